This design comes from an exercise in tuning for small area, a short achievable clock period and few clock cycles per item on the open sky130 flow, not from production work. Where RTL was checked, it was by simulation tests only, not by an equivalence proof against the original. The runs stand in the order in which they began. Some may have run side by side, so a run need not build on the results above it, and the first need not be the original design. The series may have gaps, and a smaller design here may also do less where the tests do not look. The RTL of runs 5 to 9 was laid out without a check of its function. Power figures rest on the tool's default switching activity, not on a simulated workload.

--- flow/config.mk ---
export PLATFORM = sky130hd
export DESIGN_NAME = ica_conv_top
export DESIGN_NICKNAME = ica_conv_top
export VERILOG_FILES = /design/flow/design.v
export SDC_FILE = /design/flow/constraint.sdc
export NUM_CORES = 4
export LEC_CHECK = 0
export CAP_MARGIN = 20
export CORE_MARGIN = 2
export CORE_UTILIZATION = 40
export PLACE_DENSITY = 0.6
export SLEW_MARGIN = 20
--- flow/constraint.sdc ---
create_clock -name core_clock -period 9.0 [get_ports {clk}]
set_input_delay 1.8000 -clock core_clock [delete_from_list [all_inputs] [get_ports {clk}]]
set_output_delay 1.8000 -clock core_clock [all_outputs]
set_load 0.01 [all_outputs]
--- flow/design.v ---
`default_nettype none
package ica_pkg;
    localparam int DIM          = 4;
    localparam int SAMPLE_WIDTH = 16;
    localparam int NORM_WIDTH   = 18;
    localparam logic [NORM_WIDTH-1:0] THRESHOLD = NORM_WIDTH'(32);
    localparam logic [2:0] IDLE   = 3'd0;
    localparam logic [2:0] LOAD   = 3'd1;
    localparam logic [2:0] DIFF   = 3'd2;
    localparam logic [2:0] NORM   = 3'd3;
    localparam logic [2:0] REPORT = 3'd4;
endpackage
`default_nettype wire
`default_nettype none
package cordic_pkg;
    localparam int CORDIC_WIDTH  = 22;
    localparam int CORDIC_STAGES = 16;
    localparam int GUARD_BITS    = 2;
    localparam int GAIN_WIDTH = 16;
    localparam logic [GAIN_WIDTH-1:0] GAIN_INV = 16'd39797;
endpackage
`default_nettype wire
`timescale 1ns/1ps
`default_nettype none
import ica_pkg::*;
module sample_loader (
    input  logic                                clk,
    input  logic                                nreset,
    input  logic                                load_en,
    input  logic [SAMPLE_WIDTH-1:0]             sample_in,
    input  logic                                sample_valid,
    output logic                                sample_ready,
    output logic [DIM-1:0][SAMPLE_WIDTH-1:0]    vec,
    output logic                                loaded
);
    localparam int CNT_W = $clog2(DIM + 1);
    localparam int IDX_W = $clog2(DIM);
    logic [CNT_W-1:0] count;
    logic             take;
    assign sample_ready = load_en && (count < CNT_W'(DIM));
    assign take         = sample_valid && sample_ready;
    assign loaded       = (count == CNT_W'(DIM));
    always_ff @(posedge clk) begin
        if (!nreset) begin
            count <= '0;
        end else if (!load_en) begin
            count <= '0;
        end else if (take) begin
            count <= count + 1'b1;
        end
    end
    always_ff @(posedge clk) begin
        if (take) begin
            vec[count[IDX_W-1:0]] <= sample_in;
        end
    end
endmodule
`default_nettype wire
`timescale 1ns/1ps
`default_nettype none
import ica_pkg::*;
module conv_control (
    input  logic                                clk,
    input  logic                                nreset,
    input  logic                                start,
    input  logic                                loaded,
    input  logic [DIM-1:0][SAMPLE_WIDTH-1:0]    vec,
    input  logic                                norm_ack,
    input  logic [NORM_WIDTH-1:0]               norm,
    output logic                                load_en,
    output logic                                norm_req,
    output logic [DIM-1:0][SAMPLE_WIDTH:0]      diff_vec,
    output logic                                done,
    output logic [NORM_WIDTH-1:0]               diff_norm,
    output logic                                converged
);
    logic [2:0]                         state;
    logic [DIM-1:0][SAMPLE_WIDTH-1:0]   prev;
    logic                               norm_taken;
    assign load_en    = (state == LOAD);
    assign norm_req   = (state == NORM);
    assign norm_taken = norm_req && norm_ack;
    always_ff @(posedge clk) begin
        if (!nreset) begin
            state     <= IDLE;
            done      <= 1'b0;
            converged <= 1'b0;
            prev      <= '0;
        end else begin
            case (state)
                IDLE: begin
                    if (start) begin
                        state <= LOAD;
                    end
                end
                LOAD: begin
                    if (loaded) begin
                        state <= DIFF;
                    end
                end
                DIFF: begin
                    state <= NORM;
                end
                NORM: begin
                    if (norm_ack) begin
                        state     <= REPORT;
                        done      <= 1'b1;
                        converged <= (norm <= THRESHOLD);
                        prev      <= vec;
                    end
                end
                REPORT: begin
                    if (!start) begin
                        state <= IDLE;
                        done  <= 1'b0;
                    end
                end
                default: begin
                    state <= IDLE;
                    done  <= 1'b0;
                end
            endcase
        end
    end
    always_ff @(posedge clk) begin
        if (state == DIFF) begin
            for (int i = 0; i < DIM; i++) begin
                diff_vec[i] <= {vec[i][SAMPLE_WIDTH-1], vec[i]} - {prev[i][SAMPLE_WIDTH-1], prev[i]};
            end
        end
    end
    always_ff @(posedge clk) begin
        if (norm_taken) begin
            diff_norm <= norm;
        end
    end
endmodule
`default_nettype wire
`timescale 1ns/1ps
`default_nettype none
import cordic_pkg::*;
module cordic_vec (
    input  logic    clk,
    input  logic    nreset,
    input  logic signed [CORDIC_WIDTH-1:0] srv_x,
    input  logic signed [CORDIC_WIDTH-1:0] srv_y,
    input  logic    srv_req,
    output logic    srv_ack,
    output logic signed [CORDIC_WIDTH-1:0] srv_mag
);
    localparam int STAGE_W = $clog2(CORDIC_STAGES + 1);
    logic signed [CORDIC_WIDTH-1:0]            x_q;
    logic signed [CORDIC_WIDTH-1:0]            y_q;
    logic signed [CORDIC_WIDTH-1:0]            x_in;
    logic signed [CORDIC_WIDTH-1:0]            y_in;
    logic [STAGE_W-1:0] stage;
    logic               busy;
    logic               ack_q;
    logic               accept;
    assign accept = srv_req && !busy && !ack_q;
    always_comb begin
        x_in = srv_x <<< GUARD_BITS;
        y_in = srv_y <<< GUARD_BITS;
        if (srv_x < 0) begin
            x_in = -x_in;
            y_in = -y_in;
        end
    end
    always_ff @(posedge clk) begin
        if (!nreset) begin
            busy  <= 1'b0;
            ack_q <= 1'b0;
            stage <= '0;
        end else if (busy) begin
            if (stage == STAGE_W'(CORDIC_STAGES)) begin
                busy  <= 1'b0;
                ack_q <= 1'b1;
            end else begin
                stage <= stage + 1'b1;
            end
        end else if (ack_q) begin
            if (!srv_req) begin
                ack_q <= 1'b0;
            end
        end else if (srv_req) begin
            busy  <= 1'b1;
            stage <= '0;
        end
    end
    always_ff @(posedge clk) begin
        if (accept) begin
            x_q <= x_in;
            y_q <= y_in;
        end else if (busy && stage != STAGE_W'(CORDIC_STAGES)) begin
            if (!y_q[CORDIC_WIDTH-1]) begin
                x_q <= x_q + (y_q >>> stage);
                y_q <= y_q - (x_q >>> stage);
            end else begin
                x_q <= x_q - (y_q >>> stage);
                y_q <= y_q + (x_q >>> stage);
            end
        end
    end
    assign srv_mag = x_q;
    assign srv_ack = ack_q;
endmodule
`default_nettype wire
`timescale 1ns/1ps
`default_nettype none
import ica_pkg::*;
import cordic_pkg::*;
module vector_norm (
    input  logic                            clk,
    input  logic                            nreset,
    input  logic                            norm_req,
    input  logic [DIM-1:0][SAMPLE_WIDTH:0]  diff_vec,
    output logic                            norm_ack,
    output logic [NORM_WIDTH-1:0]           norm,
    output logic signed [CORDIC_WIDTH-1:0]                         cli_x,
    output logic signed [CORDIC_WIDTH-1:0]                         cli_y,
    output logic                            cli_req,
    input  logic                            cli_ack,
    input  logic signed [CORDIC_WIDTH-1:0]                         cli_mag
);
    localparam int IDX_W  = $clog2(DIM);
    localparam int PROD_W = CORDIC_WIDTH + GAIN_WIDTH;
    localparam int SHIFT  = GAIN_WIDTH + GUARD_BITS;
    localparam logic [1:0] N_IDLE = 2'd0;
    localparam logic [1:0] N_REQ  = 2'd1;
    localparam logic [1:0] N_REL  = 2'd2;
    localparam logic [1:0] N_DONE = 2'd3;
    logic [1:0]              state;
    logic [IDX_W-1:0]        idx;
    logic [NORM_WIDTH-1:0]   running;
    logic [SAMPLE_WIDTH:0]   first_abs;
    logic [SAMPLE_WIDTH:0]   cur;
    logic [PROD_W-1:0]       prod;
    logic [NORM_WIDTH-1:0]   scaled;
    assign first_abs = diff_vec[0][SAMPLE_WIDTH] ? -diff_vec[0] : diff_vec[0];
    assign prod   = PROD_W'(unsigned'(cli_mag)) * PROD_W'(GAIN_INV);
    assign scaled = NORM_WIDTH'((prod + (PROD_W'(1) << (SHIFT - 1))) >> SHIFT);
    assign cur     = diff_vec[idx];
    assign cli_x   = CORDIC_WIDTH'(running);
    assign cli_y   = {{(CORDIC_WIDTH-SAMPLE_WIDTH-1){cur[SAMPLE_WIDTH]}}, cur};
    assign cli_req = (state == N_REQ);
    assign norm_ack = (state == N_DONE);
    assign norm     = running;
    always_ff @(posedge clk) begin
        if (!nreset) begin
            state <= N_IDLE;
            idx   <= '0;
        end else begin
            case (state)
                N_IDLE: begin
                    if (norm_req) begin
                        idx   <= IDX_W'(1);
                        state <= N_REQ;
                    end
                end
                N_REQ: begin
                    if (cli_ack) begin
                        state <= N_REL;
                    end
                end
                N_REL: begin
                    if (!cli_ack) begin
                        if (idx == IDX_W'(DIM - 1)) begin
                            state <= N_DONE;
                        end else begin
                            idx   <= idx + 1'b1;
                            state <= N_REQ;
                        end
                    end
                end
                N_DONE: begin
                    if (!norm_req) begin
                        state <= N_IDLE;
                    end
                end
                default: state <= N_IDLE;
            endcase
        end
    end
    always_ff @(posedge clk) begin
        if (state == N_IDLE && norm_req) begin
            running <= NORM_WIDTH'(first_abs);
        end else if (state == N_REQ && cli_ack) begin
            running <= scaled;
        end
    end
endmodule
`default_nettype wire
`timescale 1ns/1ps
`default_nettype none
import ica_pkg::*;
import cordic_pkg::*;
module ica_conv_top (
    input  logic                    clk,
    input  logic                    nreset,
    input  logic                    start,
    input  logic [SAMPLE_WIDTH-1:0] sample_in,
    input  logic                    sample_valid,
    output logic                    sample_ready,
    output logic                    done,
    output logic [NORM_WIDTH-1:0]   diff_norm,
    output logic                    converged
);
    logic                               load_en;
    logic                               loaded;
    logic [DIM-1:0][SAMPLE_WIDTH-1:0]   vec;
    logic                               norm_req;
    logic                               norm_ack;
    logic [DIM-1:0][SAMPLE_WIDTH:0]     diff_vec;
    logic [NORM_WIDTH-1:0]              norm;
    logic signed [CORDIC_WIDTH-1:0] cif_x;
    logic signed [CORDIC_WIDTH-1:0] cif_y;
    logic    cif_req;
    logic    cif_ack;
    logic signed [CORDIC_WIDTH-1:0] cif_mag;
    sample_loader u_loader (
        .clk          (clk),
        .nreset       (nreset),
        .load_en      (load_en),
        .sample_in    (sample_in),
        .sample_valid (sample_valid),
        .sample_ready (sample_ready),
        .vec          (vec),
        .loaded       (loaded)
    );
    conv_control u_ctrl (
        .clk       (clk),
        .nreset    (nreset),
        .start     (start),
        .loaded    (loaded),
        .vec       (vec),
        .norm_ack  (norm_ack),
        .norm      (norm),
        .load_en   (load_en),
        .norm_req  (norm_req),
        .diff_vec  (diff_vec),
        .done      (done),
        .diff_norm (diff_norm),
        .converged (converged)
    );
    vector_norm u_norm (
        .clk      (clk),
        .nreset   (nreset),
        .norm_req (norm_req),
        .diff_vec (diff_vec),
        .norm_ack (norm_ack),
        .norm     (norm),
        .cli_x    (cif_x),
        .cli_y    (cif_y),
        .cli_req  (cif_req),
        .cli_ack  (cif_ack),
        .cli_mag  (cif_mag)
    );
    cordic_vec u_cordic (
        .clk     (clk),
        .nreset  (nreset),
        .srv_x   (cif_x),
        .srv_y   (cif_y),
        .srv_req (cif_req),
        .srv_ack (cif_ack),
        .srv_mag (cif_mag)
    );
endmodule
`default_nettype wire
--- flow/run.sh ---
#!/bin/bash
# synth_recipe.tcl (not shown) runs the flow's synth.tcl, then flattens the netlist and writes it again
# the make line also repeats each setting of config.mk as NAME=value (left out here)
make -C /OpenROAD-flow-scripts/flow DESIGN_CONFIG=/design/flow/config.mk WORK_HOME=/design/flow/orfs CLKGATE_MAP_FILE= SYNTH_SCRIPT=/design/flow/synth_recipe.tcl finish
==> results.sh, run 1 <==
export IMPL_status="complete, no violations"
export IMPL_cts_buffer_depth=3
export IMPL_synth_cell_types=83
export IMPL_vias=20600
export IMPL_gp_congestion=0.947
export IMPL_grt_pass1_vias=20700
export IMPL_fp_dieW_um=263
export IMPL_routed_via_density=5.53
export IMPL_post_route_drc_count=0
export IMPL_utilization_pct=44.5
export IMPL_synth_warnings=4
export IMPL_antenna_cells=0
export IMPL_drive_above_1_share_pct=6.96
export IMPL_drt_wl_total_mm=71.7
export IMPL_total_power_mw=7.22
export IMPL_p_leak_nw=11.8
export IMPL_seq_area_um2=8020
export IMPL_clk_pin_slew_ps=60
export IMPL_cts_sinks=295
export IMPL_cpPeakStageDelay_ps=710
export IMPL_fillers=6267
export IMPL_netlist_area_um2=26800
export IMPL_grt_overflow=0
export IMPL_cts_hold_buf=0
export IMPL_grt_use_total_pct=20.9
export IMPL_finalHoldViolCount=0
export IMPL_ys_seq_elements=295
export IMPL_grt_start_max_net_pins=82
export IMPL_crit_type="register to register"
export IMPL_ys_flop_type="edfxtp_1"
export IMPL_max_freq_ghz=0.134
export IMPL_first_pass_iters=5
export IMPL_routedWlPerCell_um=19.3
export IMPL_crit_path_cell_trace="inv_1 -> fa_1 -> fa_1 -> inv_1 -> fa_1 -> inv_1 -> fa_1 -> inv_1 -> fa_1 -> inv_1 -> fa_1 -> inv_1 -> ha_1 -> o21ai_0 -> nor3_1 -> a22o_1 -> o41a_1 -> a21oi_1 -> o211ai_1 -> o221ai_1 -> mux2i_1 -> a221oi_1 -> o32ai_1"
export IMPL_rows=94
export IMPL_port_buffers=40
export IMPL_antenna_found_initial=2
export IMPL_clk_latency_ps=570
export IMPL_cts_root_buf="clkbuf_16"
export IMPL_post_cts_buffers=0
export IMPL_grt_pass1_wl_mm=115
export IMPL_cp_end_kind="register"
export IMPL_stdcell_area_um2=29300
export IMPL_report_final_slew_viol_count=0
export IMPL_synth_edf_count=211
export IMPL_slowest_stage="edfxtp_1"
export IMPL_ys_seq_area_share_pct=29.9
export IMPL_post_place_cells=3654
export IMPL_startpoint_type="register"
export IMPL_cts_buffers=38
export IMPL_die_y_um=263
export IMPL_crit_buf_inv=6
export IMPL_slew_headroom_pct=32.9
export IMPL_start_util_pct=40.6
export IMPL_cp_data_arrival_time_ps=7900
export IMPL_setup_viol=0
export IMPL_rsz0062_at_grt="false"
export IMPL_pin_count=41
export IMPL_ant_nets=0
export IMPL_setup_tns_ps=0
export IMPL_worstMarginPinSlew_ps=997
export IMPL_synthesis_nets=3253
export IMPL_clock_skew_ps=24.5
export IMPL_areaGrowthSynthToFinish_pct=9.55
export IMPL_nNetsFinal=3263
export IMPL_cts_resized=0
export IMPL_htree_levels=2
export IMPL_drtIter0Drc=1493
export IMPL_period_needed_ps=7440
export IMPL_place_area_um2=28100
export IMPL_postSynthCellCount=2820
export IMPL_cts_tree="built"
export IMPL_critPathRequiredTime_ps=9460
export IMPL_irDropWorstVdd_uv=316
export IMPL_dieArea_um2=69000
export IMPL_cp_max_fo=12
export IMPL_async_flop_share_pct=0
export IMPL_hp_class="register to register"
export IMPL_p_per_area_nw_per_um2=246
export IMPL_cap_violations=0
export IMPL_stdcell_count=3724
export IMPL_multiInputGateArea_um2=16800
export IMPL_crit_family="adder cells"
export IMPL_dp_hpwl_mm=54.7
export IMPL_fin_crit_sh_pct=82.7
export IMPL_post_synth_cell_area_avg_um2=9.49
export IMPL_core_region_area_um2=66000
## where the power goes
part	internal [mW]	switching (mW)	leakage (nW)
Sequential	1.70	0.0997	2.60
Combinational	1.66	2.22	8.59
Clock	0.906	0.641	0.599
## through the flow
step	hold WS, ps	worst slack, ps
global route	486	1060
CTS	466	1550
floorplan	441	2620
global placement	452	1840
detailed placement	459	1590
finish	461	1560
## sequential cells by signal, summed over array words and instances (netlist names), 5 cells and up
signal,count
u_cordic.stage,5
u_cordic.x_q,22
u_cordic.y_q,22
u_ctrl.diff_norm,18
u_ctrl.diff_vec,68
u_ctrl.prev,64
u_loader.vec,64
u_norm.running,18
## cell usage after synthesis (5+ instances only)
| master | n | area share [%] |
|---|---|---|
| o2111ai_1 | 5 | 0.16 |
| mux2i_1 | 40 | 1.5 |
| nand2_1 | 338 | 4.7 |
| a211o_1 | 5 | 0.16 |
| nor3_1 | 60 | 1.1 |
| buf_2 | 16 | 0.30 |
| mux4_2 | 66 | 5.6 |
| a21o_1 | 22 | 0.62 |
| inv_1 | 406 | 5.7 |
| buf_1 | 12 | 0.17 |
| o31ai_1 | 17 | 0.48 |
| a221oi_1 | 7 | 0.23 |
| o311ai_0 | 5 | 0.16 |
| nand3_1 | 48 | 0.90 |
| or2_2 | 5 | 0.12 |
| o41ai_1 | 5 | 0.16 |
| o22ai_1 | 6 | 0.14 |
| nand4_1 | 8 | 0.19 |
| o21bai_1 | 7 | 0.20 |
| clkbuf_1 | 65 | 0.91 |
| dfxtp_1 | 84 | 6.3 |
| nor3b_1 | 11 | 0.31 |
| fa_1 | 155 | 12 |
| mux2_2 | 11 | 0.46 |
| a21oi_1 | 120 | 2.2 |
| o211ai_1 | 12 | 0.34 |
| o21a_1 | 11 | 0.31 |
| a31oi_1 | 11 | 0.26 |
| nor2b_1 | 34 | 0.79 |
| nor4_1 | 10 | 0.23 |
| ha_1 | 258 | 12 |
| xor2_1 | 36 | 1.2 |
| or3_1 | 21 | 0.49 |
| edfxtp_1 | 211 | 24 |
| a211oi_1 | 21 | 0.59 |
| and3_1 | 19 | 0.44 |
| and2_1 | 18 | 0.42 |
| nor2_1 | 160 | 2.2 |
| xnor2_1 | 80 | 2.6 |
| nand2b_1 | 23 | 0.54 |
| or4_1 | 8 | 0.22 |
| a21boi_0 | 89 | 2.5 |
| o21ai_0 | 193 | 3.6 |
## kinds of logic after synthesis
group / count (synthesis) / synth area share [%]
and+or+nand+nor: 779 / 13.4
AOI/OAI and AO/OA: 587 / 14.1
buffers and inverters: 510 / 7.34
adders and majority gates: 413 / 23.6
DFF: 295 / 29.9
muxes: 120 / 7.79
xor gates and xnor gates: 116 / 3.79
## layout by cell type (no fill, tap or decap), drive strengths merged, types with 11 or more instances in the layout
cell type and count:
inv 410, nand2 339, ha 258, edfxtp 211, o21ai 194, nor2 160
fa 155, a21oi 120, a21boi 89, dfxtp 84, xnor2 80, mux4 68
nor3 61, nand3 48, clkbuf 48, mux2i 41, clkdlybuf4s50 39, xor2 36
nor2b 34, buf 30, nand2b 23, a21o 22, or3 21, a211oi 21
and3 19, and2 19, o31ai 18, clkinv 15, nor4 13, o211ai 12
o21a 11, mux2 11, a31oi 11, nor3b 11
## metal layers
metal | track usage (%) | vias up | part of all wire, %
met2 | 35.5 | 534 | 48
met5 | 0 | - | 0
met1 | 27.7 | 10100 | 44
li1 | - | 9827 | -
met4 | 6.34 | 0 | 3.0
met3 | 2.71 | 123 | 5.2
## path summary, 6_finish.rpt
path	start	endpoint	slack (ps)	depth (start not counted)
hold / removal	u_ctrl.prev[2]	u_ctrl.prev[2]	460	2
setup reg to reg	u_cordic.x_q[6]	u_norm.running[17]	1560	23
setup / recovery	u_cordic.x_q[6]	u_norm.running[17]	1560	23
hold reg to reg	u_ctrl.prev[2]	u_ctrl.prev[2]	460	2
## layout make-up
class	instances	share of cell area, %
sequential	295	27.4
inverter	411	5.26
timing repair buffer	69	2.09
clock buffer	48	3.51
tap	864	3.69
multi-input combinational	2015	57.4
clock inverter	22	0.747
## tightest hold or removal path, delay by kind of cell, from the launching register on
family / cells / cell delay (ps)
and+or+nand+nor: 1 / 40
AOI/OAI and AO/OA: 1 / 60
DFF: 1 / 300
Testbench counts, summed over its fixed seeds: cycles 38,384, runs 512.
==> run 2: changes to the inputs <==
==> flow/design.v (replaced) <==
`default_nettype none
package ica_pkg;
    localparam int DIM          = 4;
    localparam int SAMPLE_WIDTH = 16;
    localparam int NORM_WIDTH   = 18;
    localparam logic [NORM_WIDTH-1:0] THRESHOLD = NORM_WIDTH'(32);
    localparam logic [2:0] IDLE   = 3'd0;
    localparam logic [2:0] LOAD   = 3'd1;
    localparam logic [2:0] DIFF   = 3'd2;
    localparam logic [2:0] NORM   = 3'd3;
    localparam logic [2:0] REPORT = 3'd4;
endpackage
`default_nettype wire
`default_nettype none
package cordic_pkg;
    localparam int CORDIC_WIDTH  = 22;
    localparam int CORDIC_STAGES = 16;
    localparam int GUARD_BITS    = 2;
    localparam int GAIN_WIDTH = 16;
    localparam logic [GAIN_WIDTH-1:0] GAIN_INV = 16'd39797;
endpackage
`default_nettype wire
`timescale 1ns/1ps
`default_nettype none
module ica_conv_top (
    input  logic        clk,
    input  logic        nreset,
    input  logic        start,
    input  logic [15:0] sample_in,
    input  logic        sample_valid,
    output logic        sample_ready,
    output logic        done,
    output logic [17:0] diff_norm,
    output logic        converged
);
    localparam logic [2:0] P_IDLE = 3'd0;
    localparam logic [2:0] P_S0   = 3'd1;   
    localparam logic [2:0] P_S1   = 3'd2;   
    localparam logic [2:0] P_ROT  = 3'd3;   
    localparam logic [2:0] P_M1   = 3'd4;   
    localparam logic [2:0] P_M2   = 3'd5;   
    localparam logic [2:0] P_DONE = 3'd6;
    logic [2:0]  phase, phase_n;
    logic [3:0]  s, s_n;           
    logic [1:0]  stp, stp_n;       
    logic [2:0]  ntaken, ntaken_n;
    logic        sv, sv_n;         
    logic        ready_q, ready_n;
    logic        done_q, done_n;
    logic [15:0] smp;              
    logic [15:0] p0, p1, p2, p3;   
    logic [19:0] x;                
    logic signed [19:0] y;
    logic        take;
    logic        consume;
    assign take = ready_q && sample_valid;
    logic signed [16:0] d;
    logic        neg;
    logic [19:0] xs;
    logic signed [19:0] ys;
    logic [19:0] x_rot;
    logic signed [19:0] y_rot;
    logic signed [19:0] lo;
    logic [17:0] run_new;
    assign d   = {smp[15], smp} - {p0[15], p0};
    assign neg = y[19];
    assign xs  = x >> s;
    assign ys  = y >>> s;
    assign x_rot = neg ? x - ys : x + ys;
    assign y_rot = neg ? y + signed'(xs) : y - signed'(xs);
    logic signed [25:0] m1_sum;
    assign m1_sum = signed'({6'b0, x}) + signed'({4'b0, x, 2'b0}) - signed'({2'b0, x, 4'b0});
    assign lo = m1_sum[24:5];
    logic signed [32:0] m2_sum;
    assign m2_sum = signed'({{13{y[19]}}, y})
                  + signed'({3'b0, x, 10'b0})
                  + signed'({5'b0, x, 8'b0})
                  - signed'({8'b0, x, 5'b0})
                  - signed'({11'b0, x, 2'b0})
                  + 33'sd4096;
    assign run_new = m2_sum[30:13];
    always_ff @(posedge clk) begin
        if (take) smp <= sample_in;
    end
    always_ff @(posedge clk) begin
        if (!nreset) begin
            p0 <= '0; p1 <= '0; p2 <= '0; p3 <= '0;
        end else if (consume) begin
            p0 <= p1; p1 <= p2; p2 <= p3; p3 <= smp;
        end
    end
    always_ff @(posedge clk) begin
        case (phase)
            P_S0: if (sv) begin
                x <= '0;
                y <= {{1{d[16]}}, d, 2'b0};
            end
            P_S1: if (sv) begin
                x <= x_rot;                  
                y <= {{1{d[16]}}, d, 2'b0};
            end
            P_ROT: begin
                x <= x_rot;
                y <= y_rot;
            end
            P_M1: y <= lo;
            P_M2: if (sv || stp == 2'd3) begin
                x <= {run_new, 2'b0};
                y <= {{1{d[16]}}, d, 2'b0};
            end
            default: ;
        endcase
    end
    always_comb begin
        phase_n  = phase;
        s_n      = s;
        stp_n    = stp;
        ntaken_n = ntaken + (take ? 3'd1 : 3'd0);
        done_n   = done_q;
        consume  = 1'b0;
        case (phase)
            P_IDLE: begin
                ntaken_n = '0;
                if (start) phase_n = P_S0;
            end
            P_S0: if (sv) begin
                consume = 1'b1;
                phase_n = P_S1;
            end
            P_S1: if (sv) begin
                consume = 1'b1;
                phase_n = P_ROT;
                s_n     = '0;
                stp_n   = 2'd1;
            end
            P_ROT: begin
                s_n = s + 4'd1;
                if (s == 4'd15) phase_n = P_M1;
            end
            P_M1: phase_n = P_M2;
            P_M2: begin
                if (stp == 2'd3) begin
                    phase_n = P_DONE;
                    done_n  = 1'b1;
                end else if (sv) begin
                    consume = 1'b1;
                    phase_n = P_ROT;
                    stp_n   = stp + 2'd1;
                end
            end
            P_DONE: if (!start) begin
                phase_n = P_IDLE;
                done_n  = 1'b0;
            end
            default: phase_n = P_IDLE;
        endcase
        sv_n = (sv && !consume) || take;
        ready_n = (phase_n != P_IDLE) && (phase_n != P_DONE) && (ntaken_n != 3'd4) &&
                  (!sv_n || phase_n == P_S0 || phase_n == P_S1 ||
                   (phase_n == P_M2 && stp_n != 2'd3));
    end
    always_ff @(posedge clk) begin
        if (!nreset) begin
            phase   <= P_IDLE;
            s       <= '0;
            stp     <= '0;
            ntaken  <= '0;
            sv      <= 1'b0;
            ready_q <= 1'b0;
            done_q  <= 1'b0;
        end else begin
            phase   <= phase_n;
            s       <= s_n;
            stp     <= stp_n;
            ntaken  <= ntaken_n;
            sv      <= sv_n;
            ready_q <= ready_n;
            done_q  <= done_n;
        end
    end
    assign sample_ready = ready_q;
    assign done         = done_q;
    assign diff_norm    = x[19:2];
    assign converged    = (x[19:2] <= 18'd32);
endmodule
`default_nettype wire
==> run 2 against run 1 <==
Against the previous run:
- count of clock-buffer cells in the layout is 29 lower
- still clean
- worst setup slack better by 1600 ps
- power is 69% lower
- critical path depth is 3 lower
- synthesized cell count decreased by 35%
- global-route usage rose by 1.0 points
- critical path type unchanged
- sequential power decreased by 62%
- fmax rose by 28%
- highest routed layer unchanged
- cell area down 42%
- clock skew decreased by 10 ps
==> results.sh, run 2 <==
export IMPL_clock_skew_ps=14.4
export IMPL_post_route_drc_count=0
export IMPL_dp_hpwl_mm=32.8
export IMPL_seq_area_um2=3270
export IMPL_startpoint="s[1]"
export IMPL_synth_most_common_cell="inv_1"
export IMPL_swShare_pct=37.3
export IMPL_reg2reg_depth=20
export IMPL_synth_edf_count=56
export IMPL_netlist_area_um2=15600
export IMPL_worst_r2r_setup_slack_ps=3200
export IMPL_p_per_area_nw_per_um2=131
export IMPL_max_freq_ghz=0.172
export IMPL_crit_type="register to register"
export IMPL_routed_via_density=5.60
export IMPL_port_buffers=40
export IMPL_fp_dieW_um=201
export IMPL_synthesis_nets=2086
export IMPL_irDropWorstVdd_uv=134
export IMPL_whs_path_depth=2
export IMPL_antenna_found_initial=0
export IMPL_cts_root_buf="clkbuf_16"
export IMPL_antenna_cells=0
export IMPL_final_cell_mix="228 x inv_1, 221 x nand2_1, 169 x ha_1, 97 x a21oi_1, 86 x nor2_1"
export IMPL_core_region_area_um2=38600
export IMPL_fin_crit_sh_pct=64.5
export IMPL_worstHoldStart="p1[0]"
export IMPL_seqPwrFrac_pct=30.7
export IMPL_cts_hold_buf=0
export IMPL_clk_pin_slew_ps=70
export IMPL_cts_resized=0
export IMPL_p_leak_nw=7.13
export IMPL_first_pass_iters=6
export IMPL_gp_congestion=0.917
export IMPL_synth_area_leaders="ha_1 14%, edfxtp_1 11%, dfxtp_1 10%, fa_1 9.3%, inv_1 5.5%"
export IMPL_start_util_pct=40.4
export IMPL_drtIter0Drc=1053
export IMPL_dieArea_um2=40500
export IMPL_synth_commonest_cells="228 x inv_1, 221 x nand2_1, 169 x ha_1, 97 x a21oi_1, 87 x nor2_1"
export IMPL_nNetsFinal=2094
export IMPL_slew_headroom_pct=27.3
export IMPL_post_synth_cell_area_avg_um2=8.53
export IMPL_r2r_start="s[1]"
export IMPL_synth_top_area_share_pct=13.6
export IMPL_cts_buffers=17
export IMPL_routedWlPerCell_um=18.4
export IMPL_rsz0062_at_grt="false"
export IMPL_internal_power_mw=1.40
export IMPL_setup_viol=0
export IMPL_grt_pass1_vias=12900
export IMPL_startpoint_type="register"
export IMPL_ant_nets=0
export IMPL_ys_seq_area_share_pct=21.0
export IMPL_cp_end_kind="register"
export IMPL_period_needed_ps=5800
export IMPL_pwr_share_clk_pct=31.2
export IMPL_stdcell_area_um2=17000
export IMPL_status="complete, no violations"
export IMPL_pin_count=41
export IMPL_cts_tree="built"
export IMPL_rows=72
export IMPL_ys_flop_type="dfxtp_1"
export IMPL_drt_wl_total_mm=43.5
export IMPL_synth_top_area_cell="ha_1"
export IMPL_final_common_cell="inv_1"
export IMPL_ys_seq_elements=135
export IMPL_power_switching_mw=0.832
export IMPL_cp_max_fo=32
export IMPL_finalHoldViolCount=0
export IMPL_grt_start_max_net_pins=80
export IMPL_worstMarginPinSlew_ps=1090
export IMPL_cts_sinks=135
export IMPL_place_area_um2=16500
export IMPL_die_y_um=201
export IMPL_cap_violations=0
export IMPL_postSynthCellCount=1825
export IMPL_critPathRequiredTime_ps=9150
export IMPL_drive_above_1_share_pct=6.34
export IMPL_areaGrowthSynthToFinish_pct=9.48
export IMPL_cp_data_arrival_time_ps=5960
export IMPL_synth_warnings=1
export IMPL_report_final_slew_viol_count=0
export IMPL_cts_buffer_depth=2
export IMPL_async_flop_share_pct=0
export IMPL_grt_overflow=0
export IMPL_fillers=3916
export IMPL_multiInputGateArea_um2=11100
export IMPL_comb_power_share_pct=38.1
export IMPL_post_cts_buffers=0
export IMPL_clk_latency_ps=450
export IMPL_grt_use_total_pct=21.9
export IMPL_hp_class="register to register"
export IMPL_grt_pass1_wl_mm=70.6
export IMPL_vias=13200
export IMPL_synth_cell_types=88
export IMPL_setup_tns_ps=0
export IMPL_htree_levels=4
-- run 2: stage by stage --
stage               power [mW]  hold WS, ps  util [%]  worst slack, ps  std cells
floorplan                 1.32          441         -             4140       1825
global placement          1.53          449      42.7             3340       2332
detailed placement        1.54          458      42.7             3210       2332
global route              2.38          470      44.2             2750       2364
CTS                       2.24          456      44.2             3210       2364
finish                    2.23          447      44.2             3200       2364
-- run 2: layout make-up --
cell class / instances / area share (%)
clock buffer: 19 / 2.60
clock inverter: 13 / 0.698
inverter: 230 / 5.07
multi-input combinational: 1388 / 65.4
sequential: 135 / 19.2
tap: 518 / 3.80
timing repair buffer: 61 / 3.25
-- run 2: cell families after synthesis --
kind of cell	Yosys count	synth area share [%]
adders and majority gates	241	22.8
AOI/OAI and AO/OA	463	20.1
DFF	135	21.0
buffers and inverters	302	7.60
and+or+nand+nor	501	15.1
muxes	82	7.57
xor gates and xnor gates	101	5.77
-- run 2: final timing paths --
kind,end
worst max register to register,x[18]
worst min register to register,p0[0]
worst max-delay path,x[18]
worst min-delay path,p0[0]
-- run 2: worst max-delay path, cell delays in order, from the launching register on --
cell     delay [ps]
dfxtp_2         790
buf_4           460
mux4_2          600
and2_1          200
or3_1           300
and2_1          170
inv_1            80
ha_1            190
and3b_1         220
a21oi_1          90
xor2_1          190
ha_1            350
and4_1          250
o21ai_0          80
a21oi_1          90
o41ai_1         550
o21ai_0         260
a31oi_1         320
o21ai_0         120
o31ai_1          70
o22ai_1         100
-- run 2: routing by layer --
metal / GRT usage (%) / up-vias / share of wire [%]
li1: - / 6395 / -
met1: 29.9 / 6382 / 46
met2: 35.7 / 396 / 46
met3: 3.11 / 67 / 5.4
met4: 7.33 / 0 / 2.8
met5: 0 / - / 0
-- run 2: power groups by stage --
stage          clock (mW)  combinational [mW]  sequential (mW)
2_1_floorplan           0               0.629            0.687
3_3_place_gp            0               0.828            0.698
3_5_place_dp            0               0.839            0.698
4_1_cts             0.706               0.847            0.685
5_1_grt             0.736               0.954            0.687
6_report            0.695               0.849            0.686
Testbench counts for the RTL of run 2, summed over its fixed seeds: cycles 31,216, runs 512.
==> run 3: changes to the inputs <==
--- a/flow/config.mk
+++ b/flow/config.mk
@@ -8,5 +8,6 @@
 export CAP_MARGIN = 20
 export CORE_MARGIN = 2
-export CORE_UTILIZATION = 40
-export PLACE_DENSITY = 0.6
+export CORE_UTILIZATION = 60
+export PLACE_DENSITY = 0.7
+export SETUP_SLACK_MARGIN = 5
 export SLEW_MARGIN = 20
==> run 3 against run 2 <==
Against the previous run:
- clock skew up 6.1 ps
- first-iteration DRC count up 37%
- routed wire length up 16%
- cell area up 14%
- still clean on timing, DRC and antenna
- largest cell class unchanged
- final cell count down 0.63%
- sequential power down 2%
- via count up 12%
- fmax up 24%
- combinational power up 44%
==> results.sh, run 3 <==
export IMPL_ys_seq_elements=135
export IMPL_fin_crit_sh_pct=51.8
export IMPL_cp_end_kind="register"
export IMPL_synth_comb_area_leader="adder cells"
export IMPL_clk_latency_ps=450
export IMPL_synth_xor_area_share_pct=5.77
export IMPL_rsz0062_at_grt="true"
export IMPL_final_cell_mix="216 x nand2_1, 209 x inv_1, 158 x buf_4, 147 x ha_1, 76 x dfxtp_1"
export IMPL_irDropWorstVdd_uv=139
export IMPL_cts_root_buf="clkbuf_16"
export IMPL_postSynthCellCount=1825
export IMPL_synthesis_nets=2086
export IMPL_synth_warnings=1
export IMPL_post_route_drc_count=0
export IMPL_hold_slack_ps=460
export IMPL_p_per_area_nw_per_um2=134
export IMPL_grt_pass1_wl_mm=76.1
export IMPL_vias=14900
export IMPL_post_synth_cell_area_avg_um2=8.53
export IMPL_cap_violations=0
export IMPL_cts_sinks=135
export IMPL_routedWlPerCell_um=21.5
export IMPL_synth_commonest_cells="228 x inv_1, 221 x nand2_1, 169 x ha_1, 97 x a21oi_1, 87 x nor2_1"
export IMPL_synth_area_leaders="ha_1 14%, edfxtp_1 11%, dfxtp_1 10%, fa_1 9.3%, inv_1 5.5%"
export IMPL_dp_hpwl_mm=31.7
export IMPL_synthAdderAreaFrac_pct=22.8
export IMPL_clock_skew_ps=20.5
export IMPL_synth_cell_types=88
export IMPL_drtIter0Drc=1440
export IMPL_dieArea_um2=27200
export IMPL_yosys_area_share_simple_pct=15.1
export IMPL_period_needed_ps=4660
export IMPL_setup_viol=0
export IMPL_final_common_cell="nand2_1"
export IMPL_gp_congestion=0.932
export IMPL_netlist_area_um2=15600
export IMPL_fillers=1769
export IMPL_clk_pin_slew_ps=80
export IMPL_antenna_found_initial=0
export IMPL_p_leak_nw=8.28
export IMPL_grt_overflow=0
export IMPL_max_freq_ghz=0.214
export IMPL_ys_seq_area_share_pct=21.0
export IMPL_cts_buffers=17
export IMPL_nNetsFinal=2267
export IMPL_cp_data_arrival_time_ps=4830
export IMPL_drive_above_1_share_pct=22.7
export IMPL_fp_dieW_um=165
export IMPL_critPathRequiredTime_ps=9160
export IMPL_areaGrowthSynthToFinish_pct=25.3
export IMPL_rows=58
export IMPL_grt_pass1_vias=14100
export IMPL_crit_type="register to register"
export IMPL_worstMarginPinSlew_ps=1050
export IMPL_finalHoldViolCount=0
export IMPL_cp_max_fo=5
export IMPL_ys_flop_type="dfxtp_1"
export IMPL_synth_top_area_share_pct=13.6
export IMPL_grt_start_max_net_pins=80
export IMPL_grt_use_total_pct=36.5
export IMPL_start_util_pct=61.4
export IMPL_core_region_area_um2=25300
export IMPL_synth_edf_count=56
export IMPL_status="complete, no violations"
export IMPL_cts_hold_buf=0
export IMPL_synth_top_area_cell="ha_1"
export IMPL_first_pass_iters=6
export IMPL_synth_compound_area_share_pct=20.1
export IMPL_slew_headroom_pct=29.9
export IMPL_htree_levels=4
export IMPL_report_final_slew_viol_count=0
export IMPL_setup_tns_ps=0
export IMPL_synthMuxAreaShare_pct=7.57
export IMPL_die_y_um=165
export IMPL_drt_wl_total_mm=50.4
export IMPL_cts_buffer_depth=2
export IMPL_synth_most_common_cell="inv_1"
export IMPL_routed_via_density=6.34
export IMPL_antenna_cells=0
export IMPL_ant_nets=0
export IMPL_port_buffers=40
export IMPL_cts_tree="built"
export IMPL_async_flop_share_pct=0
export IMPL_hp_class="register to register"
export IMPL_pin_count=41
export IMPL_startpoint_type="register"
## run 3: cell count changes in the layout (fill, tap and decap cells not counted), sizes merged
cell	delta
clkinvlp	+1
buf	+168
clkinv	+1
clkbuf	-1
bufbuf	+6
bufinv	-1
clkdlybuf4s50	-1
## run 3: final timing paths
check / startpoint / endpoint / slack (ps) / depth (start not counted)
max: x[11] / x[17] / 4340 / 18
min: p1[10] / p0[10] / 460 / 2
max reg2reg: x[11] / x[17] / 4340 / 18
min reg2reg: p1[10] / p0[10] / 460 / 2
## run 3: metal layers
layer,share of wire [%],vias to the layer above,GRT usage [%]
li1,-,6756,-
met1,40,7154,46.9
met2,45,774,58.6
met3,8.6,197,7.29
met4,5.9,0,18.4
met5,0,-,0
## run 3: through the flow
step                      power [mW]  instance area (um^2)  utilization (%)  setup WS (ps)  std cells
after floorplan                 1.37                 15800                -           4650       1825
after global placement          1.58                 16400             64.7           3870       2139
after detailed placement        1.60                 16400             64.8           3830       2139
after CTS                       2.48                 18800             74.4           4470       2313
after global routing            2.74                 19500             77.0           4200       2349
final                           2.62                 19500             77.0           4340       2349
## run 3: cells by family after synthesis
group / Yosys count
buf+inv: 302
fa+ha+maj: 241
compound gates: 463
xor+xnor: 101
mux: 82
simple gates: 501
flops: 135
## run 3: worst max-delay path, cell delays in order (launching register included)
cell and delay [ps]:
edfxtp_1 420, buf_6 160, buf_6 130, fa_1 480, inv_1 60, fa_1 470
inv_1 50, fa_1 500, inv_2 50, ha_4 270, a21o_1 190, a21o_1 170
a22o_1 270, o21ai_2 220, nand4b_1 290, a211oi_2 260, o21ai_1 100, xnor2_1 180
o22ai_1 110
## run 3: what timing repair did
item	CTS	global route
setup buffers	135	36
gates resized for setup	144	87
cloned	7	0
pin swaps	83	72
endpoints found under the setup margin	34	32
## run 3: final cells by class
class	count	area, um^2	share of cell area (%)
clock inverter	14	133	0.680
clock buffer	18	450	2.31
multi-input combinational	1388	12100	62.2
tap	330	413	2.12
sequential	135	3270	16.8
timing repair buffer	234	2230	11.4
inverter	230	882	4.52
## run 3: power breakdown
| part | switching (mW) | internal, mW |
|---|---|---|
| sequential | 0.0190 | 0.656 |
| combinational | 0.668 | 0.547 |
| clock | 0.346 | 0.383 |
==> run 4: changes to the inputs <==
--- a/flow/config.mk
+++ b/flow/config.mk
@@ -10,4 +10,3 @@
 export CORE_UTILIZATION = 60
 export PLACE_DENSITY = 0.7
-export SETUP_SLACK_MARGIN = 5
 export SLEW_MARGIN = 20
==> run 4 against run 3 <==
Against the previous run:
- sequential share of layout area increased by 2.6 points
- critical path depth increased by 1
- largest power group unchanged
- utilization decreased by 10 points
- critical path type unchanged
- clock power increased by 1%
- first-iteration DRC count decreased by 31%
- non-clock buffer count decreased by 173
- combinational power decreased by about 30%
- via count decreased by 10%
- count of clock-buffer cells in the layout decreased by 1
- clock skew decreased by 3.8 ps
- sequential power increased by 1%
- largest cell class unchanged
==> results.sh, run 4 <==
export IMPL_worstMarginPinSlew_ps=1010
export IMPL_irDropWorstVdd_uv=115
export IMPL_setup_tns_ps=0
export IMPL_whs_path_depth=2
export IMPL_setup_viol=0
export IMPL_stdcell_count=2176
export IMPL_clk_latency_ps=440
export IMPL_cts_sinks=135
export IMPL_dieArea_um2=27200
export IMPL_routedWlPerCell_um=19.6
export IMPL_cp_max_fo=37
export IMPL_max_freq_ghz=0.174
export IMPL_synth_cell_types=88
export IMPL_core_region_area_um2=25300
export IMPL_routed_via_density=6.14
export IMPL_startpoint_type="register"
export IMPL_finalHoldViolCount=0
export IMPL_grt_start_max_net_pins=80
export IMPL_hold_slack_ps=456
export IMPL_ys_seq_elements=135
export IMPL_status="complete, no violations"
export IMPL_rows=58
export IMPL_reg2reg_depth=19
export IMPL_final_common_cell="inv_1"
export IMPL_port_buffers=40
export IMPL_p_per_area_nw_per_um2=135
export IMPL_die_y_um=165
export IMPL_crit_type="register to register"
export IMPL_clock_skew_ps=16.7
export IMPL_drt_wl_total_mm=42.6
export IMPL_post_route_drc_count=0
export IMPL_slew_headroom_pct=32.3
export IMPL_cap_violations=0
export IMPL_dp_hpwl_mm=32.6
export IMPL_clk_pin_slew_ps=70
export IMPL_synth_warnings=1
export IMPL_drtIter0Drc=999
export IMPL_crit_path_cell_trace="buf_4 -> mux4_2 -> and2_1 -> or3_1 -> and2_1 -> inv_1 -> ha_1 -> nor2_1 -> xnor2_1 -> ha_1 -> nor2b_1 -> o31ai_1 -> a21oi_1 -> o41ai_1 -> o21ai_0 -> a31oi_1 -> o21ai_0 -> o31ai_1 -> o22ai_1"
export IMPL_place_area_um2=16200
export IMPL_slowest_stage="dfxtp_2"
export IMPL_synth_most_common_cell="inv_1"
export IMPL_htree_levels=4
export IMPL_postSynthCellCount=1825
export IMPL_worst_r2r_setup_slack_ps=3240
export IMPL_fin_crit_sh_pct=64.0
export IMPL_antenna_found_initial=0
export IMPL_vias=13400
export IMPL_synthesis_nets=2086
export IMPL_post_cts_buffers=0
export IMPL_areaGrowthSynthToFinish_pct=8.27
export IMPL_synth_edf_count=56
export IMPL_post_synth_cell_area_avg_um2=8.53
export IMPL_grt_overflow=0
export IMPL_netlist_area_um2=15600
export IMPL_gp_congestion=0.942
export IMPL_cts_buffer_depth=2
export IMPL_nNetsFinal=2094
export IMPL_cts_hold_buf=0
export IMPL_ys_flop_type="dfxtp_1"
export IMPL_report_final_slew_viol_count=0
export IMPL_start_util_pct=61.4
export IMPL_cts_tree="built"
export IMPL_antenna_cells=0
export IMPL_rsz0062_at_grt="false"
export IMPL_ant_nets=0
export IMPL_async_flop_share_pct=0
export IMPL_synth_area_leaders="ha_1 14%, edfxtp_1 11%, dfxtp_1 10%, fa_1 9.3%, inv_1 5.5%"
export IMPL_p_leak_nw=7.15
export IMPL_critPathRequiredTime_ps=9140
export IMPL_synth_commonest_cells="228 x inv_1, 221 x nand2_1, 169 x ha_1, 97 x a21oi_1, 87 x nor2_1"
export IMPL_cts_buffers=17
export IMPL_fp_dieW_um=165
export IMPL_grt_pass1_wl_mm=66.5
export IMPL_period_needed_ps=5760
export IMPL_cts_root_buf="clkbuf_16"
export IMPL_cts_resized=0
export IMPL_final_cell_mix="228 x inv_1, 221 x nand2_1, 169 x ha_1, 97 x a21oi_1, 86 x nor2_1"
export IMPL_pin_count=41
export IMPL_grt_pass1_vias=12500
export IMPL_stdcell_area_um2=16800
export IMPL_drive_above_1_share_pct=6.34
export IMPL_grt_use_total_pct=31.7
export IMPL_first_pass_iters=6
export IMPL_synth_top_area_cell="ha_1"
export IMPL_synth_top_area_share_pct=13.6
export IMPL_cp_data_arrival_time_ps=5910
export IMPL_hp_class="register to register"
export IMPL_cp_end_kind="register"
export IMPL_post_place_cells=2144
export IMPL_cpPeakStageDelay_ps=840
export IMPL_ys_seq_area_share_pct=21.0
run 4: final timing paths:
| check | from | endpoint |
|---|---|---|
| setup reg to reg | s[1] | x[18] |
| hold reg to reg | p3[4] | p2[4] |
| setup / recovery | s[1] | x[18] |
| hold / removal | p3[4] | p2[4] |
run 4: metal layers:
metal | routed length [um] | GRT usage [%]
met5 | 0 | 0
met4 | 1460 | 11.8
met3 | 3250 | 5.72
met2 | 19800 | 53.3
met1 | 18100 | 41.0
run 4: cell families after synthesis:
kind of cell | share of synthesized area, %
AND/OR/NAND/NOR | 15.1
XOR/XNOR | 5.77
buffers and inverters | 7.60
AO/OA/AOI/OAI | 20.1
flip-flops | 21.0
multiplexers | 7.57
adder cells (fa/ha/maj) | 22.8
run 4: critical path, delay by kind of cell, from the launching register on:
family | cells | cell delay [ps]
compound gates | 8 | 1980
xor+xnor | 1 | 150
fa+ha+maj | 2 | 510
buf+inv | 2 | 500
flops | 1 | 840
mux | 1 | 590
simple gates | 5 | 880
run 4: per-stage QoR:
stage	total power [mW]	worst slack, ps	util, %
finish	2.28	3240	66.5
global route	2.40	2850	66.5
global placement	1.52	3390	64.1
detailed placement	1.53	3330	64.1
floorplan	1.32	4140	-
CTS	2.27	3310	66.5
run 4: where the power goes:
group	switching (mW)	leakage [nW]	internal [mW]
logic	0.502	5.70	0.349
registers	0.0284	1.16	0.656
clock network	0.340	0.290	0.399
total	0.871	7.15	1.40
run 4: cell type report:
class | count | area (um^2)
flip-flops and latches | 135 | 3270
clock buffers | 17 | 425
well taps | 330 | 413
clock inverters | 15 | 178
inverters | 230 | 863
repair buffers | 61 | 556
multi-input cells | 1388 | 11100
fillers | 2181 | 8480
==> run 5: changes to the inputs <==
==> flow/design.v (replaced) <==
`default_nettype none
package ica_pkg;
    localparam int DIM          = 4;
    localparam int SAMPLE_WIDTH = 16;
    localparam int NORM_WIDTH   = 18;
    localparam logic [NORM_WIDTH-1:0] THRESHOLD = NORM_WIDTH'(32);
    localparam logic [2:0] IDLE   = 3'd0;
    localparam logic [2:0] LOAD   = 3'd1;
    localparam logic [2:0] DIFF   = 3'd2;
    localparam logic [2:0] NORM   = 3'd3;
    localparam logic [2:0] REPORT = 3'd4;
endpackage
`default_nettype wire
`default_nettype none
package cordic_pkg;
    localparam int CORDIC_WIDTH  = 22;
    localparam int CORDIC_STAGES = 16;
    localparam int GUARD_BITS    = 2;
    localparam int GAIN_WIDTH = 16;
    localparam logic [GAIN_WIDTH-1:0] GAIN_INV = 16'd39797;
endpackage
`default_nettype wire
`timescale 1ns/1ps
`default_nettype none
module ica_conv_top (
    input  logic        clk,
    input  logic        nreset,
    input  logic        start,
    input  logic [15:0] sample_in,
    input  logic        sample_valid,
    output logic        sample_ready,
    output logic        done,
    output logic [17:0] diff_norm,
    output logic        converged
);
    localparam logic [2:0] P_IDLE = 3'd0;   
    localparam logic [2:0] P_S1   = 3'd1;   
    localparam logic [2:0] P_ROT  = 3'd2;   
    localparam logic [2:0] P_LA   = 3'd3;   
    localparam logic [2:0] P_LB   = 3'd4;   
    localparam logic [2:0] P_M1   = 3'd5;   
    localparam logic [2:0] P_M2   = 3'd6;   
    logic [2:0]  phase, phase_n;
    logic [3:0]  s, s_n;           
    logic [1:0]  stp, stp_n;       
    logic        want_q, want_n;   
    logic        done_q, done_n;
    logic        pval, pval_n;     
    logic [15:0] p0, p1, p2, p3;   
    logic [19:0] x;                
    logic signed [19:0] y;
    logic        lo_h;             
    logic        take;
    assign sample_ready = start && want_q;
    assign take         = sample_ready && sample_valid;
    logic [15:0] pref;
    logic signed [16:0] d;
    logic signed [19:0] d4;
    assign pref = pval ? p0 : 16'd0;
    assign d    = {sample_in[15], sample_in} - {pref[15], pref};
    assign d4   = {d[16], d, 2'b0};
    logic        neg;
    logic [19:0] xs;
    logic signed [19:0] ys;
    logic [20:0] x_sum, y_sum;
    logic [19:0] x_rot;
    logic signed [19:0] y_rot;
    assign neg   = y[19];
    assign xs    = x >> s;
    assign ys    = y >>> s;
    assign x_sum = {x, 1'b1} + {ys ^ {20{neg}}, neg};
    assign y_sum = {y, 1'b1} + {xs ^ {20{!neg}}, !neg};
    assign x_rot = x_sum[20:1];
    assign y_rot = y_sum[20:1];
    logic [19:0] x_p1, x_p2, x_p3;
    assign x_p1 = x + 20'd1;
    assign x_p2 = x + 20'd2;
    assign x_p3 = x + 20'd3;
    logic        la_e0, la_e1, la_c;
    logic signed [11:0] la_y0, la_y1, la_y2;
    logic [12:0] la_s0, la_s1;
    logic [19:0] la_x;
    assign la_y0 = y[11:0];
    assign la_e0 = y[19];
    assign la_s0 = {la_y0, 1'b1} + {12'(x >> 11) ^ {12{!la_e0}}, !la_e0};
    assign la_y1 = la_s0[12:1];
    assign la_e1 = la_y1[11];
    assign la_c  = la_e0 && (&x[11:0]);
    assign la_s1 = {la_y1, 1'b1} + {12'(x >> 12) ^ {12{!la_e1}}, la_e1 ? la_c : !la_c};
    assign la_y2 = la_s1[12:1];
    assign la_x  = (la_e0 && la_e1) ? x_p2 : (la_e0 || la_e1) ? x_p1 : x;
    logic        lb_e0, lb_e1, lb_e2, lb_c;
    logic signed [9:0] lb_y0, lb_y1, lb_y2;
    logic [10:0] lb_s0, lb_s1;
    logic [19:0] lb_x;
    assign lb_y0 = y[9:0];
    assign lb_e0 = y[19];
    assign lb_s0 = {lb_y0, 1'b1} + {10'(x >> 13) ^ {10{!lb_e0}}, !lb_e0};
    assign lb_y1 = lb_s0[10:1];
    assign lb_e1 = lb_y1[9];
    assign lb_c  = lb_e0 && (&x[13:0]);
    assign lb_s1 = {lb_y1, 1'b1} + {10'(x >> 14) ^ {10{!lb_e1}}, lb_e1 ? lb_c : !lb_c};
    assign lb_y2 = lb_s1[10:1];
    assign lb_e2 = lb_y2[9];
    always_comb begin
        case ({lb_e0, lb_e1, lb_e2})
            3'b000:                      lb_x = x;
            3'b001, 3'b010, 3'b100:      lb_x = x_p1;
            3'b011, 3'b101, 3'b110:      lb_x = x_p2;
            default:                     lb_x = x_p3;
        endcase
    end
    logic signed [28:0] m1_sum;
    logic signed [20:0] lo;
    assign m1_sum = signed'({9'b0, x}) + signed'({7'b0, x, 2'b0})
                  - signed'({5'b0, x, 4'b0}) - signed'({2'b0, x, 7'b0});
    assign lo = m1_sum[27:7];
    logic signed [30:0] m2_sum;
    logic [17:0] run_new;
    assign m2_sum = signed'({{10{lo_h}}, lo_h, y})
                  + signed'({3'b0, x, 8'b0})
                  + signed'({5'b0, x, 6'b0})
                  - signed'({8'b0, x, 3'b0})
                  + 31'sd1024;
    assign run_new = m2_sum[28:11];
    always_ff @(posedge clk) begin
        if (take) begin
            p0 <= p1; p1 <= p2; p2 <= p3; p3 <= sample_in;
        end
    end
    always_ff @(posedge clk) begin
        case (phase)
            P_IDLE: if (take) begin
                x <= '0;
                y <= d4;
            end
            P_S1: if (take) begin
                x <= x_rot;                  
                y <= d4;
            end
            P_ROT: begin
                x <= x_rot;
                y <= y_rot;
            end
            P_LA: begin
                x <= la_x;
                y <= 20'(la_y2);
            end
            P_LB: x <= lb_x;
            P_M1: begin
                y    <= lo[19:0];
                lo_h <= lo[20];
            end
            P_M2: if (take || stp == 2'd3) begin
                x <= {run_new, 2'b0};
                y <= d4;
            end
            default: ;
        endcase
    end
    always_comb begin
        phase_n = phase;
        s_n     = s;
        stp_n   = stp;
        done_n  = done_q;
        pval_n  = pval;
        case (phase)
            P_IDLE: begin
                if (!start) done_n = 1'b0;
                if (take) phase_n = P_S1;
            end
            P_S1: if (take) begin
                phase_n = P_ROT;
                stp_n   = 2'd1;
            end
            P_ROT: begin
                s_n = s + 4'd1;
                if (s == 4'd10) begin
                    phase_n = P_LA;
                    s_n     = '0;
                end
            end
            P_LA: phase_n = P_LB;
            P_LB: phase_n = P_M1;
            P_M1: phase_n = P_M2;
            P_M2: begin
                if (stp == 2'd3) begin
                    phase_n = P_IDLE;
                    done_n  = 1'b1;
                    pval_n  = 1'b1;
                end else if (take) begin
                    phase_n = P_ROT;
                    stp_n   = stp + 2'd1;
                end
            end
            default: phase_n = P_IDLE;
        endcase
        want_n = (phase_n == P_IDLE && !done_n) || phase_n == P_S1 ||
                 (phase_n == P_M2 && stp_n != 2'd3);
    end
    always_ff @(posedge clk) begin
        if (!nreset) begin
            phase  <= P_IDLE;
            s      <= '0;
            stp    <= '0;
            want_q <= 1'b0;
            done_q <= 1'b0;
            pval   <= 1'b0;
        end else begin
            phase  <= phase_n;
            s      <= s_n;
            stp    <= stp_n;
            want_q <= want_n;
            done_q <= done_n;
            pval   <= pval_n;
        end
    end
    assign done      = done_q && start;
    assign diff_norm = x[19:2];
    assign converged = (x[19:2] <= 18'd32);
endmodule
`default_nettype wire
--- a/flow/config.mk
+++ b/flow/config.mk
@@ -10,3 +10,4 @@
 export CORE_UTILIZATION = 60
 export PLACE_DENSITY = 0.7
+export SETUP_SLACK_MARGIN = 5
 export SLEW_MARGIN = 20
==> run 5 against run 4 <==
Against the previous run:
- critical path depth is 4 higher
- area after synthesis increased by 13%
- via count grew 41%
- power increased by 41%
- sequential share of layout area fell by 4.3 points
- clock skew fell by 4.8 ps
- die area increased by 13%
- register-to-register slack improved by 240 ps
- hold slack lost 40 ps
- fmax is 4.3% higher
- global-route usage is 12 points higher
- cell area rose by 33%
==> results.sh, run 5 <==
export IMPL_status="complete, no violations"
export IMPL_hold_slack_ps=416
export IMPL_routed_via_density=7.00
export IMPL_nNetsFinal=2569
export IMPL_dr_wl_met2_mm=30.3
export IMPL_cts_hold_buf=0
export IMPL_synthesis_nets=2382
export IMPL_period_needed_ps=5520
export IMPL_maxUsedRoutingLayer="met4"
export IMPL_p_per_area_nw_per_um2=143
export IMPL_cap_violations=0
export IMPL_clock_skew_ps=11.9
export IMPL_clk_latency_ps=440
export IMPL_die_y_um=176
export IMPL_start_util_pct=61.2
export IMPL_pin_count=41
export IMPL_cp_max_fo=4
export IMPL_setup_viol=0
export IMPL_slew_headroom_pct=22.9
export IMPL_vias=18800
export IMPL_synth_top_area_cell="edfxtp_1"
export IMPL_wl_met3_mm=8.74
export IMPL_drtIter0Drc=2476
export IMPL_wl_met1_mm=25.7
export IMPL_drive_above_1_share_pct=22.5
export IMPL_grt_start_max_net_pins=73
export IMPL_htree_levels=4
export IMPL_antenna_found_initial=1
export IMPL_startpoint_type="register"
export IMPL_port_buffers=40
export IMPL_cts_sinks=117
export IMPL_stdcell_count=2684
export IMPL_async_flop_share_pct=0
export IMPL_rows=62
export IMPL_irDropWorstVdd_uv=158
export IMPL_cpPeakStageDelay_ps=600
export IMPL_areaGrowthSynthToFinish_pct=27.3
export IMPL_max_freq_ghz=0.181
export IMPL_p_leak_nw=9.29
export IMPL_fp_dieW_um=176
export IMPL_grt_overflow=0
export IMPL_dieArea_um2=30800
export IMPL_total_power_mw=3.22
export IMPL_netlist_area_um2=17700
export IMPL_dp_hpwl_mm=45.1
export IMPL_crit_type="register to register"
export IMPL_worstMarginPinSlew_ps=1150
export IMPL_grt_pass1_wl_mm=102
export IMPL_ant_nets=0
export IMPL_finalHoldViolCount=0
export IMPL_post_place_cells=2470
export IMPL_grt_use_total_pct=43.5
export IMPL_synth_top_area_share_pct=17.9
export IMPL_synth_area_leaders="edfxtp_1 18%, ha_1 15%, xnor2_1 7.8%, fa_1 6.2%, a21oi_1 5.1%"
export IMPL_stdcell_area_um2=22500
export IMPL_cts_root_buf="clkbuf_16"
export IMPL_cp_end_kind="register"
export IMPL_fin_crit_sh_pct=61.4
export IMPL_grt_pass1_vias=17700
export IMPL_gp_congestion=0.992
export IMPL_ys_seq_elements=117
export IMPL_clk_pin_slew_ps=70
export IMPL_cts_buffer_depth=2
export IMPL_core_region_area_um2=28900
export IMPL_crit_path_cell_trace="clkinvlp_4 -> fa_1 -> inv_2 -> ha_4 -> o211ai_1 -> a211oi_2 -> o21a_2 -> a311oi_4 -> o21a_2 -> o21bai_1 -> a21oi_2 -> xnor2_1 -> ha_1 -> and3_4 -> o211ai_1 -> buf_4 -> a21oi_4 -> o2111ai_4 -> buf_6 -> nand4_1 -> nand2_2 -> a221oi_2 -> a21oi_1"
export IMPL_drt_wl_total_mm=71.2
export IMPL_cts_buffers=17
export IMPL_final_common_cell="ha_1"
export IMPL_synth_most_common_cell="ha_1"
export IMPL_slowest_stage="fa_1"
export IMPL_post_route_drc_count=0
export IMPL_report_final_slew_viol_count=0
export IMPL_synth_edf_count=105
export IMPL_cp_data_arrival_time_ps=5660
export IMPL_final_cell_mix="182 x ha_1, 156 x nor2_1, 151 x buf_4, 146 x a21oi_1"
export IMPL_synth_warnings=1
export IMPL_post_synth_cell_area_avg_um2=8.41
export IMPL_synth_cell_types=88
export IMPL_ys_flop_type="edfxtp_1"
export IMPL_postSynthCellCount=2099
export IMPL_synth_commonest_cells="208 x ha_1, 180 x a21oi_1, 162 x nor2_1, 158 x xnor2_1, 157 x inv_1"
export IMPL_setup_tns_ps=0
export IMPL_cts_tree="built"
export IMPL_rsz0062_at_grt="true"
export IMPL_critPathRequiredTime_ps=9130
export IMPL_place_area_um2=18600
export IMPL_hp_class="register to register"
export IMPL_routedWlPerCell_um=26.5
export IMPL_first_pass_iters=6
export IMPL_ys_seq_area_share_pct=19.2
-- run 5: changes by cell type in the layout (fill, tap and decap cells not counted), sizes merged, moves of 29 or more --
cell	change
xnor2	+111
nand2	-79
ha	+39
inv	-88
a21boi	-57
a21oi	+83
nor2	+75
buf	+191
mux2i	+35
edfxtp	+49
o21ai	+29
dfxtp	-67
-- run 5: through the flow --
step                worst slack [ps]  utilization [%]
global route                    3380             77.9
floorplan                       3570                -
detailed placement              1900             64.6
finish                          3480             77.9
global placement                2030             64.6
CTS                             3690             74.0
-- run 5: cells by family after synthesis --
group / after synthesis / share of synthesized area, %
buffers and inverters: 253 / 5.54
xor gates and xnor gates: 206 / 10.3
adders and majority gates: 264 / 21.0
and+or+nand+nor: 564 / 15.4
DFF: 117 / 19.2
muxes: 89 / 6.02
AOI/OAI and AO/OA: 606 / 22.5
-- run 5: critical path: cells and delay by family, from the launching register on --
family / cells / cell delay (ps)
xor+xnor: 1 / 140
simple gates: 3 / 450
compound gates: 12 / 2180
fa+ha+maj: 3 / 1320
buf+inv: 4 / 640
flops: 1 / 460
-- run 5: area by class of cell --
| cell class | instances | area [um^2] |
|---|---|---|
| clock inverter | 13 | 97.6 |
| inverter | 164 | 683 |
| sequential | 117 | 3400 |
| tap | 384 | 480 |
| multi-input combinational | 1732 | 14900 |
| antenna | 1 | 2.50 |
| fill | 1937 | 6380 |
| clock buffer | 19 | 454 |
| timing repair buffer | 254 | 2470 |
-- run 5: final timing paths --
check / startpoint / end / slack [ps] / depth (start not counted)
max reg2reg: x[5] / y[16] / 3480 / 23
min reg2reg: p1[14] / p0[14] / 420 / 0
min: p1[14] / p0[14] / 420 / 0
max: x[5] / y[16] / 3480 / 23
-- run 5: metal layers --
layer  vias up  track usage (%)
li1       8065                -
met1      8804             53.3
met2      1447             66.5
met3       479             10.7
met4         0             32.1
met5         -                0
-- run 5: where the power goes --
part           leakage [nW]  switching, mW  internal (mW)  total [mW]
sequential             1.07         0.0205          0.611       0.631
clock                 0.278          0.296          0.372       0.668
combinational          7.94           1.07          0.850        1.92
total                  9.29           1.39           1.83        3.22
-- run 5: what timing repair did --
action	in CTS	in global routing
pin swaps	85	138
setup buffers	117	57
gates resized for setup	237	148
endpoints found under the setup margin	84	82
gates cloned	6	1
==> run 6: changes to the inputs <==
--- a/flow/config.mk
+++ b/flow/config.mk
@@ -10,4 +10,3 @@
 export CORE_UTILIZATION = 60
 export PLACE_DENSITY = 0.7
-export SETUP_SLACK_MARGIN = 5
 export SLEW_MARGIN = 20
==> run 6 against run 5 <==
Against the previous run:
- still clean on timing, DRC and antenna
- sequential share of layout area rose by 2.7 points
- global-route usage shrank 2.9 points
- final cell count fell by 6.5%
- clock skew rose by 2.8 ps
- die area is the same
- routed wire length is 13% lower
- non-clock buffer count decreased by 170
- register-to-register slack worse by 990 ps
==> results.sh, run 6 <==
export IMPL_status="complete, no violations"
export IMPL_met3_usage_pct=8.14
export IMPL_period_needed_ps=6520
export IMPL_whs_path_depth=0
export IMPL_p_per_area_nw_per_um2=142
export IMPL_drtIter0Drc=2047
export IMPL_rows=62
export IMPL_clk_pin_slew_ps=70
export IMPL_startpoint_type="register"
export IMPL_grt_overflow=0
export IMPL_p_leak_nw=8.06
export IMPL_seqPwrFrac_pct=23.3
export IMPL_die_y_um=176
export IMPL_synth_top_area_share_pct=17.9
export IMPL_dieArea_um2=30800
export IMPL_fillers=2442
export IMPL_stdcell_count=2510
export IMPL_busiest_layer="met2"
export IMPL_dp_hpwl_mm=46.5
export IMPL_cp_data_arrival_time_ps=6700
export IMPL_cts_buffer_depth=2
export IMPL_ys_seq_elements=117
export IMPL_synth_cell_types=88
export IMPL_clock_skew_ps=14.7
export IMPL_total_power_mw=2.71
export IMPL_synth_most_common_cell="ha_1"
export IMPL_routedWlPerCell_um=24.8
export IMPL_cp_max_fo=17
export IMPL_startpoint="x[9]"
export IMPL_rsz0062_at_grt="false"
export IMPL_grt_use_met1_pct=51.4
export IMPL_synthesis_nets=2382
export IMPL_crit_path_cell_trace="inv_1 -> fa_1 -> inv_1 -> ha_1 -> a21o_1 -> a21o_1 -> a21oi_1 -> nor2b_1 -> a311oi_1 -> xnor2_1 -> ha_1 -> a2111o_1 -> o311ai_0 -> a21oi_1 -> o41ai_1 -> o21ai_0 -> xnor2_1 -> nor2_1 -> or4_1"
export IMPL_cts_root_buf="clkbuf_16"
export IMPL_htree_levels=4
export IMPL_pin_count=41
export IMPL_finalHoldViolCount=0
export IMPL_fin_ws_ps=2480
export IMPL_grt_pass1_wl_mm=95.3
export IMPL_drt_wl_total_mm=62.1
export IMPL_setup_viol=0
export IMPL_pre_cts_ws_ps=2640
export IMPL_post_route_drc_count=0
export IMPL_cap_violations=0
export IMPL_gp_congestion=1.06
export IMPL_post_synth_cell_area_avg_um2=8.41
export IMPL_vias=17100
export IMPL_irDropWorstVdd_uv=112
export IMPL_start_util_pct=61.2
export IMPL_cts_tree="built"
export IMPL_cp_end_kind="register"
export IMPL_synth_edf_count=105
export IMPL_fin_crit_sh_pct=72.4
export IMPL_max_freq_ghz=0.153
export IMPL_postSynthCellCount=2099
export IMPL_crit_type="register to register"
export IMPL_antenna_cells=0
export IMPL_post_place_cells=2478
export IMPL_report_final_slew_viol_count=0
export IMPL_slew_headroom_pct=24.1
export IMPL_async_flop_share_pct=0
export IMPL_post_cts_buffers=0
export IMPL_synth_area_leaders="edfxtp_1 18%, ha_1 15%, xnor2_1 7.8%, fa_1 6.2%, a21oi_1 5.1%"
export IMPL_worstHoldStart="p1[14]"
export IMPL_synth_warnings=1
export IMPL_comb_power_share_pct=50.3
export IMPL_netlist_area_um2=17700
export IMPL_fp_dieW_um=176
export IMPL_antenna_found_initial=0
export IMPL_nNetsFinal=2396
export IMPL_ys_flop_type="edfxtp_1"
export IMPL_ys_seq_area_share_pct=19.2
export IMPL_cts_sinks=117
export IMPL_drive_above_1_share_pct=6.02
export IMPL_core_region_area_um2=28900
export IMPL_worstMarginPinSlew_ps=1140
export IMPL_hp_class="register to register"
export IMPL_internal_power_mw=1.55
export IMPL_worst_r2r_setup_slack_ps=2480
export IMPL_critPathRequiredTime_ps=9180
export IMPL_ant_nets=0
export IMPL_port_buffers=40
export IMPL_first_pass_iters=6
export IMPL_final_cell_mix="208 x ha_1, 180 x a21oi_1, 162 x nor2_1, 158 x xnor2_1, 157 x inv_1"
export IMPL_clk_latency_ps=440
export IMPL_cts_buffers=17
export IMPL_grt_pass1_vias=16600
export IMPL_use_met2_pct=62.6
export IMPL_setup_tns_ps=0
export IMPL_pwr_share_clk_pct=26.4
export IMPL_power_switching_mw=1.16
export IMPL_synth_top_area_cell="edfxtp_1"
export IMPL_areaGrowthSynthToFinish_pct=8.21
export IMPL_r2r_start="x[9]"
export IMPL_reg2reg_depth=19
export IMPL_swShare_pct=42.8
export IMPL_r2r_end="y[19]"
export IMPL_cpPeakStageDelay_ps=830
export IMPL_routed_via_density=6.80
export IMPL_grt_start_max_net_pins=71
export IMPL_synth_commonest_cells="208 x ha_1, 180 x a21oi_1, 162 x nor2_1, 158 x xnor2_1, 157 x inv_1"
export IMPL_grt_use_total_pct=40.5
export IMPL_min_to="p0[14]"
export IMPL_slowest_stage="edfxtp_1"
export IMPL_cts_resized=0
export IMPL_final_common_cell="ha_1"
export IMPL_cts_hold_buf=0
-- run 6: changes by cell type in the layout (fill, tap and decap cells not counted), sizes merged, moves of 2 or more --
cell           change
buf              -169
inv               +17
clkinvlp          -11
clkinv             -6
bufbuf             -4
clkdlybuf4s50      +4
clkbuf             -2
o21a               -2
-- run 6: logic make-up (layout without fill, tap and decap cells) --
kind of cell | count (synthesis) | after routing | share of synthesized area (%)
buffers and inverters | 253 | 280 | 5.54
adders and majority gates | 264 | 264 | 21.0
and+or+nand+nor | 564 | 564 | 15.4
AOI/OAI and AO/OA | 606 | 606 | 22.5
xor gates and xnor gates | 206 | 206 | 10.3
muxes | 89 | 89 | 6.02
DFF | 117 | 117 | 19.2
-- run 6: layout make-up --
type / count / area (um^2) / area share, %
Multi-Input combinational cell: 1729 / 13300 / 69.6
Sequential cell: 117 / 3400 / 17.8
Timing Repair Buffer: 84 / 731 / 3.82
Inverter: 164 / 618 / 3.23
Tap cell: 384 / 480 / 2.51
Clock buffer: 18 / 450 / 2.36
Clock inverter: 14 / 134 / 0.701
-- run 6: per-layer routing --
layer,vias up,part of all wire (%),wire [um]
met5,-,0,0
met4,0,8.2,5090
met3,285,10,6250
met2,1015,43,26700
met1,8067,39,24100
li1,7694,-,-
-- run 6: power groups by stage --
stage	sequential, mW	combinational [mW]	clock, mW
6_report	0.632	1.36	0.717
5_1_grt	0.632	1.48	0.733
4_1_cts	0.630	1.32	0.717
3_5_place_dp	0.642	1.31	0
3_3_place_gp	0.641	1.29	0
2_1_floorplan	0.637	0.964	0
-- run 6: critical path: cells and delay by family (launching register included) --
| family | cells | cell delay (ps) |
|---|---|---|
| AO/OA/AOI/OAI | 9 | 2800 |
| adder cells (fa/ha/maj) | 3 | 1250 |
| flip-flops | 1 | 830 |
| AND/OR/NAND/NOR | 3 | 590 |
| buffers and inverters | 2 | 440 |
| XOR/XNOR | 2 | 360 |
-- run 6: stage by stage --
step	util (%)	hold slack (ps)	instance area, um^2
floorplan	-	400	17700
global placement	64.2	401	18500
detailed placement	64.2	405	18500
CTS	66.2	415	19100
global route	66.2	428	19100
finish	66.2	416	19100
-- run 6: how the worst max path moves through the flow --
stage,to,cells after the start
global route,y[19],22
detailed placement,y[19],19
floorplan,x[0],25
finish,y[19],19
CTS,y[19],19
global placement,y[19],19
==> run 7: changes to the inputs <==
==> flow/design.v (replaced) <==
`default_nettype none
package ica_pkg;
    localparam int DIM          = 4;
    localparam int SAMPLE_WIDTH = 16;
    localparam int NORM_WIDTH   = 18;
    localparam logic [NORM_WIDTH-1:0] THRESHOLD = NORM_WIDTH'(32);
    localparam logic [2:0] IDLE   = 3'd0;
    localparam logic [2:0] LOAD   = 3'd1;
    localparam logic [2:0] DIFF   = 3'd2;
    localparam logic [2:0] NORM   = 3'd3;
    localparam logic [2:0] REPORT = 3'd4;
endpackage
`default_nettype wire
`default_nettype none
package cordic_pkg;
    localparam int CORDIC_WIDTH  = 22;
    localparam int CORDIC_STAGES = 16;
    localparam int GUARD_BITS    = 2;
    localparam int GAIN_WIDTH = 16;
    localparam logic [GAIN_WIDTH-1:0] GAIN_INV = 16'd39797;
endpackage
`default_nettype wire
`timescale 1ns/1ps
`default_nettype none
module ica_conv_top (
    input  logic        clk,
    input  logic        nreset,
    input  logic        start,
    input  logic [15:0] sample_in,
    input  logic        sample_valid,
    output logic        sample_ready,
    output logic        done,
    output logic [17:0] diff_norm,
    output logic        converged
);
    localparam logic [2:0] P_IDLE = 3'd0;   
    localparam logic [2:0] P_S1   = 3'd1;   
    localparam logic [2:0] P_ROT  = 3'd2;   
    localparam logic [2:0] P_M1   = 3'd3;   
    localparam logic [2:0] P_M2   = 3'd4;   
    localparam logic [2:0] P_M3   = 3'd5;   
    logic [2:0]  phase, phase_n;
    logic [3:0]  sx, sx_n;         
    logic [3:0]  sy, sy_n;         
    logic [1:0]  stp, stp_n;       
    logic        want_q, want_n;   
    logic        done_q, done_n;
    logic        pval, pval_n;     
    logic [15:0] p0, p1, p2, p3;   
    logic [19:0] x;                
    logic signed [19:0] y;
    logic        take;
    assign sample_ready = start && want_q;
    assign take         = sample_ready && sample_valid;
    logic [15:0] pref;
    logic signed [16:0] d;
    logic signed [19:0] d4;
    assign pref = pval ? p0 : 16'd0;
    assign d    = {sample_in[15], sample_in} - {pref[15], pref};
    assign d4   = {d[16], d, 2'b0};
    logic        neg;
    logic [19:0] xs;
    logic signed [19:0] ys;
    logic [20:0] x_sum, y_sum;
    logic [19:0] x_rot;
    logic signed [19:0] y_rot;
    assign neg   = y[19];
    assign xs    = x >> sx;
    assign ys    = y >>> sy;
    assign x_sum = {x, 1'b1} + {ys ^ {20{neg}}, neg};
    assign y_sum = {y, 1'b1} + {xs ^ {20{!neg}}, !neg};
    assign x_rot = x_sum[20:1];
    assign y_rot = y_sum[20:1];
    logic signed [25:0] m1_sum;
    logic signed [27:0] m2_sum;
    logic signed [24:0] m3_sum;
    assign m1_sum = signed'({6'b0, x}) + signed'({4'b0, x, 2'b0}) - signed'({2'b0, x, 4'b0});
    assign m2_sum = signed'({{8{y[19]}}, y}) - signed'({6'b0, x, 2'b0}) - signed'({3'b0, x, 5'b0});
    assign m3_sum = signed'({{5{y[19]}}, y}) + signed'({5'b0, x}) + signed'({3'b0, x, 2'b0}) + 25'sd16;
    always_ff @(posedge clk) begin
        if (take) begin
            p0 <= p1; p1 <= p2; p2 <= p3; p3 <= sample_in;
        end
    end
    always_ff @(posedge clk) begin
        case (phase)
            P_IDLE: if (take) begin
                x <= '0;
                y <= d4;
            end
            P_S1: if (take) begin
                x <= x_rot;                  
                y <= d4;
            end
            P_ROT: begin
                x <= x_rot;
                y <= y_rot;
            end
            P_M1: y <= m1_sum[24:5];
            P_M2: y <= m2_sum[27:8];
            P_M3: if (take || stp == 2'd3) begin
                x <= {m3_sum[22:5], 2'b0};
                y <= d4;
            end
            default: ;
        endcase
    end
    always_comb begin
        phase_n = phase;
        sx_n    = sx;
        sy_n    = sy;
        stp_n   = stp;
        done_n  = done_q;
        pval_n  = pval;
        case (phase)
            P_IDLE: begin
                if (!start) done_n = 1'b0;
                if (take) phase_n = P_S1;
            end
            P_S1: if (take) begin
                phase_n = P_ROT;
                stp_n   = 2'd1;
            end
            P_ROT: begin
                sx_n = sx + 4'd1;
                sy_n = sy + 4'd1;
                if (sx == 4'd15) phase_n = P_M1;
            end
            P_M1: phase_n = P_M2;
            P_M2: phase_n = P_M3;
            P_M3: begin
                if (stp == 2'd3) begin
                    phase_n = P_IDLE;
                    done_n  = 1'b1;
                    pval_n  = 1'b1;
                end else if (take) begin
                    phase_n = P_ROT;
                    stp_n   = stp + 2'd1;
                end
            end
            default: phase_n = P_IDLE;
        endcase
        want_n = (phase_n == P_IDLE && !done_n) || phase_n == P_S1 ||
                 (phase_n == P_M3 && stp_n != 2'd3);
    end
    always_ff @(posedge clk) begin
        if (!nreset) begin
            phase  <= P_IDLE;
            sx     <= '0;
            sy     <= '0;
            stp    <= '0;
            want_q <= 1'b0;
            done_q <= 1'b0;
            pval   <= 1'b0;
        end else begin
            phase  <= phase_n;
            sx     <= sx_n;
            sy     <= sy_n;
            stp    <= stp_n;
            want_q <= want_n;
            done_q <= done_n;
            pval   <= pval_n;
        end
    end
    assign done      = done_q && start;
    assign diff_norm = x[19:2];
    assign converged = (x[19:2] <= 18'd32);
endmodule
`default_nettype wire
==> run 7 against run 6 <==
Against the previous run:
- routed wire length fell by 41%
- worst setup slack better by 1500 ps
- non-clock buffer count fell by 35
- critical endpoint is now y[18]
==> results.sh, run 7 <==
export IMPL_rsz0062_at_grt="false"
export IMPL_ys_seq_elements=120
export IMPL_netlist_area_um2=13600
export IMPL_clk_latency_ps=430
export IMPL_swShare_pct=39.0
export IMPL_dieArea_um2=23800
export IMPL_hp_class="register to register"
export IMPL_irDropWorstVdd_uv=87.6
export IMPL_pwr_share_clk_pct=30.7
export IMPL_first_pass_iters=13
export IMPL_nNetsFinal=1725
export IMPL_clock_skew_ps=19.0
export IMPL_worstMarginPinSlew_ps=1200
export IMPL_cts_resized=0
export IMPL_report_final_slew_viol_count=0
export IMPL_post_synth_cell_area_avg_um2=9.17
export IMPL_synth_area_leaders="edfxtp_1 23%, ha_1 14%, fa_1 7.7%, xnor2_1 6.0%, a21oi_1 4.1%"
export IMPL_synthesis_nets=1708
export IMPL_vias=11400
export IMPL_post_place_cells=1763
export IMPL_async_flop_share_pct=0
export IMPL_drive_above_1_share_pct=5.70
export IMPL_cts_root_buf="clkbuf_16"
export IMPL_cp_end_kind="register"
export IMPL_cap_violations=0
export IMPL_synth_edf_count=104
export IMPL_post_route_drc_count=0
export IMPL_worst_r2r_setup_slack_ps=4020
export IMPL_stdcell_area_um2=14800
export IMPL_synth_most_common_cell="ha_1"
export IMPL_cp_data_arrival_time_ps=5180
export IMPL_fillers=1899
export IMPL_stdcell_count=1795
export IMPL_status="complete, no violations"
export IMPL_startpoint_type="input pin"
export IMPL_synth_warnings=1
export IMPL_start_util_pct=60.5
export IMPL_place_area_um2=14200
export IMPL_clk_pin_slew_ps=80
export IMPL_p_per_area_nw_per_um2=153
export IMPL_synth_commonest_cells="156 x ha_1, 129 x inv_1, 122 x nand2_1, 112 x a21oi_1, 106 x nor2_1"
export IMPL_period_needed_ps=4990
export IMPL_ant_nets=0
export IMPL_grt_pass1_vias=10500
export IMPL_cts_buffer_depth=2
export IMPL_final_common_cell="ha_1"
export IMPL_slew_headroom_pct=19.5
export IMPL_cp_max_fo=4
export IMPL_power_switching_mw=0.880
export IMPL_gp_congestion=0.960
export IMPL_comb_power_share_pct=39.8
export IMPL_internal_power_mw=1.38
export IMPL_synth_cell_types=71
export IMPL_antenna_found_initial=0
export IMPL_areaGrowthSynthToFinish_pct=8.86
export IMPL_pin_count=41
export IMPL_p_leak_nw=6.04
export IMPL_grt_overflow=0
export IMPL_post_cts_buffers=0
export IMPL_critPathRequiredTime_ps=9190
export IMPL_core_region_area_um2=22400
export IMPL_ys_seq_area_share_pct=25.4
export IMPL_htree_levels=4
export IMPL_postSynthCellCount=1480
export IMPL_drt_wl_total_mm=36.8
export IMPL_cts_tree="built"
export IMPL_drtIter0Drc=1180
export IMPL_rows=55
export IMPL_synth_top_area_cell="edfxtp_1"
export IMPL_cts_hold_buf=0
export IMPL_crit_type="input pin to register"
export IMPL_grt_start_max_net_pins=73
export IMPL_finalHoldViolCount=0
export IMPL_fin_crit_sh_pct=55.5
export IMPL_antenna_cells=0
export IMPL_fp_dieW_um=154
export IMPL_cts_buffers=17
export IMPL_ys_flop_type="edfxtp_1"
export IMPL_cts_sinks=120
export IMPL_grt_pass1_wl_mm=57.9
export IMPL_routed_via_density=6.34
export IMPL_die_y_um=154
export IMPL_max_freq_ghz=0.200
export IMPL_synth_top_area_share_pct=23.0
export IMPL_final_cell_mix="156 x ha_1, 129 x inv_1, 122 x nand2_1, 111 x a21oi_1, 106 x nor2_1"
export IMPL_grt_use_total_pct=31.2
export IMPL_setup_tns_ps=0
export IMPL_seqPwrFrac_pct=29.5
export IMPL_port_buffers=40
export IMPL_routedWlPerCell_um=20.5
export IMPL_setup_viol=0
export IMPL_dp_hpwl_mm=27.1
==> run 7: cell types whose count changed after synthesis, sizes merged, moves of 16 or more <==
cell / change
mux2i: -36
nand3: -23
buf: -17
a21o: -20
nor2: -55
inv: -29
clkbuf: -21
xnor2: -65
nand2: -20
o21ai: -45
ha: -52
nand2b: -16
a21oi: -67
==> run 7: final timing paths <==
check                                  start    end  cells after the start
worst min-delay path                   p3[7]  p2[7]                      0
worst min register to register         p3[7]  p2[7]                      0
worst max register to register         sy[2]  x[13]                     13
worst max-delay path            sample_in[0]  y[18]                     13
==> run 7: per-stage QoR <==
step / worst slack (ps) / hold WS, ps / power (mW) / util (%)
after floorplan: 3120 / 400 / 1.33 / -
final: 4010 / 416 / 2.26 / 65.9
after CTS: 3990 / 413 / 2.25 / 65.9
after detailed placement: 3540 / 405 / 1.55 / 63.3
after global placement: 3620 / 400 / 1.54 / 63.3
after global routing: 3660 / 420 / 2.38 / 65.9
==> run 7: critical path: stages <==
cell and delay, ps:
clkdlybuf4s50_1 470, inv_1 40, ha_1 230, fa_1 420
nor2b_1 180, o31ai_1 160, a2111oi_0 700, nor3_1 180
o31ai_1 350, nand2_1 120, a21oi_1 150, o31ai_1 100
a221o_1 280
==> run 7: area by class of cell <==
| type | count | area (um^2) | area share (%) |
|---|---|---|---|
| repair buffers | 49 | 468 | 3.17 |
| inverters | 131 | 492 | 3.33 |
| well taps | 285 | 357 | 2.41 |
| flip-flops and latches | 120 | 3440 | 23.3 |
| multi-input cells | 1178 | 9450 | 63.9 |
| clock inverters | 15 | 144 | 0.974 |
| clock buffers | 17 | 425 | 2.88 |
==> run 7: routing by layer <==
metal | global-route usage, % | routed length, um | vias to the layer above
met2 | 47.8 | 16100 | 491
met3 | 4.01 | 3020 | 61
met1 | 46.3 | 16600 | 5396
met4 | 9.74 | 1100 | 0
li1 | - | - | 5425
met5 | 0 | 0 | -
==> run 7: kinds of logic (layout without fill, tap and decap cells) <==
| kind of cell | count (synthesis) | count (layout) | synth area share [%] |
|---|---|---|---|
| DFF | 120 | 120 | 25.4 |
| AOI/OAI and AO/OA | 376 | 376 | 17.9 |
| and+or+nand+nor | 392 | 392 | 13.5 |
| buffers and inverters | 182 | 212 | 5.11 |
| muxes | 64 | 64 | 7.13 |
| adders and majority gates | 208 | 208 | 22.1 |
| xor gates and xnor gates | 138 | 138 | 8.90 |
==> run 7: power by group through the flow <==
stage	Clock [mW]	Sequential, mW	Combinational, mW
final	0.693	0.665	0.899
after floorplan	0	0.661	0.674
after CTS	0.701	0.664	0.884
after global routing	0.723	0.667	0.993
after global placement	0	0.675	0.865
after detailed placement	0	0.676	0.874
==> run 8: changes to the inputs <==
--- a/flow/config.mk
+++ b/flow/config.mk
@@ -10,3 +10,4 @@
 export CORE_UTILIZATION = 60
 export PLACE_DENSITY = 0.7
+export SETUP_SLACK_MARGIN = 5
 export SLEW_MARGIN = 20
==> run 8 against run 7 <==
Against the previous run:
- non-clock buffer count is 166 higher
- cell area is 16% higher
- fmax is 16% higher
==> results.sh, run 8 <==
export IMPL_stdcell_area_um2=17100
export IMPL_gp_congestion=0.958
export IMPL_grt_pass1_vias=11700
export IMPL_startpoint_type="register"
export IMPL_fin_crit_sh_pct=47.8
export IMPL_irDropWorstVdd_uv=102
export IMPL_drt_wl_total_mm=44.5
export IMPL_rsz0062_at_grt="true"
export IMPL_cts_buffer_depth=2
export IMPL_grt_use_total_pct=35.3
export IMPL_synthMuxAreaShare_pct=7.13
export IMPL_synth_compound_area_share_pct=17.9
export IMPL_fp_dieW_um=154
export IMPL_core_region_area_um2=22400
export IMPL_ys_flop_type="edfxtp_1"
export IMPL_postSynthCellCount=1480
export IMPL_cp_max_fo=4
export IMPL_slew_headroom_pct=35.1
export IMPL_p_leak_nw=6.96
export IMPL_setup_tns_ps=0
export IMPL_port_buffers=40
export IMPL_vias=12900
export IMPL_clk_latency_ps=440
export IMPL_routedWlPerCell_um=22.7
export IMPL_grt_start_max_net_pins=73
export IMPL_max_freq_ghz=0.232
export IMPL_drtIter0Drc=1442
export IMPL_antenna_cells=0
export IMPL_final_common_cell="buf_4"
export IMPL_finalHoldViolCount=0
export IMPL_synthesis_nets=1708
export IMPL_cts_buffers=17
export IMPL_cp_data_arrival_time_ps=4480
export IMPL_synth_comb_area_leader="adder cells"
export IMPL_yosys_area_share_simple_pct=13.5
export IMPL_dieArea_um2=23800
export IMPL_cts_root_buf="clkbuf_16"
export IMPL_setup_viol=0
export IMPL_synthAdderAreaFrac_pct=22.1
export IMPL_clk_pin_slew_ps=60
export IMPL_die_y_um=154
export IMPL_cp_end_kind="register"
export IMPL_r2r_start="x[7]"
export IMPL_synth_cell_types=71
export IMPL_drive_above_1_share_pct=23.8
export IMPL_grt_overflow=0
export IMPL_report_final_slew_viol_count=0
export IMPL_start_util_pct=60.5
export IMPL_htree_levels=4
export IMPL_ys_seq_elements=120
export IMPL_antenna_found_initial=0
export IMPL_utilization_pct=76.2
export IMPL_place_area_um2=14300
export IMPL_period_needed_ps=4310
export IMPL_clock_skew_ps=14.0
export IMPL_ant_nets=0
export IMPL_worstHoldStart="p3[1]"
export IMPL_crit_type="register to register"
export IMPL_synth_area_leaders="edfxtp_1 23%, ha_1 14%, fa_1 7.7%, xnor2_1 6.0%, a21oi_1 4.1%"
export IMPL_hp_class="register to register"
export IMPL_min_to="p2[1]"
export IMPL_routed_via_density=6.56
export IMPL_cap_violations=0
export IMPL_post_synth_cell_area_avg_um2=9.17
export IMPL_netlist_area_um2=13600
export IMPL_async_flop_share_pct=0
export IMPL_synth_warnings=1
export IMPL_r2r_end="y[18]"
export IMPL_synth_top_area_share_pct=23.0
export IMPL_dp_hpwl_mm=27.7
export IMPL_worstMarginPinSlew_ps=970
export IMPL_synth_xor_area_share_pct=8.90
export IMPL_whs_path_depth=0
export IMPL_final_cell_mix="155 x buf_4, 137 x ha_1, 122 x nand2_1, 114 x inv_1, 104 x edfxtp_1"
export IMPL_cts_tree="built"
export IMPL_ys_seq_area_share_pct=25.4
export IMPL_status="complete, no violations"
export IMPL_synth_commonest_cells="156 x ha_1, 129 x inv_1, 122 x nand2_1, 112 x a21oi_1, 106 x nor2_1"
export IMPL_cts_sinks=120
export IMPL_worst_r2r_setup_slack_ps=4690
export IMPL_nNetsFinal=1891
export IMPL_areaGrowthSynthToFinish_pct=25.9
export IMPL_p_per_area_nw_per_um2=144
export IMPL_post_route_drc_count=0
export IMPL_synth_most_common_cell="ha_1"
export IMPL_critPathRequiredTime_ps=9180
export IMPL_rows=55
export IMPL_hold_slack_ps=411
export IMPL_first_pass_iters=7
export IMPL_synth_edf_count=104
export IMPL_synth_top_area_cell="edfxtp_1"
export IMPL_pin_count=41
export IMPL_grt_pass1_wl_mm=65.2
export IMPL_reg2reg_depth=14
run 8: kinds of logic after synthesis:
| group | count (synthesis) |
|---|---|
| buffers and inverters | 182 |
| adders and majority gates | 208 |
| and+or+nand+nor | 392 |
| DFF | 120 |
| AOI/OAI and AO/OA | 376 |
| xor gates and xnor gates | 138 |
| muxes | 64 |
run 8: worst max-delay path, stage by stage (launching register included):
cell and delay, ps:
edfxtp_1 490, buf_4 180, mux4_2 460, mux4_2 510, xnor2_1 150, ha_1 300, nor2b_4 140, o31a_1 310
o211ai_1 260, a21o_1 230, nand3_2 130, a2111oi_4 320, nor2_1 90, xor2_1 150, a221o_1 340
run 8: how the worst max path moves through the flow:
stage                             from  slack [ps]  cells after the start     to
final                             x[7]        4690                     14  y[18]
after CTS                        x[12]        4790                     13  y[18]
after global routing              x[7]        4570                     14  y[18]
after floorplan           sample_in[0]        4880                     12  y[18]
after detailed placement  sample_in[0]        3950                     13  y[18]
after global placement    sample_in[0]        3950                     13  y[18]
run 8: what timing repair did:
action                     in CTS  in global routing
setup buffers                 125                 38
setup endpoints to repair      33                 25
hold buffers                    0                  0
resized for setup             144                106
cloned                          2                  0
pin swaps                      58                 77
run 8: final cells by class:
| type | count | area (um^2) |
|---|---|---|
| Timing Repair Buffer | 215 | 1880 |
| Tap cell | 285 | 357 |
| Sequential cell | 120 | 3460 |
| Clock inverter | 14 | 113 |
| Clock buffer | 18 | 429 |
| Multi-Input combinational cell | 1178 | 10300 |
| Inverter | 131 | 553 |
| Fill cell | 1513 | 5350 |
run 8: metal layers:
metal	vias to the layer above	wire length [um]	track usage, %
li1	5765	-	-
met1	6169	17700	48.9
met2	751	19900	55.6
met3	173	4320	5.60
met4	0	2590	14.5
met5	-	0	0
run 8: metrics by stage:
| stage | setup slack, ps | total power, mW | std cells |
|---|---|---|---|
| after floorplan | 4880 | 1.34 | 1480 |
| after global placement | 3950 | 1.54 | 1764 |
| after detailed placement | 3950 | 1.56 | 1764 |
| after CTS | 4790 | 2.32 | 1923 |
| after global routing | 4570 | 2.58 | 1961 |
| final | 4690 | 2.47 | 1961 |
run 8: power by group:
part | switching [mW] | leakage (nW) | total (mW) | internal (mW)
combinational | 0.646 | 5.61 | 1.15 | 0.505
sequential | 0.0224 | 1.10 | 0.650 | 0.627
clock | 0.308 | 0.263 | 0.667 | 0.359
==> run 9: changes to the inputs <==
--- a/flow/design.v
+++ b/flow/design.v
@@ -72,10 +72,30 @@
     assign x_rot = x_sum[20:1];
     assign y_rot = y_sum[20:1];
-    logic signed [25:0] m1_sum;
-    logic signed [27:0] m2_sum;
-    logic signed [24:0] m3_sum;
-    assign m1_sum = signed'({6'b0, x}) + signed'({4'b0, x, 2'b0}) - signed'({2'b0, x, 4'b0});
-    assign m2_sum = signed'({{8{y[19]}}, y}) - signed'({6'b0, x, 2'b0}) - signed'({3'b0, x, 5'b0});
-    assign m3_sum = signed'({{5{y[19]}}, y}) + signed'({5'b0, x}) + signed'({3'b0, x, 2'b0}) + 25'sd16;
+    logic signed [27:0] ma, mb, mc, mk, m_sum;
+    logic signed [19:0] m_res;
+    always_comb begin
+        case (phase)
+            P_M1: begin
+                ma = 28'({8'b0, x});
+                mb = 28'({6'b0, x, 2'b0});
+                mc = ~(28'({4'b0, x, 4'b0}));
+                mk = neg ? -(28'sd10) : 28'sd1;
+            end
+            P_M2: begin
+                ma = 28'(y);
+                mb = ~(28'({6'b0, x, 2'b0}));
+                mc = ~(28'({3'b0, x, 5'b0}));
+                mk = 28'sd2;
+            end
+            default: begin
+                ma = 28'(y);
+                mb = 28'({8'b0, x});
+                mc = 28'({6'b0, x, 2'b0});
+                mk = 28'sd16;
+            end
+        endcase
+        m_sum = ma + mb + mc + mk;
+        m_res = (phase == P_M2) ? m_sum[27:8] : m_sum[24:5];
+    end
     always_ff @(posedge clk) begin
         if (take) begin
@@ -97,8 +117,11 @@
                 y <= y_rot;
             end
-            P_M1: y <= m1_sum[24:5];
-            P_M2: y <= m2_sum[27:8];
+            P_M1: begin
+                x <= x_rot;
+                y <= m_res;
+            end
+            P_M2: y <= m_res;
             P_M3: if (take || stp == 2'd3) begin
-                x <= {m3_sum[22:5], 2'b0};
+                x <= {m_res[17:0], 2'b0};
                 y <= d4;
             end
@@ -125,7 +148,11 @@
                 sx_n = sx + 4'd1;
                 sy_n = sy + 4'd1;
-                if (sx == 4'd15) phase_n = P_M1;
+                if (sx == 4'd14) phase_n = P_M1;
             end
-            P_M1: phase_n = P_M2;
+            P_M1: begin
+                phase_n = P_M2;
+                sx_n    = '0;
+                sy_n    = '0;
+            end
             P_M2: phase_n = P_M3;
             P_M3: begin
==> run 9 against run 8 <==
Against the previous run:
- global-route usage increased by 2.2 points
- largest power group unchanged
- cell area decreased by 5.1%
- utilization decreased by 1.4 points
- still clean
- highest routed layer is now met5
- die area decreased by 3.1%
- via count decreased by 1.1%
- hold slack improved by 1.3 ps
- register-to-register slack got worse by 580 ps
- critical endpoint is now y[17]
- largest cell class unchanged
- area after synthesis decreased by 3.2%
- critical path depth increased by 6
- power increased by 19%
==> results.sh, run 9 <==
export IMPL_status="complete, no violations"
export IMPL_core_region_area_um2=21700
export IMPL_startpoint="phase[1]"
export IMPL_swShare_pct=41.2
export IMPL_pwr_share_clk_pct=24.3
export IMPL_p_leak_nw=6.59
export IMPL_worst_r2r_setup_slack_ps=4120
export IMPL_setup_viol=0
export IMPL_rows=54
export IMPL_netlist_area_um2=13100
export IMPL_grt_pass1_wl_mm=67.7
export IMPL_cp_max_fo=6
export IMPL_synth_comb_area_leader="compound AO/OA/AOI/OAI gates"
export IMPL_routed_via_density=6.68
export IMPL_cp_end_kind="register"
export IMPL_yosys_area_share_simple_pct=14.9
export IMPL_comb_power_share_pct=52.5
export IMPL_clk_latency_ps=440
export IMPL_cts_sinks=120
export IMPL_max_freq_ghz=0.205
export IMPL_cts_buffer_depth=2
export IMPL_grt_overflow=0
export IMPL_synth_xor_area_share_pct=7.66
export IMPL_report_final_slew_viol_count=0
export IMPL_synthAdderAreaFrac_pct=15.8
export IMPL_slew_headroom_pct=33.8
export IMPL_gp_congestion=0.995
export IMPL_grt_use_met1_pct=50.2
export IMPL_multiInputGateArea_um2=9560
export IMPL_finalHoldViolCount=0
export IMPL_grt_use_total_pct=37.5
export IMPL_reg2reg_depth=20
export IMPL_htree_levels=4
export IMPL_seqPwrFrac_pct=23.2
export IMPL_synth_top_area_cell="edfxtp_1"
export IMPL_internal_power_mw=1.72
export IMPL_dp_hpwl_mm=29.2
export IMPL_met3_usage_pct=9.38
export IMPL_whs_path_depth=0
export IMPL_postSynthCellCount=1528
export IMPL_busiest_layer="met2"
export IMPL_drive_above_1_share_pct=20.2
export IMPL_ys_flop_type="edfxtp_1"
export IMPL_cap_violations=0
export IMPL_post_route_drc_count=0
export IMPL_synth_most_common_cell="nand2_1"
export IMPL_setup_tns_ps=0
export IMPL_post_synth_cell_area_avg_um2=8.60
export IMPL_total_power_mw=2.93
export IMPL_synth_compound_area_share_pct=20.8
export IMPL_seq_area_um2=3450
export IMPL_crit_type="register to register"
export IMPL_synth_area_leaders="edfxtp_1 24%, ha_1 8.4%, fa_1 7.5%, nand2_1 6.7%, xnor2_1 5.2%"
export IMPL_min_to="p0[5]"
export IMPL_antenna_cells=0
export IMPL_stdcell_count=1905
export IMPL_synthMuxAreaShare_pct=7.49
export IMPL_grt_start_max_net_pins=65
export IMPL_fin_ws_ps=4120
export IMPL_ys_seq_area_share_pct=26.2
export IMPL_r2r_start="phase[1]"
export IMPL_use_met2_pct=56.2
export IMPL_vias=12700
export IMPL_drt_wl_total_mm=45.5
export IMPL_period_needed_ps=4880
export IMPL_critPathRequiredTime_ps=9190
export IMPL_post_place_cells=1757
export IMPL_die_y_um=152
export IMPL_first_pass_iters=6
export IMPL_worstMarginPinSlew_ps=994
export IMPL_cts_root_buf="clkbuf_16"
export IMPL_startpoint_type="register"
export IMPL_grt_pass1_vias=12000
export IMPL_synth_warnings=1
export IMPL_synthesis_nets=1685
export IMPL_cts_tree="built"
export IMPL_final_common_cell="nand2_1"
export IMPL_pre_cts_ws_ps=2490
export IMPL_synth_commonest_cells="236 x nand2_1, 121 x o21ai_0, 107 x inv_1, 104 x edfxtp_1, 88 x ha_1"
export IMPL_p_per_area_nw_per_um2=181
export IMPL_power_switching_mw=1.21
export IMPL_ant_nets=0
export IMPL_final_cell_mix="227 x nand2_1, 105 x buf_4, 104 x edfxtp_1, 101 x inv_1, 98 x o21ai_0"
export IMPL_pin_count=41
export IMPL_nNetsFinal=1769
export IMPL_clk_pin_slew_ps=70
export IMPL_drtIter0Drc=1776
export IMPL_cp_data_arrival_time_ps=5080
export IMPL_synth_cell_types=77
export IMPL_clock_skew_ps=14.1
export IMPL_rsz0062_at_grt="true"
export IMPL_synth_top_area_share_pct=23.8
export IMPL_fillers=1554
export IMPL_areaGrowthSynthToFinish_pct=23.4
export IMPL_dieArea_um2=23100
export IMPL_r2r_end="y[17]"
export IMPL_async_flop_share_pct=0
export IMPL_fin_crit_sh_pct=54.2
export IMPL_hp_class="register to register"
export IMPL_routedWlPerCell_um=23.9
export IMPL_synth_edf_count=104
export IMPL_fp_dieW_um=152
export IMPL_cts_buffers=17
export IMPL_cts_hold_buf=0
export IMPL_start_util_pct=60.6
export IMPL_antenna_found_initial=1
export IMPL_ys_seq_elements=120
export IMPL_worstHoldStart="p1[5]"
export IMPL_port_buffers=40
export IMPL_irDropWorstVdd_uv=124
run 9: cell count changes after synthesis, sizes merged, moves of 15 or more:
cell | previous run | this run
nor2 | 107 | 78
inv | 130 | 109
clkbuf | 38 | 72
o21ai | 67 | 125
xnor2 | 93 | 78
nor3 | 34 | 18
nand2 | 122 | 236
buf | 13 | 40
a21oi | 113 | 86
ha | 156 | 88
run 9: worst max-delay path: stages, from the launching register on:
cell and delay [ps]:
dfxtp_2 350, buf_12 120, buf_4 120, nand3b_1 190, buf_6 200, buf_12 130, nand2_1 60, o21ai_1 80
fa_1 570, fa_1 430, ha_1 280, or4b_4 480, o211a_1 260, o211ai_1 190, buf_4 200, a21oi_4 90
o31ai_4 230, buf_4 180, xnor2_2 120, o22ai_1 100, a211o_1 240
run 9: logic make-up (layout without fill, tap and decap cells):
family,Yosys count,after routing
adder cells (fa/ha/maj),137,137
multiplexers,75,75
buffers and inverters,222,318
flip-flops,120,120
XOR/XNOR,115,115
AND/OR/NAND/NOR,440,441
AO/OA/AOI/OAI,419,419
run 9: worst max path at each step:
stage | to
floorplan | y[15]
global placement | y[19]
detailed placement | y[19]
CTS | y[19]
global route | y[19]
finish | y[17]
run 9: routing by layer:
layer  routed length [um]  vias up  share of wire [%]
met2                19500      885                 43
met5                   11        -              0.024
li1                     -     5622                  -
met3                 5470      213                 12
met1                17600     5996                 39
met4                 2930        2                6.4
run 9: power groups by stage:
stage | logic [mW] | clock network [mW] | registers (mW)
global route | 1.63 | 0.739 | 0.680
detailed placement | 1.12 | 0 | 0.702
global placement | 1.11 | 0 | 0.702
finish | 1.54 | 0.711 | 0.679
CTS | 1.37 | 0.711 | 0.684
floorplan | 0.852 | 0 | 0.667
run 9: repair_timing:
item	CTS	global route
gates cloned	6	5
gates resized for setup	127	58
pin swaps	30	41
setup buffers	64	41
setup endpoints to repair	41	39
run 9: stage by stage:
step / util [%] / instance area (um^2) / hold slack, ps
floorplan: - / 13300 / 400
global placement: 63.1 / 13700 / 401
detailed placement: 63.1 / 13700 / 405
CTS: 71.6 / 15500 / 413
global route: 74.8 / 16200 / 422
finish: 74.8 / 16200 / 412
run 9: area by class of cell:
| class | instances | share of cell area [%] |
|---|---|---|
| clock buffers | 17 | 2.62 |
| clock inverters | 15 | 1.09 |
| repair buffers | 176 | 11.1 |
| well taps | 280 | 2.16 |
| multi-input cells | 1187 | 58.9 |
| flip-flops and latches | 120 | 21.3 |
| inverters | 110 | 2.76 |
==> run 10: changes to the inputs <==
==> flow/design.v (replaced) <==
`default_nettype none
package ica_pkg;
    localparam int DIM          = 4;
    localparam int SAMPLE_WIDTH = 16;
    localparam int NORM_WIDTH   = 18;
    localparam logic [NORM_WIDTH-1:0] THRESHOLD = NORM_WIDTH'(32);
    localparam logic [2:0] IDLE   = 3'd0;
    localparam logic [2:0] LOAD   = 3'd1;
    localparam logic [2:0] DIFF   = 3'd2;
    localparam logic [2:0] NORM   = 3'd3;
    localparam logic [2:0] REPORT = 3'd4;
endpackage
`default_nettype wire
`default_nettype none
package cordic_pkg;
    localparam int CORDIC_WIDTH  = 22;
    localparam int CORDIC_STAGES = 16;
    localparam int GUARD_BITS    = 2;
    localparam int GAIN_WIDTH = 16;
    localparam logic [GAIN_WIDTH-1:0] GAIN_INV = 16'd39797;
endpackage
`default_nettype wire
`timescale 1ns/1ps
`default_nettype none
module ica_conv_top (
    input  logic        clk,
    input  logic        nreset,
    input  logic        start,
    input  logic [15:0] sample_in,
    input  logic        sample_valid,
    output logic        sample_ready,
    output logic        done,
    output logic [17:0] diff_norm,
    output logic        converged
);
    localparam logic [2:0] P_IDLE = 3'd0;   
    localparam logic [2:0] P_S1   = 3'd1;   
    localparam logic [2:0] P_ROT  = 3'd2;   
    localparam logic [2:0] P_R15  = 3'd3;   
    localparam logic [2:0] P_MUL  = 3'd4;   
    logic [2:0]  phase, phase_n;
    logic [3:0]  sx, sx_n;         
    logic [3:0]  sy, sy_n;         
    logic [2:0]  mk, mk_n;         
    logic        minv, minv_n;     
    logic        mmode, mmode_n;   
    logic [1:0]  stp, stp_n;       
    logic        want_q, want_n;   
    logic        done_q, done_n;
    logic        pval, pval_n;     
    logic [15:0] p0, p1, p2, p3;   
    logic [19:0] x;                
    logic signed [21:0] y;
    logic        take;
    assign sample_ready = start && want_q;
    assign take         = sample_ready && sample_valid;
    logic [15:0] pref;
    logic signed [16:0] d;
    logic signed [21:0] d4;
    assign pref = pval ? p0 : 16'd0;
    assign d    = {sample_in[15], sample_in} - {pref[15], pref};
    assign d4   = {{3{d[16]}}, d, 2'b0};
    logic        neg, xinv, xcin;
    logic [19:0] xs;
    logic signed [21:0] ys;
    logic [22:0] x_sum;
    logic [20:0] y_sum;
    logic [21:0] x_add;
    logic [19:0] x_rot;
    logic signed [19:0] y_rot;
    assign neg   = y[21];
    assign xs    = x >> sx;
    assign ys    = y >>> sy;
    assign xinv  = mmode ? minv : neg;
    assign xcin  = !mmode && neg;
    assign x_sum = {2'b0, x, 1'b1} + {ys ^ {22{xinv}}, xcin};
    assign y_sum = {y[19:0], 1'b1} + {xs ^ {20{!neg}}, !neg};
    assign x_add = x_sum[22:1];
    assign x_rot = x_add[19:0];
    assign y_rot = y_sum[20:1];
    logic signed [21:0] y_init;
    assign y_init = 22'({2'b0, x}) + 22'sd131072 + 22'(neg);
    always_ff @(posedge clk) begin
        if (take) begin
            p0 <= p1; p1 <= p2; p2 <= p3; p3 <= sample_in;
        end
    end
    always_ff @(posedge clk) begin
        case (phase)
            P_IDLE: if (take) begin
                x <= '0;
                y <= d4;
            end
            P_S1: if (take) begin
                x <= x_rot;                  
                y <= d4;
            end
            P_ROT: begin
                x <= x_rot;
                y <= 22'(y_rot);
            end
            P_R15: begin
                x <= x_rot;                  
                y <= y_init;
            end
            P_MUL: begin
                if (mk != 3'd5) begin
                    y <= x_add;
                end else if (take || stp == 2'd3) begin
                    x <= {x_add[20:3], 2'b0};
                    y <= d4;
                end
            end
            default: ;
        endcase
    end
    always_comb begin
        phase_n = phase;
        sx_n    = sx;
        sy_n    = sy;
        mk_n    = mk;
        minv_n  = 1'b0;
        mmode_n = 1'b0;
        stp_n   = stp;
        done_n  = done_q;
        pval_n  = pval;
        case (phase)
            P_IDLE: begin
                if (!start) done_n = 1'b0;
                if (take) phase_n = P_S1;
            end
            P_S1: if (take) begin
                phase_n = P_ROT;
                stp_n   = 2'd1;
            end
            P_ROT: begin
                sx_n = sx + 4'd1;
                sy_n = sy + 4'd1;
                if (sx == 4'd14) phase_n = P_R15;
            end
            P_R15: begin
                phase_n = P_MUL;
                mk_n    = 3'd0;
                sx_n    = '0;
                sy_n    = 4'd2;
                mmode_n = 1'b1;
            end
            P_MUL: begin
                mk_n    = mk + 3'd1;
                mmode_n = 1'b1;
                case (mk)
                    3'd0: begin sy_n = 4'd2; minv_n = 1'b1; end
                    3'd1: begin sy_n = 4'd3; end
                    3'd2: begin sy_n = 4'd3; end
                    3'd3: begin sy_n = 4'd3; minv_n = 1'b1; end
                    3'd4: begin sy_n = 4'd2; end
                    default: begin
                        sy_n    = '0;
                        mmode_n = 1'b0;
                        mk_n    = mk;
                        if (stp == 2'd3) begin
                            phase_n = P_IDLE;
                            done_n  = 1'b1;
                            pval_n  = 1'b1;
                        end else if (take) begin
                            phase_n = P_ROT;
                            stp_n   = stp + 2'd1;
                        end else begin
                            sy_n    = sy;
                            mmode_n = 1'b1;
                        end
                    end
                endcase
            end
            default: phase_n = P_IDLE;
        endcase
        want_n = (phase_n == P_IDLE && !done_n) || phase_n == P_S1 ||
                 (phase_n == P_MUL && mk_n == 3'd5 && stp_n != 2'd3);
    end
    always_ff @(posedge clk) begin
        if (!nreset) begin
            phase  <= P_IDLE;
            sx     <= '0;
            sy     <= '0;
            mk     <= '0;
            minv   <= 1'b0;
            mmode  <= 1'b0;
            stp    <= '0;
            want_q <= 1'b0;
            done_q <= 1'b0;
            pval   <= 1'b0;
        end else begin
            phase  <= phase_n;
            sx     <= sx_n;
            sy     <= sy_n;
            mk     <= mk_n;
            minv   <= minv_n;
            mmode  <= mmode_n;
            stp    <= stp_n;
            want_q <= want_n;
            done_q <= done_n;
            pval   <= pval_n;
        end
    end
    assign done      = done_q && start;
    assign diff_norm = x[19:2];
    assign converged = (x[19:2] <= 18'd32);
endmodule
`default_nettype wire
--- a/flow/config.mk
+++ b/flow/config.mk
@@ -10,4 +10,3 @@
 export CORE_UTILIZATION = 60
 export PLACE_DENSITY = 0.7
-export SETUP_SLACK_MARGIN = 5
 export SLEW_MARGIN = 20
==> run 10 against run 9 <==
Against the previous run:
- worst setup slack got worse by 430 ps
- critical path type unchanged
- non-clock buffer count fell by 124
- still clean
- critical path depth fell by 6
- largest power group is now the clock network
- sequential share of layout area rose by 9.9 points
- flip-flop and latch count rose by 7
- hold slack improved by 7.9 ps
==> results.sh, run 10 <==
export IMPL_status="complete, no violations"
export IMPL_final_common_cell="nand2_1"
export IMPL_setup_tns_ps=0
export IMPL_htree_levels=4
export IMPL_finalHoldViolCount=0
export IMPL_slew_headroom_pct=31.3
export IMPL_crit_type="register to register"
export IMPL_min_to="p2[4]"
export IMPL_rows=48
export IMPL_p_per_area_nw_per_um2=153
export IMPL_fin_crit_sh_pct=59.1
export IMPL_postSynthCellCount=1170
export IMPL_max_freq_ghz=0.188
export IMPL_clk_latency_ps=440
export IMPL_fillers=1461
export IMPL_cap_violations=0
export IMPL_antenna_cells=0
export IMPL_grt_pass1_wl_mm=48.7
export IMPL_drt_wl_total_mm=32.3
export IMPL_routed_via_density=6.62
export IMPL_r2r_end="y[13]"
export IMPL_rsz0062_at_grt="false"
export IMPL_drive_above_1_share_pct=5.90
export IMPL_cts_resized=0
export IMPL_synth_most_common_cell="nand2_1"
export IMPL_antenna_found_initial=0
export IMPL_cts_sinks=127
export IMPL_grt_start_max_net_pins=70
export IMPL_post_place_cells=1362
export IMPL_fp_dieW_um=137
export IMPL_cp_end_kind="register"
export IMPL_swShare_pct=33.3
export IMPL_seqPwrFrac_pct=38.6
export IMPL_synth_area_leaders="edfxtp_1 30%, ha_1 8.2%, mux2i_1 5.1%, xnor2_1 5.0%, a21oi_1 4.7%"
export IMPL_final_cell_mix="114 x nand2_1, 106 x edfxtp_1, 99 x a21oi_1, 87 x nor2_1, 74 x o21ai_0"
export IMPL_wl_met3_mm=2.58
export IMPL_grt_overflow=0
export IMPL_post_cts_buffers=0
export IMPL_cts_root_buf="clkbuf_16"
export IMPL_post_synth_cell_area_avg_um2=9.03
export IMPL_worst_r2r_setup_slack_ps=3680
export IMPL_ys_flop_type="edfxtp_1"
export IMPL_first_pass_iters=6
export IMPL_vias=9224
export IMPL_synth_top_area_share_pct=30.1
export IMPL_grt_use_total_pct=35.3
export IMPL_hold_slack_ps=420
export IMPL_p_leak_nw=4.31
export IMPL_synthesis_nets=1261
export IMPL_clk_pin_slew_ps=80
export IMPL_worstHoldStart="p3[4]"
export IMPL_cp_data_arrival_time_ps=5500
export IMPL_post_route_drc_count=0
export IMPL_setup_viol=0
export IMPL_cts_buffer_depth=2
export IMPL_stdcell_count=1394
export IMPL_r2r_start="sy[0]"
export IMPL_synth_cell_types=73
export IMPL_dp_hpwl_mm=23.9
export IMPL_ys_seq_elements=127
export IMPL_cts_hold_buf=0
export IMPL_internal_power_mw=1.18
export IMPL_nNetsFinal=1247
export IMPL_largest_reg_flops=22
export IMPL_drtIter0Drc=1028
export IMPL_comb_power_share_pct=21.1
export IMPL_port_buffers=40
export IMPL_pwr_share_clk_pct=40.3
export IMPL_power_switching_mw=0.587
export IMPL_hp_class="register to register"
export IMPL_cts_tree="built"
export IMPL_async_flop_share_pct=0
export IMPL_clock_skew_ps=15.6
export IMPL_regMostFlops="y"
export IMPL_grt_pass1_vias=8464
export IMPL_dieArea_um2=18700
export IMPL_pin_count=41
export IMPL_worstMarginPinSlew_ps=1030
export IMPL_ant_nets=0
export IMPL_maxUsedRoutingLayer="met4"
export IMPL_total_power_mw=1.77
export IMPL_core_region_area_um2=17200
export IMPL_irDropWorstVdd_uv=139
export IMPL_dr_wl_met2_mm=14.6
export IMPL_routedWlPerCell_um=23.2
export IMPL_startpoint_type="register"
export IMPL_critPathRequiredTime_ps=9180
export IMPL_pre_cts_ws_ps=3820
export IMPL_ys_seq_area_share_pct=34.1
export IMPL_synth_edf_count=106
export IMPL_cts_buffers=17
export IMPL_netlist_area_um2=10600
export IMPL_synth_commonest_cells="114 x nand2_1, 106 x edfxtp_1, 100 x a21oi_1, 87 x nor2_1, 74 x o21ai_0"
export IMPL_cp_max_fo=25
export IMPL_period_needed_ps=5320
export IMPL_report_final_slew_viol_count=0
export IMPL_synth_warnings=1
export IMPL_fin_ws_ps=3680
export IMPL_areaGrowthSynthToFinish_pct=9.43
export IMPL_die_y_um=137
export IMPL_synth_top_area_cell="edfxtp_1"
export IMPL_gp_congestion=1.05
export IMPL_start_util_pct=61.3
export IMPL_wl_met1_mm=13.9
export IMPL_reg2reg_depth=14
export IMPL_whs_path_depth=0
run 10: cell count changes in the layout (fill, tap and decap cells not counted), sizes merged, moves of 11 or more:
cell / change
nand3: +11
xnor2: -18
inv: -90
buf: -118
a21oi: +14
a31o: -13
o21ai: -40
fa: -47
ha: -19
nand2: -122
run 10: through the flow:
stage	instance area [um^2]	util, %
floorplan	10600	-
global placement	10900	63.5
detailed placement	10900	63.5
CTS	11600	67.1
global route	11600	67.1
finish	11600	67.1
run 10: how the worst max path moves through the flow:
stage / from / to / depth (start not counted)
floorplan: start / x[0] / 5
global placement: sy[0] / y[13] / 14
detailed placement: sy[0] / y[13] / 14
CTS: sy[0] / y[13] / 14
global route: sy[0] / y[18] / 17
finish: sy[0] / y[13] / 14
run 10: cells by family (layout without fill, tap and decap cells):
kind of cell	Yosys count	in the layout	synth area share (%)
AOI/OAI and AO/OA	348	348	20.5
xor gates and xnor gates	105	105	8.71
adders and majority gates	71	71	8.55
buffers and inverters	107	106	4.56
DFF	127	127	34.1
muxes	70	70	8.10
and+or+nand+nor	342	342	15.4
run 10: metal layers:
layer	up-vias	track usage, %
met4	0	14.4
met5	-	0
li1	4309	-
met1	4392	48.4
met3	87	6.48
met2	436	55.2
run 10: area by class of cell:
| class | count | area [um^2] | share of cell area, % |
|---|---|---|---|
| well taps | 225 | 282 | 2.44 |
| clock inverters | 15 | 185 | 1.60 |
| multi-input cells | 936 | 6490 | 56.2 |
| flip-flops and latches | 127 | 3600 | 31.2 |
| clock buffers | 17 | 425 | 3.68 |
| repair buffers | 52 | 490 | 4.24 |
| inverters | 22 | 82.6 | 0.714 |
run 10: critical path, stage by stage, from the launching register on:
cell and delay (ps):
dfxtp_1 880, clkinv_1 700, mux4_2 640, nor2_1 100, a21oi_1 70, xor2_1 220, fa_1 440, a21o_1 230
a311o_1 360, o211ai_1 190, o21bai_1 240, o31ai_1 500, o22ai_1 230, a21oi_1 190, o21ai_1 80
run 10: power groups by stage:
stage / clock, mW / sequential, mW / combinational, mW
finish: 0.711 / 0.682 / 0.372
global route: 0.741 / 0.682 / 0.402
CTS: 0.717 / 0.680 / 0.365
detailed placement: 0 / 0.693 / 0.361
global placement: 0 / 0.692 / 0.360
floorplan: 0 / 0.678 / 0.264
Testbench counts for the RTL of run 10, summed over its fixed seeds: cycles 35,832, runs 512.
==> run 11: changes to the inputs <==
--- a/flow/config.mk
+++ b/flow/config.mk
@@ -8,5 +8,6 @@
 export CAP_MARGIN = 20
 export CORE_MARGIN = 2
-export CORE_UTILIZATION = 60
-export PLACE_DENSITY = 0.7
+export CORE_UTILIZATION = 75
+export PLACE_DENSITY = 0.85
+export SETUP_SLACK_MARGIN = 5
 export SLEW_MARGIN = 20
==> run 11 against run 10 <==
Against the previous run:
- synthesized cell count unchanged
- the run now fails in global routing (5_1_grt)
- area after synthesis unchanged
==> results.sh, run 11 <==
export IMPL_worstEndpointType="register data pin"
export IMPL_gp_congestion=0.985
export IMPL_synth_top_area_share_pct=30.1
export IMPL_ys_seq_elements=127
export IMPL_synth_commonest_cells="114 x nand2_1, 106 x edfxtp_1, 100 x a21oi_1, 87 x nor2_1, 74 x o21ai_0"
export IMPL_dp_hpwl_mm=22.9
export IMPL_pre_cts_ws_ps=3850
export IMPL_ys_seq_area_share_pct=34.1
export IMPL_cts_buffer_depth=2
export IMPL_cts_root_buf="clkbuf_16"
export IMPL_synth_edf_count=106
export IMPL_error_line="[ERROR DPL-0038] Utilization greater than 100%, impossible to legalize"
export IMPL_synth_area_leaders="edfxtp_1 30%, ha_1 8.2%, mux2i_1 5.1%, xnor2_1 5.0%, a21oi_1 4.7%"
export IMPL_grt_start_max_net_pins=66
export IMPL_die_y_um=123
export IMPL_cts_sinks=127
export IMPL_cts_hold_buf=0
export IMPL_pin_count=41
export IMPL_htree_levels=4
export IMPL_rows=43
export IMPL_fp_dieW_um=123
export IMPL_lastStage="global routing (5_1_grt)"
export IMPL_port_buffers=40
export IMPL_synth_most_common_cell="nand2_1"
export IMPL_async_flop_share_pct=0
export IMPL_synth_top_area_cell="edfxtp_1"
export IMPL_crit_endpoint="y[18]$_DFFE_PP_/D"
export IMPL_synth_cell_types=73
export IMPL_ys_flop_type="edfxtp_1"
export IMPL_status="aborted with a tool error"
export IMPL_post_synth_cell_area_avg_um2=9.03
export IMPL_postSynthCellCount=1170
export IMPL_netlist_area_um2=10600
export IMPL_synthesis_nets=1261
export IMPL_cts_buffers=17
export IMPL_start_util_pct=76.4
export IMPL_synth_warnings=1
run 11: cell counts after synthesis:
Identical to the previous run, type by type.
run 11: worst min-delay path by stage:
stage | start | endpoint | slack [ps]
4_1_cts | p2[10] | p1[10] | 420
2_1_floorplan | p1[0] | p0[0] | 400
3_5_place_dp | p1[0] | p0[0] | 410
3_3_place_gp | p3[2] | p2[2] | 400
run 11: repair_timing:
action	CTS
cloned	2
pin swaps	53
resized for setup	107
setup buffers	89
setup endpoints to repair	40
run 11: metrics by stage:
stage,utilization (%),area [um^2],instances,hold slack (ps)
2_1_floorplan,-,10600,1170,400
3_3_place_gp,78.7,10900,1314,400
3_5_place_dp,78.7,10900,1314,405
4_1_cts,90.9,12600,1437,420
run 11: power by group through the flow:
stage | clock, mW | sequential, mW | combinational [mW]
floorplan | 0 | 0.678 | 0.265
global placement | 0 | 0.693 | 0.347
detailed placement | 0 | 0.694 | 0.355
CTS | 0.748 | 0.672 | 0.430
run 11: cells by family after synthesis:
group	Yosys count	synth area share, %
flip-flops	127	34.1
XOR/XNOR	105	8.71
multiplexers	70	8.10
adder cells (fa/ha/maj)	71	8.55
buffers and inverters	107	4.56
AND/OR/NAND/NOR	342	15.4
AO/OA/AOI/OAI	348	20.5
==> run 12: changes to the inputs <==
--- a/flow/config.mk
+++ b/flow/config.mk
@@ -8,6 +8,6 @@
 export CAP_MARGIN = 20
 export CORE_MARGIN = 2
-export CORE_UTILIZATION = 75
-export PLACE_DENSITY = 0.85
+export CORE_UTILIZATION = 60
+export PLACE_DENSITY = 0.7
 export SETUP_SLACK_MARGIN = 5
 export SLEW_MARGIN = 20
==> run 12 against run 11 <==
Against the previous run:
- now clean on timing, DRC and antenna
- synthesized cell count unchanged
- area after synthesis unchanged
==> results.sh, run 12 <==
export IMPL_status="complete, no violations"
export IMPL_synth_edf_count=106
export IMPL_synth_area_leaders="edfxtp_1 30%, ha_1 8.2%, mux2i_1 5.1%, xnor2_1 5.0%, a21oi_1 4.7%"
export IMPL_synth_compound_area_share_pct=20.5
export IMPL_cts_root_buf="clkbuf_16"
export IMPL_post_synth_cell_area_avg_um2=9.03
export IMPL_clk_pin_slew_ps=70
export IMPL_swShare_pct=34.2
export IMPL_report_final_slew_viol_count=0
export IMPL_dp_hpwl_mm=23.9
export IMPL_die_y_um=137
export IMPL_grt_pass1_vias=9459
export IMPL_internal_power_mw=1.24
export IMPL_htree_levels=4
export IMPL_synth_most_common_cell="nand2_1"
export IMPL_synth_comb_area_leader="compound AO/OA/AOI/OAI gates"
export IMPL_dieArea_um2=18700
export IMPL_comb_power_share_pct=26.3
export IMPL_rows=48
export IMPL_clock_skew_ps=21.9
export IMPL_power_switching_mw=0.646
export IMPL_rsz0062_at_grt="true"
export IMPL_port_buffers=40
export IMPL_ant_nets=0
export IMPL_min_to="p2[3]"
export IMPL_worst_r2r_setup_slack_ps=4710
export IMPL_drive_above_1_share_pct=24.0
export IMPL_seqPwrFrac_pct=35.7
export IMPL_setup_viol=0
export IMPL_reg2reg_depth=18
export IMPL_antenna_found_initial=2
export IMPL_pwr_share_clk_pct=38.0
export IMPL_clk_latency_ps=440
export IMPL_regMostFlops="y"
export IMPL_async_flop_share_pct=0
export IMPL_drtIter0Drc=1155
export IMPL_ys_seq_elements=127
export IMPL_final_common_cell="nand2_1"
export IMPL_postSynthCellCount=1170
export IMPL_crit_type="register to register"
export IMPL_vias=10200
export IMPL_hp_class="register to register"
export IMPL_synthAdderAreaFrac_pct=8.55
export IMPL_cts_sinks=127
export IMPL_largest_reg_flops=22
export IMPL_synth_top_area_share_pct=30.1
export IMPL_start_util_pct=61.3
export IMPL_grt_pass1_wl_mm=53.5
export IMPL_grt_start_max_net_pins=71
export IMPL_netlist_area_um2=10600
export IMPL_post_route_drc_count=0
export IMPL_fp_dieW_um=137
export IMPL_slew_headroom_pct=28.2
export IMPL_first_pass_iters=7
export IMPL_grt_overflow=0
export IMPL_ys_flop_type="edfxtp_1"
export IMPL_period_needed_ps=4290
export IMPL_whs_path_depth=0
export IMPL_irDropWorstVdd_uv=170
export IMPL_r2r_end="y[18]"
export IMPL_antenna_cells=0
export IMPL_cts_tree="built"
export IMPL_yosys_area_share_simple_pct=15.4
export IMPL_synth_xor_area_share_pct=8.71
export IMPL_worstHoldStart="p3[3]"
export IMPL_cp_data_arrival_time_ps=4470
export IMPL_cts_buffer_depth=2
export IMPL_drt_wl_total_mm=37.5
export IMPL_grt_use_total_pct=39.1
export IMPL_synth_cell_types=73
export IMPL_worstMarginPinSlew_ps=1080
export IMPL_r2r_start="x[4]"
export IMPL_p_per_area_nw_per_um2=143
export IMPL_fin_crit_sh_pct=47.7
export IMPL_stdcell_area_um2=13200
export IMPL_p_leak_nw=5.06
export IMPL_synthMuxAreaShare_pct=8.10
export IMPL_setup_tns_ps=0
export IMPL_synth_warnings=1
export IMPL_synthesis_nets=1261
export IMPL_gp_congestion=1.03
export IMPL_synth_top_area_cell="edfxtp_1"
export IMPL_cp_end_kind="register"
export IMPL_areaGrowthSynthToFinish_pct=25.3
export IMPL_cp_max_fo=4
export IMPL_cap_violations=0
export IMPL_finalHoldViolCount=0
export IMPL_pin_count=41
export IMPL_startpoint_type="register"
export IMPL_nNetsFinal=1359
export IMPL_ys_seq_area_share_pct=34.1
export IMPL_synth_commonest_cells="114 x nand2_1, 106 x edfxtp_1, 100 x a21oi_1, 87 x nor2_1, 74 x o21ai_0"
export IMPL_routed_via_density=6.79
export IMPL_cts_buffers=17
export IMPL_critPathRequiredTime_ps=9180
export IMPL_routedWlPerCell_um=24.9
export IMPL_place_area_um2=10900
export IMPL_max_freq_ghz=0.233
export IMPL_core_region_area_um2=17200
export IMPL_final_cell_mix="113 x nand2_1, 111 x buf_4, 106 x edfxtp_1, 83 x nor2_1, 79 x a21oi_1"
==> run 12: power by group through the flow <==
stage	Clock (mW)	Combinational, mW	Sequential [mW]
global route	0.739	0.524	0.675
CTS	0.717	0.424	0.672
global placement	0	0.359	0.692
finish	0.718	0.498	0.675
detailed placement	0	0.359	0.693
floorplan	0	0.265	0.678
==> run 12: metrics by stage <==
step | worst slack (ps) | std cells | utilization, % | hold WS [ps] | power [mW]
after floorplan | 5000 | 1170 | - | 400 | 0.942
after global placement | 3880 | 1361 | 63.5 | 400 | 1.05
after detailed placement | 3830 | 1361 | 63.5 | 405 | 1.05
after CTS | 4860 | 1478 | 73.5 | 418 | 1.81
after global routing | 4530 | 1506 | 76.8 | 426 | 1.94
final | 4710 | 1506 | 76.8 | 414 | 1.89
==> run 12: final cells by class <==
type	instances	area, um^2
Clock buffer	17	425
Clock inverter	15	188
Fill cell	1189	4000
Inverter	22	98.8
Multi-Input combinational cell	936	7160
Sequential cell	127	3620
Tap cell	225	282
Timing Repair Buffer	164	1460
==> run 12: cell families (layout without fill, tap and decap cells) <==
kind of cell | count (synthesis) | count (layout)
AO/OA/AOI/OAI | 348 | 348
AND/OR/NAND/NOR | 342 | 342
flip-flops | 127 | 127
buffers and inverters | 107 | 218
XOR/XNOR | 105 | 105
adder cells (fa/ha/maj) | 71 | 71
multiplexers | 70 | 70
==> run 12: repair_timing <==
| item | CTS | global route |
|---|---|---|
| resized for setup | 114 | 87 |
| hold buffers | 0 | 0 |
| cloned | 2 | 0 |
| setup buffers | 83 | 28 |
| hold endpoints to repair | 0 | 0 |
| pin swaps | 52 | 55 |
| endpoints found under the setup margin | 41 | 30 |
==> run 12: how the worst max path moves through the flow <==
stage	cells past startpoint	to	slack [ps]	startpoint
finish	18	y[18]	4710	x[4]
global route	18	y[18]	4530	sx[1]
CTS	14	y[18]	4860	x[15]
detailed placement	15	y[18]	3830	sx[0]
global placement	14	y[14]	3880	sx[0]
floorplan	9	want_q	5000	start
==> run 12: worst max-delay path: stages (launching register included) <==
cell and delay [ps]:
edfxtp_1 480, buf_4 190, mux2i_1 260, nand2_1 180
a21oi_2 360, a21oi_1 120, nor2_1 110, a21oi_1 60
xnor2_1 130, ha_1 260, a21o_1 180, a21o_1 180
a21oi_2 210, a211oi_2 110, o31a_1 270, o21a_1 230
o21ai_2 170, o31ai_4 130, or3_1 390
==> run 12: per-layer routing <==
| layer | up-vias | global-route usage [%] | wire (um) |
|---|---|---|---|
| li1 | 4523 | - | - |
| met1 | 4861 | 49.4 | 14500 |
| met2 | 661 | 59.9 | 16400 |
| met3 | 183 | 12.6 | 4440 |
| met4 | 4 | 20.2 | 2130 |
| met5 | - | 0 | 27 |
==> run 13: changes to the inputs <==
--- a/flow/design.v
+++ b/flow/design.v
@@ -42,6 +42,6 @@
     logic [3:0]  sx, sx_n;         
     logic [3:0]  sy, sy_n;         
-    logic [2:0]  mk, mk_n;         
     logic        minv, minv_n;     
+    logic        mcin, mcin_n;     
     logic        mmode, mmode_n;   
     logic [1:0]  stp, stp_n;       
@@ -73,5 +73,5 @@
     assign ys    = y >>> sy;
     assign xinv  = mmode ? minv : neg;
-    assign xcin  = !mmode && neg;
+    assign xcin  = mmode ? mcin : neg;
     assign x_sum = {2'b0, x, 1'b1} + {ys ^ {22{xinv}}, xcin};
     assign y_sum = {y[19:0], 1'b1} + {xs ^ {20{!neg}}, !neg};
@@ -80,5 +80,5 @@
     assign y_rot = y_sum[20:1];
     logic signed [21:0] y_init;
-    assign y_init = 22'({2'b0, x}) + 22'sd131072 + 22'(neg);
+    assign y_init = {1'b0, {1'b0, x[19:17]} + 4'd1, x[16:0]};
     always_ff @(posedge clk) begin
         if (take) begin
@@ -105,5 +105,5 @@
             end
             P_MUL: begin
-                if (mk != 3'd5) begin
+                if (sx != 4'd5) begin
                     y <= x_add;
                 end else if (take || stp == 2'd3) begin
@@ -119,6 +119,6 @@
         sx_n    = sx;
         sy_n    = sy;
-        mk_n    = mk;
         minv_n  = 1'b0;
+        mcin_n  = 1'b0;
         mmode_n = 1'b0;
         stp_n   = stp;
@@ -141,22 +141,22 @@
             P_R15: begin
                 phase_n = P_MUL;
-                mk_n    = 3'd0;
                 sx_n    = '0;
                 sy_n    = 4'd2;
                 mmode_n = 1'b1;
+                mcin_n  = neg && (&x[1:0]);
             end
             P_MUL: begin
-                mk_n    = mk + 3'd1;
+                sx_n    = sx + 4'd1;
                 mmode_n = 1'b1;
-                case (mk)
-                    3'd0: begin sy_n = 4'd2; minv_n = 1'b1; end
-                    3'd1: begin sy_n = 4'd3; end
-                    3'd2: begin sy_n = 4'd3; end
-                    3'd3: begin sy_n = 4'd3; minv_n = 1'b1; end
-                    3'd4: begin sy_n = 4'd2; end
+                case (sx)
+                    4'd0: begin sy_n = 4'd2; minv_n = 1'b1; end
+                    4'd1: begin sy_n = 4'd3; end
+                    4'd2: begin sy_n = 4'd3; end
+                    4'd3: begin sy_n = 4'd3; minv_n = 1'b1; end
+                    4'd4: begin sy_n = 4'd2; end
                     default: begin
                         sy_n    = '0;
+                        sx_n    = '0;
                         mmode_n = 1'b0;
-                        mk_n    = mk;
                         if (stp == 2'd3) begin
                             phase_n = P_IDLE;
@@ -168,4 +168,5 @@
                         end else begin
                             sy_n    = sy;
+                            sx_n    = sx;
                             mmode_n = 1'b1;
                         end
@@ -176,5 +177,5 @@
         endcase
         want_n = (phase_n == P_IDLE && !done_n) || phase_n == P_S1 ||
-                 (phase_n == P_MUL && mk_n == 3'd5 && stp_n != 2'd3);
+                 (phase_n == P_MUL && sx_n == 4'd5 && stp_n != 2'd3);
     end
     always_ff @(posedge clk) begin
@@ -183,6 +184,6 @@
             sx     <= '0;
             sy     <= '0;
-            mk     <= '0;
             minv   <= 1'b0;
+            mcin   <= 1'b0;
             mmode  <= 1'b0;
             stp    <= '0;
@@ -194,6 +195,6 @@
             sx     <= sx_n;
             sy     <= sy_n;
-            mk     <= mk_n;
             minv   <= minv_n;
+            mcin   <= mcin_n;
             mmode  <= mmode_n;
             stp    <= stp_n;
==> run 13 against run 12 <==
Against the previous run:
- non-clock buffer count shrank 13
- die area shrank 3.7%
- global-route usage shrank 2.8 points
- worst setup slack gained 45 ps
- count of clock-buffer cells in the layout is the same
- sequential power shrank 2%
- routed wire length shrank 6.2%
- register-to-register slack gained 50 ps
- critical path type unchanged
- highest routed layer is now met4
==> results.sh, run 13 <==
export IMPL_postSynthCellCount=1110
export IMPL_fin_ws_ps=4760
export IMPL_fin_crit_sh_pct=47.2
export IMPL_hp_class="register to register"
export IMPL_grt_use_total_pct=36.3
export IMPL_regMostFlops="y"
export IMPL_ys_seq_area_share_pct=35.1
export IMPL_synth_warnings=1
export IMPL_cts_root_buf="clkbuf_16"
export IMPL_largest_reg_flops=22
export IMPL_drt_wl_total_mm=35.2
export IMPL_synth_most_common_cell="edfxtp_1"
export IMPL_ant_nets=0
export IMPL_crit_type="register to register"
export IMPL_synth_area_leaders="edfxtp_1 31%, ha_1 8.0%, mux2i_1 4.7%, a21oi_1 4.3%, xnor2_1 4.0%"
export IMPL_cap_violations=0
export IMPL_seqPwrFrac_pct=34.5
export IMPL_grt_overflow=0
export IMPL_cp_data_arrival_time_ps=4420
export IMPL_fp_dieW_um=134
export IMPL_pre_cts_ws_ps=4030
export IMPL_routedWlPerCell_um=24.5
export IMPL_clk_latency_ps=430
export IMPL_final_common_cell="edfxtp_1"
export IMPL_areaGrowthSynthToFinish_pct=28.2
export IMPL_worstMarginPinSlew_ps=931
export IMPL_dieArea_um2=18000
export IMPL_internal_power_mw=1.28
export IMPL_drive_above_1_share_pct=27.4
export IMPL_dp_hpwl_mm=22.7
export IMPL_status="complete, no violations"
export IMPL_cpPeakStageDelay_ps=380
export IMPL_utilization_pct=78.5
export IMPL_critPathRequiredTime_ps=9180
export IMPL_worst_r2r_setup_slack_ps=4760
export IMPL_synth_commonest_cells="106 x edfxtp_1, 104 x nand2_1, 88 x a21oi_1, 83 x nor2_1, 65 x ha_1"
export IMPL_dr_wl_met2_mm=15.4
export IMPL_netlist_area_um2=10200
export IMPL_worstHoldStart="p2[9]"
export IMPL_finalHoldViolCount=0
export IMPL_min_to="p1[9]"
export IMPL_cp_max_fo=7
export IMPL_period_needed_ps=4240
export IMPL_grt_pass1_wl_mm=49.4
export IMPL_drtIter0Drc=1405
export IMPL_synth_top_area_cell="edfxtp_1"
export IMPL_wl_met1_mm=14.0
export IMPL_total_power_mw=1.92
export IMPL_ys_seq_elements=125
export IMPL_start_util_pct=61.2
export IMPL_crit_path_cell_trace="buf_12 -> buf_6 -> nor2b_1 -> a211oi_2 -> a21oi_2 -> nand2_1 -> nand2_2 -> nor2_4 -> a31oi_4 -> xnor2_2 -> ha_1 -> nor2b_4 -> o2111ai_2 -> a31o_1 -> a21boi_0 -> o21ai_1 -> a21boi_0 -> o21ai_0 -> a21oi_2 -> buf_4 -> a221o_1"
export IMPL_async_flop_share_pct=0
export IMPL_setup_viol=0
export IMPL_max_freq_ghz=0.236
export IMPL_place_area_um2=10700
export IMPL_cts_buffer_depth=2
export IMPL_stdcell_count=1438
export IMPL_routed_via_density=6.74
export IMPL_synth_top_area_share_pct=31.3
export IMPL_clk_pin_slew_ps=60
export IMPL_wl_met3_mm=4.31
export IMPL_synth_edf_count=106
export IMPL_swShare_pct=33.6
export IMPL_first_pass_iters=6
export IMPL_post_place_cells=1308
export IMPL_ys_flop_type="edfxtp_1"
export IMPL_cp_end_kind="register"
export IMPL_p_leak_nw=4.94
export IMPL_report_final_slew_viol_count=0
export IMPL_reg2reg_depth=21
export IMPL_slowest_stage="dfxtp_4"
export IMPL_power_switching_mw=0.646
export IMPL_irDropWorstVdd_uv=140
export IMPL_cts_sinks=125
export IMPL_pin_count=41
export IMPL_grt_start_max_net_pins=67
export IMPL_comb_power_share_pct=28.3
export IMPL_rows=47
export IMPL_antenna_cells=0
export IMPL_pwr_share_clk_pct=37.2
export IMPL_clock_skew_ps=9.73
export IMPL_fillers=1083
export IMPL_final_cell_mix="106 x edfxtp_1, 97 x nand2_1, 92 x buf_4, 79 x nor2_1, 58 x a21oi_1"
export IMPL_r2r_end="y[11]"
export IMPL_antenna_found_initial=0
export IMPL_port_buffers=40
export IMPL_post_route_drc_count=0
export IMPL_gp_congestion=1.02
export IMPL_vias=9695
export IMPL_hold_slack_ps=413
export IMPL_core_region_area_um2=16600
export IMPL_cts_buffers=17
export IMPL_post_synth_cell_area_avg_um2=9.15
export IMPL_maxUsedRoutingLayer="met4"
export IMPL_grt_pass1_vias=8611
export IMPL_nNetsFinal=1292
export IMPL_setup_tns_ps=0
export IMPL_slew_headroom_pct=37.6
export IMPL_r2r_start="sy[1]"
export IMPL_startpoint_type="register"
export IMPL_whs_path_depth=0
export IMPL_synth_cell_types=76
export IMPL_die_y_um=134
export IMPL_synthesis_nets=1197
export IMPL_stdcell_area_um2=13000
export IMPL_rsz0062_at_grt="true"
export IMPL_cts_tree="built"
export IMPL_p_per_area_nw_per_um2=148
export IMPL_htree_levels=4
export IMPL_cts_hold_buf=0
==> run 13: cell types whose count changed in the layout (fill, tap and decap cells not counted), moves of 8 or more <==
| cell | delta |
|---|---|
| a21oi_2 | +8 |
| and2_1 | -8 |
| a21oi_1 | -21 |
| buf_4 | -19 |
| nand3_1 | -8 |
| o21ai_2 | +12 |
| o21ai_0 | -32 |
| xnor2_1 | -18 |
| inv_1 | +12 |
| nand2_1 | -16 |
==> run 13: cells by family (layout without fill, tap and decap cells) <==
kind of cell               after synthesis  after routing  share of synthesized area (%)
xor gates and xnor gates                86             86                           7.42
DFF                                    125            125                           35.1
and+or+nand+nor                        317            317                           14.6
AOI/OAI and AO/OA                      337            337                           22.0
muxes                                   65             65                           7.43
buffers and inverters                  113            221                           4.99
adders and majority gates               67             67                           8.40
==> run 13: worst max path at each step <==
| stage | from | endpoint | slack (ps) | cells after the start |
|---|---|---|---|---|
| floorplan | sample_in[0] | y[12] | 4890 | 13 |
| global placement | sample_in[0] | y[12] | 4110 | 14 |
| detailed placement | sample_in[0] | y[12] | 4030 | 14 |
| CTS | sample_in[0] | y[12] | 4910 | 14 |
| global route | sy[1] | x[19] | 4630 | 17 |
| finish | sy[1] | y[11] | 4760 | 21 |
==> run 13: layout make-up <==
| class | instances | area [um^2] | area share, % |
|---|---|---|---|
| timing repair buffer | 151 | 1440 | 11.0 |
| clock buffer | 17 | 425 | 3.27 |
| inverter | 38 | 165 | 1.27 |
| clock inverter | 15 | 186 | 1.43 |
| tap | 220 | 275 | 2.11 |
| multi-input combinational | 872 | 6960 | 53.4 |
| sequential | 125 | 3580 | 27.5 |
==> run 13: per-layer routing <==
| metal | global-route usage [%] | up-vias |
|---|---|---|
| li1 | - | 4337 |
| met1 | 51.0 | 4572 |
| met2 | 54.5 | 665 |
| met3 | 11.0 | 121 |
| met4 | 10.7 | 0 |
| met5 | 0 | - |
==> run 13: repair_timing <==
action | 4_1_cts | 5_1_grt
hold endpoints to repair | 0 | 0
setup endpoints to repair | 34 | 28
gates cloned | 2 | 3
gates resized for setup | 108 | 120
setup buffers | 39 | 54
pin swaps | 39 | 86
==> run 13: critical path, delay by kind of cell, from the launching register on <==
family          cells  cell delay (ps)
flops               1              380
fa+ha+maj           1              270
buf+inv             3              460
compound gates     11             2160
xor+xnor            1              150
simple gates        5              550
==> run 13: power groups by stage <==
stage	Clock (mW)	Combinational (mW)	Sequential, mW
finish	0.715	0.544	0.663
global route	0.744	0.569	0.664
CTS	0.719	0.443	0.663
detailed placement	0	0.386	0.678
global placement	0	0.383	0.678
floorplan	0	0.280	0.669
Testbench counts for the RTL of run 13, summed over its fixed seeds: cycles 35,832, runs 512.
==> run 14: changes to the inputs <==
--- a/flow/config.mk
+++ b/flow/config.mk
@@ -9,4 +9,7 @@
 export CORE_MARGIN = 2
 export CORE_UTILIZATION = 60
+export CTS_BUF_LIST = sky130_fd_sc_hd__clkbuf_8 sky130_fd_sc_hd__clkbuf_4
+export CTS_CLUSTER_DIAMETER = 150
+export CTS_CLUSTER_SIZE = 40
 export PLACE_DENSITY = 0.7
 export SETUP_SLACK_MARGIN = 5
==> run 14 against run 13 <==
Against the previous run:
- still clean
- non-clock buffer count decreased by 2
- critical path depth decreased by 3
- clock power decreased by 26%
- fmax increased by 0.31%
- power decreased by 9.3%
- final cell count decreased by 0.14%
- critical path type unchanged
- largest cell class unchanged
==> results.sh, run 14 <==
export IMPL_grt_use_total_pct=35.9
export IMPL_p_leak_nw=4.85
export IMPL_die_y_um=134
export IMPL_dp_hpwl_mm=22.7
export IMPL_synth_warnings=1
export IMPL_critPathRequiredTime_ps=9220
export IMPL_final_cell_mix="106 x edfxtp_1, 95 x nand2_1, 87 x buf_4, 78 x nor2_1, 55 x ha_1"
export IMPL_fin_crit_sh_pct=47.0
export IMPL_nNetsFinal=1290
export IMPL_report_final_slew_viol_count=0
export IMPL_cts_tree="built"
export IMPL_period_needed_ps=4230
export IMPL_synth_area_leaders="edfxtp_1 31%, ha_1 8.0%, mux2i_1 4.7%, a21oi_1 4.3%, xnor2_1 4.0%"
export IMPL_synth_top_area_share_pct=31.3
export IMPL_ys_flop_type="edfxtp_1"
export IMPL_ys_seq_area_share_pct=35.1
export IMPL_synth_cell_types=76
export IMPL_synth_commonest_cells="106 x edfxtp_1, 104 x nand2_1, 88 x a21oi_1, 83 x nor2_1, 65 x ha_1"
export IMPL_worstMarginPinSlew_ps=961
export IMPL_port_buffers=40
export IMPL_async_flop_share_pct=0
export IMPL_rsz0062_at_grt="true"
export IMPL_cap_violations=0
export IMPL_largest_reg_flops=22
export IMPL_drive_above_1_share_pct=28.1
export IMPL_crit_path_cell_trace="buf_6 -> buf_16 -> buf_4 -> nor3_1 -> mux2i_1 -> nand2_1 -> o21ai_2 -> xor2_1 -> ha_2 -> o21ai_1 -> nand2b_1 -> nand3_2 -> a21oi_2 -> a211oi_1 -> o21bai_1 -> xnor2_2 -> a21oi_2 -> a22o_1"
export IMPL_grt_start_max_net_pins=67
export IMPL_cpMostUsedCell="a21oi_2"
export IMPL_cp_max_fo=13
export IMPL_cp_end_kind="register"
export IMPL_setup_tns_ps=0
export IMPL_clk_pin_slew_ps=90
export IMPL_antenna_cells=0
export IMPL_cts_buffers=17
export IMPL_grt_overflow=0
export IMPL_cp_data_arrival_time_ps=4450
export IMPL_max_freq_ghz=0.236
export IMPL_drtIter0Drc=1436
export IMPL_utilization_pct=78.0
export IMPL_synthesis_nets=1197
export IMPL_clk_latency_ps=470
export IMPL_final_common_cell="edfxtp_1"
export IMPL_dieArea_um2=18000
export IMPL_hp_class="register to register"
export IMPL_startpoint_type="register"
export IMPL_htree_levels=4
export IMPL_finalHoldViolCount=0
export IMPL_netlist_area_um2=10200
export IMPL_core_region_area_um2=16600
export IMPL_irDropWorstVdd_uv=101
export IMPL_gp_congestion=1.02
export IMPL_crit_type="register to register"
export IMPL_post_synth_cell_area_avg_um2=9.15
export IMPL_grt_pass1_wl_mm=48.8
export IMPL_postSynthCellCount=1110
export IMPL_first_pass_iters=8
export IMPL_hold_slack_ps=411
export IMPL_status="complete, no violations"
export IMPL_drt_wl_total_mm=35.2
export IMPL_regMostFlops="y"
export IMPL_fillers=1099
export IMPL_clock_skew_ps=18.8
export IMPL_cts_buffer_depth=2
export IMPL_antenna_found_initial=0
export IMPL_cpPeakStageDelay_ps=400
export IMPL_fp_dieW_um=134
export IMPL_slew_headroom_pct=35.6
export IMPL_post_route_drc_count=0
export IMPL_rows=47
export IMPL_synth_top_area_cell="edfxtp_1"
export IMPL_vias=9809
export IMPL_areaGrowthSynthToFinish_pct=27.4
export IMPL_ant_nets=0
export IMPL_start_util_pct=61.2
export IMPL_setup_viol=0
export IMPL_grt_pass1_vias=8511
export IMPL_ys_seq_elements=125
export IMPL_routed_via_density=6.83
export IMPL_synth_most_common_cell="edfxtp_1"
export IMPL_synth_edf_count=106
export IMPL_p_per_area_nw_per_um2=135
export IMPL_routedWlPerCell_um=24.5
export IMPL_cts_sinks=125
export IMPL_pin_count=41
export IMPL_slowest_stage="dfxtp_4"
export IMPL_cts_root_buf="clkbuf_8"
==> run 14: cell counts after synthesis <==
Identical to the previous run, type by type.
==> run 14: final timing paths <==
check / startpoint / to / slack [ps] / cells past startpoint
max: sy[1] / y[17] / 4770 / 18
min: p2[9] / p1[9] / 410 / 0
max reg2reg: sy[1] / y[17] / 4770 / 18
min reg2reg: p2[9] / p1[9] / 410 / 0
==> run 14: cells by family after synthesis <==
| kind of cell | Yosys count | share of synthesized area [%] |
|---|---|---|
| AO/OA/AOI/OAI | 337 | 22.0 |
| multiplexers | 65 | 7.43 |
| buffers and inverters | 113 | 4.99 |
| XOR/XNOR | 86 | 7.42 |
| adder cells (fa/ha/maj) | 67 | 8.40 |
| flip-flops | 125 | 35.1 |
| AND/OR/NAND/NOR | 317 | 14.6 |
==> run 14: critical path: cells and delay by family (launching register included) <==
family                   cells  cell delay [ps]
flip-flops                   1              400
AND/OR/NAND/NOR              4              650
multiplexers                 1              310
adder cells (fa/ha/maj)      1              370
XOR/XNOR                     2              550
buffers and inverters        3              430
AO/OA/AOI/OAI                7             1270
==> run 14: per-layer routing <==
layer / global-route usage [%] / routed length (um)
met3: 9.03 / 4550
met2: 55.1 / 15500
met1: 51.6 / 14000
met4: 8.19 / 1160
met5: 0 / 0
==> run 14: report_power, final <==
group | total (mW) | internal, mW | switching, mW
Sequential | 0.663 | 0.646 | 0.0166
Clock | 0.529 | 0.239 | 0.290
Combinational | 0.551 | 0.231 | 0.320
==> run 14: cell type report <==
| type | instances | area (um^2) | share of cell area [%] |
|---|---|---|---|
| Tap cell | 220 | 275 | 2.13 |
| Sequential cell | 125 | 3580 | 27.7 |
| Inverter | 38 | 168 | 1.30 |
| Clock buffer | 17 | 234 | 1.81 |
| Multi-Input combinational cell | 872 | 7040 | 54.4 |
| Timing Repair Buffer | 149 | 1450 | 11.2 |
| Clock inverter | 15 | 186 | 1.44 |
==> run 14: metrics by stage <==
| stage | worst slack [ps] | power (mW) | std cells | cell area (um^2) |
|---|---|---|---|---|
| floorplan | 4890 | 0.949 | 1110 | 10300 |
| global placement | 4110 | 1.06 | 1308 | 10700 |
| detailed placement | 4030 | 1.06 | 1308 | 10700 |
| CTS | 4950 | 1.64 | 1379 | 11800 |
| global route | 4650 | 1.80 | 1436 | 12900 |
| finish | 4770 | 1.74 | 1436 | 12900 |
==> run 14: what timing repair did <==
item / 4_1_cts / 5_1_grt
pin swaps: 37 / 84
setup buffers: 36 / 55
setup endpoints to repair: 34 / 27
hold buffers: 0 / 0
gates resized for setup: 115 / 140
gates cloned: 3 / 2
==> run 15: changes to the inputs <==
--- a/flow/config.mk
+++ b/flow/config.mk
@@ -9,8 +9,5 @@
 export CORE_MARGIN = 2
 export CORE_UTILIZATION = 60
-export CTS_BUF_LIST = sky130_fd_sc_hd__clkbuf_8 sky130_fd_sc_hd__clkbuf_4
-export CTS_CLUSTER_DIAMETER = 150
-export CTS_CLUSTER_SIZE = 40
 export PLACE_DENSITY = 0.7
-export SETUP_SLACK_MARGIN = 5
+export SETUP_SLACK_MARGIN = 4.6
 export SLEW_MARGIN = 20
==> run 15 against run 14 <==
Against the previous run:
- fmax decreased by 1.4%
- cell area decreased by 10%
- first-iteration DRC count decreased by 17%
==> results.sh, run 15 <==
export IMPL_reg2reg_depth=16
export IMPL_grt_pass1_wl_mm=45.8
export IMPL_synth_cell_types=76
export IMPL_netlist_area_um2=10200
export IMPL_ys_seq_area_share_pct=35.1
export IMPL_maxUsedRoutingLayer="met4"
export IMPL_p_per_area_nw_per_um2=155
export IMPL_fin_ws_ps=4710
export IMPL_drive_above_1_share_pct=12.0
export IMPL_cp_max_fo=7
export IMPL_worst_r2r_setup_slack_ps=4720
export IMPL_max_freq_ghz=0.233
export IMPL_routed_via_density=6.67
export IMPL_fillers=1336
export IMPL_areaGrowthSynthToFinish_pct=14.2
export IMPL_first_pass_iters=6
export IMPL_cts_buffer_depth=2
export IMPL_fin_crit_sh_pct=47.7
export IMPL_final_cell_mix="106 x edfxtp_1, 102 x nand2_1, 83 x nor2_1, 78 x a21oi_1, 64 x ha_1"
export IMPL_rows=47
export IMPL_pwr_share_clk_pct=39.3
export IMPL_final_common_cell="edfxtp_1"
export IMPL_worstMarginPinSlew_ps=1070
export IMPL_cts_sinks=125
export IMPL_synth_edf_count=106
export IMPL_r2r_start="sx[0]"
export IMPL_clk_latency_ps=440
export IMPL_dieArea_um2=18000
export IMPL_port_buffers=40
export IMPL_r2r_end="y[18]"
export IMPL_place_area_um2=10600
export IMPL_core_region_area_um2=16600
export IMPL_setup_viol=0
export IMPL_slew_headroom_pct=28.6
export IMPL_cts_tree="built"
export IMPL_die_y_um=134
export IMPL_nNetsFinal=1212
export IMPL_power_switching_mw=0.587
export IMPL_irDropWorstVdd_uv=137
export IMPL_post_synth_cell_area_avg_um2=9.15
export IMPL_vias=9057
export IMPL_critPathRequiredTime_ps=7200
export IMPL_htree_levels=4
export IMPL_cts_hold_buf=0
export IMPL_largest_reg_flops=22
export IMPL_pre_cts_ws_ps=3890
export IMPL_dp_hpwl_mm=21.8
export IMPL_antenna_cells=0
export IMPL_setup_tns_ps=0
export IMPL_cp_end_kind="output port"
export IMPL_async_flop_share_pct=0
export IMPL_rsz0062_at_grt="true"
export IMPL_synthesis_nets=1197
export IMPL_swShare_pct=32.7
export IMPL_hp_class="register to register"
export IMPL_clk_pin_slew_ps=60
export IMPL_report_final_slew_viol_count=0
export IMPL_ys_flop_type="edfxtp_1"
export IMPL_synth_top_area_share_pct=31.3
export IMPL_synth_commonest_cells="106 x edfxtp_1, 104 x nand2_1, 88 x a21oi_1, 83 x nor2_1, 65 x ha_1"
export IMPL_ant_nets=0
export IMPL_finalHoldViolCount=0
export IMPL_drtIter0Drc=1198
export IMPL_min_to="p1[11]"
export IMPL_whs_path_depth=0
export IMPL_synth_area_leaders="edfxtp_1 31%, ha_1 8.0%, mux2i_1 4.7%, a21oi_1 4.3%, xnor2_1 4.0%"
export IMPL_drt_wl_total_mm=30.8
export IMPL_start_util_pct=61.2
export IMPL_antenna_found_initial=0
export IMPL_worstHoldStart="p2[11]"
export IMPL_comb_power_share_pct=23.7
export IMPL_pin_count=41
export IMPL_regMostFlops="y"
export IMPL_status="complete, no violations"
export IMPL_routedWlPerCell_um=22.7
export IMPL_utilization_pct=69.9
export IMPL_cts_buffers=17
export IMPL_grt_overflow=0
export IMPL_grt_pass1_vias=8013
export IMPL_period_needed_ps=4290
export IMPL_ys_seq_elements=125
export IMPL_cap_violations=0
export IMPL_grt_start_max_net_pins=68
export IMPL_internal_power_mw=1.21
export IMPL_postSynthCellCount=1110
export IMPL_wl_met1_mm=13.6
export IMPL_grt_use_total_pct=33.5
export IMPL_stdcell_area_um2=11600
export IMPL_startpoint_type="register"
export IMPL_wl_met3_mm=3.28
export IMPL_post_route_drc_count=0
export IMPL_p_leak_nw=4.32
export IMPL_seqPwrFrac_pct=37.0
export IMPL_cts_root_buf="clkbuf_16"
export IMPL_dr_wl_met2_mm=13.3
export IMPL_synth_warnings=1
export IMPL_crit_type="register to output port"
export IMPL_clock_skew_ps=13.5
export IMPL_gp_congestion=1.01
export IMPL_cp_data_arrival_time_ps=2490
export IMPL_fp_dieW_um=134
export IMPL_synth_top_area_cell="edfxtp_1"
export IMPL_synth_most_common_cell="edfxtp_1"
run 15: cell counts after synthesis:
Identical to the previous run, type by type.
run 15: power groups by stage:
stage / clock [mW] / combinational [mW] / sequential, mW
6_report: 0.706 / 0.426 / 0.666
5_1_grt: 0.732 / 0.453 / 0.667
2_1_floorplan: 0 / 0.278 / 0.669
4_1_cts: 0.707 / 0.395 / 0.665
3_3_place_gp: 0 / 0.377 / 0.678
3_5_place_dp: 0 / 0.379 / 0.678
run 15: logic make-up (layout without fill, tap and decap cells):
family	count (synthesis)	in the layout	synth area share, %
xor+xnor	86	86	7.42
mux	65	65	7.43
flops	125	125	35.1
buf+inv	113	141	4.99
compound gates	337	337	22.0
simple gates	317	317	14.6
fa+ha+maj	67	67	8.40
run 15: metal layers:
layer	vias to the layer above	global-route usage, %
met2	499	49.0
met5	-	0
met4	0	9.12
met3	54	6.50
met1	4354	50.7
li1	4150	-
run 15: final cells by class:
class	count	area (um^2)	area share, %
clock buffer	17	425	3.67
inverter	38	150	1.29
sequential	125	3570	30.8
tap	220	275	2.37
timing repair buffer	71	716	6.17
multi-input combinational	872	6300	54.3
clock inverter	15	165	1.42
run 15: timing repair:
| action | in CTS | in global routing |
|---|---|---|
| setup buffers | 6 | 9 |
| endpoints found under the setup margin | 20 | 25 |
| gates resized for setup | 27 | 38 |
| cloned | 0 | 1 |
| pin swaps | 6 | 14 |
run 15: how the worst max path moves through the flow:
stage	cells after the start	slack, ps	start	to
CTS	11	4620	sample_in[1]	y[17]
global route	18	4550	sy[1]	y[14]
floorplan	13	4640	sample_in[0]	y[12]
finish	4	4710	x[5]	converged
global placement	14	3990	sample_in[0]	y[12]
detailed placement	14	3890	sample_in[0]	y[12]
run 15: through the flow:
stage | hold WS, ps | power [mW] | std cells
3_3_place_gp | 401 | 1.06 | 1308
6_report | 419 | 1.80 | 1358
4_1_cts | 419 | 1.77 | 1346
3_5_place_dp | 405 | 1.06 | 1308
5_1_grt | 423 | 1.85 | 1358
2_1_floorplan | 400 | 0.947 | 1110
run 15: worst max-delay path, stage by stage, from the launching register on:
cell,delay [ps]
edfxtp_1,530
or4_1,540
o21ai_0,240
and4_1,210
clkdlybuf4s50_1,530
==> run 16: changes to the inputs <==
--- a/flow/config.mk
+++ b/flow/config.mk
@@ -9,5 +9,8 @@
 export CORE_MARGIN = 2
 export CORE_UTILIZATION = 60
+export CTS_BUF_LIST = sky130_fd_sc_hd__clkbuf_8 sky130_fd_sc_hd__clkbuf_4
+export CTS_CLUSTER_DIAMETER = 150
+export CTS_CLUSTER_SIZE = 40
 export PLACE_DENSITY = 0.7
-export SETUP_SLACK_MARGIN = 4.6
+export SETUP_SLACK_MARGIN = 4.0
 export SLEW_MARGIN = 20
==> run 16 against run 15 <==
Against the previous run:
- synthesized cell count is the same
- sequential share of layout area increased by 1.7 points
- worst setup slack got worse by 490 ps
- hold slack gained 2.2 ps
- largest power group is now registers
==> results.sh, run 16 <==
export IMPL_cts_hold_buf=0
export IMPL_clk_latency_ps=470
export IMPL_die_y_um=134
export IMPL_ys_flop_type="edfxtp_1"
export IMPL_synth_top_area_cell="edfxtp_1"
export IMPL_stdcell_area_um2=11000
export IMPL_cts_buffers=17
export IMPL_async_flop_share_pct=0
export IMPL_critPathRequiredTime_ps=7200
export IMPL_cts_tree="built"
export IMPL_utilization_pct=66.3
export IMPL_cts_buffer_depth=2
export IMPL_grt_pass1_wl_mm=45.6
export IMPL_crit_type="input pin to output port"
export IMPL_grt_pass1_vias=7942
export IMPL_port_buffers=40
export IMPL_synth_cell_types=76
export IMPL_htree_levels=4
export IMPL_post_cts_buffers=0
export IMPL_synthesis_nets=1197
export IMPL_irDropWorstVdd_uv=90.7
export IMPL_period_needed_ps=4780
export IMPL_slew_headroom_pct=28.1
export IMPL_cpPeakStageDelay_ps=530
export IMPL_areaGrowthSynthToFinish_pct=8.17
export IMPL_place_area_um2=10600
export IMPL_crit_path_cell_trace="clkdlybuf4s50_1 -> and2_1 -> clkdlybuf4s50_1"
export IMPL_grt_start_max_net_pins=49
export IMPL_final_common_cell="edfxtp_1"
export IMPL_cap_violations=0
export IMPL_synth_commonest_cells="106 x edfxtp_1, 104 x nand2_1, 88 x a21oi_1, 83 x nor2_1, 65 x ha_1"
export IMPL_pin_count=41
export IMPL_hp_class="register to register"
export IMPL_clock_skew_ps=17.2
export IMPL_startpoint_type="input pin"
export IMPL_status="complete, no violations"
export IMPL_synth_most_common_cell="edfxtp_1"
export IMPL_final_cell_mix="106 x edfxtp_1, 104 x nand2_1, 88 x a21oi_1, 83 x nor2_1, 65 x ha_1"
export IMPL_fin_ws_ps=4220
export IMPL_pre_cts_ws_ps=3560
export IMPL_synth_top_area_share_pct=31.3
export IMPL_dp_hpwl_mm=22.1
export IMPL_antenna_found_initial=0
export IMPL_synth_area_leaders="edfxtp_1 31%, ha_1 8.0%, mux2i_1 4.7%, a21oi_1 4.3%, xnor2_1 4.0%"
export IMPL_cts_root_buf="clkbuf_8"
export IMPL_gp_congestion=0.999
export IMPL_postSynthCellCount=1110
export IMPL_fin_crit_sh_pct=53.1
export IMPL_grt_use_total_pct=33.5
export IMPL_max_freq_ghz=0.209
export IMPL_cp_max_fo=3
export IMPL_synth_edf_count=106
export IMPL_ys_seq_elements=125
export IMPL_finalHoldViolCount=0
export IMPL_largest_reg_flops=22
export IMPL_dieArea_um2=18000
export IMPL_clk_pin_slew_ps=90
export IMPL_first_pass_iters=7
export IMPL_ys_seq_area_share_pct=35.1
export IMPL_slowest_stage="clkdlybuf4s50_1"
export IMPL_grt_overflow=0
export IMPL_regMostFlops="y"
export IMPL_vias=8777
export IMPL_report_final_slew_viol_count=0
export IMPL_cp_data_arrival_time_ps=2980
export IMPL_post_synth_cell_area_avg_um2=9.15
export IMPL_routed_via_density=6.55
export IMPL_netlist_area_um2=10200
export IMPL_drt_wl_total_mm=29.5
export IMPL_antenna_cells=0
export IMPL_setup_tns_ps=0
export IMPL_crit_buf_inv=2
export IMPL_drtIter0Drc=1430
export IMPL_post_route_drc_count=0
export IMPL_fp_dieW_um=134
export IMPL_crit_family="buffers and inverters"
export IMPL_p_leak_nw=4.06
export IMPL_core_region_area_um2=16600
export IMPL_start_util_pct=61.2
export IMPL_ant_nets=0
export IMPL_hold_slack_ps=421
export IMPL_rows=47
export IMPL_setup_viol=0
export IMPL_synth_warnings=1
export IMPL_nNetsFinal=1195
export IMPL_p_per_area_nw_per_um2=139
export IMPL_drive_above_1_share_pct=7.40
export IMPL_routedWlPerCell_um=22.0
export IMPL_cp_end_kind="output port"
export IMPL_cpMostUsedCell="clkdlybuf4s50_1"
export IMPL_worstMarginPinSlew_ps=1080
export IMPL_rsz0062_at_grt="true"
export IMPL_cts_resized=0
export IMPL_cts_sinks=125
[run 16: worst paths after layout]
check / cells after the start / end / startpoint / slack [ps]
setup / recovery: 3 / sample_ready / start / 4220
hold / removal: 0 / p2[8] / p3[8] / 420
setup reg to reg: 17 / y[10] / sy[0] / 4300
hold reg to reg: 0 / p2[8] / p3[8] / 420
[run 16: per-stage QoR]
step | power, mW | cells
after detailed placement | 1.06 | 1309
after floorplan | 0.946 | 1110
after global routing | 1.59 | 1341
after global placement | 1.06 | 1309
after CTS | 1.52 | 1341
final | 1.53 | 1341
[run 16: layout make-up]
| type | instances | area, um^2 |
|---|---|---|
| fill | 1440 | 5600 |
| sequential | 125 | 3560 |
| inverter | 38 | 150 |
| clock inverter | 15 | 129 |
| multi-input combinational | 872 | 6130 |
| timing repair buffer | 54 | 509 |
| clock buffer | 17 | 234 |
| tap | 220 | 275 |
[run 16: kinds of logic (layout without fill, tap and decap cells)]
logic type               count (synthesis)  count (layout)  synth area share, %
adder cells (fa/ha/maj)                 67              67                 8.40
multiplexers                            65              65                 7.43
XOR/XNOR                                86              86                 7.42
flip-flops                             125             125                 35.1
buffers and inverters                  113             124                 4.99
AND/OR/NAND/NOR                        317             317                 14.6
AO/OA/AOI/OAI                          337             337                 22.0
[run 16: worst reg2reg max path, cell delays in order (launching register included)]
cell and delay (ps):
dfxtp_1 310, buf_4 290, clkinvlp_4 360, a211oi_1 280, a21oi_1 90, nand2_1 80, o21ai_0 170, a21oi_1 430
xor2_1 210, ha_1 320, and4_1 180, a21oi_1 300, a21boi_1 150, o21a_1 200, o21ai_1 220, nor3b_1 100
a311oi_2 580, o221ai_1 180
[run 16: power by group]
group / leakage [nW] / internal (mW) / switching [mW]
clock: 0.183 / 0.199 / 0.270
combinational: 2.75 / 0.152 / 0.245
sequential: 1.13 / 0.647 / 0.0182
[run 16: layer usage]
metal	global-route usage, %	vias up	wire length (um)	share of wire, %
met5	0	-	0	0
li1	-	4119	-	-
met4	7.66	0	571	1.9
met3	8.99	44	3170	11
met2	49.0	420	12700	43
met1	49.7	4194	13000	44
==> run 17: changes to the inputs <==
--- a/flow/config.mk
+++ b/flow/config.mk
@@ -13,4 +13,4 @@
 export CTS_CLUSTER_SIZE = 40
 export PLACE_DENSITY = 0.7
-export SETUP_SLACK_MARGIN = 4.0
+export SETUP_SLACK_MARGIN = 4.3
 export SLEW_MARGIN = 20
==> run 17 against run 16 <==
Against the previous run:
- fmax grew 5.3%
- final cell count grew 0.52%
- highest routed layer unchanged
- critical endpoint is now y[16]
- worst setup slack gained 240 ps
==> results.sh, run 17 <==
export IMPL_ys_flop_type="edfxtp_1"
export IMPL_drive_above_1_share_pct=8.87
export IMPL_hold_slack_ps=418
export IMPL_rsz0062_at_grt="false"
export IMPL_pin_count=41
export IMPL_dp_hpwl_mm=22.1
export IMPL_synth_area_leaders="edfxtp_1 31%, ha_1 8.0%, mux2i_1 4.7%, a21oi_1 4.3%, xnor2_1 4.0%"
export IMPL_ys_seq_elements=125
export IMPL_stdcell_count=1348
export IMPL_reg2reg_depth=15
export IMPL_critPathRequiredTime_ps=9190
export IMPL_worstMarginPinSlew_ps=1100
export IMPL_period_needed_ps=4540
export IMPL_drt_wl_total_mm=29.7
export IMPL_synthesis_nets=1197
export IMPL_largest_reg_flops=22
export IMPL_hp_class="register to register"
export IMPL_cts_hold_buf=0
export IMPL_post_place_cells=1309
export IMPL_vias=8838
export IMPL_min_to="p0[7]"
export IMPL_async_flop_share_pct=0
export IMPL_synth_top_area_cell="edfxtp_1"
export IMPL_stdcell_area_um2=11100
export IMPL_synth_cell_types=76
export IMPL_first_pass_iters=7
export IMPL_final_common_cell="edfxtp_1"
export IMPL_utilization_pct=67.0
export IMPL_ys_seq_area_share_pct=35.1
export IMPL_post_synth_cell_area_avg_um2=9.15
export IMPL_netlist_area_um2=10200
export IMPL_clock_skew_ps=17.2
export IMPL_p_per_area_nw_per_um2=139
export IMPL_htree_levels=4
export IMPL_irDropWorstVdd_uv=88.2
export IMPL_worstHoldStart="p1[7]"
export IMPL_report_final_slew_viol_count=0
export IMPL_fin_ws_ps=4460
export IMPL_cp_end_kind="register"
export IMPL_p_leak_nw=4.12
export IMPL_finalHoldViolCount=0
export IMPL_pre_cts_ws_ps=3560
export IMPL_cap_violations=0
export IMPL_grt_use_met1_pct=49.7
export IMPL_areaGrowthSynthToFinish_pct=9.46
export IMPL_clk_latency_ps=470
export IMPL_nNetsFinal=1202
export IMPL_startpoint_type="register"
export IMPL_start_util_pct=61.2
export IMPL_setup_viol=0
export IMPL_busiest_layer="met1"
export IMPL_whs_path_depth=0
export IMPL_die_y_um=134
export IMPL_slew_headroom_pct=26.6
export IMPL_grt_pass1_wl_mm=45.6
export IMPL_synth_warnings=1
export IMPL_clk_pin_slew_ps=90
export IMPL_cts_buffers=17
export IMPL_gp_congestion=0.999
export IMPL_setup_tns_ps=0
export IMPL_ant_nets=0
export IMPL_antenna_found_initial=0
export IMPL_drtIter0Drc=1424
export IMPL_met3_usage_pct=8.99
export IMPL_cts_buffer_depth=2
export IMPL_cp_max_fo=33
export IMPL_worst_r2r_setup_slack_ps=4460
export IMPL_fin_crit_sh_pct=50.4
export IMPL_r2r_start="sy[1]"
export IMPL_port_buffers=40
export IMPL_cts_root_buf="clkbuf_8"
export IMPL_max_freq_ghz=0.220
export IMPL_synth_top_area_share_pct=31.3
export IMPL_final_cell_mix="106 x edfxtp_1, 104 x nand2_1, 86 x a21oi_1, 83 x nor2_1, 65 x ha_1"
export IMPL_fp_dieW_um=134
export IMPL_regMostFlops="y"
export IMPL_postSynthCellCount=1110
export IMPL_dieArea_um2=18000
export IMPL_core_region_area_um2=16600
export IMPL_rows=47
export IMPL_grt_pass1_vias=7952
export IMPL_use_met2_pct=49.2
export IMPL_routed_via_density=6.56
export IMPL_post_route_drc_count=0
export IMPL_cts_sinks=125
export IMPL_cp_data_arrival_time_ps=4720
export IMPL_total_power_mw=1.55
export IMPL_grt_overflow=0
export IMPL_synth_most_common_cell="edfxtp_1"
export IMPL_crit_type="register to register"
export IMPL_routedWlPerCell_um=22.0
export IMPL_status="complete, no violations"
export IMPL_grt_use_total_pct=33.5
export IMPL_cts_tree="built"
export IMPL_synth_commonest_cells="106 x edfxtp_1, 104 x nand2_1, 88 x a21oi_1, 83 x nor2_1, 65 x ha_1"
export IMPL_r2r_end="y[16]"
export IMPL_place_area_um2=10600
export IMPL_grt_start_max_net_pins=49
export IMPL_synth_edf_count=106
export IMPL_fillers=1421
export IMPL_antenna_cells=0
run 17: final cells by class:
class                      instances  area (um^2)  area share, %
tap                              220          275           2.48
timing repair inverter             1         7.51         0.0675
multi-input combinational        872         6190           55.7
clock buffer                      17          234           2.10
sequential                       125         3560           32.1
timing repair buffer              60          567           5.10
inverter                          38          150           1.35
clock inverter                    15          129           1.16
run 17: cell families (layout without fill, tap and decap cells):
kind of cell / Yosys count / count (layout) / share of synthesized area, %
flip-flops: 125 / 125 / 35.1
buffers and inverters: 113 / 131 / 4.99
AND/OR/NAND/NOR: 317 / 317 / 14.6
XOR/XNOR: 86 / 86 / 7.42
adder cells (fa/ha/maj): 67 / 67 / 8.40
AO/OA/AOI/OAI: 337 / 337 / 22.0
multiplexers: 65 / 65 / 7.43
run 17: worst max-delay path, stage by stage (launching register included):
cell and delay [ps]:
dfxtp_1 360, buf_8 250, mux2_2 380, o21ai_1 230
o21ai_0 210, a21oi_1 440, xor2_1 210, ha_1 320
and4_1 180, a21oi_1 300, a21boi_1 150, o21ai_1 270
a2111o_1 190, o31ai_1 90, o21ai_0 500, o211ai_1 170
run 17: power by group:
| group | switching (mW) | total (mW) | internal (mW) |
|---|---|---|---|
| sequential | 0.0180 | 0.665 | 0.647 |
| combinational | 0.250 | 0.409 | 0.159 |
| clock | 0.272 | 0.471 | 0.199 |
| total | 0.540 | 1.55 | 1.01 |
run 17: how the worst max path moves through the flow:
| stage | startpoint | to | slack [ps] | depth (start not counted) |
|---|---|---|---|---|
| global route | sample_in[0] | y[12] | 4320 | 14 |
| CTS | sy[1] | x[9] | 4300 | 16 |
| global placement | sample_in[0] | y[12] | 3590 | 14 |
| finish | sy[1] | y[16] | 4460 | 15 |
| detailed placement | sample_in[0] | y[12] | 3560 | 14 |
| floorplan | start | y[0] | 4360 | 5 |
run 17: metal layers:
metal / share of wire (%) / up-vias / wire length, um
met5: 0 / - / 0
met4: 1.9 / 0 / 557
met3: 11 / 43 / 3260
met2: 43 / 465 / 12800
met1: 44 / 4199 / 13100
li1: - / 4131 / -
run 17: timing repair:
item,CTS,global route
pin swaps,0,3
cloned,0,1
resized for setup,5,20
setup endpoints to repair,9,20
setup buffers,0,6
==> run 18: changes to the inputs <==
--- a/flow/config.mk
+++ b/flow/config.mk
@@ -13,4 +13,4 @@
 export CTS_CLUSTER_SIZE = 40
 export PLACE_DENSITY = 0.7
-export SETUP_SLACK_MARGIN = 4.3
+export SETUP_SLACK_MARGIN = 4.8
 export SLEW_MARGIN = 20
==> run 18 against run 17 <==
Against the previous run:
- via count up 6.0%
- clock power up 9.8%
- non-clock buffer count up 63
- routed wire length up 9.2%
- hold slack better by 5.0 ps
==> results.sh, run 18 <==
export IMPL_drive_above_1_share_pct=19.8
export IMPL_fillers=1276
export IMPL_grt_overflow=0
export IMPL_fp_dieW_um=134
export IMPL_vias=9365
export IMPL_path_depth=15
export IMPL_slew_headroom_pct=18.9
export IMPL_ys_seq_elements=125
export IMPL_drt_wl_total_mm=32.4
export IMPL_grt_use_met1_pct=51.1
export IMPL_multiInputGateArea_um2=6580
export IMPL_cap_violations=0
export IMPL_irDropWorstVdd_uv=167
export IMPL_ant_nets=0
export IMPL_largest_reg_flops=22
export IMPL_ys_seq_area_share_pct=35.1
export IMPL_finalHoldViolCount=0
export IMPL_first_pass_iters=7
export IMPL_start_util_pct=61.2
export IMPL_busiest_layer="met1"
export IMPL_slowest_stage="edfxtp_1"
export IMPL_reg2reg_depth=15
export IMPL_routed_via_density=6.64
export IMPL_final_common_cell="edfxtp_1"
export IMPL_synthesis_nets=1197
export IMPL_synth_cell_types=76
export IMPL_cts_hold_buf=0
export IMPL_postSynthCellCount=1110
export IMPL_post_route_drc_count=0
export IMPL_cts_sinks=125
export IMPL_cts_buffer_depth=2
export IMPL_r2r_end="y[19]"
export IMPL_synth_top_area_cell="edfxtp_1"
export IMPL_clk_pin_slew_ps=90
export IMPL_pre_cts_ws_ps=4150
export IMPL_die_y_um=134
export IMPL_post_synth_cell_area_avg_um2=9.15
export IMPL_htree_levels=4
export IMPL_fin_crit_sh_pct=46.2
export IMPL_min_to="p2[13]"
export IMPL_regMostFlops="y"
export IMPL_antenna_found_initial=0
export IMPL_r2r_start="x[9]"
export IMPL_period_needed_ps=4160
export IMPL_cp_data_arrival_time_ps=4360
export IMPL_clock_skew_ps=10.8
export IMPL_cts_root_buf="clkbuf_8"
export IMPL_drtIter0Drc=1229
export IMPL_seq_area_um2=3580
export IMPL_grt_start_max_net_pins=68
export IMPL_antenna_cells=0
export IMPL_cts_buffers=17
export IMPL_final_cell_mix="106 x edfxtp_1, 101 x nand2_1, 83 x nor2_1, 71 x buf_4, 70 x a21oi_1"
export IMPL_hp_class="register to register"
export IMPL_synth_commonest_cells="106 x edfxtp_1, 104 x nand2_1, 88 x a21oi_1, 83 x nor2_1, 65 x ha_1"
export IMPL_routedWlPerCell_um=23.0
export IMPL_dp_hpwl_mm=22.1
export IMPL_setup_tns_ps=0
export IMPL_setup_viol=0
export IMPL_crit_path_cell_trace="mux4_2 -> a211oi_4 -> a21oi_2 -> xnor2_1 -> ha_2 -> a21o_1 -> a21o_1 -> a21oi_2 -> a21bo_2 -> a31oi_4 -> o21ai_4 -> o31ai_4 -> mux2i_1 -> buf_4 -> o2111ai_1"
export IMPL_crit_buf_inv=1
export IMPL_netlist_area_um2=10200
export IMPL_dieArea_um2=18000
export IMPL_whs_path_depth=0
export IMPL_cp_max_fo=7
export IMPL_clk_latency_ps=470
export IMPL_met3_usage_pct=9.49
export IMPL_pin_count=41
export IMPL_grt_use_total_pct=35.0
export IMPL_ys_flop_type="edfxtp_1"
export IMPL_startpoint_type="register"
export IMPL_cpPeakStageDelay_ps=580
export IMPL_critPathRequiredTime_ps=9200
export IMPL_areaGrowthSynthToFinish_pct=19.7
export IMPL_report_final_slew_viol_count=0
export IMPL_core_region_area_um2=16600
export IMPL_gp_congestion=1.01
export IMPL_rows=47
export IMPL_nNetsFinal=1264
export IMPL_use_met2_pct=50.5
export IMPL_synth_most_common_cell="edfxtp_1"
export IMPL_status="complete, no violations"
export IMPL_max_freq_ghz=0.240
export IMPL_worstMarginPinSlew_ps=1220
export IMPL_port_buffers=40
export IMPL_synth_edf_count=106
export IMPL_crit_family="compound AO/OA/AOI/OAI gates"
export IMPL_worst_r2r_setup_slack_ps=4840
export IMPL_synth_warnings=1
export IMPL_grt_pass1_wl_mm=47.6
export IMPL_cp_end_kind="register"
export IMPL_fin_ws_ps=4840
export IMPL_grt_pass1_vias=8289
export IMPL_crit_type="register to register"
export IMPL_synth_top_area_share_pct=31.3
export IMPL_p_leak_nw=4.58
export IMPL_rsz0062_at_grt="true"
export IMPL_synth_area_leaders="edfxtp_1 31%, ha_1 8.0%, mux2i_1 4.7%, a21oi_1 4.3%, xnor2_1 4.0%"
export IMPL_cts_tree="built"
export IMPL_p_per_area_nw_per_um2=136
export IMPL_async_flop_share_pct=0
export IMPL_worstHoldStart="p3[13]"
[run 18: cells by family (layout without fill, tap and decap cells)]
| logic type | Yosys count | after routing | share of synthesized area (%) |
|---|---|---|---|
| adders and majority gates | 67 | 67 | 8.40 |
| muxes | 65 | 65 | 7.43 |
| DFF | 125 | 125 | 35.1 |
| xor gates and xnor gates | 86 | 86 | 7.42 |
| buffers and inverters | 113 | 193 | 4.99 |
| AOI/OAI and AO/OA | 337 | 337 | 22.0 |
| and+or+nand+nor | 317 | 317 | 14.6 |
[run 18: metal layers]
layer | share of wire (%) | routed length (um)
met4 | 3.7 | 1190
met2 | 43 | 13900
met1 | 42 | 13500
met3 | 12 | 3830
met5 | 0 | 0
[run 18: worst register-to-register path, stage by stage (launching register included)]
cell and delay, ps:
edfxtp_1 580, mux4_2 560, a211oi_4 290, a21oi_2 100, xnor2_1 200, ha_2 370, a21o_1 180, a21o_1 150
a21oi_2 90, a21bo_2 220, a31oi_4 210, o21ai_4 120, o31ai_4 310, mux2i_1 250, buf_4 160, o2111ai_1 110
[run 18: area by class of cell]
cell class | instances | area share (%)
Tap cell | 220 | 2.26
Clock inverter | 15 | 1.40
Inverter | 38 | 1.26
Clock buffer | 17 | 1.92
Multi-Input combinational cell | 872 | 54.1
Timing Repair Buffer | 123 | 9.63
Sequential cell | 125 | 29.4
[run 18: power breakdown]
group / total (mW) / leakage, nW / switching [mW] / internal [mW]
Clock: 0.517 / 0.200 / 0.283 / 0.233
Combinational: 0.478 / 3.25 / 0.281 / 0.196
Sequential: 0.664 / 1.14 / 0.0178 / 0.647
Total: 1.66 / 4.58 / 0.583 / 1.08
[run 18: what timing repair did]
item                                    CTS  global route
pin swaps                                13            42
setup buffers                            22            43
gates resized for setup                  46            91
hold endpoints to repair                  0             0
endpoints found under the setup margin   30            31
cloned                                    1             4
[run 18: per-stage QoR]
| step | cells | area (um^2) | utilization [%] | hold WS (ps) | power [mW] |
|---|---|---|---|---|---|
| final | 1410 | 12200 | 73.3 | 423 | 1.66 |
| after global routing | 1410 | 12200 | 73.3 | 419 | 1.72 |
| after CTS | 1363 | 11400 | 68.6 | 424 | 1.60 |
| after detailed placement | 1308 | 10600 | 64.1 | 405 | 1.06 |
| after global placement | 1307 | 10600 | 64.0 | 400 | 1.06 |
| after floorplan | 1110 | 10200 | - | 400 | 0.948 |
[run 18: worst max path at each step]
stage | startpoint | to | slack [ps]
global route | sx[3] | y[19] | 4660
global placement | sample_in[0] | y[20] | 4200
detailed placement | sample_in[0] | y[12] | 4150
finish | x[9] | y[19] | 4840
CTS | sx[0] | y[19] | 4730
floorplan | sy[1] | y[13] | 4820
==> run 19: changes to the inputs <==
--- a/flow/config.mk
+++ b/flow/config.mk
@@ -13,4 +13,4 @@
 export CTS_CLUSTER_SIZE = 40
 export PLACE_DENSITY = 0.7
-export SETUP_SLACK_MARGIN = 4.8
+export SETUP_SLACK_MARGIN = 4.6
 export SLEW_MARGIN = 20
==> run 19 against run 18 <==
Against the previous run:
- via count decreased by 4.4%
- power decreased by 3.0%
- critical path type is now register to output port
- count of clock-buffer cells in the layout unchanged
- first-iteration DRC count increased by 13%
- cell area decreased by 6.3%
- register-to-register slack got worse by 110 ps
- hold slack about the same
- global-route usage decreased by 2.0 points
- largest cell class unchanged
==> results.sh, run 19 <==
export IMPL_status="complete, no violations"
export IMPL_reg2reg_depth=14
export IMPL_crit_buf_inv=1
export IMPL_crit_type="register to output port"
export IMPL_routed_via_density=6.62
export IMPL_post_place_cells=1308
export IMPL_regMostFlops="y"
export IMPL_port_buffers=40
export IMPL_hold_slack_ps=423
export IMPL_ys_seq_area_share_pct=35.1
export IMPL_cap_violations=0
export IMPL_setup_viol=0
export IMPL_cp_data_arrival_time_ps=2550
export IMPL_final_cell_mix="106 x edfxtp_1, 101 x nand2_1, 83 x nor2_1, 77 x a21oi_1, 64 x ha_1"
export IMPL_comb_power_share_pct=26.4
export IMPL_pin_count=41
export IMPL_cts_sinks=125
export IMPL_fin_ws_ps=4650
export IMPL_clk_latency_ps=460
export IMPL_hp_class="register to register"
export IMPL_synthesis_nets=1197
export IMPL_ant_nets=0
export IMPL_synth_top_area_share_pct=31.3
export IMPL_utilization_pct=68.7
export IMPL_drive_above_1_share_pct=12.1
export IMPL_swShare_pct=35.0
export IMPL_pwr_share_clk_pct=32.3
export IMPL_cts_tree="built"
export IMPL_async_flop_share_pct=0
export IMPL_cts_buffers=17
export IMPL_routedWlPerCell_um=22.5
export IMPL_clk_pin_slew_ps=90
export IMPL_max_freq_ghz=0.230
export IMPL_cts_buffer_depth=2
export IMPL_grt_pass1_vias=7922
export IMPL_internal_power_mw=1.05
export IMPL_slew_headroom_pct=30.1
export IMPL_post_synth_cell_area_avg_um2=9.15
export IMPL_p_per_area_nw_per_um2=141
export IMPL_ys_flop_type="edfxtp_1"
export IMPL_dieArea_um2=18000
export IMPL_largest_reg_flops=22
export IMPL_htree_levels=4
export IMPL_cts_root_buf="clkbuf_8"
export IMPL_slowest_stage="edfxtp_1"
export IMPL_drt_wl_total_mm=30.4
export IMPL_synth_most_common_cell="edfxtp_1"
export IMPL_finalHoldViolCount=0
export IMPL_grt_use_total_pct=33.0
export IMPL_crit_path_cell_trace="or4_1 -> o21ai_0 -> and4_1 -> clkdlybuf4s50_1"
export IMPL_multiInputGateArea_um2=6330
export IMPL_die_y_um=134
export IMPL_gp_congestion=1.01
export IMPL_seq_area_um2=3570
export IMPL_irDropWorstVdd_uv=160
export IMPL_antenna_found_initial=0
export IMPL_seqPwrFrac_pct=41.4
export IMPL_pre_cts_ws_ps=3890
export IMPL_whs_path_depth=0
export IMPL_path_depth=4
export IMPL_antenna_cells=0
export IMPL_p_leak_nw=4.21
export IMPL_areaGrowthSynthToFinish_pct=12.2
export IMPL_critPathRequiredTime_ps=7200
export IMPL_synth_cell_types=76
export IMPL_power_switching_mw=0.563
export IMPL_post_route_drc_count=0
export IMPL_fin_crit_sh_pct=48.3
export IMPL_drtIter0Drc=1389
export IMPL_place_area_um2=10600
export IMPL_synth_commonest_cells="106 x edfxtp_1, 104 x nand2_1, 88 x a21oi_1, 83 x nor2_1, 65 x ha_1"
export IMPL_synth_edf_count=106
export IMPL_clock_skew_ps=17.4
export IMPL_synth_top_area_cell="edfxtp_1"
export IMPL_postSynthCellCount=1110
export IMPL_netlist_area_um2=10200
export IMPL_crit_family="simple AND/OR/NAND/NOR gates"
export IMPL_grt_pass1_wl_mm=45.2
export IMPL_synth_area_leaders="edfxtp_1 31%, ha_1 8.0%, mux2i_1 4.7%, a21oi_1 4.3%, xnor2_1 4.0%"
export IMPL_rows=47
export IMPL_rsz0062_at_grt="true"
export IMPL_core_region_area_um2=16600
export IMPL_nNetsFinal=1206
export IMPL_ys_seq_elements=125
export IMPL_grt_start_max_net_pins=68
export IMPL_vias=8949
export IMPL_report_final_slew_viol_count=0
export IMPL_stdcell_area_um2=11400
export IMPL_startpoint_type="register"
export IMPL_start_util_pct=61.2
export IMPL_cp_max_fo=7
export IMPL_cpPeakStageDelay_ps=540
export IMPL_stdcell_count=1352
export IMPL_period_needed_ps=4350
export IMPL_setup_tns_ps=0
export IMPL_worstMarginPinSlew_ps=1050
export IMPL_dp_hpwl_mm=21.8
export IMPL_first_pass_iters=7
export IMPL_synth_warnings=1
export IMPL_cp_end_kind="output port"
export IMPL_total_power_mw=1.61
export IMPL_fillers=1357
export IMPL_grt_overflow=0
export IMPL_fp_dieW_um=134
export IMPL_final_common_cell="edfxtp_1"
[run 19: metal layers]
metal	track usage, %	part of all wire [%]
met1	50.8	43
met2	47.4	43
met3	7.07	12
met4	8.25	2.1
met5	0	0
[run 19: power by group through the flow]
stage	combinational (mW)	sequential, mW	clock [mW]
5_1_grt	0.453	0.666	0.545
2_1_floorplan	0.278	0.669	0
3_3_place_gp	0.377	0.678	0
4_1_cts	0.393	0.664	0.520
6_report	0.424	0.665	0.519
3_5_place_dp	0.379	0.678	0
[run 19: cell families (layout without fill, tap and decap cells)]
group	after synthesis	in the layout	share of synthesized area, %
AOI/OAI and AO/OA	337	337	22.0
and+or+nand+nor	317	317	14.6
DFF	125	125	35.1
buffers and inverters	113	135	4.99
xor gates and xnor gates	86	86	7.42
adders and majority gates	67	67	8.40
muxes	65	65	7.43
[run 19: area by class of cell]
| cell class | count | share of cell area (%) |
|---|---|---|
| clock buffers | 17 | 2.05 |
| clock inverters | 15 | 1.45 |
| inverters | 38 | 1.32 |
| multi-input cells | 872 | 55.6 |
| flip-flops and latches | 125 | 31.3 |
| well taps | 220 | 2.42 |
| repair buffers | 65 | 5.83 |
[run 19: path summary, 6_finish.rpt]
path                             start   endpoint  slack [ps]
worst max-delay path              x[5]  converged        4650
worst min-delay path            p2[11]     p1[11]         420
worst max register to register   sy[0]      y[13]        4730
worst min register to register  p2[11]     p1[11]         420
[run 19: timing repair]
| action | 4_1_cts | 5_1_grt |
|---|---|---|
| setup buffers | 4 | 6 |
| endpoints found under the setup margin | 20 | 26 |
| resized for setup | 21 | 49 |
| pin swaps | 4 | 13 |
| cloned | 0 | 1 |
| hold buffers | 0 | 0 |
==> run 20: changes to the inputs <==
--- a/flow/config.mk
+++ b/flow/config.mk
@@ -6,4 +6,5 @@
 export NUM_CORES = 4
 export LEC_CHECK = 0
+export ABC_AREA = 1
 export CAP_MARGIN = 20
 export CORE_MARGIN = 2
==> run 20 against run 19 <==
Against the previous run:
- via count is 14% higher
- register-to-register slack improved by 90 ps
- combinational power grew 130%
- flip-flop and latch count stayed put
- clock skew decreased by 2.7 ps
- non-clock buffer count is 14 lower
- sequential power is 8.1% higher
- synthesized cell count is 26% higher
==> results.sh, run 20 <==
export IMPL_fin_crit_sh_pct=48.1
export IMPL_final_cell_mix="357 x nand2_1, 125 x o21ai_0, 119 x inv_1, 107 x nand3_1, 106 x edfxtp_1"
export IMPL_final_common_cell="nand2_1"
export IMPL_worstMarginPinSlew_ps=821
export IMPL_synth_area_leaders="edfxtp_1 31%, nand2_1 13%, ha_1 7.8%, o21ai_0 6.1%, nand3_1 5.2%"
export IMPL_seq_area_um2=3570
export IMPL_crit_type="input pin to output port"
export IMPL_first_pass_iters=6
export IMPL_post_synth_cell_area_avg_um2=7.44
export IMPL_worst_r2r_setup_slack_ps=4820
export IMPL_cts_sinks=125
export IMPL_cpPeakStageDelay_ps=480
export IMPL_drtIter0Drc=1384
export IMPL_pin_count=41
export IMPL_regMostFlops="y"
export IMPL_drt_wl_total_mm=32.7
export IMPL_cp_end_kind="output port"
export IMPL_slew_headroom_pct=45.3
export IMPL_whs_path_depth=0
export IMPL_grt_overflow=0
export IMPL_setup_tns_ps=0
export IMPL_grt_pass1_wl_mm=50.3
export IMPL_dp_hpwl_mm=25.4
export IMPL_total_power_mw=2.18
export IMPL_core_region_area_um2=17100
export IMPL_largest_reg_flops=22
export IMPL_startpoint_type="input pin"
export IMPL_gp_congestion=1.07
export IMPL_slowest_stage="clkdlybuf4s50_1"
export IMPL_finalHoldViolCount=0
export IMPL_clk_pin_slew_ps=80
export IMPL_irDropWorstVdd_uv=129
export IMPL_fillers=1525
export IMPL_antenna_cells=0
export IMPL_ys_flop_type="edfxtp_1"
export IMPL_routedWlPerCell_um=19.8
export IMPL_fp_dieW_um=136
export IMPL_period_needed_ps=4330
export IMPL_areaGrowthSynthToFinish_pct=8.33
export IMPL_utilization_pct=65.8
export IMPL_r2r_end="x[15]"
export IMPL_die_y_um=136
export IMPL_port_buffers=40
export IMPL_synth_most_common_cell="nand2_1"
export IMPL_post_route_drc_count=0
export IMPL_netlist_area_um2=10400
export IMPL_rows=48
export IMPL_synth_top_area_cell="edfxtp_1"
export IMPL_vias=10200
export IMPL_crit_path_cell_trace="clkdlybuf4s50_1 -> nand2_1 -> inv_1 -> buf_2"
export IMPL_cp_max_fo=2
export IMPL_nNetsFinal=1498
export IMPL_worstHoldStart="p1[9]"
export IMPL_cts_root_buf="clkbuf_8"
export IMPL_drive_above_1_share_pct=7.09
export IMPL_hp_class="register to register"
export IMPL_ys_seq_area_share_pct=34.3
export IMPL_start_util_pct=60.7
export IMPL_synthesis_nets=1484
export IMPL_htree_levels=4
export IMPL_dieArea_um2=18400
export IMPL_grt_start_max_net_pins=70
export IMPL_async_flop_share_pct=0
export IMPL_cts_hold_buf=0
export IMPL_synth_edf_count=106
export IMPL_grt_pass1_vias=9096
export IMPL_cp_data_arrival_time_ps=2530
export IMPL_synth_top_area_share_pct=30.6
export IMPL_critPathRequiredTime_ps=7200
export IMPL_cts_buffer_depth=2
export IMPL_clock_skew_ps=14.7
export IMPL_min_to="p0[9]"
export IMPL_multiInputGateArea_um2=6000
export IMPL_clk_latency_ps=470
export IMPL_synth_cell_types=57
export IMPL_cts_tree="built"
export IMPL_setup_viol=0
export IMPL_rsz0062_at_grt="false"
export IMPL_grt_use_total_pct=36.1
export IMPL_synth_warnings=1
export IMPL_p_leak_nw=4.78
export IMPL_ys_seq_elements=125
export IMPL_status="complete, no violations"
export IMPL_max_freq_ghz=0.231
export IMPL_reg2reg_depth=19
export IMPL_p_per_area_nw_per_um2=194
export IMPL_cts_buffers=17
export IMPL_antenna_found_initial=0
export IMPL_report_final_slew_viol_count=0
export IMPL_synth_commonest_cells="357 x nand2_1, 126 x o21ai_0, 122 x inv_1, 107 x nand3_1, 106 x edfxtp_1"
export IMPL_routed_via_density=6.18
export IMPL_r2r_start="sy[0]"
export IMPL_cap_violations=0
export IMPL_postSynthCellCount=1397
export IMPL_ant_nets=0
[run 20: changes by cell type after synthesis, moves of 19 or more]
cell,previous run,this run
o21ai_1,39,10
nand2_1,104,357
nor2b_1,19,0
nand3_1,18,107
inv_1,33,122
o21ai_0,33,126
mux2i_1,48,11
a211oi_1,23,1
xnor2_1,46,11
clkbuf_1,47,15
[run 20: layout make-up]
cell class | count | share of cell area (%)
Clock buffer | 17 | 2.08
Clock inverter | 15 | 1.31
Inverter | 136 | 4.72
Multi-Input combinational cell | 1078 | 53.3
Sequential cell | 125 | 31.7
Tap cell | 225 | 2.50
Timing Repair Buffer | 51 | 4.26
Timing Repair inverter | 2 | 0.0889
[run 20: worst max-delay path by stage]
| stage | cells past startpoint | startpoint | endpoint |
|---|---|---|---|
| floorplan | 6 | start | x[0] |
| global placement | 4 | start | done |
| detailed placement | 4 | start | done |
| CTS | 21 | sy[0] | y[15] |
| global route | 4 | start | sample_ready |
| finish | 4 | start | done |
[run 20: what timing repair did]
action	in CTS	in global routing
gates cloned	0	2
pin swaps	1	0
setup buffers	1	6
resized for setup	10	9
setup endpoints to repair	34	33
[run 20: worst max-delay path: cells and delay by family]
| kind | cells | cell delay [ps] |
|---|---|---|
| buffers and inverters | 3 | 660 |
| AND/OR/NAND/NOR | 1 | 80 |
[run 20: cells by family (layout without fill, tap and decap cells)]
kind of cell,count (synthesis),count (layout),synth area share [%]
buffers and inverters,194,221,8.06
adder cells (fa/ha/maj),67,67,8.21
XOR/XNOR,60,60,5.06
multiplexers,11,11,1.06
AND/OR/NAND/NOR,633,633,26.7
AO/OA/AOI/OAI,307,307,16.7
flip-flops,125,125,34.3
[run 20: per-stage QoR]
stage | std cells | hold slack [ps] | worst slack, ps | area (um^2)
after CTS | 1641 | 422 | 4660 | 11200
after global placement | 1608 | 400 | 4280 | 10800
after global routing | 1649 | 425 | 4620 | 11300
after detailed placement | 1608 | 405 | 4270 | 10800
final | 1649 | 421 | 4670 | 11300
after floorplan | 1397 | 400 | 4670 | 10400
[run 20: routing by layer]
metal | share of wire [%] | wire, um | GRT usage (%) | vias to the layer above
met5 | 0 | 0 | 0 | -
met3 | 10 | 3400 | 7.03 | 104
li1 | - | - | - | 4813
met1 | 44 | 14400 | 52.9 | 4696
met4 | 4.2 | 1390 | 14.5 | 0
met2 | 41 | 13500 | 52.4 | 571
[run 20: report_power, final]
group / leakage (nW) / internal (mW) / switching (mW)
Sequential: 1.14 / 0.671 / 0.0482
Clock: 0.192 / 0.226 / 0.259
Combinational: 3.45 / 0.325 / 0.655
Total: 4.78 / 1.22 / 0.962
==> run 21: changes to the inputs <==
--- a/flow/config.mk
+++ b/flow/config.mk
@@ -14,4 +14,4 @@
 export CTS_CLUSTER_SIZE = 40
 export PLACE_DENSITY = 0.7
-export SETUP_SLACK_MARGIN = 4.6
+export SETUP_SLACK_MARGIN = 4.4
 export SLEW_MARGIN = 20
==> run 21 against run 20 <==
Against the previous run:
- die area unchanged
- register-to-register slack worse by 170 ps
- cell area is 0.16% lower
- via count down 0.81%
- clock skew down 5.0 ps
- sequential power hardly changed
- synthesized cell count unchanged
- fmax shrank 2.7%
- area after synthesis did not move
- largest power group unchanged
- highest routed layer unchanged
==> results.sh, run 21 <==
export IMPL_setup_viol=0
export IMPL_ant_nets=0
export IMPL_path_depth=4
export IMPL_p_leak_nw=4.77
export IMPL_critPathRequiredTime_ps=7200
export IMPL_fillers=1518
export IMPL_core_region_area_um2=17100
export IMPL_routed_via_density=6.14
export IMPL_place_area_um2=10800
export IMPL_cp_data_arrival_time_ps=2650
export IMPL_areaGrowthSynthToFinish_pct=8.16
export IMPL_nNetsFinal=1492
export IMPL_post_synth_cell_area_avg_um2=7.44
export IMPL_fin_ws_ps=4550
export IMPL_synth_compound_area_share_pct=16.7
export IMPL_max_freq_ghz=0.225
export IMPL_crit_type="input pin to output port"
export IMPL_synthMuxAreaShare_pct=1.06
export IMPL_synth_area_leaders="edfxtp_1 31%, nand2_1 13%, ha_1 7.8%, o21ai_0 6.1%, nand3_1 5.2%"
export IMPL_clk_pin_slew_ps=90
export IMPL_htree_levels=4
export IMPL_hp_class="register to register"
export IMPL_synth_most_common_cell="nand2_1"
export IMPL_stdcell_area_um2=11200
export IMPL_grt_start_max_net_pins=70
export IMPL_report_final_slew_viol_count=0
export IMPL_cpPeakStageDelay_ps=470
export IMPL_period_needed_ps=4450
export IMPL_synth_comb_area_leader="simple AND/OR/NAND/NOR gates"
export IMPL_cts_buffer_depth=2
export IMPL_post_route_drc_count=0
export IMPL_synth_edf_count=106
export IMPL_largest_reg_flops=22
export IMPL_synth_xor_area_share_pct=5.06
export IMPL_vias=10100
export IMPL_synth_cell_types=57
export IMPL_ys_seq_elements=125
export IMPL_pin_count=41
export IMPL_synthAdderAreaFrac_pct=8.21
export IMPL_async_flop_share_pct=0
export IMPL_cp_end_kind="output port"
export IMPL_clk_latency_ps=460
export IMPL_crit_buf_inv=3
export IMPL_yosys_area_share_simple_pct=26.7
export IMPL_cts_tree="built"
export IMPL_cap_violations=0
export IMPL_grt_use_total_pct=36.7
export IMPL_routedWlPerCell_um=20.1
export IMPL_cp_max_fo=2
export IMPL_slowest_stage="clkdlybuf4s50_1"
export IMPL_first_pass_iters=6
export IMPL_crit_family="buffers and inverters"
export IMPL_hold_slack_ps=416
export IMPL_port_buffers=40
export IMPL_rows=48
export IMPL_slew_headroom_pct=44.9
export IMPL_whs_path_depth=0
export IMPL_drtIter0Drc=1362
export IMPL_reg2reg_depth=15
export IMPL_grt_overflow=0
export IMPL_status="complete, no violations"
export IMPL_cts_root_buf="clkbuf_8"
export IMPL_final_cell_mix="357 x nand2_1, 126 x o21ai_0, 120 x inv_1, 107 x nand3_1, 106 x edfxtp_1"
export IMPL_grt_pass1_vias=9013
export IMPL_multiInputGateArea_um2=6000
export IMPL_gp_congestion=1.04
export IMPL_crit_path_cell_trace="clkdlybuf4s50_1 -> nand2_1 -> inv_1 -> dlygate4sd2_1"
export IMPL_antenna_found_initial=0
export IMPL_fp_dieW_um=136
export IMPL_start_util_pct=60.7
export IMPL_rsz0062_at_grt="false"
export IMPL_synth_commonest_cells="357 x nand2_1, 126 x o21ai_0, 122 x inv_1, 107 x nand3_1, 106 x edfxtp_1"
export IMPL_regMostFlops="y"
export IMPL_startpoint_type="input pin"
export IMPL_ys_seq_area_share_pct=34.3
export IMPL_pre_cts_ws_ps=4250
export IMPL_finalHoldViolCount=0
export IMPL_postSynthCellCount=1397
export IMPL_drive_above_1_share_pct=6.35
export IMPL_synth_top_area_share_pct=30.6
export IMPL_setup_tns_ps=0
export IMPL_dp_hpwl_mm=25.6
export IMPL_netlist_area_um2=10400
export IMPL_dieArea_um2=18400
export IMPL_synth_warnings=1
export IMPL_worstMarginPinSlew_ps=827
export IMPL_die_y_um=136
export IMPL_clock_skew_ps=9.65
export IMPL_p_per_area_nw_per_um2=198
export IMPL_fin_crit_sh_pct=49.5
export IMPL_ys_flop_type="edfxtp_1"
export IMPL_cts_hold_buf=0
export IMPL_irDropWorstVdd_uv=153
export IMPL_drt_wl_total_mm=33.0
export IMPL_synth_top_area_cell="edfxtp_1"
export IMPL_cts_buffers=17
export IMPL_synthesis_nets=1484
export IMPL_seq_area_um2=3570
export IMPL_grt_pass1_wl_mm=50.8
export IMPL_cts_sinks=125
export IMPL_final_common_cell="nand2_1"
## run 21: cell counts after synthesis
Identical to the previous run, type by type.
## run 21: through the flow
stage / power (mW) / cells / utilization (%)
floorplan: 1.40 / 1397 / -
global placement: 1.67 / 1609 / 63.1
detailed placement: 1.67 / 1609 / 63.1
CTS: 2.19 / 1642 / 65.5
global route: 2.34 / 1643 / 65.6
finish: 2.22 / 1644 / 65.7
## run 21: path summary, 6_finish.rpt
kind                            start  slack [ps]    end
worst max-delay path            start        4550   done
worst min-delay path            p3[1]         420  p2[1]
worst max register to register  y[21]        4650  y[19]
worst min register to register  p3[1]         420  p2[1]
## run 21: power breakdown
part	total, mW	internal (mW)	switching [mW]
clock	0.524	0.256	0.269
sequential	0.717	0.671	0.0459
combinational	0.979	0.322	0.657
total	2.22	1.25	0.971
## run 21: area by class of cell
cell class,count,area share [%]
antenna,1,0.0223
clock buffer,17,2.08
clock inverter,15,1.58
inverter,136,4.66
multi-input combinational,1078,53.4
sequential,125,31.8
tap,225,2.51
timing repair buffer,46,3.94
timing repair inverter,1,0.0668
## run 21: cell families after synthesis
group | Yosys count
simple gates | 633
flops | 125
compound gates | 307
xor+xnor | 60
mux | 11
fa+ha+maj | 67
buf+inv | 194
## run 21: timing repair
action	CTS	global route
endpoints found under the setup margin	14	17
gates cloned	0	1
resized for setup	3	6
setup buffers	1	0
## run 21: routing by layer
| metal | wire (um) | vias to the layer above | part of all wire, % | GRT usage [%] |
|---|---|---|---|---|
| li1 | - | 4815 | - | - |
| met1 | 14200 | 4597 | 43 | 53.0 |
| met2 | 13800 | 604 | 42 | 52.9 |
| met3 | 3640 | 86 | 11 | 8.19 |
| met4 | 1420 | 0 | 4.3 | 15.6 |
| met5 | 0 | - | 0 | 0 |
==> run 22: changes to the inputs <==
--- a/flow/config.mk
+++ b/flow/config.mk
@@ -14,4 +14,4 @@
 export CTS_CLUSTER_SIZE = 40
 export PLACE_DENSITY = 0.7
-export SETUP_SLACK_MARGIN = 4.4
+export SETUP_SLACK_MARGIN = 5.0
 export SLEW_MARGIN = 20
==> run 22 against run 21 <==
Against the previous run:
- still clean on timing, DRC and antenna
- clock skew grew 1.2 ps
- die area did not move
- worst setup slack improved by 430 ps
- final cell count up 2.9%
- via count is 4.2% higher
- fmax up 11%
- clock power barely moved
- critical path type is now register to register
- largest power group unchanged
==> results.sh, run 22 <==
export IMPL_synth_warnings=1
export IMPL_synth_cell_types=57
export IMPL_core_region_area_um2=17100
export IMPL_routed_via_density=6.23
export IMPL_clk_latency_ps=470
export IMPL_gp_congestion=1.06
export IMPL_rsz0062_at_grt="true"
export IMPL_synthesis_nets=1484
export IMPL_cts_sinks=125
export IMPL_irDropWorstVdd_uv=159
export IMPL_startpoint="x[9]"
export IMPL_grt_overflow=0
export IMPL_setup_viol=0
export IMPL_pin_count=41
export IMPL_hold_slack_ps=423
export IMPL_synth_top_area_cell="edfxtp_1"
export IMPL_p_leak_nw=5.03
export IMPL_grt_pass1_vias=9386
export IMPL_largest_reg_flops=22
export IMPL_cp_data_arrival_time_ps=4210
export IMPL_synth_most_common_cell="nand2_1"
export IMPL_antenna_found_initial=0
export IMPL_grt_start_max_net_pins=70
export IMPL_crit_buf_inv=2
export IMPL_final_cell_mix="352 x nand2_1, 117 x inv_1, 108 x o21ai_0, 106 x nand3_1, 106 x edfxtp_1"
export IMPL_grt_pass1_wl_mm=52.4
export IMPL_cap_violations=0
export IMPL_cp_end_kind="register"
export IMPL_finalHoldViolCount=0
export IMPL_slowest_stage="edfxtp_1"
export IMPL_period_needed_ps=4020
export IMPL_clock_skew_ps=10.8
export IMPL_crit_family="compound AO/OA/AOI/OAI gates"
export IMPL_cts_buffer_depth=2
export IMPL_report_final_slew_viol_count=0
export IMPL_p_per_area_nw_per_um2=196
export IMPL_max_freq_ghz=0.249
export IMPL_async_flop_share_pct=0
export IMPL_drive_above_1_share_pct=12.6
export IMPL_hp_class="register to register"
export IMPL_crit_path_cell_trace="inv_1 -> o21ai_0 -> nor2_1 -> a31oi_1 -> nand2_1 -> o21ai_0 -> a22oi_1 -> nand2_1 -> xor2_1 -> ha_1 -> a21oi_1 -> nand2_1 -> a21boi_1 -> inv_1 -> a21oi_1 -> o21ai_0 -> nor2_1 -> nor2_1 -> nand2_1 -> o2111ai_1"
export IMPL_vias=10500
export IMPL_netlist_area_um2=10400
export IMPL_regMostFlops="y"
export IMPL_post_route_drc_count=0
export IMPL_status="complete, no violations"
export IMPL_clk_pin_slew_ps=80
export IMPL_start_util_pct=60.7
export IMPL_critPathRequiredTime_ps=9190
export IMPL_ys_seq_area_share_pct=34.3
export IMPL_cpPeakStageDelay_ps=530
export IMPL_postSynthCellCount=1397
export IMPL_cts_buffers=17
export IMPL_port_buffers=40
export IMPL_cts_root_buf="clkbuf_8"
export IMPL_stdcell_area_um2=11800
export IMPL_fin_crit_sh_pct=44.7
export IMPL_slew_headroom_pct=40.8
export IMPL_ys_seq_elements=125
export IMPL_die_y_um=136
export IMPL_ant_nets=0
export IMPL_fp_dieW_um=136
export IMPL_dieArea_um2=18400
export IMPL_synth_area_leaders="edfxtp_1 31%, nand2_1 13%, ha_1 7.8%, o21ai_0 6.1%, nand3_1 5.2%"
export IMPL_first_pass_iters=6
export IMPL_nNetsFinal=1539
export IMPL_setup_tns_ps=0
export IMPL_drt_wl_total_mm=35.3
export IMPL_post_synth_cell_area_avg_um2=7.44
export IMPL_cpMostUsedCell="nand2_1"
export IMPL_synth_top_area_share_pct=30.6
export IMPL_cts_tree="built"
export IMPL_ys_flop_type="edfxtp_1"
export IMPL_dp_hpwl_mm=26.1
export IMPL_place_area_um2=10800
export IMPL_cts_hold_buf=0
export IMPL_grt_use_total_pct=38.0
export IMPL_total_power_mw=2.31
export IMPL_utilization_pct=69.0
export IMPL_worstHoldStart="p1[14]"
export IMPL_rows=48
export IMPL_crit_type="register to register"
export IMPL_drtIter0Drc=1346
export IMPL_r2r_start="x[9]"
export IMPL_routedWlPerCell_um=20.9
export IMPL_synth_edf_count=106
export IMPL_cp_max_fo=6
export IMPL_worstMarginPinSlew_ps=886
export IMPL_startpoint_type="register"
export IMPL_synth_commonest_cells="357 x nand2_1, 126 x o21ai_0, 122 x inv_1, 107 x nand3_1, 106 x edfxtp_1"
export IMPL_final_common_cell="nand2_1"
export IMPL_htree_levels=4
export IMPL_areaGrowthSynthToFinish_pct=13.7
## run 22: cell counts after synthesis
Identical to the previous run, type by type.
## run 22: timing repair
| item | 4_1_cts | 5_1_grt |
|---|---|---|
| endpoints found under the setup margin | 82 | 77 |
| resized for setup | 33 | 57 |
| pin swaps | 2 | 9 |
| cloned | 1 | 2 |
| setup buffers | 26 | 23 |
## run 22: final timing paths
path | endpoint | slack, ps | cells past startpoint
worst max-delay path | y[10] | 4980 | 20
worst min-delay path | p0[14] | 420 | 0
worst max register to register | y[10] | 4980 | 20
worst min register to register | p0[14] | 420 | 0
## run 22: power breakdown
part           internal (mW)  total [mW]  leakage [nW]  switching (mW)
Clock                  0.256       0.527         0.204           0.271
Sequential             0.671       0.715          1.14          0.0442
Combinational          0.364        1.07          3.69           0.707
Total                   1.29        2.31          5.03            1.02
## run 22: routing by layer
layer / part of all wire (%) / routed length, um / GRT usage [%] / up-vias
met5: 0 / 0 / 0 / -
met4: 4.4 / 1570 / 14.8 / 0
met3: 11 / 3930 / 8.19 / 134
met2: 43 / 15200 / 56.2 / 636
met1: 42 / 14700 / 54.4 / 4853
li1: - / - / - / 4906
## run 22: area by class of cell
type	instances	area (um^2)
multi-input combinational	1079	6190
fill	1459	5300
sequential	125	3580
timing repair buffer	91	797
inverter	136	533
tap	225	282
clock buffer	17	234
clock inverter	15	175
timing repair inverter	2	12.5
antenna	1	2.50
## run 22: stage by stage
| step | instances | setup slack, ps |
|---|---|---|
| 3_3_place_gp | 1606 | 4270 |
| 2_1_floorplan | 1397 | 5000 |
| 4_1_cts | 1665 | 4970 |
| 6_report | 1691 | 4980 |
| 3_5_place_dp | 1606 | 4250 |
| 5_1_grt | 1690 | 4790 |
## run 22: cell families after synthesis
group | count (synthesis) | share of synthesized area, %
muxes | 11 | 1.06
adders and majority gates | 67 | 8.21
xor gates and xnor gates | 60 | 5.06
DFF | 125 | 34.3
and+or+nand+nor | 633 | 26.7
AOI/OAI and AO/OA | 307 | 16.7
buffers and inverters | 194 | 8.06
==> run 23: changes to the inputs <==
--- a/flow/config.mk
+++ b/flow/config.mk
@@ -9,9 +9,9 @@
 export CAP_MARGIN = 20
 export CORE_MARGIN = 2
-export CORE_UTILIZATION = 60
+export CORE_UTILIZATION = 65
 export CTS_BUF_LIST = sky130_fd_sc_hd__clkbuf_8 sky130_fd_sc_hd__clkbuf_4
 export CTS_CLUSTER_DIAMETER = 150
 export CTS_CLUSTER_SIZE = 40
-export PLACE_DENSITY = 0.7
-export SETUP_SLACK_MARGIN = 5.0
+export PLACE_DENSITY = 0.75
+export SETUP_SLACK_MARGIN = 4.8
 export SLEW_MARGIN = 20
==> run 23 against run 22 <==
Against the previous run:
- still clean
- cell area shrank 3.8%
- combinational power down 6%
- via count is 0.54% lower
- fmax fell by 3.4%
- count of clock-buffer cells in the layout is the same
- critical path depth is 16 lower
- final cell count down 2.5%
- worst setup slack got worse by 140 ps
- clock power is 3.8% lower
- largest power group unchanged
==> results.sh, run 23 <==
export IMPL_irDropWorstVdd_uv=148
export IMPL_pin_count=41
export IMPL_stdcell_area_um2=11400
export IMPL_p_leak_nw=4.84
export IMPL_comb_power_share_pct=45.2
export IMPL_antenna_found_initial=2
export IMPL_clock_skew_ps=12.9
export IMPL_async_flop_share_pct=0
export IMPL_drive_above_1_share_pct=8.03
export IMPL_report_final_slew_viol_count=0
export IMPL_grt_overflow=0
export IMPL_routed_via_density=6.35
export IMPL_cts_tree="built"
export IMPL_internal_power_mw=1.23
export IMPL_first_pass_iters=9
export IMPL_startpoint_type="register"
export IMPL_power_switching_mw=0.994
export IMPL_synth_commonest_cells="357 x nand2_1, 126 x o21ai_0, 122 x inv_1, 107 x nand3_1, 106 x edfxtp_1"
export IMPL_clk_pin_slew_ps=90
export IMPL_total_power_mw=2.23
export IMPL_synth_edf_count=106
export IMPL_period_needed_ps=4160
export IMPL_grt_start_max_net_pins=68
export IMPL_pwr_share_clk_pct=22.7
export IMPL_die_y_um=130
export IMPL_synthesis_nets=1484
export IMPL_p_per_area_nw_per_um2=196
export IMPL_drt_wl_total_mm=33.6
export IMPL_netlist_area_um2=10400
export IMPL_postSynthCellCount=1397
export IMPL_finalHoldViolCount=0
export IMPL_slew_headroom_pct=31.4
export IMPL_crit_path_cell_trace="nor4_1 -> nand4_1 -> a21oi_1 -> clkdlybuf4s50_1"
export IMPL_place_area_um2=10800
export IMPL_largest_reg_flops=22
export IMPL_fp_dieW_um=130
export IMPL_port_buffers=40
export IMPL_gp_congestion=1.07
export IMPL_critPathRequiredTime_ps=7200
export IMPL_post_synth_cell_area_avg_um2=7.44
export IMPL_swShare_pct=44.6
export IMPL_cp_max_fo=6
export IMPL_cts_sinks=125
export IMPL_crit_buf_inv=1
export IMPL_areaGrowthSynthToFinish_pct=9.38
export IMPL_nNetsFinal=1506
export IMPL_slowest_stage="clkdlybuf4s50_1"
export IMPL_cts_hold_buf=0
export IMPL_ys_seq_elements=125
export IMPL_crit_family="buffers and inverters"
export IMPL_post_route_drc_count=0
export IMPL_synth_most_common_cell="nand2_1"
export IMPL_synth_area_leaders="edfxtp_1 31%, nand2_1 13%, ha_1 7.8%, o21ai_0 6.1%, nand3_1 5.2%"
export IMPL_cap_violations=0
export IMPL_ys_seq_area_share_pct=34.3
export IMPL_worst_r2r_setup_slack_ps=4900
export IMPL_ys_flop_type="edfxtp_1"
export IMPL_htree_levels=4
export IMPL_rows=46
export IMPL_cp_end_kind="output port"
export IMPL_ant_nets=0
export IMPL_grt_use_total_pct=39.6
export IMPL_regMostFlops="y"
export IMPL_status="complete, no violations"
export IMPL_fin_crit_sh_pct=46.3
export IMPL_setup_tns_ps=0
export IMPL_seqPwrFrac_pct=32.1
export IMPL_cp_data_arrival_time_ps=2360
export IMPL_rsz0062_at_grt="false"
export IMPL_worstMarginPinSlew_ps=1020
export IMPL_setup_viol=0
export IMPL_vias=10500
export IMPL_synth_top_area_share_pct=30.6
export IMPL_max_freq_ghz=0.240
export IMPL_cts_buffer_depth=2
export IMPL_grt_pass1_wl_mm=50.6
export IMPL_synth_top_area_cell="edfxtp_1"
export IMPL_final_cell_mix="357 x nand2_1, 121 x o21ai_0, 119 x inv_1, 107 x nand3_1, 106 x edfxtp_1"
export IMPL_synth_warnings=1
export IMPL_core_region_area_um2=15800
export IMPL_dp_hpwl_mm=25.7
export IMPL_routedWlPerCell_um=20.4
export IMPL_cts_root_buf="clkbuf_8"
export IMPL_cts_buffers=17
export IMPL_final_common_cell="nand2_1"
export IMPL_cpPeakStageDelay_ps=580
export IMPL_drtIter0Drc=1562
export IMPL_hp_class="register to register"
export IMPL_start_util_pct=65.9
export IMPL_crit_type="register to output port"
export IMPL_dieArea_um2=17000
export IMPL_utilization_pct=72.1
export IMPL_clk_latency_ps=470
export IMPL_grt_pass1_vias=9085
export IMPL_synth_cell_types=57
==> run 23: cell counts after synthesis <==
No cell type changed its count.
==> run 23: per-stage QoR <==
step / hold WS [ps] / instances / setup slack [ps]
floorplan: 400 / 1397 / 4810
global placement: 400 / 1600 / 4290
detailed placement: 405 / 1600 / 4270
CTS: 421 / 1632 / 4840
global route: 434 / 1648 / 4740
finish: 415 / 1649 / 4840
==> run 23: what timing repair did <==
item / CTS / global route
setup endpoints to repair: 37 / 31
hold endpoints to repair: 0 / 0
gates cloned: 0 / 1
resized for setup: 12 / 18
setup buffers: 0 / 15
==> run 23: kinds of logic (layout without fill, tap and decap cells) <==
family / Yosys count / after routing / synth area share (%)
DFF: 125 / 125 / 34.3
xor gates and xnor gates: 60 / 60 / 5.06
adders and majority gates: 67 / 67 / 8.21
and+or+nand+nor: 633 / 633 / 26.7
other: 0 / 1 / 0
muxes: 11 / 11 / 1.06
buffers and inverters: 194 / 229 / 8.06
AOI/OAI and AO/OA: 307 / 307 / 16.7
==> run 23: power groups by stage <==
stage	Sequential (mW)	Combinational, mW	Clock, mW
floorplan	0.701	0.697	0
global placement	0.726	0.936	0
detailed placement	0.727	0.945	0
CTS	0.714	0.950	0.512
global route	0.714	1.09	0.537
finish	0.715	1.01	0.507
==> run 23: cell type report <==
type / instances / area [um^2]
diodes: 1 / 2.50
clock buffers: 17 / 234
clock inverters: 15 / 170
fillers: 1315 / 4410
inverters: 136 / 532
multi-input cells: 1078 / 6030
flip-flops and latches: 125 / 3570
well taps: 216 / 270
repair buffers: 60 / 547
repair inverters: 1 / 7.51
==> run 23: path summary, 6_finish.rpt <==
kind / from / end / cells after the start
worst min-delay path: p2[1] / p1[1] / 0
worst max register to register: sy[0] / y[12] / 17
worst min register to register: p2[1] / p1[1] / 0
worst max-delay path: x[14] / converged / 4
==> run 23: layer usage <==
| layer | vias to the layer above | global-route usage [%] | part of all wire, % |
|---|---|---|---|
| met3 | 138 | 9.57 | 13 |
| met2 | 702 | 58.5 | 42 |
| met4 | 0 | 18.1 | 5.0 |
| met5 | - | 0 | 0 |
| li1 | 4834 | - | - |
| met1 | 4798 | 55.4 | 40 |
==> run 24: changes to the inputs <==
--- a/flow/config.mk
+++ b/flow/config.mk
@@ -9,9 +9,9 @@
 export CAP_MARGIN = 20
 export CORE_MARGIN = 2
-export CORE_UTILIZATION = 65
+export CORE_UTILIZATION = 60
 export CTS_BUF_LIST = sky130_fd_sc_hd__clkbuf_8 sky130_fd_sc_hd__clkbuf_4
 export CTS_CLUSTER_DIAMETER = 150
 export CTS_CLUSTER_SIZE = 40
-export PLACE_DENSITY = 0.75
+export PLACE_DENSITY = 0.7
 export SETUP_SLACK_MARGIN = 4.8
 export SLEW_MARGIN = 20
==> run 24 against run 23 <==
Against the previous run:
- utilization is 5.5 points lower
- largest cell class unchanged
- area after synthesis stayed put
- still clean
- power about the same
==> results.sh, run 24 <==
export IMPL_status="complete, no violations"
export IMPL_cp_end_kind="output port"
export IMPL_met3_usage_pct=7.15
export IMPL_fp_dieW_um=136
export IMPL_cp_data_arrival_time_ps=2350
export IMPL_fin_ws_ps=4850
export IMPL_die_y_um=136
export IMPL_synth_cell_types=57
export IMPL_ys_seq_elements=125
export IMPL_path_depth=4
export IMPL_pre_cts_ws_ps=4160
export IMPL_crit_type="register to output port"
export IMPL_worst_r2r_setup_slack_ps=4890
export IMPL_postSynthCellCount=1397
export IMPL_p_per_area_nw_per_um2=196
export IMPL_dp_hpwl_mm=26.0
export IMPL_seq_area_um2=3570
export IMPL_cap_violations=0
export IMPL_synth_top_area_share_pct=30.6
export IMPL_regMostFlops="y"
export IMPL_cts_root_buf="clkbuf_8"
export IMPL_ys_seq_area_share_pct=34.3
export IMPL_pin_count=41
export IMPL_netlist_area_um2=10400
export IMPL_grt_pass1_vias=9130
export IMPL_multiInputGateArea_um2=6030
export IMPL_final_common_cell="nand2_1"
export IMPL_cts_sinks=125
export IMPL_comb_power_share_pct=45.1
export IMPL_utilization_pct=66.5
export IMPL_cpPeakStageDelay_ps=590
export IMPL_dieArea_um2=18400
export IMPL_rsz0062_at_grt="true"
export IMPL_crit_buf_inv=1
export IMPL_synth_warnings=1
export IMPL_cp_max_fo=6
export IMPL_power_switching_mw=0.975
export IMPL_slew_headroom_pct=49.5
export IMPL_critPathRequiredTime_ps=7200
export IMPL_report_final_slew_viol_count=0
export IMPL_grt_pass1_wl_mm=51.4
export IMPL_whs_path_depth=0
export IMPL_hp_class="register to register"
export IMPL_antenna_found_initial=1
export IMPL_async_flop_share_pct=0
export IMPL_crit_path_cell_trace="nor4_1 -> nand4_1 -> a21oi_1 -> clkdlybuf4s50_1"
export IMPL_grt_use_total_pct=37.2
export IMPL_antenna_cells=0
export IMPL_start_util_pct=60.7
export IMPL_post_synth_cell_area_avg_um2=7.44
export IMPL_clk_latency_ps=460
export IMPL_seqPwrFrac_pct=32.1
export IMPL_setup_tns_ps=0
export IMPL_grt_use_met1_pct=54.0
export IMPL_drtIter0Drc=1445
export IMPL_synth_top_area_cell="edfxtp_1"
export IMPL_max_freq_ghz=0.241
export IMPL_post_route_drc_count=0
export IMPL_clk_pin_slew_ps=80
export IMPL_nNetsFinal=1509
export IMPL_grt_overflow=0
export IMPL_routedWlPerCell_um=20.4
export IMPL_cts_buffer_depth=2
export IMPL_cts_hold_buf=0
export IMPL_worstMarginPinSlew_ps=753
export IMPL_pwr_share_clk_pct=22.8
export IMPL_rows=48
export IMPL_p_leak_nw=4.84
export IMPL_irDropWorstVdd_uv=148
export IMPL_ys_flop_type="edfxtp_1"
export IMPL_largest_reg_flops=22
export IMPL_reg2reg_depth=21
export IMPL_grt_start_max_net_pins=70
export IMPL_crit_family="buffers and inverters"
export IMPL_vias=10400
export IMPL_clock_skew_ps=11.6
export IMPL_first_pass_iters=6
export IMPL_swShare_pct=43.8
export IMPL_fin_crit_sh_pct=46.1
export IMPL_period_needed_ps=4150
export IMPL_cts_tree="built"
export IMPL_port_buffers=40
export IMPL_synth_most_common_cell="nand2_1"
export IMPL_slowest_stage="clkdlybuf4s50_1"
export IMPL_drt_wl_total_mm=33.9
export IMPL_areaGrowthSynthToFinish_pct=9.59
export IMPL_synth_commonest_cells="357 x nand2_1, 126 x o21ai_0, 122 x inv_1, 107 x nand3_1, 106 x edfxtp_1"
export IMPL_startpoint_type="register"
export IMPL_routed_via_density=6.24
export IMPL_finalHoldViolCount=0
export IMPL_core_region_area_um2=17100
export IMPL_synth_area_leaders="edfxtp_1 31%, nand2_1 13%, ha_1 7.8%, o21ai_0 6.1%, nand3_1 5.2%"
export IMPL_synth_edf_count=106
export IMPL_drive_above_1_share_pct=7.87
export IMPL_setup_viol=0
export IMPL_synthesis_nets=1484
export IMPL_fillers=1517
export IMPL_cts_buffers=17
export IMPL_htree_levels=4
export IMPL_use_met2_pct=54.3
export IMPL_gp_congestion=1.04
export IMPL_final_cell_mix="357 x nand2_1, 119 x inv_1, 117 x o21ai_0, 107 x nand3_1, 106 x edfxtp_1"
export IMPL_ant_nets=0
export IMPL_internal_power_mw=1.25
export IMPL_busiest_layer="met2"
## run 24: worst paths after layout
check / from / end
worst min register to register: p2[13] / p1[13]
worst min-delay path: p2[13] / p1[13]
worst max register to register: sy[1] / y[15]
worst max-delay path: x[15] / converged
## run 24: stage by stage
stage | hold slack (ps) | instance area, um^2 | power [mW] | cells
finish | 423 | 11400 | 2.23 | 1660
global route | 432 | 11400 | 2.34 | 1660
CTS | 425 | 11200 | 2.18 | 1643
detailed placement | 405 | 10800 | 1.67 | 1609
global placement | 400 | 10800 | 1.67 | 1609
floorplan | 400 | 10400 | 1.40 | 1397
## run 24: cells by family (layout without fill, tap and decap cells)
| group | Yosys count | in the layout | share of synthesized area, % |
|---|---|---|---|
| XOR/XNOR | 60 | 60 | 5.06 |
| AO/OA/AOI/OAI | 307 | 307 | 16.7 |
| multiplexers | 11 | 11 | 1.06 |
| flip-flops | 125 | 125 | 34.3 |
| buffers and inverters | 194 | 231 | 8.06 |
| AND/OR/NAND/NOR | 633 | 634 | 26.7 |
| adder cells (fa/ha/maj) | 67 | 67 | 8.21 |
## run 24: area by class of cell
class | instances | share of cell area, %
clock inverters | 15 | 1.42
well taps | 225 | 2.47
flip-flops and latches | 125 | 31.4
inverters | 136 | 4.65
clock buffers | 17 | 2.05
repair buffers | 61 | 4.92
repair inverters | 2 | 0.132
multi-input cells | 1079 | 53.0
## run 24: what timing repair did
| item | CTS | global route |
|---|---|---|
| cloned | 0 | 3 |
| gates resized for setup | 12 | 21 |
| setup endpoints to repair | 58 | 52 |
| setup buffers | 2 | 14 |
| pin swaps | 1 | 1 |
## run 24: metal layers
metal	up-vias	routed length, um	part of all wire [%]
li1	4834	-	-
met1	4769	14300	42
met2	658	14500	43
met3	103	3650	11
met4	2	1430	4.2
met5	-	12	0.035
## run 24: power groups by stage
stage / registers (mW) / logic [mW] / clock network [mW]
finish: 0.715 / 1.00 / 0.507
global route: 0.715 / 1.09 / 0.532
CTS: 0.715 / 0.953 / 0.508
detailed placement: 0.729 / 0.944 / 0
global placement: 0.728 / 0.938 / 0
floorplan: 0.701 / 0.697 / 0
==> run 25: changes to the inputs <==
--- a/flow/config.mk
+++ b/flow/config.mk
@@ -9,9 +9,9 @@
 export CAP_MARGIN = 20
 export CORE_MARGIN = 2
-export CORE_UTILIZATION = 60
+export CORE_UTILIZATION = 65
 export CTS_BUF_LIST = sky130_fd_sc_hd__clkbuf_8 sky130_fd_sc_hd__clkbuf_4
 export CTS_CLUSTER_DIAMETER = 150
 export CTS_CLUSTER_SIZE = 40
-export PLACE_DENSITY = 0.7
-export SETUP_SLACK_MARGIN = 4.8
+export PLACE_DENSITY = 0.75
+export SETUP_SLACK_MARGIN = 4.9
 export SLEW_MARGIN = 20
==> run 25 against run 24 <==
Against the previous run:
- die area shrank 7.5%
- first-iteration DRC count increased by 13%
- flip-flop and latch count did not move
==> results.sh, run 25 <==
export IMPL_clk_latency_ps=480
export IMPL_netlist_area_um2=10400
export IMPL_pin_count=41
export IMPL_irDropWorstVdd_uv=154
export IMPL_cts_hold_buf=0
export IMPL_fin_crit_sh_pct=45.2
export IMPL_cp_end_kind="output port"
export IMPL_setup_tns_ps=0
export IMPL_cp_data_arrival_time_ps=2270
export IMPL_synthesis_nets=1484
export IMPL_post_synth_cell_area_avg_um2=7.44
export IMPL_synthAdderAreaFrac_pct=8.21
export IMPL_synth_top_area_cell="edfxtp_1"
export IMPL_wl_met3_mm=3.94
export IMPL_core_region_area_um2=15800
export IMPL_finalHoldViolCount=0
export IMPL_cts_sinks=125
export IMPL_regMostFlops="y"
export IMPL_utilization_pct=73.8
export IMPL_ys_flop_type="edfxtp_1"
export IMPL_wl_met1_mm=13.9
export IMPL_rsz0062_at_grt="false"
export IMPL_rows=46
export IMPL_clk_pin_slew_ps=90
export IMPL_gp_congestion=1.05
export IMPL_pre_cts_ws_ps=4260
export IMPL_largest_reg_flops=22
export IMPL_grt_pass1_vias=9044
export IMPL_start_util_pct=65.9
export IMPL_final_common_cell="nand2_1"
export IMPL_first_pass_iters=8
export IMPL_p_per_area_nw_per_um2=192
export IMPL_hp_class="register to register"
export IMPL_hold_slack_ps=422
export IMPL_ant_nets=0
export IMPL_report_final_slew_viol_count=0
export IMPL_synth_cell_types=57
export IMPL_port_buffers=40
export IMPL_critPathRequiredTime_ps=7200
export IMPL_cp_max_fo=6
export IMPL_yosys_area_share_simple_pct=26.7
export IMPL_crit_type="register to output port"
export IMPL_final_cell_mix="356 x nand2_1, 118 x inv_1, 114 x o21ai_0, 107 x nand3_1, 106 x edfxtp_1"
export IMPL_grt_pass1_wl_mm=50.5
export IMPL_cts_tree="built"
export IMPL_vias=10400
export IMPL_status="complete, no violations"
export IMPL_drt_wl_total_mm=33.9
export IMPL_worstMarginPinSlew_ps=975
export IMPL_routed_via_density=6.23
export IMPL_synth_warnings=1
export IMPL_slew_headroom_pct=34.8
export IMPL_ys_seq_area_share_pct=34.3
export IMPL_fin_ws_ps=4930
export IMPL_synthMuxAreaShare_pct=1.06
export IMPL_async_flop_share_pct=0
export IMPL_post_route_drc_count=0
export IMPL_crit_path_cell_trace="nor4_1 -> nand4_1 -> a21oi_1 -> clkdlybuf4s50_1"
export IMPL_die_y_um=130
export IMPL_period_needed_ps=4070
export IMPL_slowest_stage="clkdlybuf4s50_1"
export IMPL_grt_overflow=0
export IMPL_dieArea_um2=17000
export IMPL_synth_compound_area_share_pct=16.7
export IMPL_dp_hpwl_mm=25.5
export IMPL_htree_levels=4
export IMPL_cap_violations=0
export IMPL_startpoint_type="register"
export IMPL_fp_dieW_um=130
export IMPL_p_leak_nw=4.97
export IMPL_areaGrowthSynthToFinish_pct=12.0
export IMPL_postSynthCellCount=1397
export IMPL_synth_top_area_share_pct=30.6
export IMPL_cts_buffer_depth=2
export IMPL_synth_area_leaders="edfxtp_1 31%, nand2_1 13%, ha_1 7.8%, o21ai_0 6.1%, nand3_1 5.2%"
export IMPL_nNetsFinal=1532
export IMPL_cpPeakStageDelay_ps=600
export IMPL_cts_buffers=17
export IMPL_synth_xor_area_share_pct=5.06
export IMPL_ys_seq_elements=125
export IMPL_synth_commonest_cells="357 x nand2_1, 126 x o21ai_0, 122 x inv_1, 107 x nand3_1, 106 x edfxtp_1"
export IMPL_crit_buf_inv=1
export IMPL_synth_comb_area_leader="simple AND/OR/NAND/NOR gates"
export IMPL_crit_family="buffers and inverters"
export IMPL_grt_use_total_pct=39.8
export IMPL_drive_above_1_share_pct=10.6
export IMPL_maxUsedRoutingLayer="met4"
export IMPL_dr_wl_met2_mm=14.4
export IMPL_drtIter0Drc=1631
export IMPL_cts_root_buf="clkbuf_8"
export IMPL_setup_viol=0
export IMPL_synth_most_common_cell="nand2_1"
export IMPL_antenna_found_initial=1
export IMPL_fillers=1267
export IMPL_synth_edf_count=106
export IMPL_routedWlPerCell_um=20.2
export IMPL_max_freq_ghz=0.246
export IMPL_clock_skew_ps=15.6
export IMPL_grt_start_max_net_pins=68
==> run 25: worst reg2reg max path, delay by kind of cell, from the launching register on <==
family          cells  cell delay (ps)
simple gates        7             1050
compound gates      6             1200
fa+ha+maj           1              390
xor+xnor            1              230
buf+inv             2              340
flops               1              390
==> run 25: final cells by class <==
class / instances / area (um^2) / area share, %
multi-input combinational: 1078 / 6100 / 52.4
sequential: 125 / 3580 / 30.7
timing repair buffer: 85 / 747 / 6.42
inverter: 136 / 532 / 4.57
tap: 216 / 270 / 2.32
clock buffer: 17 / 234 / 2.01
clock inverter: 15 / 159 / 1.37
timing repair inverter: 2 / 12.5 / 0.108
antenna: 1 / 2.50 / 0.0215
==> run 25: worst paths after layout <==
path	cells past startpoint	end	slack (ps)	start
worst max register to register	17	x[13]	5130	sy[0]
worst min-delay path	0	p1[10]	420	p2[10]
worst min register to register	0	p1[10]	420	p2[10]
worst max-delay path	4	converged	4930	x[12]
==> run 25: kinds of logic (layout without fill, tap and decap cells) <==
logic type      count (synthesis)  in the layout
simple gates                  633            633
compound gates                307            307
buf+inv                       194            255
flops                         125            125
fa+ha+maj                      67             67
xor+xnor                       60             60
mux                            11             11
other cells                     0              1
==> run 25: what timing repair did <==
action	in CTS	in global routing
setup endpoints to repair	38	36
pin swaps	1	4
gates resized for setup	18	37
gates cloned	1	1
setup buffers	18	23
==> run 25: metal layers <==
metal	GRT usage (%)	vias to the layer above
li1	-	4896
met1	55.5	4716
met2	59.3	688
met3	9.89	140
met4	17.1	0
met5	0	-
==> run 25: stage by stage <==
stage / cell area [um^2] / cells / total power, mW
floorplan: 10400 / 1397 / 1.40
global placement: 10800 / 1599 / 1.66
detailed placement: 10800 / 1599 / 1.67
CTS: 11400 / 1650 / 2.16
global route: 11600 / 1674 / 2.35
finish: 11600 / 1675 / 2.24
==> run 25: report_power, final <==
part	leakage, nW	total (mW)	switching [mW]	internal (mW)
Clock	0.204	0.499	0.288	0.212
Sequential	1.14	0.709	0.0383	0.671
Combinational	3.63	1.03	0.685	0.342
==> run 26: changes to the inputs <==
--- a/flow/config.mk
+++ b/flow/config.mk
@@ -9,9 +9,9 @@
 export CAP_MARGIN = 20
 export CORE_MARGIN = 2
-export CORE_UTILIZATION = 65
+export CORE_UTILIZATION = 60
 export CTS_BUF_LIST = sky130_fd_sc_hd__clkbuf_8 sky130_fd_sc_hd__clkbuf_4
 export CTS_CLUSTER_DIAMETER = 150
 export CTS_CLUSTER_SIZE = 40
-export PLACE_DENSITY = 0.75
-export SETUP_SLACK_MARGIN = 4.9
+export PLACE_DENSITY = 0.7
+export SETUP_SLACK_MARGIN = 4.7
 export SLEW_MARGIN = 20
==> run 26 against run 25 <==
Against the previous run:
- cell area down 3.2%
- non-clock buffer count shrank 34
- worst setup slack lost 150 ps
- first-iteration DRC count shrank 20%
==> results.sh, run 26 <==
export IMPL_ys_seq_area_share_pct=34.3
export IMPL_grt_use_total_pct=36.2
export IMPL_synth_comb_area_leader="simple AND/OR/NAND/NOR gates"
export IMPL_post_synth_cell_area_avg_um2=7.44
export IMPL_place_area_um2=10800
export IMPL_core_region_area_um2=17100
export IMPL_pwr_share_clk_pct=22.3
export IMPL_total_power_mw=2.19
export IMPL_status="complete, no violations"
export IMPL_grt_pass1_wl_mm=50.3
export IMPL_cts_buffer_depth=2
export IMPL_report_final_slew_viol_count=0
export IMPL_cp_data_arrival_time_ps=2430
export IMPL_internal_power_mw=1.22
export IMPL_cap_violations=0
export IMPL_comb_power_share_pct=44.9
export IMPL_synth_cell_types=57
export IMPL_cp_end_kind="output port"
export IMPL_clock_skew_ps=15.8
export IMPL_dp_hpwl_mm=25.4
export IMPL_synth_most_common_cell="nand2_1"
export IMPL_htree_levels=4
export IMPL_grt_overflow=0
export IMPL_antenna_found_initial=0
export IMPL_pre_cts_ws_ps=4270
export IMPL_setup_tns_ps=0
export IMPL_cp_max_fo=2
export IMPL_async_flop_share_pct=0
export IMPL_drtIter0Drc=1302
export IMPL_port_buffers=40
export IMPL_yosys_area_share_simple_pct=26.7
export IMPL_antenna_cells=0
export IMPL_areaGrowthSynthToFinish_pct=8.41
export IMPL_synth_xor_area_share_pct=5.06
export IMPL_hp_class="register to register"
export IMPL_regMostFlops="y"
export IMPL_ant_nets=0
export IMPL_cts_buffers=17
export IMPL_crit_type="input pin to output port"
export IMPL_fin_ws_ps=4770
export IMPL_routed_via_density=6.19
export IMPL_clk_pin_slew_ps=80
export IMPL_grt_pass1_vias=9116
export IMPL_fin_crit_sh_pct=47.0
export IMPL_rows=48
export IMPL_cpPeakStageDelay_ps=280
export IMPL_start_util_pct=60.7
export IMPL_worstMarginPinSlew_ps=823
export IMPL_dieArea_um2=18400
export IMPL_cts_hold_buf=0
export IMPL_pin_count=41
export IMPL_drive_above_1_share_pct=7.09
export IMPL_ys_seq_elements=125
export IMPL_post_route_drc_count=0
export IMPL_grt_start_max_net_pins=70
export IMPL_power_switching_mw=0.966
export IMPL_postSynthCellCount=1397
export IMPL_gp_congestion=1.07
export IMPL_slew_headroom_pct=45.1
export IMPL_synth_edf_count=106
export IMPL_seqPwrFrac_pct=32.8
export IMPL_ys_flop_type="edfxtp_1"
export IMPL_max_freq_ghz=0.237
export IMPL_fillers=1522
export IMPL_irDropWorstVdd_uv=130
export IMPL_die_y_um=136
export IMPL_synthesis_nets=1484
export IMPL_rsz0062_at_grt="true"
export IMPL_stdcell_area_um2=11300
export IMPL_final_common_cell="nand2_1"
export IMPL_cts_tree="built"
export IMPL_setup_viol=0
export IMPL_swShare_pct=44.1
export IMPL_synthAdderAreaFrac_pct=8.21
export IMPL_synth_commonest_cells="357 x nand2_1, 126 x o21ai_0, 122 x inv_1, 107 x nand3_1, 106 x edfxtp_1"
export IMPL_drt_wl_total_mm=32.8
export IMPL_final_cell_mix="357 x nand2_1, 124 x o21ai_0, 119 x inv_1, 107 x nand3_1, 106 x edfxtp_1"
export IMPL_synth_top_area_share_pct=30.6
export IMPL_p_per_area_nw_per_um2=194
export IMPL_period_needed_ps=4230
export IMPL_first_pass_iters=7
export IMPL_nNetsFinal=1498
export IMPL_cts_root_buf="clkbuf_8"
export IMPL_p_leak_nw=4.79
export IMPL_slowest_stage="dlygate4sd2_1"
export IMPL_largest_reg_flops=22
export IMPL_fp_dieW_um=136
export IMPL_synth_area_leaders="edfxtp_1 31%, nand2_1 13%, ha_1 7.8%, o21ai_0 6.1%, nand3_1 5.2%"
export IMPL_clk_latency_ps=470
export IMPL_synth_compound_area_share_pct=16.7
export IMPL_routedWlPerCell_um=19.9
export IMPL_finalHoldViolCount=0
export IMPL_startpoint_type="input pin"
export IMPL_critPathRequiredTime_ps=7200
export IMPL_synth_warnings=1
export IMPL_crit_path_cell_trace="dlygate4sd2_1 -> nand2_1 -> inv_1 -> dlygate4sd2_1"
export IMPL_cts_sinks=125
export IMPL_netlist_area_um2=10400
export IMPL_vias=10200
export IMPL_synth_top_area_cell="edfxtp_1"
export IMPL_synthMuxAreaShare_pct=1.06
export IMPL_cpMostUsedCell="dlygate4sd2_1"
## run 26: cell counts after synthesis
Identical to the previous run, type by type.
## run 26: final timing paths
kind	start	end	slack [ps]	depth (start not counted)
worst max-delay path	start	sample_ready	4770	4
worst min-delay path	p1[9]	p0[9]	420	0
worst max register to register	sy[0]	y[12]	4800	16
worst min register to register	p1[9]	p0[9]	420	0
## run 26: final cells by class
class                   instances  area [um^2]  share of cell area (%)
well taps                     225          282                    2.50
flip-flops and latches        125         3570                    31.7
clock buffers                  17          234                    2.08
inverters                     136          529                    4.70
repair inverters                2         10.0                  0.0889
clock inverters                15          148                    1.31
repair buffers                 51          482                    4.28
multi-input cells            1078         6010                    53.3
## run 26: power groups by stage
stage          registers, mW  logic (mW)  clock network (mW)
3_5_place_dp           0.731       0.936                   0
3_3_place_gp           0.731       0.933                   0
4_1_cts                0.717       0.944               0.489
2_1_floorplan          0.701       0.696                   0
6_report               0.719       0.983               0.488
5_1_grt                0.719        1.08               0.517
## run 26: routing by layer
layer / vias to the layer above / global-route usage (%) / wire (um)
met5: - / 0 / 0
met4: 0 / 14.5 / 1300
met3: 93 / 7.03 / 3670
met2: 601 / 52.5 / 13600
met1: 4707 / 52.9 / 14200
li1: 4807 / - / -
## run 26: what timing repair did
| item | 4_1_cts | 5_1_grt |
|---|---|---|
| cloned | 0 | 2 |
| gates resized for setup | 10 | 9 |
| setup endpoints to repair | 35 | 26 |
| setup buffers | 2 | 5 |
| pin swaps | 1 | 0 |
## run 26: per-stage QoR
stage,cells,utilization (%),hold slack [ps]
floorplan,1397,-,400
detailed placement,1608,63.0,405
global placement,1608,63.0,400
CTS,1642,65.4,422
global route,1649,65.8,425
finish,1649,65.8,419
## run 26: logic make-up after synthesis
group,Yosys count
DFF,125
AOI/OAI and AO/OA,307
muxes,11
buffers and inverters,194
and+or+nand+nor,633
adders and majority gates,67
xor gates and xnor gates,60
## run 26: critical path: cells and delay by family
family	cells	cell delay, ps
buffers and inverters	3	560
and+or+nand+nor	1	60

## what the ideal ports hide
How much do the figures lean on ideal ports? The routed layouts below were timed once more, with nothing changed but the port constraints. Step 1: set_driving_cell puts a clkbuf_16 on clk and a buf_2 on each other input, an assumption about the parent block. Step 2 moves the port delays by t, midway between the first and last clock arrival at a register: inputs arrive t later, outputs are due t later. That takes back most of the time a late clock gives input paths. Three values: ideal ports, drivers, drivers and shift; two values: the first two.
run | t, ns | slack for setup (ns) | slew at the worst register clock pin (ns)
run 1 | 0.617 | 1.559 / 1.559 / 1.559 | 0.07 / 0.07
run 2 | 0.495 | 3.195 / 3.195 / 3.195 | 0.07 / 0.07
run 3 | 0.489 | 4.336 / 4.336 / 4.336 | 0.08 / 0.08
run 4 | 0.477 | 3.238 / 3.238 / 3.238 | 0.08 / 0.08
run 5 | 0.484 | 3.476 / 3.476 / 3.476 | 0.07 / 0.07
run 6 | 0.491 | 2.482 / 2.482 / 2.482 | 0.07 / 0.07
run 7 | 0.475 | 4.007 / 4.024 / 3.557 | 0.08 / 0.08
run 8 | 0.480 | 4.694 / 4.694 / 4.534 | 0.07 / 0.07
run 9 | 0.483 | 4.118 / 4.118 / 3.881 | 0.07 / 0.07
run 10 | 0.478 | 3.684 / 3.684 / 3.684 | 0.08 / 0.08
run 12 | 0.474 | 4.711 / 4.711 / 4.493 | 0.08 / 0.08
run 13 | 0.475 | 4.756 / 4.756 / 4.548 | 0.07 / 0.07
run 14 | 0.505 | 4.769 / 4.769 / 4.520 | 0.10 / 0.10
run 15 | 0.477 | 4.708 / 4.659 / 4.323 | 0.07 / 0.07
run 16 | 0.503 | 4.222 / 4.200 / 3.881 | 0.09 / 0.09
run 17 | 0.504 | 4.461 / 4.461 / 4.031 | 0.09 / 0.09
run 18 | 0.505 | 4.842 / 4.842 / 4.452 | 0.09 / 0.09
run 19 | 0.489 | 4.654 / 4.616 / 4.325 | 0.10 / 0.10
run 20 | 0.506 | 4.669 / 4.645 / 4.389 | 0.09 / 0.09
run 21 | 0.502 | 4.548 / 4.525 / 4.178 | 0.09 / 0.09
run 22 | 0.503 | 4.977 / 4.977 / 4.523 | 0.09 / 0.09
run 23 | 0.500 | 4.836 / 4.794 / 4.401 | 0.09 / 0.09
run 24 | 0.497 | 4.852 / 4.807 / 4.476 | 0.09 / 0.09
run 25 | 0.511 | 4.928 / 4.885 / 4.601 | 0.10 / 0.10
run 26 | 0.506 | 4.774 / 4.756 / 4.397 | 0.09 / 0.09
After both steps every run listed still meets setup and hold. For run 22, which loses most, drivers alone change the setup slack by 0.000 ns; drivers and shift together by -0.454 ns.
